Background: an optimization exercise with open tools, aiming at small area, a short achievable clock period and few clock cycles per item. Do not read the settings as production practice. At most, simulation tests tie the RTL to the original design; equivalence was not proved. Runs are listed by start time; runs that overlapped did not see each other's results, and the first one shown may already differ from the original design. Not every run is shown, and edits may drop behaviour that the tests do not exercise. Only the layout flow was run in run 3; the RTL was not checked for function there.

==> flow/design.v <==
package hkrb_pkg;
   localparam int KEY_SLOTS_DEF   = 16;
   localparam int BLOCK_SLOTS_DEF = 4;
   localparam int REPORT_KEYS     = 6;
   localparam int MODIFIER_COUNT  = 8;
   localparam logic [2:0] FN_PRESS_MOD   = 3'd0;
   localparam logic [2:0] FN_RELEASE_MOD = 3'd1;
   localparam logic [2:0] FN_PRESS_KEY   = 3'd2;
   localparam logic [2:0] FN_RELEASE_KEY = 3'd3;
   localparam logic [2:0] FN_BLOCK       = 3'd4;
   localparam logic [2:0] FN_UNBLOCK     = 3'd5;
   localparam logic [2:0] FN_REPORT      = 3'd6;
   localparam logic [2:0] FN_QUERY       = 3'd7;
   localparam logic [1:0] ERR_OK         = 2'd0;
   localparam logic [1:0] ERR_KEY_FULL   = 2'd1;
   localparam logic [1:0] ERR_BLOCK_FULL = 2'd2;
   localparam logic [1:0] ERR_BAD_HANDLE = 2'd3;
   typedef struct packed {
      logic [7:0]  code;
      logic [7:0]  count;
      logic        reported;
      logic [63:0] act;
   } key_entry_type;
   typedef struct packed {
      logic          en;
      key_entry_type data;
   } key_wr_type;
endpackage
module hkrb_key_mem #(
   parameter int DEPTH = hkrb_pkg::KEY_SLOTS_DEF
) (
   input  logic                        clock,
   input  hkrb_pkg::key_wr_type        wr,
   input  logic [$clog2(DEPTH)-1:0]    wr_addr,
   input  logic [$clog2(DEPTH)-1:0]    rd_addr,
   output hkrb_pkg::key_entry_type     rd_data
);
   localparam int W = $bits(rd_data);
   logic [W-1:0] mem [0:DEPTH-1];
   logic [W-1:0] rd_data_ff;
   always_ff @(posedge clock) begin
      if (wr.en) begin
         mem[wr_addr] <= wr.data;
      end
      rd_data_ff <= mem[rd_addr];
   end
   assign rd_data = rd_data_ff;
endmodule
module hid_keyboard_report_builder #(
   parameter int KEY_SLOTS   = hkrb_pkg::KEY_SLOTS_DEF,
   parameter int BLOCK_SLOTS = hkrb_pkg::BLOCK_SLOTS_DEF
) (
   input  logic        clock,
   input  logic        reset,
   input  logic        start,
   output logic        busy,
   input  logic [2:0]  req_func,
   input  logic [2:0]  req_modifier_index,
   input  logic [7:0]  req_keycode,
   input  logic [63:0] req_timestamp,
   input  logic [1:0]  req_block_handle,
   output logic        rsp_valid,
   output logic        rsp_has_report,
   output logic [7:0]  rsp_modifier_bits,
   output logic [7:0]  rsp_key_slot0,
   output logic [7:0]  rsp_key_slot1,
   output logic [7:0]  rsp_key_slot2,
   output logic [7:0]  rsp_key_slot3,
   output logic [7:0]  rsp_key_slot4,
   output logic [7:0]  rsp_key_slot5,
   output logic [1:0]  rsp_handle_out,
   output logic [1:0]  rsp_error_code
);
   localparam int IDXW = $clog2(KEY_SLOTS);
   localparam int CNTW = $clog2(KEY_SLOTS + 1);
   localparam int ORDW = (BLOCK_SLOTS > 1) ? $clog2(BLOCK_SLOTS) : 1;
   localparam int NW   = $clog2(hkrb_pkg::REPORT_KEYS);
   typedef enum logic [2:0] {S_IDLE, S_RD, S_CHK, S_MRD, S_MCHK, S_DONE} state_type;
   state_type state_ff;
   logic [2:0]  op_ff;
   logic [7:0]  code_ff;
   logic [63:0] ts_ff;
   logic [CNTW-1:0] idx_ff, mv_ff, used_ff;
   logic [NW-1:0] n_ff;
   logic        hit_ff;
   logic        blocked_ff;
   logic [63:0] limit_ff;
   logic        last_empty_ff;
   logic [7:0]  mod_cnt_ff [hkrb_pkg::MODIFIER_COUNT];
   logic [63:0] blk_time_ff [BLOCK_SLOTS];
   logic [BLOCK_SLOTS-1:0] blk_valid_ff;
   logic [ORDW-1:0] blk_order_ff [BLOCK_SLOTS];
   logic [7:0]  keys_ff [hkrb_pkg::REPORT_KEYS];
   logic [1:0]  handle_ff, err_ff;
   logic        rsp_valid_ff, rsp_has_ff;
   logic [7:0]  rsp_mods_ff;
   logic [7:0]  rsp_keys_ff [hkrb_pkg::REPORT_KEYS];
   logic [1:0]  rsp_handle_ff, rsp_err_ff;
   hkrb_pkg::key_wr_type    wr;
   logic [IDXW-1:0]         wr_addr, rd_addr;
   hkrb_pkg::key_entry_type rd_data;
   hkrb_key_mem #(.DEPTH(KEY_SLOTS)) u_mem (
      .clock   (clock),
      .wr      (wr),
      .wr_addr (wr_addr),
      .rd_addr (rd_addr),
      .rd_data (rd_data)
   );
   logic [7:0] mod_bits;
   always_comb begin
      for (int i = 0; i < hkrb_pkg::MODIFIER_COUNT; i++) begin
         mod_bits[i] = (mod_cnt_ff[i] != 8'd0);
      end
   end
   logic code_match, purge, visible;
   logic [7:0] cnt_dec;
   assign code_match = (rd_data.code == code_ff);
   assign purge      = (rd_data.count == 8'd0) && rd_data.reported;
   assign visible    = !blocked_ff || (rd_data.act <= limit_ff);
   assign cnt_dec    = (rd_data.count != 8'd0) ? rd_data.count - 8'd1 : 8'd0;
   assign rd_addr = (state_ff == S_MRD) ? IDXW'(mv_ff + CNTW'(1)) : idx_ff[IDXW-1:0];
   always_comb begin
      wr      = '0;
      wr_addr = idx_ff[IDXW-1:0];
      unique case (state_ff)
         S_RD: begin
            if (idx_ff == used_ff && op_ff == hkrb_pkg::FN_PRESS_KEY
                && used_ff != CNTW'(KEY_SLOTS)) begin
               wr.en            = 1'b1;
               wr.data.code     = code_ff;
               wr.data.count    = 8'd1;
               wr.data.reported = 1'b0;
               wr.data.act      = ts_ff;
               wr_addr          = used_ff[IDXW-1:0];
            end
         end
         S_CHK: begin
            wr.data = rd_data;
            case (op_ff)
               hkrb_pkg::FN_PRESS_KEY: begin
                  wr.en = code_match;
                  if (rd_data.count != 8'hFF) wr.data.count = rd_data.count + 8'd1;
               end
               hkrb_pkg::FN_RELEASE_KEY: begin
                  wr.en         = code_match && !(cnt_dec == 8'd0 && rd_data.reported);
                  wr.data.count = cnt_dec;
               end
               default: begin
                  wr.en            = !purge && visible;
                  wr.data.reported = 1'b1;
               end
            endcase
         end
         S_MCHK: begin
            wr.en   = 1'b1;
            wr.data = rd_data;
            wr_addr = mv_ff[IDXW-1:0];
         end
         default: ;
      endcase
   end
   logic [BLOCK_SLOTS-1:0] free_slot;
   logic                   any_free;
   logic [ORDW-1:0]        active_n;
   logic                   hnd_ok;
   logic [ORDW-1:0]        hnd_rank;
   logic                   blocked_now;
   logic [63:0]            limit_now;
   always_comb begin
      free_slot   = '0;
      any_free    = 1'b0;
      active_n    = '0;
      hnd_ok      = 1'b0;
      hnd_rank    = '0;
      blocked_now = 1'b0;
      limit_now   = '0;
      for (int s = 0; s < BLOCK_SLOTS; s++) begin
         if (!blk_valid_ff[s] && !any_free) begin
            free_slot[s] = 1'b1;
            any_free     = 1'b1;
         end
         if (blk_valid_ff[s]) active_n = active_n + ORDW'(1);
         if (s < 4 && 2'(s) == req_block_handle && blk_valid_ff[s]) begin
            hnd_ok   = 1'b1;
            hnd_rank = blk_order_ff[s];
         end
         if (blk_valid_ff[s] && blk_order_ff[s] == '0) begin
            blocked_now = 1'b1;
            limit_now   = blk_time_ff[s];
         end
      end
   end
   logic le_next;
   assign le_next = (op_ff == hkrb_pkg::FN_REPORT) ? !(|mod_bits || hit_ff) : last_empty_ff;
   always_ff @(posedge clock) begin
      rsp_valid_ff <= 1'b0;
      if (reset) begin
         state_ff      <= S_IDLE;
         used_ff       <= '0;
         blk_valid_ff  <= '0;
         last_empty_ff <= 1'b1;
         for (int i = 0; i < hkrb_pkg::MODIFIER_COUNT; i++) mod_cnt_ff[i] <= 8'd0;
         for (int s = 0; s < BLOCK_SLOTS; s++) blk_order_ff[s] <= '0;
      end else begin
         unique case (state_ff)
            S_IDLE: begin
               if (start) begin
                  op_ff      <= req_func;
                  code_ff    <= req_keycode;
                  ts_ff      <= req_timestamp;
                  idx_ff     <= '0;
                  n_ff       <= '0;
                  hit_ff     <= 1'b0;
                  handle_ff  <= 2'd0;
                  err_ff     <= hkrb_pkg::ERR_OK;
                  blocked_ff <= blocked_now;
                  limit_ff   <= limit_now;
                  for (int k = 0; k < hkrb_pkg::REPORT_KEYS; k++) keys_ff[k] <= 8'd0;
                  state_ff   <= S_DONE;
                  case (req_func)
                     hkrb_pkg::FN_PRESS_MOD: begin
                        if (mod_cnt_ff[req_modifier_index] != 8'hFF)
                           mod_cnt_ff[req_modifier_index] <=
                              mod_cnt_ff[req_modifier_index] + 8'd1;
                     end
                     hkrb_pkg::FN_RELEASE_MOD: begin
                        if (mod_cnt_ff[req_modifier_index] != 8'd0)
                           mod_cnt_ff[req_modifier_index] <=
                              mod_cnt_ff[req_modifier_index] - 8'd1;
                     end
                     hkrb_pkg::FN_PRESS_KEY, hkrb_pkg::FN_RELEASE_KEY,
                     hkrb_pkg::FN_REPORT: begin
                        state_ff <= S_RD;
                     end
                     hkrb_pkg::FN_BLOCK: begin
                        if (!any_free) err_ff <= hkrb_pkg::ERR_BLOCK_FULL;
                        for (int s = 0; s < BLOCK_SLOTS; s++) begin
                           if (free_slot[s]) begin
                              blk_valid_ff[s] <= 1'b1;
                              blk_time_ff[s]  <= req_timestamp;
                              blk_order_ff[s] <= active_n;
                              handle_ff       <= 2'(s);
                           end
                        end
                     end
                     hkrb_pkg::FN_UNBLOCK: begin
                        if (!hnd_ok) err_ff <= hkrb_pkg::ERR_BAD_HANDLE;
                        for (int s = 0; s < BLOCK_SLOTS; s++) begin
                           if (hnd_ok) begin
                              if (s < 4 && 2'(s) == req_block_handle) begin
                                 blk_valid_ff[s] <= 1'b0;
                                 blk_order_ff[s] <= '0;
                              end else if (blk_valid_ff[s] && blk_order_ff[s] > hnd_rank) begin
                                 blk_order_ff[s] <= blk_order_ff[s] - ORDW'(1);
                              end
                           end
                        end
                     end
                     default: ;
                  endcase
               end
            end
            S_RD: begin
               if (idx_ff == used_ff) begin
                  if (op_ff == hkrb_pkg::FN_PRESS_KEY) begin
                     if (used_ff == CNTW'(KEY_SLOTS)) err_ff <= hkrb_pkg::ERR_KEY_FULL;
                     else used_ff <= used_ff + CNTW'(1);
                  end
                  state_ff <= S_DONE;
               end else begin
                  state_ff <= S_CHK;
               end
            end
            S_CHK: begin
               state_ff <= S_RD;
               idx_ff   <= idx_ff + CNTW'(1);
               case (op_ff)
                  hkrb_pkg::FN_PRESS_KEY: begin
                     if (code_match) state_ff <= S_DONE;
                  end
                  hkrb_pkg::FN_RELEASE_KEY: begin
                     if (code_match) begin
                        if (cnt_dec == 8'd0 && rd_data.reported) begin
                           mv_ff    <= idx_ff;
                           state_ff <= S_MRD;
                        end else begin
                           state_ff <= S_DONE;
                        end
                     end
                  end
                  default: begin
                     if (purge) begin
                        mv_ff    <= idx_ff;
                        idx_ff   <= idx_ff;
                        state_ff <= S_MRD;
                     end else if (visible) begin
                        keys_ff[n_ff] <= rd_data.code;
                        hit_ff        <= 1'b1;
                        n_ff          <= n_ff + NW'(1);
                        if (n_ff == NW'(hkrb_pkg::REPORT_KEYS - 1)) state_ff <= S_DONE;
                     end
                  end
               endcase
            end
            S_MRD: begin
               if (mv_ff + CNTW'(1) < used_ff) begin
                  state_ff <= S_MCHK;
               end else begin
                  used_ff  <= used_ff - CNTW'(1);
                  state_ff <= (op_ff == hkrb_pkg::FN_REPORT) ? S_RD : S_DONE;
               end
            end
            S_MCHK: begin
               mv_ff    <= mv_ff + CNTW'(1);
               state_ff <= S_MRD;
            end
            S_DONE: begin
               last_empty_ff <= le_next;
               rsp_valid_ff  <= 1'b1;
               rsp_has_ff    <= !le_next || |mod_bits || (used_ff != '0);
               rsp_mods_ff   <= (op_ff == hkrb_pkg::FN_REPORT) ? mod_bits : 8'd0;
               for (int k = 0; k < hkrb_pkg::REPORT_KEYS; k++) rsp_keys_ff[k] <= keys_ff[k];
               rsp_handle_ff <= handle_ff;
               rsp_err_ff    <= err_ff;
               state_ff      <= S_IDLE;
            end
            default: state_ff <= S_IDLE;
         endcase
      end
   end
   assign busy              = (state_ff != S_IDLE);
   assign rsp_valid         = rsp_valid_ff;
   assign rsp_has_report    = rsp_has_ff;
   assign rsp_modifier_bits = rsp_mods_ff;
   assign rsp_key_slot0     = rsp_keys_ff[0];
   assign rsp_key_slot1     = rsp_keys_ff[1];
   assign rsp_key_slot2     = rsp_keys_ff[2];
   assign rsp_key_slot3     = rsp_keys_ff[3];
   assign rsp_key_slot4     = rsp_keys_ff[4];
   assign rsp_key_slot5     = rsp_keys_ff[5];
   assign rsp_handle_out    = rsp_handle_ff;
   assign rsp_error_code    = rsp_err_ff;
endmodule
==> flow/run.sh <==
#!/bin/bash
# synth_recipe.tcl (not shown) runs the flow's synth.tcl, then flattens the netlist and writes it again
# the make line also repeats each setting of config.mk as NAME=value (left out here)
make -C /OpenROAD-flow-scripts/flow DESIGN_CONFIG=/design/flow/config.mk WORK_HOME=/design/flow/orfs CLKGATE_MAP_FILE= SYNTH_SCRIPT=/design/flow/synth_recipe.tcl finish
==> flow/config.mk <==
export PLATFORM = sky130hd
export DESIGN_NAME = hid_keyboard_report_builder
export DESIGN_NICKNAME = hid_keyboard_report_builder
export VERILOG_FILES = /design/flow/design.v
export SDC_FILE = /design/flow/constraint.sdc
export NUM_CORES = 4
export LEC_CHECK = 0
export CAP_MARGIN = 20
export CORE_MARGIN = 2
export CORE_UTILIZATION = 45
export PLACE_DENSITY = 0.6
export SLEW_MARGIN = 20
==> flow/constraint.sdc <==
create_clock -name core_clock -period 7.5 [get_ports {clock}]
set_input_delay 1.5000 -clock core_clock [delete_from_list [all_inputs] [get_ports {clock}]]
set_output_delay 1.5000 -clock core_clock [all_outputs]
set_load 0.01 [all_outputs]
==> results of run 1 <==
## flip-flops by register name (all words and copies together) (netlist names), 4 cells and up
| register | flops |
|---|---|
| mod_cnt_ff | 64 |
| code_ff | 8 |
| ts_ff | 64 |
| blk_valid_ff | 4 |
| rsp_key_slot2 | 8 |
| u_mem.rd_data_ff | 81 |
| rsp_key_slot4 | 8 |
| rsp_key_slot0 | 8 |
| rsp_key_slot3 | 8 |
| mv_ff | 5 |
| idx_ff | 5 |
| blk_order_ff | 8 |
| limit_ff | 64 |
| keys_ff | 48 |
| u_mem.mem | 1296 |
| rsp_key_slot1 | 8 |
| used_ff | 5 |
| rsp_key_slot5 | 8 |
| rsp_mods_ff | 8 |
| blk_time_ff | 256 |
## cell usage in the layout (no fill, tap or decap), types with 14 or more instances in the layout
master | synthesis | routed
clkbuf_16 | 0 | 204
nor3_1 | 49 | 47
o21ai_0 | 177 | 173
nor4_1 | 29 | 29
dfxtp_1 | 103 | 103
nand3_1 | 179 | 179
a21oi_1 | 157 | 139
xor2_1 | 20 | 20
nor2_1 | 145 | 142
ha_1 | 99 | 99
inv_1 | 120 | 119
clkinv_2 | 0 | 40
a21oi_4 | 0 | 19
a211oi_1 | 96 | 95
nand2_1 | 1473 | 1471
a311oi_1 | 163 | 163
nor2b_1 | 16 | 16
edfxtp_1 | 1883 | 1883
a31oi_1 | 171 | 171
clkbuf_1 | 278 | 53
xnor2_1 | 16 | 16
clkdlybuf4s50_1 | 0 | 145
and3_1 | 252 | 251
buf_12 | 0 | 18
a22o_1 | 65 | 65
a21o_1 | 17 | 17
nand2b_1 | 14 | 14
nand4_1 | 25 | 25
buf_4 | 2 | 80
a221o_1 | 68 | 68
clkinv_1 | 0 | 39
## final cells by class
class	count	area [um2]
Fill cell	14700	85700
Sequential cell	1986	58600
Multi-Input combinational cell	3389	19200
Clock buffer	266	5430
Tap cell	2340	2930
Timing Repair Buffer	247	2500
Clock inverter	107	932
Inverter	121	458
Antenna cell	2	5.00
## worst paths after layout
check | end | slack [ps] | start | depth (start not counted)
worst min register to register | rsp_key_slot2[1] | 420 | keys_ff[2][1] | 0
worst max register to register | u_mem.mem[13][33] | 1870 | state_ff[1] | 11
worst max-delay path | mod_cnt_ff[6][4] | 1840 | req_modifier_index[1] | 13
worst min-delay path | rsp_key_slot2[1] | 420 | keys_ff[2][1] | 0
## critical path, cell delays in order
cell and delay (ps):
clkdlybuf4s50_1 970, mux4_2 580, mux2_2 440, nor4_1 350
and3_1 290, a21o_1 180, inv_1 140, ha_1 390
nor2b_1 150, o21a_1 180, nor2_1 120, xor2_1 760
nor2_1 110
## synth_stat cells (16+ instances only)
cell / number
nand2_1: 1473
xnor2_1: 16
dfxtp_1: 103
nor2_1: 145
a21oi_1: 157
o21ai_0: 177
a211oi_1: 96
a31oi_1: 171
a221o_1: 68
a311oi_1: 163
nand4_1: 25
clkbuf_1: 278
nand3_1: 179
edfxtp_1: 1883
buf_2: 67
a22o_1: 65
a21o_1: 17
ha_1: 99
nor3_1: 49
xor2_1: 20
nor2b_1: 16
nor4_1: 29
buf_1: 17
and3_1: 252
inv_1: 120
## per-layer routing
| layer | vias up | part of all wire (%) |
|---|---|---|
| met2 | 1636 | 48 |
| met4 | 0 | 2.2 |
| li1 | 22100 | - |
| met1 | 24400 | 44 |
| met3 | 261 | 6.2 |
| met5 | - | 0 |
## stage by stage
stage	hold slack, ps	cell area (um2)	utilization, %	instances	worst slack, ps
floorplan	400	79400	-	5864	464
global placement	404	83600	47.6	8079	1050
detailed placement	405	83600	47.6	8080	1070
CTS	419	90000	51.2	8453	1880
global route	423	90000	51.2	8456	1610
finish	416	90100	51.2	8458	1840
## cells by family after synthesis
family,after synthesis,share of synthesized area (%)
flip-flops,1986,73.8
XOR/XNOR,36,0.397
adder cells (fa/ha/maj),101,1.61
AND/OR/NAND/NOR,2250,12.6
AO/OA/AOI/OAI,975,8.66
buffers and inverters,489,2.46
multiplexers,27,0.504
==> summary.txt, run 1 <==
* NumNets Final at about 6,100
* Area growth syn-to-layout at 13.4%
* TritonCTS Buffers at approximately 200
* Wire length per cell at between 20 and 25 um
* Netlist cell types at 86
* GRT Max-Usage Layer: met2
* Synth Net Count at slightly above 6,000
* Full die area at 180,000 um2
* Crit. End Element: flip-flop
* Synth top area share at 71.2%
* Initial Util at a little under half
* 1st-iter DRT viols at ~5,000
* Routing usage on met2 at between 30% and 40%
* Critical path class: input port to flip-flop
* CTS tree: done
* Avg Cell Area, Syn at 13.5 um2
* Post-route ant nets at 0
* Vias in the first global route at ~46,000
* Cells after Synth at between 5,000 and 6,000
* Synth Flop Type: edfxtp_1
* Sequential share of the synthesized area at approximately three quarters
* Total track usage at between 20% and 30%
* Vias at 48,400
* Root buffer cell: clkbuf_16
* First-pass GRT wire length at ~300,000 um
* Endpoints failing setup at 0
* Largest net degree at the start of global routing at 177
* Asr flop ratio synth at 0%
* Via density at around 5.7
* H-tree Lvls at 4
* Status: complete, no violations
* Setup TNS at 0 ps
* Largest area contributor in the netlist: edfxtp_1
* Share of cells above drive strength 1 at approximately 8%
* Startpoint types: input port
* CP arrival at a little over 6000 ps
* Synth area leaders: edfxtp_1, nand2_1, dfxtp_1
* Final Skew at between 40 and 50 ps
* Max Freq at between 150 and 200 MHz
* Final hold vios at 0
* I/O pin total at between 100 and 150
* Slew headroom at around a quarter
* Max_cap viols at 0
* Postcts setup bufs at 0
* Core Area at 176,000 um2
* Port-buffer cells at between 100 and 150
* Hold_buf cts at 0
* Gp weighted congestion at ~0.86
* GRT Residual Overflow at 0
* Worst Max-Slew Pin Slew at 1150 ps
* Critical path fanouts, max at 16
* CTS Sinks at 1,986
* GRT met3 Usage at between 2 and 3%
* Critical path data required time at approximately 8000 ps
* RSZ-0062 raised after global routing: false
* HPWL Detailed at 108,000 um
* Post-CTS sizing at 0
* First-pass DRT Iterations at 6
* Row count at about 150
* Post-Syn Area at ~79,000 um2
* Die H at between 400 and 500 um
* GRT met1 Usage at a little under a third
* Initial antenna violation count at 2
* Worst-path clk slew at around 60 ps
* Post-synth EDFFs at roughly 1,900
* Worst skew pair latency at 830 ps
* WL final at roughly 200,000 um
* Period utilization at ~75%
* DRC viols at 0
* Ys Warns at 5
* Min-delay worst type: flip-flop to flip-flop
* Crit path time final at between 5000 and 6000 ps
* Maximum clock path buffer count at 3
* Die width at about 420 um
* Seq cells post-synth at slightly below 2,000
* Max Slew Vio Count at 0
Testbench counts, summed over its fixed seeds: cycles 100,447, items 4,800.
Power of run 1 is not shown: the default activity estimate is doubtful for this run.
==> run 2: changes to the inputs <==
==> flow/design.v (replaced) <==
package hkrb_pkg;
   localparam int KEY_SLOTS_DEF   = 16;
   localparam int BLOCK_SLOTS_DEF = 4;
   localparam int REPORT_KEYS     = 6;
   localparam int MODIFIER_COUNT  = 8;
   localparam logic [2:0] FN_PRESS_MOD   = 3'd0;
   localparam logic [2:0] FN_RELEASE_MOD = 3'd1;
   localparam logic [2:0] FN_PRESS_KEY   = 3'd2;
   localparam logic [2:0] FN_RELEASE_KEY = 3'd3;
   localparam logic [2:0] FN_BLOCK       = 3'd4;
   localparam logic [2:0] FN_UNBLOCK     = 3'd5;
   localparam logic [2:0] FN_REPORT      = 3'd6;
   localparam logic [2:0] FN_QUERY       = 3'd7;
   localparam logic [1:0] ERR_OK         = 2'd0;
   localparam logic [1:0] ERR_KEY_FULL   = 2'd1;
   localparam logic [1:0] ERR_BLOCK_FULL = 2'd2;
   localparam logic [1:0] ERR_BAD_HANDLE = 2'd3;
   typedef struct packed {
      logic [7:0]  code;
      logic [7:0]  count;
      logic        reported;
      logic [63:0] act;
   } key_entry_type;
   typedef struct packed {
      logic          en;
      key_entry_type data;
   } key_wr_type;
endpackage
module hkrb_key_mem #(
   parameter int DEPTH = hkrb_pkg::KEY_SLOTS_DEF
) (
   input  logic                        clock,
   input  hkrb_pkg::key_wr_type        wr,
   input  logic [$clog2(DEPTH)-1:0]    wr_addr,
   input  logic [$clog2(DEPTH)-1:0]    rd_addr,
   output hkrb_pkg::key_entry_type     rd_data
);
   localparam int W = $bits(rd_data);
   logic [W-1:0] mem [0:DEPTH-1];
   logic [W-1:0] rd_data_ff;
   always_ff @(posedge clock) begin
      if (wr.en) begin
         mem[wr_addr] <= wr.data;
      end
      rd_data_ff <= mem[rd_addr];
   end
   assign rd_data = rd_data_ff;
endmodule
module hid_keyboard_report_builder #(
   parameter int KEY_SLOTS   = hkrb_pkg::KEY_SLOTS_DEF,
   parameter int BLOCK_SLOTS = hkrb_pkg::BLOCK_SLOTS_DEF
) (
   input  logic        clock,
   input  logic        reset,
   input  logic        start,
   output logic        busy,
   input  logic [2:0]  req_func,
   input  logic [2:0]  req_modifier_index,
   input  logic [7:0]  req_keycode,
   input  logic [63:0] req_timestamp,
   input  logic [1:0]  req_block_handle,
   output logic        rsp_valid,
   output logic        rsp_has_report,
   output logic [7:0]  rsp_modifier_bits,
   output logic [7:0]  rsp_key_slot0,
   output logic [7:0]  rsp_key_slot1,
   output logic [7:0]  rsp_key_slot2,
   output logic [7:0]  rsp_key_slot3,
   output logic [7:0]  rsp_key_slot4,
   output logic [7:0]  rsp_key_slot5,
   output logic [1:0]  rsp_handle_out,
   output logic [1:0]  rsp_error_code
);
   localparam int K  = KEY_SLOTS;
   localparam int B  = BLOCK_SLOTS;
   localparam int NM = hkrb_pkg::MODIFIER_COUNT;
   localparam int NR = hkrb_pkg::REPORT_KEYS;
   localparam int RW = (B > 1) ? $clog2(B) : 1;
   function automatic logic le64(input logic [63:0] a, input logic [63:0] b);
      logic [63:0] lt, eq;
      lt = ~a & b;
      eq = ~(a ^ b);
      for (int w = 1; w < 64; w = w * 2)
         for (int i = 0; i + w < 64; i = i + 2 * w) begin
            lt[i] = lt[i+w] | (eq[i+w] & lt[i]);
            eq[i] = eq[i+w] & eq[i];
         end
      le64 = lt[0] | eq[0];
   endfunction
   function automatic logic [1:0] fa(input logic a, input logic b, input logic c);
      fa = {(a & b) | (a & c) | (b & c), a ^ b ^ c};
   endfunction
   function automatic logic [3:0] pc15(input logic [14:0] x);
      logic [1:0] p0, p1, p2, p3, p4, q0, q1, r0, r1, r2, u;
      p0 = fa(x[0], x[1], x[2]);
      p1 = fa(x[3], x[4], x[5]);
      p2 = fa(x[6], x[7], x[8]);
      p3 = fa(x[9], x[10], x[11]);
      p4 = fa(x[12], x[13], x[14]);
      q0 = fa(p0[0], p1[0], p2[0]);
      q1 = fa(p3[0], p4[0], q0[0]);
      r0 = fa(p0[1], p1[1], p2[1]);
      r1 = fa(p3[1], p4[1], q0[1]);
      r2 = fa(r0[0], r1[0], q1[1]);
      u  = fa(r0[1], r1[1], r2[1]);
      pc15 = {u[1], u[0], r2[0], q1[0]};
   endfunction
   logic [7:0]  mod_cnt_ff [NM];
   logic [K-1:0] kv_ff;                  
   logic [7:0]  kcode_ff [K];
   logic [7:0]  kcnt_ff  [K];
   logic [K-1:0] krep_ff;
   logic [63:0] kact_ff  [K];
   logic [K-1:0] kvis_ff;                
   logic        older_ff [K][K];         
   logic [B-1:0] bv_ff;
   logic [63:0] btime_ff [B];
   logic [RW-1:0] brank_ff [B];
   logic        last_empty_ff;
   logic        sw_act_ff;               
   logic [1:0]  sw_grp_ff;               
   logic        rep_pend_ff;             
   logic        rsp_valid_ff, rsp_report_ff;
   logic [7:0]  rsp_keys_ff [NR];
   logic [1:0]  rsp_handle_ff, rsp_err_ff;
   logic acc;
   assign acc = start && !reset && !rep_pend_ff;
   logic f_pmod, f_rmod, f_pkey, f_rkey, f_blk, f_ublk;
   assign f_pmod = acc && req_func == hkrb_pkg::FN_PRESS_MOD;
   assign f_rmod = acc && req_func == hkrb_pkg::FN_RELEASE_MOD;
   assign f_pkey = acc && req_func == hkrb_pkg::FN_PRESS_KEY;
   assign f_rkey = acc && req_func == hkrb_pkg::FN_RELEASE_KEY;
   assign f_blk  = acc && req_func == hkrb_pkg::FN_BLOCK;
   assign f_ublk = acc && req_func == hkrb_pkg::FN_UNBLOCK;
   logic f_rep_acc, f_rep;
   assign f_rep_acc = acc && req_func == hkrb_pkg::FN_REPORT;
   assign f_rep  = (f_rep_acc || (rep_pend_ff && !reset)) && !sw_act_ff;
   logic [7:0] mod_nz;
   always_comb
      for (int m = 0; m < NM; m++) mod_nz[m] = (mod_cnt_ff[m] != 8'd0);
   logic [7:0] mod_sel, mod_new;
   assign mod_sel = mod_cnt_ff[req_modifier_index];
   always_comb begin
      mod_new = mod_sel;
      if (f_pmod && mod_sel != 8'hFF) mod_new = mod_sel + 8'd1;
      if (f_rmod && mod_sel != 8'h00) mod_new = mod_sel - 8'd1;
   end
   logic [K-1:0] match, free_first;
   logic         hit, full;
   logic [7:0]   cnt_sel, cnt_inc, cnt_dec;
   always_comb begin
      cnt_sel = '0;
      for (int i = 0; i < K; i++) begin
         match[i] = kv_ff[i] && (kcode_ff[i] == req_keycode);
         if (match[i]) cnt_sel = cnt_sel | kcnt_ff[i];
      end
      hit  = |match;
      full = &kv_ff;
      free_first = '0;
      for (int i = K - 1; i >= 0; i--)
         if (!kv_ff[i]) free_first = K'(1) << i;
   end
   assign cnt_inc = (cnt_sel != 8'hFF) ? cnt_sel + 8'd1 : cnt_sel;
   assign cnt_dec = (cnt_sel != 8'h00) ? cnt_sel - 8'd1 : cnt_sel;
   logic rel_remove;     
   always_comb begin
      rel_remove = 1'b0;
      for (int i = 0; i < K; i++)
         if (match[i] && krep_ff[i]) rel_remove = 1'b1;
      rel_remove = rel_remove && (cnt_dec == 8'd0);
   end
   logic         ins;
   logic [K-1:0] ins_v;
   assign ins   = f_pkey && !hit && !full;
   assign ins_v = ins ? free_first : '0;
   logic [B-1:0] bfree_first, brank0, brank1, bhnd;
   logic         bany_free;
   logic [RW-1:0] bactive_n, hnd_rank;
   logic         hnd_ok, blocked;
   logic [63:0]  lim_cur;
   always_comb begin
      bfree_first = '0;
      bany_free   = 1'b0;
      bactive_n   = '0;
      lim_cur     = '0;
      hnd_rank    = '0;
      for (int s = 0; s < B; s++) begin
         if (!bv_ff[s] && !bany_free) begin
            bfree_first[s] = 1'b1;
            bany_free      = 1'b1;
         end
         if (bv_ff[s]) bactive_n = bactive_n + RW'(1);
         brank0[s] = bv_ff[s] && brank_ff[s] == RW'(0);
         brank1[s] = bv_ff[s] && brank_ff[s] == RW'(1);
         bhnd[s]   = bv_ff[s] && 2'(s) == req_block_handle;
         if (brank0[s]) lim_cur = lim_cur | btime_ff[s];
         if (bhnd[s])   hnd_rank = hnd_rank | brank_ff[s];
      end
      blocked = |brank0;
      hnd_ok  = |bhnd;
   end
   logic         lim_chg, lim_blocked;
   always_comb begin
      lim_chg     = 1'b0;
      lim_blocked = 1'b1;
      if (f_blk && !blocked) lim_chg = 1'b1;
      if (f_ublk && hnd_ok && hnd_rank == RW'(0)) begin
         lim_chg     = 1'b1;
         lim_blocked = |brank1;
      end
   end
   logic vis_ins;
   assign vis_ins = !blocked || le64(req_timestamp, lim_cur);
   localparam int NG = 4;
   localparam int GS = K / NG;
   logic [GS-1:0] sw_vis;
   logic [63:0]   sw_act [GS];
   always_comb begin
      for (int c = 0; c < GS; c++) begin
         sw_act[c] = '0;
         for (int g = 0; g < NG; g++)
            if (sw_grp_ff == 2'(g)) sw_act[c] = sw_act[c] | kact_ff[g*GS+c];
         sw_vis[c] = le64(sw_act[c], lim_cur);
      end
   end
   logic [K-1:0] purge, cand, reached, placed, purged;
   logic [3:0]   nbef [K];
   logic [14:0]  older_c [K];
   always_comb begin
      for (int i = 0; i < K; i++) begin
         purge[i] = kv_ff[i] && krep_ff[i] && (kcnt_ff[i] == 8'd0);
         cand[i]  = kv_ff[i] && !purge[i] && kvis_ff[i];
      end
      for (int i = 0; i < K; i++) begin
         for (int j = 0; j < K; j++) begin
            if (j < i) older_c[i][j]   = older_ff[j][i] && cand[j];
            if (j > i) older_c[i][j-1] = !older_ff[i][j] && cand[j];
         end
         nbef[i]    = pc15(older_c[i]);
         reached[i] = nbef[i] < 4'(NR);
         placed[i]  = f_rep && reached[i] && cand[i];
         purged[i]  = f_rep && reached[i] && purge[i];
      end
   end
   logic [7:0] slot [NR];
   always_comb begin
      for (int k = 0; k < NR; k++) begin
         slot[k] = '0;
         for (int i = 0; i < K; i++)
            if (placed[i] && nbef[i] == 4'(k)) slot[k] = slot[k] | kcode_ff[i];
      end
   end
   always_ff @(posedge clock) begin
      rsp_valid_ff <= (acc && !f_rep_acc) || f_rep;
      if (f_rep_acc && sw_act_ff) rep_pend_ff <= 1'b1;
      if (f_rep) rep_pend_ff <= 1'b0;
      if (acc || f_rep) begin
         rsp_report_ff <= f_rep;
         for (int k = 0; k < NR; k++) rsp_keys_ff[k] <= slot[k];
         rsp_handle_ff <= '0;
         rsp_err_ff    <= hkrb_pkg::ERR_OK;
         if (f_pkey && !hit && full) rsp_err_ff <= hkrb_pkg::ERR_KEY_FULL;
         if (f_blk) begin
            if (!bany_free) rsp_err_ff <= hkrb_pkg::ERR_BLOCK_FULL;
            for (int s = 0; s < B; s++)
               if (bfree_first[s]) rsp_handle_ff <= 2'(s);
         end
         if (f_ublk && !hnd_ok) rsp_err_ff <= hkrb_pkg::ERR_BAD_HANDLE;
      end
      if (f_pmod || f_rmod) mod_cnt_ff[req_modifier_index] <= mod_new;
      if (sw_act_ff) begin
         sw_grp_ff <= sw_grp_ff + 2'd1;
         if (sw_grp_ff == 2'(NG - 1)) sw_act_ff <= 1'b0;
      end
      if (lim_chg) begin
         sw_act_ff <= lim_blocked;
         sw_grp_ff <= 2'd0;
      end
      for (int i = 0; i < K; i++) begin
         if (sw_act_ff && sw_grp_ff == 2'(i / GS)) kvis_ff[i] <= sw_vis[i % GS];
         if (lim_chg && !lim_blocked) kvis_ff[i] <= 1'b1;
         if (ins_v[i]) begin
            kcode_ff[i] <= req_keycode;
            kact_ff[i]  <= req_timestamp;
            kcnt_ff[i]  <= 8'd1;
            krep_ff[i]  <= 1'b0;
            kvis_ff[i]  <= vis_ins;
            kv_ff[i]    <= 1'b1;
         end
         if (match[i] && f_pkey) kcnt_ff[i] <= cnt_inc;
         if (match[i] && f_rkey) begin
            kcnt_ff[i] <= cnt_dec;
            if (rel_remove) kv_ff[i] <= 1'b0;
         end
         if (placed[i]) krep_ff[i] <= 1'b1;
         if (purged[i]) kv_ff[i] <= 1'b0;
         for (int j = i + 1; j < K; j++) begin
            if (ins_v[i]) older_ff[i][j] <= 1'b0;
            if (ins_v[j]) older_ff[i][j] <= 1'b1;
         end
      end
      if (f_rep) last_empty_ff <= !(|mod_nz || |cand);
      if (f_blk) begin
         for (int s = 0; s < B; s++)
            if (bfree_first[s]) begin
               bv_ff[s]    <= 1'b1;
               btime_ff[s] <= req_timestamp;
               brank_ff[s] <= bactive_n;
            end
      end
      if (f_ublk && hnd_ok) begin
         for (int s = 0; s < B; s++) begin
            if (bhnd[s]) bv_ff[s] <= 1'b0;
            else if (bv_ff[s] && brank_ff[s] > hnd_rank) brank_ff[s] <= brank_ff[s] - RW'(1);
         end
      end
      if (reset) begin
         rsp_valid_ff  <= 1'b0;
         rep_pend_ff   <= 1'b0;
         sw_act_ff     <= 1'b0;
         kv_ff         <= '0;
         bv_ff         <= '0;
         last_empty_ff <= 1'b1;
         for (int m = 0; m < NM; m++) mod_cnt_ff[m] <= 8'd0;
      end
   end
   assign busy              = rep_pend_ff;
   assign rsp_valid         = rsp_valid_ff;
   assign rsp_has_report    = !last_empty_ff || |mod_nz || |kv_ff;
   assign rsp_modifier_bits = rsp_report_ff ? mod_nz : 8'd0;
   assign rsp_key_slot0     = rsp_keys_ff[0];
   assign rsp_key_slot1     = rsp_keys_ff[1];
   assign rsp_key_slot2     = rsp_keys_ff[2];
   assign rsp_key_slot3     = rsp_keys_ff[3];
   assign rsp_key_slot4     = rsp_keys_ff[4];
   assign rsp_key_slot5     = rsp_keys_ff[5];
   assign rsp_handle_out    = rsp_handle_ff;
   assign rsp_error_code    = rsp_err_ff;
endmodule
==> run 2 against run 1 <==
Hold slack better by 34 ps. Global-route usage up 11 points. Die area up 9.4%. Routed wire length up 64%. Register-to-register slack worse by 1200 ps. Sequential cell count down 147. Non-clock buffer count up 224. Worst setup slack worse by 1200 ps. Critical path depth up 5. Critical path type is now flip-flop to flip-flop.
==> summary.txt, run 2 <==
* Share of cells above drive strength 1 at 11.1% (+3.2 points)
* Top-count cell post-synth: edfxtp_1
* H-tree Lvls at 4 (unchanged)
* Startpoint types: flip-flop
* NumNets Final at 7,410 (+21%)
* Vias in the first global route at 60,200 (+30%)
* I/O pin total at 146 (unchanged)
* CP arrival at 7520 ps (+1350 ps)
* Post-route ant nets at 0 (unchanged)
* DRC viols at 0 (unchanged)
* Commonest cells in the netlist: edfxtp_1, nand2_1, ha_1
* Row count at 161 (+4.5%)
* RSZ-0062 raised after global routing: false
* Crit path time final at 6820 ps (+1160 ps)
* CTS tree: done
* Seq cells post-synth at 1,839 (-7.4%)
* Most flops, register: kact_ff
* HPWL Detailed at 220,000 um (+100%)
* Critical Path, Cell by Cell: nor4_1 > nand4_1 > and3_1 > buf_4 > and2_1 > fa_1 > inv_1 > fa_1 > fa_1 > fa_1 > fa_1 > nand2b_1 > nor3_2 > buf_4 > a22o_1 > a221oi_1 > nand4_1 > a211o_1
* Post-Syn Area at 86,900 um2 (+9.5%)
* Sequential share of the synthesized area at 60.8% (-13 points)
* Wire length per cell at 34.6 um (+46%)
* DR WL met2 at 148,000 um (+55%)
* Vias at 62,000 (+28%)
* TritonCTS Buffers at 195 (-2.0%)
* Period utilization at 90.9% (+15 points)
* Status: complete, no violations
* Min-delay worst type: flip-flop to flip-flop
* Post-CTS sizing at 0 (unchanged)
* Final Skew at 66.4 ps (+23.6 ps)
* Critical path's most frequent cell: fa_1
* Max Slew Vio Count at 0 (unchanged)
* Initial antenna violation count at 10 (+8)
* Root buffer cell: clkbuf_16
* Most frequent cells in the layout: edfxtp_1, nand2_1, ha_1, a221oi_1, a22o_1
* Slew headroom at 8.86% (-14 points)
* Postcts setup bufs at 0 (unchanged)
* CP startpoint: kcnt_ff[1][3]
* Die H at 444 um (+4.6%)
* Die width at 444 um (+4.6%)
* Top flop regs: kact_ff (1024), btime_ff (256)
* WL final at 328,000 um (+64%)
* Maximum clock path buffer count at 3 (unchanged)
* Critical path fanouts, max at 18 (+2)
* Worst Max-Slew Pin Slew at 1370 ps (+216 ps)
* Worst Setup EP: rsp_keys_ff[5][3]
* Asr flop ratio synth at 0% (unchanged)
* 1st-iter DRT viols at 8,280 (+64%)
* Worst-path clk slew at 60 ps (about the same)
* Ys Warns at 12 (+7)
* Final hold vios at 0 (unchanged)
* Worst path slowest cell: nor3_2
* Reg2Reg Setup Slack at 680 ps (-1190 ps)
* Wire length on met3 at 29,200 um (+140%)
* Hold_buf cts at 0 (unchanged)
* Max FFs per register at 1,024 (-21%)
* Critical path data required time at 8200 ps (+190 ps)
* Synth area leaders: edfxtp_1, dfxtp_1, ha_1
* First-pass DRT Iterations at 12 (+6)
* Worst stage delay on the critical path at 920 ps (-50 ps)
* Netlist cell types at 97 (+13%)
* Cells after Synth at 6,563 (+12%)
* Post-synth EDFFs at 1,605 (-15%)
* First-pass GRT wire length at 461,000 um (+55%)
* RR Endpoint: rsp_keys_ff[5][3]
* Crit. End Element: flip-flop
* Port-buffer cells at 145 (unchanged)
* Most common cell after layout, fill and taps aside: edfxtp_1
* Worst R2R Start: kcnt_ff[1][3]
* Synth Flop Type: edfxtp_1
* Core Area at 192,000 um2 (+9.4%)
* Max_cap viols at 0 (unchanged)
* Via density at 6.54 (+14%)
* Gp weighted congestion at 1.06 (+23%)
* Initial Util at 45.2% (+0.051 points)
* Synth Net Count at 7,172 (+19%)
* M1 WL at 131,000 um (+50%)
* Worst skew pair latency at 890 ps (+60 ps)
* Max Freq at 147 MHz (-17%)
* Setup TNS at 0 ps (unchanged)
* Total track usage at 32.8% (+11 points)
* Full die area at 197,000 um2 (+9.4%)
* Largest area contributor in the netlist: edfxtp_1
* GRT Residual Overflow at 0 (unchanged)
* Highest routed layer: met5
* Reg2reg path depth at 18 (+7)
* Critical path class: flip-flop to flip-flop
* Largest net degree at the start of global routing at 85 (-52%)
* Avg Cell Area, Syn at 13.2 um2 (-2.2%)
* Endpoints failing setup at 0 (unchanged)
* Synth top area share at 55.4% (-16 points)
* CTS Sinks at 1,839 (-7.4%)
* Area growth syn-to-layout at 14.1%
==> run 2: cell count changes after synthesis, sizes merged, moves of 152 or more <==
cell | previous run | this run
ha | 99 | 350
a31oi | 171 | 12
a22o | 65 | 324
a311oi | 163 | 0
a22oi | 4 | 267
fa | 2 | 176
a221oi | 5 | 346
and3 | 252 | 58
nand2 | 1474 | 522
nor2 | 147 | 349
edfxtp | 1883 | 1605
inv | 121 | 273
==> run 2: how the worst min path moves through the flow <==
| stage | cells past startpoint | slack [ps] | from | to |
|---|---|---|---|---|
| 6_report | 2 | 450 | older_ff[39] | older_ff[39] |
| 2_1_floorplan | 2 | 430 | older_ff[13] | older_ff[13] |
| 5_1_grt | 2 | 470 | older_ff[189] | older_ff[189] |
| 4_1_cts | 2 | 450 | older_ff[39] | older_ff[39] |
| 3_5_place_dp | 2 | 440 | older_ff[39] | older_ff[39] |
| 3_3_place_gp | 2 | 440 | older_ff[39] | older_ff[39] |
==> run 2: metal layers <==
metal  track usage (%)  vias up
met1              43.7    31700
li1                  -    26100
met5            0.0977        -
met4              16.3        8
met3              7.24      822
met2              50.8     3395
==> run 2: worst max-delay path: cells and delay by family, from the launching register on <==
kind	cells	cell delay, ps
adder cells (fa/ha/maj)	5	2480
buffers and inverters	3	740
flip-flops	1	410
AND/OR/NAND/NOR	7	2540
AO/OA/AOI/OAI	3	450
==> run 2: area by class of cell <==
cell class	instances	area, um2
clock inverter	118	1170
tap	2526	3160
multi-input combinational	4020	31500
timing repair buffer	471	4320
fill	16400	93000
inverter	274	1080
sequential	1839	52900
antenna	4	10.0
clock buffer	240	5080
==> run 2: stage by stage <==
step	util, %	setup WS [ps]	hold slack (ps)	instance area, um2	instances
CTS	51.6	1060	449	99100	9488
global placement	48.3	417	437	92900	9128
finish	51.6	682	450	99200	9492
detailed placement	48.3	316	440	92900	9130
floorplan	-	1490	426	86900	6563
global route	51.6	739	473	99200	9489
==> run 2: cells by family after synthesis <==
group	share of synthesized area, %
and+or+nand+nor	10.1
DFF	60.8
xor gates and xnor gates	1.46
adders and majority gates	9.09
AOI/OAI and AO/OA	14.5
muxes	0.682
buffers and inverters	3.35
Testbench counts for the RTL of run 2, summed over its fixed seeds: cycles 4,890, items 4,800.
Power of run 2 is not shown: the default activity estimate is doubtful for this run.
==> run 3: changes to the inputs <==
--- a/flow/design.v
+++ b/flow/design.v
@@ -76,6 +76,8 @@
    localparam int NM = hkrb_pkg::MODIFIER_COUNT;
    localparam int NR = hkrb_pkg::REPORT_KEYS;
    localparam int RW = (B > 1) ? $clog2(B) : 1;
+   localparam int NG = 4;                 
+   localparam int GS = K / NG;            
    function automatic logic le64(input logic [63:0] a, input logic [63:0] b);
       logic [63:0] lt, eq;
       lt = ~a & b;
@@ -105,36 +107,37 @@
       u  = fa(r0[1], r1[1], r2[1]);
       pc15 = {u[1], u[0], r2[0], q1[0]};
    endfunction
-   logic [7:0]  mod_cnt_ff [NM];
+   logic [7:0]   mod_cnt_ff [NM];
    logic [K-1:0] kv_ff;                  
-   logic [7:0]  kcode_ff [K];
-   logic [7:0]  kcnt_ff  [K];
+   logic [7:0]   kcode_ff [K];
+   logic [7:0]   kcnt_ff  [K];
+   logic [K-1:0] kcz_ff;                 
    logic [K-1:0] krep_ff;
-   logic [63:0] kact_ff  [K];
+   logic [63:0]  kact_ff  [K];
    logic [K-1:0] kvis_ff;                
-   logic        older_ff [K][K];         
+   logic         older_ff [K][K];        
    logic [B-1:0] bv_ff;
-   logic [63:0] btime_ff [B];
+   logic [63:0]  btime_ff [B];
    logic [RW-1:0] brank_ff [B];
-   logic        last_empty_ff;
-   logic        sw_act_ff;               
-   logic [1:0]  sw_grp_ff;               
-   logic        rep_pend_ff;             
-   logic        rsp_valid_ff, rsp_report_ff;
-   logic [7:0]  rsp_keys_ff [NR];
-   logic [1:0]  rsp_handle_ff, rsp_err_ff;
+   logic         last_empty_ff;
+   logic         sw_act_ff;              
+   logic [1:0]   sw_grp_ff;              
+   logic         rep_pend_ff;            
+   logic         rsp_valid_ff, rsp_report_ff;
+   logic [K-1:0] placed_ff;              
+   logic [2:0]   pos_ff [K];             
+   logic [1:0]   rsp_handle_ff, rsp_err_ff;
    logic acc;
    assign acc = start && !reset && !rep_pend_ff;
-   logic f_pmod, f_rmod, f_pkey, f_rkey, f_blk, f_ublk;
-   assign f_pmod = acc && req_func == hkrb_pkg::FN_PRESS_MOD;
-   assign f_rmod = acc && req_func == hkrb_pkg::FN_RELEASE_MOD;
-   assign f_pkey = acc && req_func == hkrb_pkg::FN_PRESS_KEY;
-   assign f_rkey = acc && req_func == hkrb_pkg::FN_RELEASE_KEY;
-   assign f_blk  = acc && req_func == hkrb_pkg::FN_BLOCK;
-   assign f_ublk = acc && req_func == hkrb_pkg::FN_UNBLOCK;
-   logic f_rep_acc, f_rep;
+   logic f_pmod, f_rmod, f_pkey, f_rkey, f_blk, f_ublk, f_rep_acc, f_rep;
+   assign f_pmod    = acc && req_func == hkrb_pkg::FN_PRESS_MOD;
+   assign f_rmod    = acc && req_func == hkrb_pkg::FN_RELEASE_MOD;
+   assign f_pkey    = acc && req_func == hkrb_pkg::FN_PRESS_KEY;
+   assign f_rkey    = acc && req_func == hkrb_pkg::FN_RELEASE_KEY;
+   assign f_blk     = acc && req_func == hkrb_pkg::FN_BLOCK;
+   assign f_ublk    = acc && req_func == hkrb_pkg::FN_UNBLOCK;
    assign f_rep_acc = acc && req_func == hkrb_pkg::FN_REPORT;
-   assign f_rep  = (f_rep_acc || (rep_pend_ff && !reset)) && !sw_act_ff;
+   assign f_rep     = (f_rep_acc || (rep_pend_ff && !reset)) && !sw_act_ff;
    logic [7:0] mod_nz;
    always_comb
       for (int m = 0; m < NM; m++) mod_nz[m] = (mod_cnt_ff[m] != 8'd0);
@@ -145,13 +148,14 @@
       if (f_pmod && mod_sel != 8'hFF) mod_new = mod_sel + 8'd1;
       if (f_rmod && mod_sel != 8'h00) mod_new = mod_sel - 8'd1;
    end
-   logic [K-1:0] match, free_first;
+   logic [K-1:0] match, free_first, rel_rm;
    logic         hit, full;
    logic [7:0]   cnt_sel, cnt_inc, cnt_dec;
    always_comb begin
       cnt_sel = '0;
       for (int i = 0; i < K; i++) begin
-         match[i] = kv_ff[i] && (kcode_ff[i] == req_keycode);
+         match[i]  = kv_ff[i] && (kcode_ff[i] == req_keycode);
+         rel_rm[i] = match[i] && krep_ff[i] && kcnt_ff[i][7:1] == 7'd0;
          if (match[i]) cnt_sel = cnt_sel | kcnt_ff[i];
       end
       hit  = |match;
@@ -162,17 +166,8 @@
    end
    assign cnt_inc = (cnt_sel != 8'hFF) ? cnt_sel + 8'd1 : cnt_sel;
    assign cnt_dec = (cnt_sel != 8'h00) ? cnt_sel - 8'd1 : cnt_sel;
-   logic rel_remove;     
-   always_comb begin
-      rel_remove = 1'b0;
-      for (int i = 0; i < K; i++)
-         if (match[i] && krep_ff[i]) rel_remove = 1'b1;
-      rel_remove = rel_remove && (cnt_dec == 8'd0);
-   end
-   logic         ins;
-   logic [K-1:0] ins_v;
-   assign ins   = f_pkey && !hit && !full;
-   assign ins_v = ins ? free_first : '0;
+   logic ins;
+   assign ins = f_pkey && !hit && !full;
    logic [B-1:0] bfree_first, brank0, brank1, bhnd;
    logic         bany_free;
    logic [RW-1:0] bactive_n, hnd_rank;
@@ -199,7 +194,7 @@
       blocked = |brank0;
       hnd_ok  = |bhnd;
    end
-   logic         lim_chg, lim_blocked;
+   logic lim_chg, lim_blocked;
    always_comb begin
       lim_chg     = 1'b0;
       lim_blocked = 1'b1;
@@ -211,8 +206,6 @@
    end
    logic vis_ins;
    assign vis_ins = !blocked || le64(req_timestamp, lim_cur);
-   localparam int NG = 4;
-   localparam int GS = K / NG;
    logic [GS-1:0] sw_vis;
    logic [63:0]   sw_act [GS];
    always_comb begin
@@ -228,8 +221,8 @@
    logic [14:0]  older_c [K];
    always_comb begin
       for (int i = 0; i < K; i++) begin
-         purge[i] = kv_ff[i] && krep_ff[i] && (kcnt_ff[i] == 8'd0);
-         cand[i]  = kv_ff[i] && !purge[i] && kvis_ff[i];
+         purge[i] = kv_ff[i] && krep_ff[i] && kcz_ff[i];
+         cand[i]  = kv_ff[i] && !(krep_ff[i] && kcz_ff[i]) && kvis_ff[i];
       end
       for (int i = 0; i < K; i++) begin
          for (int j = 0; j < K; j++) begin
@@ -242,21 +235,14 @@
          purged[i]  = f_rep && reached[i] && purge[i];
       end
    end
-   logic [7:0] slot [NR];
-   always_comb begin
-      for (int k = 0; k < NR; k++) begin
-         slot[k] = '0;
-         for (int i = 0; i < K; i++)
-            if (placed[i] && nbef[i] == 4'(k)) slot[k] = slot[k] | kcode_ff[i];
-      end
-   end
    always_ff @(posedge clock) begin
       rsp_valid_ff <= (acc && !f_rep_acc) || f_rep;
       if (f_rep_acc && sw_act_ff) rep_pend_ff <= 1'b1;
       if (f_rep) rep_pend_ff <= 1'b0;
+      placed_ff <= placed;
+      for (int i = 0; i < K; i++) pos_ff[i] <= nbef[i][2:0];
       if (acc || f_rep) begin
          rsp_report_ff <= f_rep;
-         for (int k = 0; k < NR; k++) rsp_keys_ff[k] <= slot[k];
          rsp_handle_ff <= '0;
          rsp_err_ff    <= hkrb_pkg::ERR_OK;
          if (f_pkey && !hit && full) rsp_err_ff <= hkrb_pkg::ERR_KEY_FULL;
@@ -279,24 +265,29 @@
       for (int i = 0; i < K; i++) begin
          if (sw_act_ff && sw_grp_ff == 2'(i / GS)) kvis_ff[i] <= sw_vis[i % GS];
          if (lim_chg && !lim_blocked) kvis_ff[i] <= 1'b1;
-         if (ins_v[i]) begin
+         if (free_first[i]) begin
             kcode_ff[i] <= req_keycode;
             kact_ff[i]  <= req_timestamp;
             kcnt_ff[i]  <= 8'd1;
+            kcz_ff[i]   <= 1'b0;
             krep_ff[i]  <= 1'b0;
             kvis_ff[i]  <= vis_ins;
-            kv_ff[i]    <= 1'b1;
          end
-         if (match[i] && f_pkey) kcnt_ff[i] <= cnt_inc;
+         if (ins && free_first[i]) kv_ff[i] <= 1'b1;
+         if (match[i] && f_pkey) begin
+            kcnt_ff[i] <= cnt_inc;
+            kcz_ff[i]  <= 1'b0;
+         end
          if (match[i] && f_rkey) begin
             kcnt_ff[i] <= cnt_dec;
-            if (rel_remove) kv_ff[i] <= 1'b0;
+            kcz_ff[i]  <= kcnt_ff[i][7:1] == 7'd0;
+            if (rel_rm[i]) kv_ff[i] <= 1'b0;
          end
          if (placed[i]) krep_ff[i] <= 1'b1;
          if (purged[i]) kv_ff[i] <= 1'b0;
          for (int j = i + 1; j < K; j++) begin
-            if (ins_v[i]) older_ff[i][j] <= 1'b0;
-            if (ins_v[j]) older_ff[i][j] <= 1'b1;
+            if (free_first[i]) older_ff[i][j] <= 1'b0;
+            if (free_first[j]) older_ff[i][j] <= 1'b1;
          end
       end
       if (f_rep) last_empty_ff <= !(|mod_nz || |cand);
@@ -324,16 +315,24 @@
          for (int m = 0; m < NM; m++) mod_cnt_ff[m] <= 8'd0;
       end
    end
+   logic [7:0] slot [NR];
+   always_comb begin
+      for (int k = 0; k < NR; k++) begin
+         slot[k] = '0;
+         for (int i = 0; i < K; i++)
+            if (placed_ff[i] && pos_ff[i] == 3'(k)) slot[k] = slot[k] | kcode_ff[i];
+      end
+   end
    assign busy              = rep_pend_ff;
    assign rsp_valid         = rsp_valid_ff;
    assign rsp_has_report    = !last_empty_ff || |mod_nz || |kv_ff;
    assign rsp_modifier_bits = rsp_report_ff ? mod_nz : 8'd0;
-   assign rsp_key_slot0     = rsp_keys_ff[0];
-   assign rsp_key_slot1     = rsp_keys_ff[1];
-   assign rsp_key_slot2     = rsp_keys_ff[2];
-   assign rsp_key_slot3     = rsp_keys_ff[3];
-   assign rsp_key_slot4     = rsp_keys_ff[4];
-   assign rsp_key_slot5     = rsp_keys_ff[5];
+   assign rsp_key_slot0     = slot[0];
+   assign rsp_key_slot1     = slot[1];
+   assign rsp_key_slot2     = slot[2];
+   assign rsp_key_slot3     = slot[3];
+   assign rsp_key_slot4     = slot[4];
+   assign rsp_key_slot5     = slot[5];
    assign rsp_handle_out    = rsp_handle_ff;
    assign rsp_error_code    = rsp_err_ff;
 endmodule
--- a/flow/config.mk
+++ b/flow/config.mk
@@ -9,4 +9,5 @@
 export CORE_MARGIN = 2
 export CORE_UTILIZATION = 45
 export PLACE_DENSITY = 0.6
+export SETUP_SLACK_MARGIN = 3.5
 export SLEW_MARGIN = 20
==> run 3 against run 2 <==
Die area is 0.39% higher. Global-route usage is 0.90 points higher. Register-to-register slack better by 2600 ps. Worst setup slack better by 2500 ps. Non-clock buffer count is 432 higher. Clock skew is 18 ps lower. Sequential cell count is 32 higher. Utilization is 5.4 points higher. Synthesized cell count is 1.5% higher. Final cell count is 5.9% higher. Critical path type is now flip-flop to output port. Highest routed layer unchanged.
==> summary.txt, run 3 <==
* Status: complete, no violations
* Hold_buf cts at 0 (unchanged)
* Synth top area share at 54.1% (-1.3 points)
* FILL cells at 15,400 (-6.1%)
* Post-synthesis mux area share at 0.538% (-0.14 points)
* Ys Warns at 12 (unchanged)
* Total track usage at 33.7% (+0.90 points)
* Adder-cell area share of the yosys netlist at 9.05% (-0.036 points)
* Cells after Synth at 6,660 (+1.5%)
* Slew headroom at 24.3% (+15 points)
* Crit path time final at 4300 ps (-2520 ps)
* Max Slew Vio Count at 0 (unchanged)
* Area growth syn-to-layout at 25.9%
* CP arrival at 2800 ps (-4720 ps)
* Root buffer cell: clkbuf_16
* Synth Flop Type: edfxtp_1
* Die H at 444 um (+0.20%)
* Avg Cell Area, Syn at 13.1 um2 (-1.1%)
* Netlist cell types at 92 (-5.2%)
* Critical Path, Cell by Cell: a22o_1 > a221oi_1 > nand4_1 > buf_2
* Max FFs per register at 1,024 (unchanged)
* Period utilization at 57.4% (-34 points)
* Row count at 161 (unchanged)
* Simple-gate area share of the yosys netlist at 9.90% (-0.23 points)
* TritonCTS Buffers at 195 (unchanged)
* Vias at 65,000 (+4.8%)
* Routing usage on met2 at 53.0% (+2.2 points)
* CTS tree: done
* Critical path fanouts, max at 7 (-11)
* Final hold vios at 0 (unchanged)
* NumNets Final at 7,964 (+7.5%)
* First-pass DRT Iterations at 6 (-6)
* Largest net degree at the start of global routing at 85 (unchanged)
* HPWL Detailed at 210,000 um (-4.6%)
* WL final at 340,000 um (+3.5%)
* Worst stage delay on the critical path at 680 ps (-240 ps)
* Post-Syn Area at 87,300 um2 (+0.40%)
* Post-route ant nets at 0 (unchanged)
* Wire length per cell at 33.8 um (-2.2%)
* Crit. End Element: output port
* Post-synth EDFFs at 1,573 (-2.0%)
* Sequential share of the synthesized area at 61.0% (+0.13 points)
* CTS Sinks at 1,871 (+1.7%)
* Most frequent cells in the layout: edfxtp_1, buf_4, a22o_1, nand2_1, nor2_1
* Largest family of logic cells by synthesized area: compound AO/OA/AOI/OAI gates
* Maximum clock path buffer count at 3 (unchanged)
* Worst skew pair latency at 870 ps (-20 ps)
* H-tree Lvls at 4 (unchanged)
* Gp weighted congestion at 1.03 (-3.3%)
* Max_cap viols at 0 (unchanged)
* Crit-path leading delay family: flip-flops
* GRT Residual Overflow at 0 (unchanged)
* Synth Net Count at 7,269 (+1.4%)
* Via density at 6.47 (-1.0%)
* Port-buffer cells at 145 (unchanged)
* Asr flop ratio synth at 0% (unchanged)
* RSZ-0062 raised after global routing: true
* Endpoints failing setup at 0 (unchanged)
* I/O pin total at 146 (unchanged)
* Setup TNS at 0 ps (unchanged)
* Final Skew at 48.7 ps (-17.6 ps)
* Critical path class: flip-flop to output port
* Largest area contributor in the netlist: edfxtp_1
* Top flop regs: kact_ff (1024), btime_ff (256)
* Xor and xnor area share after synthesis at 1.44% (-0.019 points)
* First-pass GRT wire length at 476,000 um (+3.4%)
* Full die area at 197,000 um2 (+0.39%)
* Final Util at 57.1% (+5.4 points)
* Critical path data required time at 6000 ps (-2200 ps)
* Worst path slowest cell: edfxtp_1
* Core Area at 193,000 um2 (+0.21%)
* Post-synthesis compound-gate area fraction at 14.6% (+0.13 points)
* Most common cell after layout, fill and taps aside: edfxtp_1
* GRT met1 Usage at 44.0% (+0.32 points)
* Share of cells above drive strength 1 at 28.3% (+17 points)
* Max Freq at 232 MHz (+58%)
* Top-count cell post-synth: edfxtp_1
* Min-delay worst type: flip-flop to flip-flop
* CP Buf/Inv Count at 1 (-2)
* Initial antenna violation count at 25 (+15)
* Die width at 444 um (+0.20%)
* Startpoint types: flip-flop
* DRC viols at 0 (unchanged)
* GRT Max-Usage Layer: met2
* Worst Max-Slew Pin Slew at 1140 ps (-229 ps)
* Initial Util at 45.3% (+0.085 points)
* Vias in the first global route at 63,700 (+5.8%)
* Worst-path clk slew at 60 ps (about the same)
* 1st-iter DRT viols at 7,497 (-9.5%)
* Synth area leaders: edfxtp_1, dfxtp_1, ha_1
* Seq cells post-synth at 1,871 (+1.7%)
* GRT met3 Usage at 6.94% (-0.30 points)
* Most flops, register: kact_ff
* Commonest cells in the netlist: edfxtp_1, nand2_1, a22o_1
run 3: cell type report:
type	count	area, um2	share of cell area, %
clock buffer	252	5220	4.75
tap	2526	3160	2.88
antenna	8	20.0	0.0182
clock inverter	105	1160	1.05
timing repair buffer	903	9210	8.38
multi-input combinational	4038	36300	33.0
sequential	1871	53500	48.6
inverter	346	1400	1.28
run 3: worst paths after layout:
path                                      from  slack, ps               end  depth (start not counted)
worst max-delay path            kcode_ff[9][4]       3200  rsp_key_slot0[4]                          4
worst min-delay path                krep_ff[8]        450          kv_ff[8]                          1
worst max register to register      kvis_ff[1]       3240         kv_ff[10]                         17
worst min register to register      krep_ff[8]        450          kv_ff[8]                          1
run 3: per-stage QoR:
stage | std cells | hold WS [ps] | setup slack [ps] | area, um2
3_3_place_gp | 9106 | 437 | 1140 | 92400
4_1_cts | 9860 | 453 | 3240 | 107000
2_1_floorplan | 6660 | 426 | 3010 | 87900
3_5_place_dp | 9110 | 441 | 1040 | 92400
6_report | 10000 | 454 | 3200 | 110000
5_1_grt | 10000 | 471 | 3120 | 110000
run 3: routing by layer:
layer / wire [um] / vias up
met5: 103 / -
met4: 21500 / 18
met3: 29700 / 1039
met2: 155000 / 3604
met1: 133000 / 33200
li1: - / 27100
run 3: what timing repair did:
| item | 4_1_cts | 5_1_grt |
|---|---|---|
| setup endpoints to repair | 832 | 544 |
| cloned | 28 | 3 |
| pin swaps | 317 | 207 |
| hold endpoints to repair | 0 | 0 |
| resized for setup | 1333 | 349 |
| setup buffers | 365 | 177 |
run 3: kinds of logic after synthesis:
family | Yosys count
AO/OA/AOI/OAI | 1582
adder cells (fa/ha/maj) | 526
flip-flops | 1871
multiplexers | 35
AND/OR/NAND/NOR | 1748
buffers and inverters | 756
XOR/XNOR | 142
Power of run 3 is not shown: the default activity estimate is doubtful for this run.
==> run 4: changes to the inputs <==
--- a/flow/design.v
+++ b/flow/design.v
@@ -119,30 +119,40 @@
    logic [B-1:0] bv_ff;
    logic [63:0]  btime_ff [B];
    logic [RW-1:0] brank_ff [B];
+   logic [B-1:0] brank0_ff;              
    logic         last_empty_ff;
    logic         sw_act_ff;              
    logic [1:0]   sw_grp_ff;              
    logic         rep_pend_ff;            
+   logic         q_v;
+   logic [2:0]   q_func, q_mi;
+   logic [7:0]   q_kc;
+   logic [63:0]  q_ts;
+   logic [1:0]   q_bh;
    logic         rsp_valid_ff, rsp_report_ff;
    logic [K-1:0] placed_ff;              
    logic [2:0]   pos_ff [K];             
    logic [1:0]   rsp_handle_ff, rsp_err_ff;
-   logic acc;
-   assign acc = start && !reset && !rep_pend_ff;
-   logic f_pmod, f_rmod, f_pkey, f_rkey, f_blk, f_ublk, f_rep_acc, f_rep;
-   assign f_pmod    = acc && req_func == hkrb_pkg::FN_PRESS_MOD;
-   assign f_rmod    = acc && req_func == hkrb_pkg::FN_RELEASE_MOD;
-   assign f_pkey    = acc && req_func == hkrb_pkg::FN_PRESS_KEY;
-   assign f_rkey    = acc && req_func == hkrb_pkg::FN_RELEASE_KEY;
-   assign f_blk     = acc && req_func == hkrb_pkg::FN_BLOCK;
-   assign f_ublk    = acc && req_func == hkrb_pkg::FN_UNBLOCK;
-   assign f_rep_acc = acc && req_func == hkrb_pkg::FN_REPORT;
-   assign f_rep     = (f_rep_acc || (rep_pend_ff && !reset)) && !sw_act_ff;
+   logic rep_wait, acc, ex;
+   assign rep_wait = rep_pend_ff || (q_v && q_func == hkrb_pkg::FN_REPORT);
+   assign busy     = rep_wait && sw_act_ff;
+   assign acc      = start && !reset && !busy;
+   assign ex       = q_v && !reset;
+   logic f_pmod, f_rmod, f_pkey, f_rkey, f_blk, f_ublk, f_rep;
+   assign f_pmod    = ex && q_func == hkrb_pkg::FN_PRESS_MOD;
+   assign f_rmod    = ex && q_func == hkrb_pkg::FN_RELEASE_MOD;
+   assign f_pkey    = ex && q_func == hkrb_pkg::FN_PRESS_KEY;
+   assign f_rkey    = ex && q_func == hkrb_pkg::FN_RELEASE_KEY;
+   assign f_blk     = ex && q_func == hkrb_pkg::FN_BLOCK;
+   assign f_ublk    = ex && q_func == hkrb_pkg::FN_UNBLOCK;
+   assign f_rep     = rep_wait && !sw_act_ff && !reset;
+   logic f_other;
+   assign f_other   = ex && q_func != hkrb_pkg::FN_REPORT;
    logic [7:0] mod_nz;
    always_comb
       for (int m = 0; m < NM; m++) mod_nz[m] = (mod_cnt_ff[m] != 8'd0);
    logic [7:0] mod_sel, mod_new;
-   assign mod_sel = mod_cnt_ff[req_modifier_index];
+   assign mod_sel = mod_cnt_ff[q_mi];
    always_comb begin
       mod_new = mod_sel;
       if (f_pmod && mod_sel != 8'hFF) mod_new = mod_sel + 8'd1;
@@ -154,7 +164,7 @@
    always_comb begin
       cnt_sel = '0;
       for (int i = 0; i < K; i++) begin
-         match[i]  = kv_ff[i] && (kcode_ff[i] == req_keycode);
+         match[i]  = kv_ff[i] && (kcode_ff[i] == q_kc);
          rel_rm[i] = match[i] && krep_ff[i] && kcnt_ff[i][7:1] == 7'd0;
          if (match[i]) cnt_sel = cnt_sel | kcnt_ff[i];
       end
@@ -185,9 +195,9 @@
             bany_free      = 1'b1;
          end
          if (bv_ff[s]) bactive_n = bactive_n + RW'(1);
-         brank0[s] = bv_ff[s] && brank_ff[s] == RW'(0);
+         brank0[s] = brank0_ff[s];
          brank1[s] = bv_ff[s] && brank_ff[s] == RW'(1);
-         bhnd[s]   = bv_ff[s] && 2'(s) == req_block_handle;
+         bhnd[s]   = bv_ff[s] && 2'(s) == q_bh;
          if (brank0[s]) lim_cur = lim_cur | btime_ff[s];
          if (bhnd[s])   hnd_rank = hnd_rank | brank_ff[s];
       end
@@ -205,7 +215,7 @@
       end
    end
    logic vis_ins;
-   assign vis_ins = !blocked || le64(req_timestamp, lim_cur);
+   assign vis_ins = !blocked || le64(q_ts, lim_cur);
    logic [GS-1:0] sw_vis;
    logic [63:0]   sw_act [GS];
    always_comb begin
@@ -236,12 +246,17 @@
       end
    end
    always_ff @(posedge clock) begin
-      rsp_valid_ff <= (acc && !f_rep_acc) || f_rep;
-      if (f_rep_acc && sw_act_ff) rep_pend_ff <= 1'b1;
-      if (f_rep) rep_pend_ff <= 1'b0;
+      q_v    <= acc;
+      q_func <= req_func;
+      q_mi   <= req_modifier_index;
+      q_kc   <= req_keycode;
+      q_ts   <= req_timestamp;
+      q_bh   <= req_block_handle;
+      rep_pend_ff  <= busy;
+      rsp_valid_ff <= f_other || f_rep;
       placed_ff <= placed;
       for (int i = 0; i < K; i++) pos_ff[i] <= nbef[i][2:0];
-      if (acc || f_rep) begin
+      if (f_other || f_rep) begin
          rsp_report_ff <= f_rep;
          rsp_handle_ff <= '0;
          rsp_err_ff    <= hkrb_pkg::ERR_OK;
@@ -253,7 +268,7 @@
          end
          if (f_ublk && !hnd_ok) rsp_err_ff <= hkrb_pkg::ERR_BAD_HANDLE;
       end
-      if (f_pmod || f_rmod) mod_cnt_ff[req_modifier_index] <= mod_new;
+      if (f_pmod || f_rmod) mod_cnt_ff[q_mi] <= mod_new;
       if (sw_act_ff) begin
          sw_grp_ff <= sw_grp_ff + 2'd1;
          if (sw_grp_ff == 2'(NG - 1)) sw_act_ff <= 1'b0;
@@ -266,8 +281,8 @@
          if (sw_act_ff && sw_grp_ff == 2'(i / GS)) kvis_ff[i] <= sw_vis[i % GS];
          if (lim_chg && !lim_blocked) kvis_ff[i] <= 1'b1;
          if (free_first[i]) begin
-            kcode_ff[i] <= req_keycode;
-            kact_ff[i]  <= req_timestamp;
+            kcode_ff[i] <= q_kc;
+            kact_ff[i]  <= q_ts;
             kcnt_ff[i]  <= 8'd1;
             kcz_ff[i]   <= 1'b0;
             krep_ff[i]  <= 1'b0;
@@ -291,11 +306,13 @@
          end
       end
       if (f_rep) last_empty_ff <= !(|mod_nz || |cand);
+      if (f_blk && !blocked) brank0_ff <= bfree_first;
+      if (f_ublk && hnd_ok && hnd_rank == RW'(0)) brank0_ff <= brank1;
       if (f_blk) begin
          for (int s = 0; s < B; s++)
             if (bfree_first[s]) begin
                bv_ff[s]    <= 1'b1;
-               btime_ff[s] <= req_timestamp;
+               btime_ff[s] <= q_ts;
                brank_ff[s] <= bactive_n;
             end
       end
@@ -308,9 +325,11 @@
       if (reset) begin
          rsp_valid_ff  <= 1'b0;
          rep_pend_ff   <= 1'b0;
+         q_v           <= 1'b0;
          sw_act_ff     <= 1'b0;
          kv_ff         <= '0;
          bv_ff         <= '0;
+         brank0_ff     <= '0;
          last_empty_ff <= 1'b1;
          for (int m = 0; m < NM; m++) mod_cnt_ff[m] <= 8'd0;
       end
@@ -323,7 +342,6 @@
             if (placed_ff[i] && pos_ff[i] == 3'(k)) slot[k] = slot[k] | kcode_ff[i];
       end
    end
-   assign busy              = rep_pend_ff;
    assign rsp_valid         = rsp_valid_ff;
    assign rsp_has_report    = !last_empty_ff || |mod_nz || |kv_ff;
    assign rsp_modifier_bits = rsp_report_ff ? mod_nz : 8'd0;
==> run 4 against run 3 <==
Non-clock buffer count decreased by 34. Maximum frequency decreased by 1.4%. Sequential cell count increased by 85. First-iteration DRC count increased by 6.2%. Still clean.
==> summary.txt, run 4 <==
* Seq cells post-synth at 1,956 (+4.5%)
* Synth Net Count at 7,347 (+1.1%)
* Initial antenna violation count at 10 (-60%)
* Vias in the first global route at 63,100 (-0.91%)
* Initial Util at 45.1% (-0.19 points)
* Full die area at 201,000 um2 (+1.7%)
* Worst Max-Slew Pin Slew at 1090 ps (-43.2 ps)
* WHS at 421 ps (-32.8 ps)
* Wire length per cell at 32.0 um (-5.3%)
* Die H at 448 um (+0.87%)
* Critical path depth in cells at 16 (+12)
* I/O pin total at 146 (unchanged)
* Max Freq at 229 MHz (-1.4%)
* DRC viols at 0 (unchanged)
* Pre-CTS WS at 1190 ps (+144 ps)
* CP startpoint: sw_grp_ff[1]
* Most frequent cells in the layout: edfxtp_1, buf_4, nand2_1, a22o_1, nor2_1
* TritonCTS Buffers at 206 (+5.6%)
* PnR worst setup slack at 3140 ps (-59.6 ps)
* Worst-path clk slew at 60 ps (about the same)
* CTS Sinks at 1,956 (+4.5%)
* Asr flop ratio synth at 0% (unchanged)
* Top flop regs: kact_ff (1024), btime_ff (256)
* Ys Warns at 12 (unchanged)
* Max_cap viols at 0 (unchanged)
* Share of cells above drive strength 1 at 26.0% (-2.3 points)
* Critical path data required time at 8070 ps (+2070 ps)
* Largest area contributor in the netlist: edfxtp_1
* Worst R2R Start: sw_grp_ff[1]
* Worst skew pair latency at 910 ps (+40 ps)
* Total track usage at 31.8% (-2.0 points)
* Vias at 65,200 (+0.31%)
* HPWL Detailed at 199,000 um (-5.1%)
* Row count at 163 (+1.2%)
* Reg2reg path depth at 16 (-1)
* Slew headroom at 27.1% (+2.9 points)
* Root buffer cell: clkbuf_16
* Reg2Reg Setup Slack at 3140 ps (-100 ps)
* Top-count cell post-synth: edfxtp_1
* Critical path's most frequent cell: o21ai_4
* Critical path class: flip-flop to flip-flop
* Core Area at 197,000 um2 (+2.2%)
* First-pass DRT Iterations at 6 (unchanged)
* Gp weighted congestion at 1.02 (-0.22%)
* Most common cell after layout, fill and taps aside: edfxtp_1
* RSZ-0062 raised after global routing: true
* GRT Residual Overflow at 0 (unchanged)
* Via density at 6.38 (-1.3%)
* Crit path time final at 4360 ps (+59.6 ps)
* 1st-iter DRT viols at 7,959 (+6.2%)
* Hold Path Origin: krep_ff[6]
* Finished Cell Area at 110,000 um2 (+0.31%)
* H-tree Lvls at 4 (unchanged)
* FILL cells at 15,800 (+2.4%)
* Crit. End Element: flip-flop
* Synth top area share at 53.2% (-0.94 points)
* Commonest cells in the netlist: edfxtp_1, nand2_1, a22o_1
* Min-delay worst type: flip-flop to flip-flop
* Cells after Synth at 6,742 (+1.2%)
* Synth Flop Type: edfxtp_1
* Post-synth EDFFs at 1,573 (unchanged)
* Setup TNS at 0 ps (unchanged)
* Most flops, register: kact_ff
* CP Buf/Inv Count at 3 (+2)
* Avg Cell Area, Syn at 13.2 um2 (+0.52%)
* Die width at 448 um (+0.87%)
* Hold_buf cts at 0 (unchanged)
* Max FFs per register at 1,024 (unchanged)
* First-pass GRT wire length at 458,000 um (-3.8%)
* Worst path slowest cell: o211ai_1
* Largest net degree at the start of global routing at 94 (+11%)
* RR Endpoint: kvis_ff[2]
* Critical path fanouts, max at 9 (+2)
* Period utilization at 58.2% (+0.80 points)
* WL final at 327,000 um (-3.7%)
* Maximum clock path buffer count at 3 (unchanged)
* Synth area leaders: edfxtp_1, dfxtp_1, ha_1
* Max Slew Vio Count at 0 (unchanged)
* Critical Path, Cell by Cell: inv_4 > ha_4 > buf_12 > buf_6 > a22o_1 > a221oi_2 > ha_1 > and3_4 > a21oi_2 > o21ai_2 > o41a_1 > o211ai_1 > a41oi_4 > o21ai_4 > a31o_4 > o21ai_4
* Post-Syn Area at 88,800 um2 (+1.8%)
* Netlist cell types at 93 (+1.1%)
* Final Skew at 75.6 ps (+26.8 ps)
* Status: complete, no violations
* CTS tree: done
* DP Area at 93,800 um2 (+1.4%)
* Worst stage delay on the critical path at 610 ps (-70 ps)
* Startpoint types: flip-flop
* NumNets Final at 8,000 (+0.45%)
* Port-buffer cells at 145 (unchanged)
* Worst Setup EP: kvis_ff[2]
* Crit-path leading delay family: compound AO/OA/AOI/OAI gates
* Post-route ant nets at 0 (unchanged)
* Sequential share of the synthesized area at 61.8% (+0.86 points)
* Final hold vios at 0 (unchanged)
* Endpoints failing setup at 0 (unchanged)
* Area growth syn-to-layout at 24.1%
* CP arrival at 4930 ps (+2130 ps)
run 4: cell types whose count changed in the layout (fill, tap and decap cells not counted), moves of 23 or more:
cell / before / now
dfxtp_1: 207 / 287
clkdlybuf4s50_1: 50 / 94
nand2_2: 64 / 24
a221oi_2: 152 / 181
buf_12: 93 / 64
nand2_1: 454 / 483
nand4_1: 192 / 168
a221oi_1: 297 / 274
xor2_2: 26 / 3
run 4: worst min path at each step:
stage,end,slack (ps),depth (start not counted)
CTS,kv_ff[6],440,1
global route,kv_ff[6],430,1
global placement,older_ff[90],440,2
finish,kv_ff[6],420,1
floorplan,older_ff[106],430,2
detailed placement,older_ff[74],440,2
run 4: layer usage:
layer	wire length (um)	share of wire [%]	vias up	track usage, %
met3	30200	9.2	1002	6.40
li1	-	-	27300	-
met4	20000	6.1	6	15.9
met1	128000	39	33000	42.2
met2	149000	46	3818	49.7
met5	128	0.039	-	0
run 4: per-stage QoR:
step / util (%) / instances
finish: 56.0 / 10200
CTS: 54.2 / 9997
global placement: 47.6 / 9293
global route: 56.0 / 10200
detailed placement: 47.6 / 9298
floorplan: - / 6742
run 4: cell families (layout without fill, tap and decap cells):
| kind of cell | count (synthesis) | in the layout | synth area share [%] |
|---|---|---|---|
| other | 0 | 2 | 0 |
| XOR/XNOR | 142 | 142 | 1.40 |
| flip-flops | 1956 | 1956 | 61.8 |
| adder cells (fa/ha/maj) | 522 | 522 | 8.84 |
| AND/OR/NAND/NOR | 1666 | 1666 | 9.08 |
| buffers and inverters | 771 | 1605 | 3.53 |
| multiplexers | 42 | 42 | 0.644 |
| AO/OA/AOI/OAI | 1643 | 1643 | 14.7 |
run 4: cell type report:
cell class	count	area (um2)	share of cell area, %
diodes	2	5.00	0.00454
clock buffers	279	5640	5.12
clock inverters	110	1140	1.03
inverters	346	1370	1.25
multi-input cells	4015	35000	31.7
flip-flops and latches	1956	55200	50.0
well taps	2640	3300	3.00
repair buffers	869	8630	7.83
repair inverters	1	7.51	0.00681
run 4: repair_timing:
action / CTS / global route
pin swaps: 260 / 210
resized for setup: 965 / 440
gates cloned: 14 / 3
setup buffers: 296 / 216
setup endpoints to repair: 510 / 495
Testbench counts for the RTL of run 4, summed over its fixed seeds: cycles 4,898, items 4,800.
Power of run 4 is not shown: the default activity estimate is doubtful for this run.
==> run 5: changes to the inputs <==
--- a/flow/config.mk
+++ b/flow/config.mk
@@ -7,7 +7,8 @@
 export LEC_CHECK = 0
 export CAP_MARGIN = 20
 export CORE_MARGIN = 2
-export CORE_UTILIZATION = 45
-export PLACE_DENSITY = 0.6
+export CORE_UTILIZATION = 60
+export CTS_BUF_LIST = sky130_fd_sc_hd__clkbuf_4 sky130_fd_sc_hd__clkbuf_8
+export PLACE_DENSITY = 0.7
 export SETUP_SLACK_MARGIN = 3.5
 export SLEW_MARGIN = 20
==> run 5 against run 4 <==
Critical path type is now flip-flop to output port. Global-route usage rose by 9.4 points. Via count rose by 4.7%. Non-clock buffer count rose by 24. Critical endpoint is now rsp_key_slot4[6]. Sequential cell count did not move. Synthesized cell count did not move. Utilization rose by 19 points.
==> summary.txt, run 5 <==
* Dpl cells at 8,561 (-7.9%)
* Initial Util at 60.3% (+15 points)
* Synth Net Count at 7,347 (unchanged)
* Period utilization at 61.0% (+2.9 points)
* Top flop regs: kact_ff (1024), btime_ff (256)
* Reg2Reg Setup Slack at 3160 ps (+20 ps)
* Seq cells post-synth at 1,956 (unchanged)
* 1st-iter DRT viols at 9,804 (+23%)
* Min-delay worst type: flip-flop to flip-flop
* Final Skew at 98.1 ps (+22.5 ps)
* Asr flop ratio synth at 0% (unchanged)
* Setup TNS at 0 ps (unchanged)
* Endpoints failing setup at 0 (unchanged)
* WL final at 325,000 um (-0.68%)
* Worst skew pair latency at 1070 ps (+160 ps)
* Top-count cell post-synth: edfxtp_1
* Worst R2R Start: sw_grp_ff[0]
* Hold Path Origin: krep_ff[10]
* Hold Crit Depth at 1 (unchanged)
* TritonCTS Buffers at 327 (+59%)
* Wire length per cell at 33.5 um (+4.5%)
* Max Freq at 218 MHz (-4.7%)
* Gp weighted congestion at 1.11 (+8.1%)
* Synth Flop Type: edfxtp_1
* Largest net degree at the start of global routing at 74 (-21%)
* Final hold vios at 0 (unchanged)
* DRC viols at 0 (unchanged)
* WHS at 435 ps (+13.7 ps)
* Via density at 7.03 (+10%)
* RR Endpoint: kvis_ff[2]
* Netlist cell types at 93 (unchanged)
* Worst stage delay on the critical path at 480 ps (-130 ps)
* Commonest cells in the netlist: edfxtp_1, nand2_1, a22o_1
* NumNets Final at 8,146 (+1.8%)
* Synth top area share at 53.2% (unchanged)
* Share of cells above drive strength 1 at 29.5% (+3.5 points)
* Slew headroom at 19.3% (-7.8 points)
* Pre-CTS WS at 1710 ps (+520 ps)
* Most frequent cells in the layout: edfxtp_1, buf_4, nand2_1, a22o_1, clkbuf_8
* Max Slew Vio Count at 0 (unchanged)
* Cells after Synth at 6,742 (unchanged)
* Post-Syn Area at 88,800 um2 (unchanged)
* Die width at 389 um (-13%)
* HPWL Detailed at 187,000 um (-5.9%)
* Crit path time final at 4580 ps (+217 ps)
* First-pass DRT Iterations at 12 (+6)
* Sequential share of the synthesized area at 61.8% (unchanged)
* Fin cells at 9,710 (-5.0%)
* Largest area contributor in the netlist: edfxtp_1
* Hold endpoint: kv_ff[10]
* Worst path slowest cell: nand4_1
* Reg2reg path depth at 17 (+1)
* Critical path fanouts, max at 5 (-4)
* Crit. End Element: output port
* CTS tree: done
* GRT Residual Overflow at 0 (unchanged)
* Full die area at 151,000 um2 (-25%)
* Synth area leaders: edfxtp_1, dfxtp_1, ha_1
* Post-synth EDFFs at 1,573 (unchanged)
* Worst Max-Slew Pin Slew at 1200 ps (+105 ps)
* Vias at 68,300 (+4.7%)
* Crit-path leading delay family: simple AND/OR/NAND/NOR gates
* Vias in the first global route at 65,100 (+3.1%)
* Die H at 389 um (-13%)
* Worst-path clk slew at 60 ps (about the same)
* Port-buffer cells at 145 (unchanged)
* First-pass GRT wire length at 449,000 um (-2.0%)
* H-tree Lvls at 5 (+1)
* Critical Path, Cell by Cell: nand2b_4 > buf_12 > nor2_4 > a22o_1 > a221oi_2 > nand4_1 > buf_2
* Post-route ant nets at 0 (unchanged)
* CTS Sinks at 1,956 (unchanged)
* Most common cell after layout, fill and taps aside: edfxtp_1
* Status: complete, no violations
* Core Area at 147,000 um2 (-25%)
* Max_cap viols at 0 (unchanged)
* RSZ-0062 raised after global routing: true
* Root buffer cell: clkbuf_8
* Critical path data required time at 6000 ps (-2070 ps)
* Most flops, register: kact_ff
* Max FFs per register at 1,024 (unchanged)
* CP Buf/Inv Count at 2 (-1)
* Total track usage at 41.1% (+9.4 points)
* Row count at 141 (-13%)
* Startpoint types: flip-flop
* Critical path class: flip-flop to output port
* Ys Warns at 12 (unchanged)
* PnR worst setup slack at 2920 ps (-217 ps)
* Avg Cell Area, Syn at 13.2 um2 (unchanged)
* I/O pin total at 146 (unchanged)
* Area growth syn-to-layout at 24.1% (about the same)
* Maximum clock path buffer count at 4 (+1)
* CP arrival at 3080 ps (-1850 ps)
* Initial antenna violation count at 18 (+8)
==> run 5: cell counts after synthesis <==
No cell type changed its count.
==> run 5: stage by stage <==
step | utilization (%) | instance area [um2]
floorplan | - | 89000
global placement | 62.8 | 92600
detailed placement | 62.9 | 92600
CTS | 71.8 | 106000
global route | 74.8 | 110000
finish | 74.8 | 110000
==> run 5: area by class of cell <==
cell class / instances / area, um2
Timing Repair inverter: 2 / 12.5
Multi-Input combinational cell: 4015 / 35600
Clock buffer: 486 / 5960
Tap cell: 1930 / 2410
Sequential cell: 1956 / 55200
Fill cell: 9041 / 37100
Timing Repair Buffer: 893 / 9080
Antenna cell: 6 / 15.0
Clock inverter: 76 / 606
Inverter: 346 / 1350
==> run 5: per-layer routing <==
metal	part of all wire (%)	GRT usage, %	routed length [um]	up-vias
li1	-	-	-	27600
met1	35	52.2	114000	33500
met2	44	62.9	144000	5491
met3	13	12.1	40700	1674
met4	7.9	24.4	25500	30
met5	0.14	0.383	463	-
==> run 5: timing repair <==
item                                    in CTS  in global routing
hold buffers                                 0                  0
endpoints found under the hold margin        0                  0
endpoints found under the setup margin     552                532
resized for setup                         1094                455
pin swaps                                  286                251
setup buffers                              293                262
cloned                                      17                  9
==> run 5: worst max path at each step <==
stage | startpoint | to | slack [ps] | cells past startpoint
floorplan | kv_ff[2] | kcnt_ff[10][0] | 3230 | 8
global placement | sw_grp_ff[0] | kvis_ff[6] | 1720 | 14
detailed placement | sw_grp_ff[0] | kvis_ff[6] | 1710 | 14
CTS | mod_cnt_ff[1][3] | rsp_has_report | 3060 | 6
global route | pos_ff[0][0] | rsp_key_slot4[6] | 2940 | 7
finish | pos_ff[0][0] | rsp_key_slot4[6] | 2920 | 7
==> run 5: cells by family (layout without fill, tap and decap cells) <==
group                    after synthesis  count (layout)  share of synthesized area (%)
multiplexers                          42              42                          0.644
XOR/XNOR                             142             142                           1.40
buffers and inverters                771            1803                           3.53
flip-flops                          1956            1956                           61.8
AO/OA/AOI/OAI                       1643            1643                           14.7
other                                  0               6                              0
AND/OR/NAND/NOR                     1666            1666                           9.08
adder cells (fa/ha/maj)              522             522                           8.84
Power of run 5 is not shown: the default activity estimate is doubtful for this run.
==> run 6: changes to the inputs <==
--- a/flow/design.v
+++ b/flow/design.v
@@ -108,6 +108,7 @@
       pc15 = {u[1], u[0], r2[0], q1[0]};
    endfunction
    logic [7:0]   mod_cnt_ff [NM];
+   logic [NM-1:0] mod_nz_ff;             
    logic [K-1:0] kv_ff;                  
    logic [7:0]   kcode_ff [K];
    logic [7:0]   kcnt_ff  [K];
@@ -122,37 +123,26 @@
    logic [B-1:0] brank0_ff;              
    logic         last_empty_ff;
    logic         sw_act_ff;              
-   logic [1:0]   sw_grp_ff;              
+   logic [NG-1:0] sw_grp_ff;             
    logic         rep_pend_ff;            
-   logic         q_v;
-   logic [2:0]   q_func, q_mi;
-   logic [7:0]   q_kc;
-   logic [63:0]  q_ts;
-   logic [1:0]   q_bh;
    logic         rsp_valid_ff, rsp_report_ff;
-   logic [K-1:0] placed_ff;              
-   logic [2:0]   pos_ff [K];             
+   logic [NR-1:0] sel_ff [K];            
    logic [1:0]   rsp_handle_ff, rsp_err_ff;
-   logic rep_wait, acc, ex;
-   assign rep_wait = rep_pend_ff || (q_v && q_func == hkrb_pkg::FN_REPORT);
-   assign busy     = rep_wait && sw_act_ff;
-   assign acc      = start && !reset && !busy;
-   assign ex       = q_v && !reset;
-   logic f_pmod, f_rmod, f_pkey, f_rkey, f_blk, f_ublk, f_rep;
-   assign f_pmod    = ex && q_func == hkrb_pkg::FN_PRESS_MOD;
-   assign f_rmod    = ex && q_func == hkrb_pkg::FN_RELEASE_MOD;
-   assign f_pkey    = ex && q_func == hkrb_pkg::FN_PRESS_KEY;
-   assign f_rkey    = ex && q_func == hkrb_pkg::FN_RELEASE_KEY;
-   assign f_blk     = ex && q_func == hkrb_pkg::FN_BLOCK;
-   assign f_ublk    = ex && q_func == hkrb_pkg::FN_UNBLOCK;
-   assign f_rep     = rep_wait && !sw_act_ff && !reset;
-   logic f_other;
-   assign f_other   = ex && q_func != hkrb_pkg::FN_REPORT;
+   logic acc;
+   assign acc = start && !reset && !rep_pend_ff;
+   logic f_pmod, f_rmod, f_pkey, f_rkey, f_blk, f_ublk, f_rep_acc, f_rep;
+   assign f_pmod    = acc && req_func == hkrb_pkg::FN_PRESS_MOD;
+   assign f_rmod    = acc && req_func == hkrb_pkg::FN_RELEASE_MOD;
+   assign f_pkey    = acc && req_func == hkrb_pkg::FN_PRESS_KEY;
+   assign f_rkey    = acc && req_func == hkrb_pkg::FN_RELEASE_KEY;
+   assign f_blk     = acc && req_func == hkrb_pkg::FN_BLOCK;
+   assign f_ublk    = acc && req_func == hkrb_pkg::FN_UNBLOCK;
+   assign f_rep_acc = acc && req_func == hkrb_pkg::FN_REPORT;
+   assign f_rep     = (f_rep_acc || (rep_pend_ff && !reset)) && !sw_act_ff;
    logic [7:0] mod_nz;
-   always_comb
-      for (int m = 0; m < NM; m++) mod_nz[m] = (mod_cnt_ff[m] != 8'd0);
+   assign mod_nz = mod_nz_ff;
    logic [7:0] mod_sel, mod_new;
-   assign mod_sel = mod_cnt_ff[q_mi];
+   assign mod_sel = mod_cnt_ff[req_modifier_index];
    always_comb begin
       mod_new = mod_sel;
       if (f_pmod && mod_sel != 8'hFF) mod_new = mod_sel + 8'd1;
@@ -164,7 +154,7 @@
    always_comb begin
       cnt_sel = '0;
       for (int i = 0; i < K; i++) begin
-         match[i]  = kv_ff[i] && (kcode_ff[i] == q_kc);
+         match[i]  = kv_ff[i] && (kcode_ff[i] == req_keycode);
          rel_rm[i] = match[i] && krep_ff[i] && kcnt_ff[i][7:1] == 7'd0;
          if (match[i]) cnt_sel = cnt_sel | kcnt_ff[i];
       end
@@ -197,7 +187,7 @@
          if (bv_ff[s]) bactive_n = bactive_n + RW'(1);
          brank0[s] = brank0_ff[s];
          brank1[s] = bv_ff[s] && brank_ff[s] == RW'(1);
-         bhnd[s]   = bv_ff[s] && 2'(s) == q_bh;
+         bhnd[s]   = bv_ff[s] && 2'(s) == req_block_handle;
          if (brank0[s]) lim_cur = lim_cur | btime_ff[s];
          if (bhnd[s])   hnd_rank = hnd_rank | brank_ff[s];
       end
@@ -215,14 +205,14 @@
       end
    end
    logic vis_ins;
-   assign vis_ins = !blocked || le64(q_ts, lim_cur);
+   assign vis_ins = !blocked || le64(req_timestamp, lim_cur);
    logic [GS-1:0] sw_vis;
    logic [63:0]   sw_act [GS];
    always_comb begin
       for (int c = 0; c < GS; c++) begin
          sw_act[c] = '0;
          for (int g = 0; g < NG; g++)
-            if (sw_grp_ff == 2'(g)) sw_act[c] = sw_act[c] | kact_ff[g*GS+c];
+            if (sw_grp_ff[g]) sw_act[c] = sw_act[c] | kact_ff[g*GS+c];
          sw_vis[c] = le64(sw_act[c], lim_cur);
       end
    end
@@ -246,17 +236,12 @@
       end
    end
    always_ff @(posedge clock) begin
-      q_v    <= acc;
-      q_func <= req_func;
-      q_mi   <= req_modifier_index;
-      q_kc   <= req_keycode;
-      q_ts   <= req_timestamp;
-      q_bh   <= req_block_handle;
-      rep_pend_ff  <= busy;
-      rsp_valid_ff <= f_other || f_rep;
-      placed_ff <= placed;
-      for (int i = 0; i < K; i++) pos_ff[i] <= nbef[i][2:0];
-      if (f_other || f_rep) begin
+      rsp_valid_ff <= (acc && !f_rep_acc) || f_rep;
+      if (f_rep_acc && sw_act_ff) rep_pend_ff <= 1'b1;
+      if (f_rep) rep_pend_ff <= 1'b0;
+      for (int i = 0; i < K; i++)
+         for (int k = 0; k < NR; k++) sel_ff[i][k] <= placed[i] && nbef[i][2:0] == 3'(k);
+      if (acc || f_rep) begin
          rsp_report_ff <= f_rep;
          rsp_handle_ff <= '0;
          rsp_err_ff    <= hkrb_pkg::ERR_OK;
@@ -268,21 +253,24 @@
          end
          if (f_ublk && !hnd_ok) rsp_err_ff <= hkrb_pkg::ERR_BAD_HANDLE;
       end
-      if (f_pmod || f_rmod) mod_cnt_ff[q_mi] <= mod_new;
+      if (f_pmod || f_rmod) begin
+         mod_cnt_ff[req_modifier_index] <= mod_new;
+         mod_nz_ff[req_modifier_index]  <= f_pmod || mod_sel[7:1] != 7'd0;
+      end
       if (sw_act_ff) begin
-         sw_grp_ff <= sw_grp_ff + 2'd1;
-         if (sw_grp_ff == 2'(NG - 1)) sw_act_ff <= 1'b0;
+         sw_grp_ff <= sw_grp_ff << 1;
+         if (sw_grp_ff[NG-1]) sw_act_ff <= 1'b0;
       end
       if (lim_chg) begin
          sw_act_ff <= lim_blocked;
-         sw_grp_ff <= 2'd0;
+         sw_grp_ff <= NG'(1);
       end
       for (int i = 0; i < K; i++) begin
-         if (sw_act_ff && sw_grp_ff == 2'(i / GS)) kvis_ff[i] <= sw_vis[i % GS];
+         if (sw_act_ff && sw_grp_ff[i / GS]) kvis_ff[i] <= sw_vis[i % GS];
          if (lim_chg && !lim_blocked) kvis_ff[i] <= 1'b1;
          if (free_first[i]) begin
-            kcode_ff[i] <= q_kc;
-            kact_ff[i]  <= q_ts;
+            kcode_ff[i] <= req_keycode;
+            kact_ff[i]  <= req_timestamp;
             kcnt_ff[i]  <= 8'd1;
             kcz_ff[i]   <= 1'b0;
             krep_ff[i]  <= 1'b0;
@@ -312,7 +300,7 @@
          for (int s = 0; s < B; s++)
             if (bfree_first[s]) begin
                bv_ff[s]    <= 1'b1;
-               btime_ff[s] <= q_ts;
+               btime_ff[s] <= req_timestamp;
                brank_ff[s] <= bactive_n;
             end
       end
@@ -325,13 +313,13 @@
       if (reset) begin
          rsp_valid_ff  <= 1'b0;
          rep_pend_ff   <= 1'b0;
-         q_v           <= 1'b0;
          sw_act_ff     <= 1'b0;
          kv_ff         <= '0;
          bv_ff         <= '0;
          brank0_ff     <= '0;
          last_empty_ff <= 1'b1;
          for (int m = 0; m < NM; m++) mod_cnt_ff[m] <= 8'd0;
+         mod_nz_ff     <= '0;
       end
    end
    logic [7:0] slot [NR];
@@ -339,9 +327,10 @@
       for (int k = 0; k < NR; k++) begin
          slot[k] = '0;
          for (int i = 0; i < K; i++)
-            if (placed_ff[i] && pos_ff[i] == 3'(k)) slot[k] = slot[k] | kcode_ff[i];
+            if (sel_ff[i][k]) slot[k] = slot[k] | kcode_ff[i];
       end
    end
+   assign busy              = rep_pend_ff;
    assign rsp_valid         = rsp_valid_ff;
    assign rsp_has_report    = !last_empty_ff || |mod_nz || |kv_ff;
    assign rsp_modifier_bits = rsp_report_ff ? mod_nz : 8'd0;
--- a/flow/config.mk
+++ b/flow/config.mk
@@ -7,8 +7,7 @@
 export LEC_CHECK = 0
 export CAP_MARGIN = 20
 export CORE_MARGIN = 2
-export CORE_UTILIZATION = 60
-export CTS_BUF_LIST = sky130_fd_sc_hd__clkbuf_4 sky130_fd_sc_hd__clkbuf_8
-export PLACE_DENSITY = 0.7
+export CORE_UTILIZATION = 45
+export PLACE_DENSITY = 0.6
 export SETUP_SLACK_MARGIN = 3.5
 export SLEW_MARGIN = 20
==> run 6 against run 5 <==
Synthesized cell count shrank 0.59%. Critical path depth shrank 2. Hold slack gained 19 ps. Maximum frequency shrank 0.89%. Routed wire length grew 8.3%. Critical endpoint is now rsp_key_slot0[5]. Largest cell class unchanged.
==> summary.txt, run 6 <==
* Max FFs per register at 1,024 (unchanged)
* Synth area leaders: edfxtp_1, dfxtp_1, ha_1
* Most common cell after layout, fill and taps aside: edfxtp_1
* Sequential share of the synthesized area at 61.4% (-0.40 points)
* Wire length per cell at 34.4 um (+3.0%)
* Root buffer cell: clkbuf_16
* Post-route ant nets at 0 (unchanged)
* Core Area at 195,000 um2 (+32%)
* Min-delay worst type: flip-flop to flip-flop
* Via density at 6.44 (-8.4%)
* Top-count cell post-synth: edfxtp_1
* Maximum clock path buffer count at 3 (-1)
* Final hold vios at 0 (unchanged)
* I/O pin total at 146 (unchanged)
* 1st-iter DRT viols at 8,006 (-18%)
* First-pass GRT wire length at 480,000 um (+6.8%)
* Avg Cell Area, Syn at 13.1 um2 (-0.20%)
* Synth top area share at 53.6% (+0.42 points)
* Synth Flop Type: edfxtp_1
* Worst path slowest cell: nand4_1
* WL final at 352,000 um (+8.3%)
* Period utilization at 61.6% (+0.55 points)
* Post-synth EDFFs at 1,573 (unchanged)
* DRC viols at 0 (unchanged)
* Share of cells above drive strength 1 at 28.6% (-0.86 points)
* Worst skew pair latency at 890 ps (-180 ps)
* Row count at 162 (+15%)
* Synth Net Count at 7,306 (-0.56%)
* Reg area at 54,300 um2 (-1.6%)
* Commonest cells in the netlist: edfxtp_1, nand2_1, a22o_1
* CTS Sinks at 1,917 (-2.0%)
* Top flop regs: kact_ff (1024), btime_ff (256)
* Ys Warns at 12 (unchanged)
* Vias at 65,800 (-3.7%)
* CP arrival at 3120 ps (+40 ps)
* Crit path time final at 4620 ps (+41.0 ps)
* Total track usage at 33.9% (-7.2 points)
* Initial Util at 45.2% (-15 points)
* Full die area at 199,000 um2 (+32%)
* Asr flop ratio synth at 0% (unchanged)
* Largest net degree at the start of global routing at 78 (+5.4%)
* Crit-path leading delay family: simple AND/OR/NAND/NOR gates
* NumNets Final at 8,013 (-1.6%)
* Critical Path, Cell by Cell: buf_6 > a22o_1 > a221oi_2 > nand4_1 > buf_2
* CTS tree: done
* Post-Syn Area at 88,100 um2 (-0.79%)
* H-tree Lvls at 4 (-1)
* Cells after Synth at 6,702 (-0.59%)
* Critical path data required time at 6000 ps (about the same)
* Critical path class: flip-flop to output port
* FILL cells at 15,600 (+73%)
* Seq cells post-synth at 1,917 (-2.0%)
* GRT Residual Overflow at 0 (unchanged)
* Most frequent cells in the layout: edfxtp_1, buf_4, nand2_1, a22o_1, ha_1
* Worst stage delay on the critical path at 810 ps (+330 ps)
* Final Skew at 58.5 ps (-39.5 ps)
* Startpoint types: flip-flop
* CP Buf/Inv Count at 2 (unchanged)
* HPWL Detailed at 212,000 um (+13%)
* Multi-input gate area at 35,300 um2 (-0.78%)
* Initial antenna violation count at 36 (+18)
* Die width at 447 um (+15%)
* Critical path fanouts, max at 3 (-2)
* Crit. End Element: output port
* Gp weighted congestion at 1.05 (-5.1%)
* Area growth syn-to-layout at 25.4%
* Max_cap viols at 0 (unchanged)
* Worst Max-Slew Pin Slew at 1090 ps (-104 ps)
* Endpoints failing setup at 0 (unchanged)
* Die H at 447 um (+15%)
* Most flops, register: kact_ff
* Max Slew Vio Count at 0 (unchanged)
* TritonCTS Buffers at 202 (-38%)
* Slew headroom at 26.8% (+7.5 points)
* Vias in the first global route at 63,100 (-3.0%)
* Port-buffer cells at 145 (unchanged)
* Max Freq at 216 MHz (-0.89%)
* Worst-path clk slew at 60 ps (about the same)
* First-pass DRT Iterations at 11 (-1)
* Setup TNS at 0 ps (unchanged)
* Status: complete, no violations
* RSZ-0062 raised after global routing: true
* Netlist cell types at 91 (-2.2%)
* Largest area contributor in the netlist: edfxtp_1
## run 6: worst paths after layout
check / start / end / slack [ps] / cells past startpoint
worst max-delay path: kcode_ff[8][5] / rsp_key_slot0[5] / 2880 / 5
worst min-delay path: older_ff[139] / older_ff[139] / 450 / 2
worst max register to register: kvis_ff[0] / sel_ff[2][2] / 3060 / 13
worst min register to register: older_ff[139] / older_ff[139] / 450 / 2
## run 6: what timing repair did
item                                    4_1_cts  5_1_grt
endpoints found under the setup margin      868      798
pin swaps                                   326      297
resized for setup                          1083      657
gates cloned                                 39       21
hold buffers                                  0        0
setup buffers                               473      187
## run 6: worst register-to-register path, delay by kind of cell (launching register included)
| family | cells | cell delay (ps) |
|---|---|---|
| AO/OA/AOI/OAI | 1 | 140 |
| adder cells (fa/ha/maj) | 5 | 2400 |
| buffers and inverters | 3 | 350 |
| flip-flops | 1 | 570 |
| AND/OR/NAND/NOR | 4 | 820 |
## run 6: kinds of logic (layout without fill, tap and decap cells)
family	after synthesis	after routing	share of synthesized area [%]
multiplexers	52	52	0.662
flip-flops	1917	1917	61.4
AND/OR/NAND/NOR	1641	1644	9.08
XOR/XNOR	141	141	1.40
buffers and inverters	785	1647	3.66
AO/OA/AOI/OAI	1645	1646	14.9
adder cells (fa/ha/maj)	521	521	8.90
other	0	19	0
## run 6: layout make-up
type                       instances  area share [%]
sequential                      1917            49.1
multi-input combinational       4004            31.9
timing repair buffer            1015            9.09
clock buffer                     268            5.01
tap                             2624            2.97
inverter                         267            1.01
clock inverter                    95           0.804
antenna                           19          0.0430
timing repair inverter             2          0.0147
## run 6: routing by layer
metal  track usage [%]  part of all wire, %  wire [um]  vias to the layer above
li1                  -                    -          -                    27300
met1              42.1                   37     130000                    33200
met2              54.3                   46     162000                     3989
met3              7.40                  9.0      31700                     1225
met4              20.4                  7.9      27700                       22
met5             0.415                0.041        144                        -
## run 6: metrics by stage
step / area, um2 / utilization [%] / hold slack (ps) / worst slack [ps] / instances
detailed placement: 92300 / 47.4 / 442 / 840 / 9109
global placement: 92300 / 47.4 / 440 / 825 / 9109
global route: 110000 / 56.7 / 468 / 2960 / 10200
finish: 111000 / 56.7 / 454 / 2880 / 10200
CTS: 106000 / 54.4 / 451 / 3160 / 9984
floorplan: 88500 / - / 426 / 2860 / 6702
Testbench counts for the RTL of run 6, summed over its fixed seeds: cycles 4,890, items 4,800.
Power of run 6 is not shown: the default activity estimate is doubtful for this run.
==> run 7: changes to the inputs <==
--- a/flow/config.mk
+++ b/flow/config.mk
@@ -9,5 +9,5 @@
 export CORE_MARGIN = 2
 export CORE_UTILIZATION = 45
 export PLACE_DENSITY = 0.6
-export SETUP_SLACK_MARGIN = 3.5
+export SETUP_SLACK_MARGIN = 4.5
 export SLEW_MARGIN = 20
==> run 7 against run 6 <==
Still clean on timing, DRC and antenna. Clock-buffer cell count shrank 14. Routed wire length is 2.0% higher. Critical path depth unchanged. Clock skew increased by 9.9 ps. Area after synthesis stayed put. Via count grew 2.1%. Die area stayed put. Register-to-register slack better by 50 ps. Highest routed layer unchanged.
==> summary.txt, run 7 <==
* Most flops, register: kact_ff
* Post-synth EDFFs at 1,573 (unchanged)
* Final hold vios at 0 (unchanged)
* Dpl cells at 9,119 (+0.11%)
* Setup TNS at 0 ps (unchanged)
* Commonest cells in the netlist: edfxtp_1, nand2_1, a22o_1
* Critical path fanouts, max at 4 (+1)
* Vias in the first global route at 64,900 (+2.8%)
* Routing usage on met2 at 55.5% (+1.2 points)
* CP arrival at 2910 ps (-210 ps)
* Row count at 162 (unchanged)
* Cells after Synth at 6,702 (unchanged)
* Max_cap viols at 0 (unchanged)
* WL final at 359,000 um (+2.0%)
* Critical Path, Cell by Cell: buf_6 > a22o_1 > a221oi_2 > nand4_1 > buf_2
* GRT Residual Overflow at 0 (unchanged)
* CTS Sinks at 1,917 (unchanged)
* GRT met1 Usage at 43.7% (+1.6 points)
* Synth Net Count at 7,306 (unchanged)
* Endpoints failing setup at 0 (unchanged)
* Crit path time final at 4410 ps (-206 ps)
* Vias at 67,200 (+2.1%)
* Wire length per cell at 34.4 um (about the same)
* Share of cells above drive strength 1 at 34.7% (+6.0 points)
* PnR worst setup slack at 3090 ps (+206 ps)
* DRC viols at 0 (unchanged)
* Worst Max-Slew Pin Slew at 1140 ps (+41.7 ps)
* FILL cells at 15,000 (-4.4%)
* Gp weighted congestion at 1.03 (-2.3%)
* Post-Syn Area at 88,100 um2 (unchanged)
* Crit. End Element: output port
* NumNets Final at 8,213 (+2.5%)
* Total track usage at 34.8% (+0.90 points)
* Multi-input gate area at 37,400 um2 (+5.9%)
* Synth area leaders: edfxtp_1, dfxtp_1, ha_1
* Seq cells post-synth at 1,917 (unchanged)
* Status: complete, no violations
* Most common cell after layout, fill and taps aside: edfxtp_1
* HPWL Detailed at 209,000 um (-1.6%)
* Root buffer cell: clkbuf_16
* Largest net degree at the start of global routing at 63 (-19%)
* Final Util at 59.7% (+3.0 points)
* GRT Max-Usage Layer: met2
* First-pass GRT wire length at 492,000 um (+2.6%)
* Top flop regs: kact_ff (1024), btime_ff (256)
* Slew headroom at 24.3% (-2.5 points)
* Max Slew Vio Count at 0 (unchanged)
* Worst stage delay on the critical path at 600 ps (-210 ps)
* Startpoint types: flip-flop
* GRT met3 Usage at 7.64% (+0.24 points)
* Die width at 447 um (unchanged)
* H-tree Lvls at 4 (unchanged)
* Maximum clock path buffer count at 3 (unchanged)
* Post-route ant nets at 0 (unchanged)
* 1st-iter DRT viols at 8,175 (+2.1%)
* Worst path slowest cell: nand4_1
* Most frequent cells in the layout: edfxtp_1, buf_4, a22o_1, nand2_1, ha_1
* CTS tree: done
* Worst skew pair latency at 880 ps (about the same)
* Synth Flop Type: edfxtp_1
* Max Freq at 227 MHz (+4.7%)
* TritonCTS Buffers at 201 (-0.50%)
* Core Area at 195,000 um2 (unchanged)
* Ys Warns at 12 (unchanged)
* Initial Util at 45.2% (unchanged)
* Worst-path clk slew at 60 ps (about the same)
* Critical path class: flip-flop to output port
* Top-count cell post-synth: edfxtp_1
* Full die area at 199,000 um2 (unchanged)
* Synth top area share at 53.6% (unchanged)
* Avg Cell Area, Syn at 13.1 um2 (unchanged)
* Via density at 6.45 (+0.10%)
* Area growth syn-to-layout at 32.0%
* CP Buf/Inv Count at 2 (unchanged)
* Max FFs per register at 1,024 (unchanged)
* Largest area contributor in the netlist: edfxtp_1
* Initial antenna violation count at 29 (-19%)
* Min-delay worst type: flip-flop to flip-flop
* I/O pin total at 146 (unchanged)
* Die H at 447 um (unchanged)
* RSZ-0062 raised after global routing: true
* Port-buffer cells at 145 (unchanged)
* First-pass DRT Iterations at 8 (-3)
* Fin cells at 10,400 (+2.0%)
* Netlist cell types at 91 (unchanged)
* Final Skew at 68.4 ps (+9.90 ps)
* Pre-CTS WS at 676 ps (-164 ps)
* Critical path data required time at 6000 ps (about the same)
* Reg area at 54,300 um2 (about the same)
* Asr flop ratio synth at 0% (unchanged)
* Crit-path leading delay family: simple AND/OR/NAND/NOR gates
* Period utilization at 58.8% (-2.7 points)
* Sequential share of the synthesized area at 61.4% (unchanged)
## run 7: stage by stage
stage / hold WS (ps) / cell area, um2
3_5_place_dp: 437 / 93700
4_1_cts: 374 / 112000
2_1_floorplan: 420 / 90200
3_3_place_gp: 432 / 93700
5_1_grt: 410 / 116000
6_report: 384 / 116000
## run 7: final cells by class
cell class / count / area share, %
sequential: 1917 / 46.7
multi-input combinational: 4004 / 32.1
timing repair buffer: 1212 / 11.3
clock buffer: 254 / 4.59
tap: 2624 / 2.82
clock inverter: 118 / 1.39
inverter: 267 / 0.965
antenna: 16 / 0.0344
timing repair inverter: 6 / 0.0323
## run 7: repair_timing
item	in CTS	in global routing
cloned	69	20
setup endpoints to repair	1799	890
setup buffers	646	176
hold buffers	0	0
pin swaps	302	330
gates resized for setup	1505	644
## run 7: logic make-up (layout without fill, tap and decap cells)
family          count (synthesis)  in the layout  share of synthesized area [%]
mux                            52             52                          0.662
xor+xnor                      141            141                           1.40
flops                        1917           1917                           61.4
buf+inv                       785           1857                           3.66
simple gates                 1641           1644                           9.08
fa+ha+maj                     521            521                           8.90
compound gates               1645           1646                           14.9
other cells                     0             16                              0
## run 7: layer usage
layer,up-vias,part of all wire (%)
li1,27800,-
met1,33900,37
met2,4093,46
met3,1376,9.3
met4,14,7.7
met5,-,0.024
## run 7: worst paths after layout
kind	slack [ps]	to	depth (start not counted)	start
min reg2reg	380	kv_ff[5]	1	krep_ff[5]
max	3090	rsp_key_slot3[1]	5	kcode_ff[1][1]
min	380	kv_ff[5]	1	krep_ff[5]
max reg2reg	3110	kv_ff[12]	13	kvis_ff[0]
Power of run 7 is not shown: the default activity estimate is doubtful for this run.
==> run 8: changes to the inputs <==
--- a/flow/design.v
+++ b/flow/design.v
@@ -122,27 +122,46 @@
    logic [RW-1:0] brank_ff [B];
    logic [B-1:0] brank0_ff;              
    logic         last_empty_ff;
-   logic         sw_act_ff;              
+   logic [NG-1:0] sw_pend_ff;            
    logic [NG-1:0] sw_grp_ff;             
    logic         rep_pend_ff;            
+   logic         q_v;
+   logic [2:0]   q_func, q_mi;
+   logic [7:0]   q_kc;
+   logic [63:0]  q_ts;
+   logic [1:0]   q_bh;
    logic         rsp_valid_ff, rsp_report_ff;
-   logic [NR-1:0] sel_ff [K];            
+   logic [K-1:0] placed_ff;              
+   logic [2:0]   pos_ff [K];             
    logic [1:0]   rsp_handle_ff, rsp_err_ff;
-   logic acc;
-   assign acc = start && !reset && !rep_pend_ff;
-   logic f_pmod, f_rmod, f_pkey, f_rkey, f_blk, f_ublk, f_rep_acc, f_rep;
-   assign f_pmod    = acc && req_func == hkrb_pkg::FN_PRESS_MOD;
-   assign f_rmod    = acc && req_func == hkrb_pkg::FN_RELEASE_MOD;
-   assign f_pkey    = acc && req_func == hkrb_pkg::FN_PRESS_KEY;
-   assign f_rkey    = acc && req_func == hkrb_pkg::FN_RELEASE_KEY;
-   assign f_blk     = acc && req_func == hkrb_pkg::FN_BLOCK;
-   assign f_ublk    = acc && req_func == hkrb_pkg::FN_UNBLOCK;
-   assign f_rep_acc = acc && req_func == hkrb_pkg::FN_REPORT;
-   assign f_rep     = (f_rep_acc || (rep_pend_ff && !reset)) && !sw_act_ff;
+   logic         o_valid, o_has;
+   logic [7:0]   o_mods;
+   logic [7:0]   o_keys [NR];
+   logic [1:0]   o_handle, o_err;
+   logic rep_wait, acc, ex;
+   assign rep_wait = rep_pend_ff || (q_v && q_func == hkrb_pkg::FN_REPORT);
+   logic [NG-1:0] sw_gv;
+   logic          sw_act;
+   always_comb
+      for (int g = 0; g < NG; g++) sw_gv[g] = |kv_ff[g*GS +: GS];
+   assign sw_act   = |(sw_pend_ff & sw_gv);
+   assign busy     = rep_wait && sw_act;
+   assign acc      = start && !reset && !busy;
+   assign ex       = q_v && !reset;
+   logic f_pmod, f_rmod, f_pkey, f_rkey, f_blk, f_ublk, f_rep;
+   assign f_pmod    = ex && q_func == hkrb_pkg::FN_PRESS_MOD;
+   assign f_rmod    = ex && q_func == hkrb_pkg::FN_RELEASE_MOD;
+   assign f_pkey    = ex && q_func == hkrb_pkg::FN_PRESS_KEY;
+   assign f_rkey    = ex && q_func == hkrb_pkg::FN_RELEASE_KEY;
+   assign f_blk     = ex && q_func == hkrb_pkg::FN_BLOCK;
+   assign f_ublk    = ex && q_func == hkrb_pkg::FN_UNBLOCK;
+   assign f_rep     = rep_wait && !sw_act && !reset;
+   logic f_other;
+   assign f_other   = ex && q_func != hkrb_pkg::FN_REPORT;
    logic [7:0] mod_nz;
    assign mod_nz = mod_nz_ff;
    logic [7:0] mod_sel, mod_new;
-   assign mod_sel = mod_cnt_ff[req_modifier_index];
+   assign mod_sel = mod_cnt_ff[q_mi];
    always_comb begin
       mod_new = mod_sel;
       if (f_pmod && mod_sel != 8'hFF) mod_new = mod_sel + 8'd1;
@@ -154,7 +173,7 @@
    always_comb begin
       cnt_sel = '0;
       for (int i = 0; i < K; i++) begin
-         match[i]  = kv_ff[i] && (kcode_ff[i] == req_keycode);
+         match[i]  = kv_ff[i] && (kcode_ff[i] == q_kc);
          rel_rm[i] = match[i] && krep_ff[i] && kcnt_ff[i][7:1] == 7'd0;
          if (match[i]) cnt_sel = cnt_sel | kcnt_ff[i];
       end
@@ -187,7 +206,7 @@
          if (bv_ff[s]) bactive_n = bactive_n + RW'(1);
          brank0[s] = brank0_ff[s];
          brank1[s] = bv_ff[s] && brank_ff[s] == RW'(1);
-         bhnd[s]   = bv_ff[s] && 2'(s) == req_block_handle;
+         bhnd[s]   = bv_ff[s] && 2'(s) == q_bh;
          if (brank0[s]) lim_cur = lim_cur | btime_ff[s];
          if (bhnd[s])   hnd_rank = hnd_rank | brank_ff[s];
       end
@@ -205,15 +224,15 @@
       end
    end
    logic vis_ins;
-   assign vis_ins = !blocked || le64(req_timestamp, lim_cur);
+   assign vis_ins = !blocked || le64(q_ts, lim_cur);
    logic [GS-1:0] sw_vis;
-   logic [63:0]   sw_act [GS];
+   logic [63:0]   sw_opd [GS];
    always_comb begin
       for (int c = 0; c < GS; c++) begin
-         sw_act[c] = '0;
+         sw_opd[c] = '0;
          for (int g = 0; g < NG; g++)
-            if (sw_grp_ff[g]) sw_act[c] = sw_act[c] | kact_ff[g*GS+c];
-         sw_vis[c] = le64(sw_act[c], lim_cur);
+            if (sw_grp_ff[g]) sw_opd[c] = sw_opd[c] | kact_ff[g*GS+c];
+         sw_vis[c] = le64(sw_opd[c], lim_cur);
       end
    end
    logic [K-1:0] purge, cand, reached, placed, purged;
@@ -236,12 +255,17 @@
       end
    end
    always_ff @(posedge clock) begin
-      rsp_valid_ff <= (acc && !f_rep_acc) || f_rep;
-      if (f_rep_acc && sw_act_ff) rep_pend_ff <= 1'b1;
-      if (f_rep) rep_pend_ff <= 1'b0;
-      for (int i = 0; i < K; i++)
-         for (int k = 0; k < NR; k++) sel_ff[i][k] <= placed[i] && nbef[i][2:0] == 3'(k);
-      if (acc || f_rep) begin
+      q_v    <= acc;
+      q_func <= req_func;
+      q_mi   <= req_modifier_index;
+      q_kc   <= req_keycode;
+      q_ts   <= req_timestamp;
+      q_bh   <= req_block_handle;
+      rep_pend_ff  <= busy;
+      rsp_valid_ff <= f_other || f_rep;
+      placed_ff <= placed;
+      for (int i = 0; i < K; i++) pos_ff[i] <= nbef[i][2:0];
+      if (f_other || f_rep) begin
          rsp_report_ff <= f_rep;
          rsp_handle_ff <= '0;
          rsp_err_ff    <= hkrb_pkg::ERR_OK;
@@ -254,23 +278,21 @@
          if (f_ublk && !hnd_ok) rsp_err_ff <= hkrb_pkg::ERR_BAD_HANDLE;
       end
       if (f_pmod || f_rmod) begin
-         mod_cnt_ff[req_modifier_index] <= mod_new;
-         mod_nz_ff[req_modifier_index]  <= f_pmod || mod_sel[7:1] != 7'd0;
-      end
-      if (sw_act_ff) begin
-         sw_grp_ff <= sw_grp_ff << 1;
-         if (sw_grp_ff[NG-1]) sw_act_ff <= 1'b0;
+         mod_cnt_ff[q_mi] <= mod_new;
+         mod_nz_ff[q_mi]  <= f_pmod || mod_sel[7:1] != 7'd0;
       end
+      sw_pend_ff <= sw_pend_ff & ~sw_grp_ff;
+      sw_grp_ff  <= sw_grp_ff << 1;
       if (lim_chg) begin
-         sw_act_ff <= lim_blocked;
-         sw_grp_ff <= NG'(1);
+         sw_pend_ff <= lim_blocked ? '1 : '0;
+         sw_grp_ff  <= lim_blocked ? NG'(1) : '0;
       end
       for (int i = 0; i < K; i++) begin
-         if (sw_act_ff && sw_grp_ff[i / GS]) kvis_ff[i] <= sw_vis[i % GS];
+         if (sw_grp_ff[i / GS]) kvis_ff[i] <= sw_vis[i % GS];
          if (lim_chg && !lim_blocked) kvis_ff[i] <= 1'b1;
          if (free_first[i]) begin
-            kcode_ff[i] <= req_keycode;
-            kact_ff[i]  <= req_timestamp;
+            kcode_ff[i] <= q_kc;
+            kact_ff[i]  <= q_ts;
             kcnt_ff[i]  <= 8'd1;
             kcz_ff[i]   <= 1'b0;
             krep_ff[i]  <= 1'b0;
@@ -300,7 +322,7 @@
          for (int s = 0; s < B; s++)
             if (bfree_first[s]) begin
                bv_ff[s]    <= 1'b1;
-               btime_ff[s] <= req_timestamp;
+               btime_ff[s] <= q_ts;
                brank_ff[s] <= bactive_n;
             end
       end
@@ -313,7 +335,9 @@
       if (reset) begin
          rsp_valid_ff  <= 1'b0;
          rep_pend_ff   <= 1'b0;
-         sw_act_ff     <= 1'b0;
+         q_v           <= 1'b0;
+         sw_pend_ff    <= '0;
+         sw_grp_ff     <= '0;
          kv_ff         <= '0;
          bv_ff         <= '0;
          brank0_ff     <= '0;
@@ -327,19 +351,26 @@
       for (int k = 0; k < NR; k++) begin
          slot[k] = '0;
          for (int i = 0; i < K; i++)
-            if (sel_ff[i][k]) slot[k] = slot[k] | kcode_ff[i];
+            if (placed_ff[i] && pos_ff[i] == 3'(k)) slot[k] = slot[k] | kcode_ff[i];
       end
    end
-   assign busy              = rep_pend_ff;
-   assign rsp_valid         = rsp_valid_ff;
-   assign rsp_has_report    = !last_empty_ff || |mod_nz || |kv_ff;
-   assign rsp_modifier_bits = rsp_report_ff ? mod_nz : 8'd0;
-   assign rsp_key_slot0     = slot[0];
-   assign rsp_key_slot1     = slot[1];
-   assign rsp_key_slot2     = slot[2];
-   assign rsp_key_slot3     = slot[3];
-   assign rsp_key_slot4     = slot[4];
-   assign rsp_key_slot5     = slot[5];
-   assign rsp_handle_out    = rsp_handle_ff;
-   assign rsp_error_code    = rsp_err_ff;
+   always_ff @(posedge clock) begin
+      o_valid  <= rsp_valid_ff && !reset;
+      o_has    <= !last_empty_ff || |mod_nz || |kv_ff;
+      o_mods   <= rsp_report_ff ? mod_nz : 8'd0;
+      for (int k = 0; k < NR; k++) o_keys[k] <= slot[k];
+      o_handle <= rsp_handle_ff;
+      o_err    <= rsp_err_ff;
+   end
+   assign rsp_valid         = o_valid;
+   assign rsp_has_report    = o_has;
+   assign rsp_modifier_bits = o_mods;
+   assign rsp_key_slot0     = o_keys[0];
+   assign rsp_key_slot1     = o_keys[1];
+   assign rsp_key_slot2     = o_keys[2];
+   assign rsp_key_slot3     = o_keys[3];
+   assign rsp_key_slot4     = o_keys[4];
+   assign rsp_key_slot5     = o_keys[5];
+   assign rsp_handle_out    = o_handle;
+   assign rsp_error_code    = o_err;
 endmodule
--- a/flow/config.mk
+++ b/flow/config.mk
@@ -9,5 +9,5 @@
 export CORE_MARGIN = 2
 export CORE_UTILIZATION = 45
 export PLACE_DENSITY = 0.6
-export SETUP_SLACK_MARGIN = 4.5
+export SETUP_SLACK_MARGIN = 3.5
 export SLEW_MARGIN = 20
==> run 8 against run 7 <==
Sequential share of layout area grew 5.1 points. Critical endpoint is now krep_ff[8]. Largest cell class unchanged. Area after synthesis grew 3.0%. Synthesized cell count grew 1.8%. Critical path depth grew 11. Final area shrank 6.2%. Via count shrank 3.1%. First-iteration DRC count grew 3.5%. Non-clock buffer count shrank 531.
==> summary.txt, run 8 <==
* Area growth syn-to-layout at 20.2%
* Hold Crit Depth at 0 (-1)
* Setup TNS at 0 ps (unchanged)
* CP Buf/Inv Count at 6 (+4)
* Initial Util at 45.3% (+0.11 points)
* CP arrival at 5120 ps (+2210 ps)
* Total track usage at 31.7% (-3.2 points)
* Max Slew Vio Count at 0 (unchanged)
* GRT Residual Overflow at 0 (unchanged)
* Commonest cells in the netlist: edfxtp_1, nand2_1, a22o_1
* 1st-iter DRT viols at 8,461 (+3.5%)
* Vias in the first global route at 63,800 (-1.7%)
* Max FFs per register at 1,024 (unchanged)
* Root buffer cell: clkbuf_16
* First-pass DRT Iterations at 10 (+2)
* Startpoint types: flip-flop
* Synth Net Count at 7,428 (+1.7%)
* Synth top area share at 52.1% (-1.5 points)
* Post-Syn Area at 90,700 um2 (+3.0%)
* Worst stage delay on the critical path at 560 ps (-40 ps)
* Top-count cell post-synth: edfxtp_1
* Port-buffer cells at 145 (unchanged)
* Final hold vios at 0 (unchanged)
* Cells after Synth at 6,824 (+1.8%)
* RSZ-0062 raised after global routing: true
* Worst Max-Slew Pin Slew at 1440 ps (+300 ps)
* Critical path depth in cells at 16 (+11)
* Min-delay worst type: flip-flop to flip-flop
* CTS tree: done
* Row count at 164 (+1.2%)
* DRC viols at 0 (unchanged)
* Most frequent cells in the layout: edfxtp_1, nand2_1, a22o_1, a221oi_1, dfxtp_1
* Core Area at 200,000 um2 (+2.7%)
* Critical path's most frequent cell: fa_2
* Reg2reg path depth at 16 (+3)
* Die H at 453 um (+1.5%)
* Period utilization at 57.8% (-1.1 points)
* Top flop regs: kact_ff (1024), btime_ff (256)
* Netlist cell types at 104 (+14%)
* Synth area leaders: edfxtp_1, dfxtp_1, ha_1
* Crit-path leading delay family: adder cells
* Post-synth EDFFs at 1,573 (unchanged)
* Max_cap viols at 0 (unchanged)
* Reg2Reg Setup Slack at 3170 ps (+60 ps)
* Critical path data required time at 8280 ps (+2280 ps)
* Crit. End Element: flip-flop
* Vias at 65,100 (-3.1%)
* Critical path class: flip-flop to flip-flop
* Largest area contributor in the netlist: edfxtp_1
* Max Freq at 231 MHz (+1.8%)
* Worst path slowest cell: fa_1
* Avg Cell Area, Syn at 13.3 um2 (+1.1%)
* Largest net degree at the start of global routing at 99 (+57%)
* First-pass GRT wire length at 468,000 um (-4.9%)
* Full die area at 205,000 um2 (+2.9%)
* Slew headroom at 3.95% (-20 points)
* Status: complete, no violations
* Post-route ant nets at 0 (unchanged)
* Worst-path clk slew at 60 ps (about the same)
* Seq cells post-synth at 2,031 (+5.9%)
* Share of cells above drive strength 1 at 19.5% (-15 points)
* Ys Warns at 13 (+1)
* I/O pin total at 146 (unchanged)
* Asr flop ratio synth at 0% (unchanged)
* Hold_buf cts at 0 (unchanged)
* WL final at 332,000 um (-7.4%)
* Gp weighted congestion at 1.04 (+1.6%)
* Final Skew at 96.7 ps (+28.3 ps)
* CTS Sinks at 2,031 (+5.9%)
* Maximum clock path buffer count at 3 (unchanged)
* Worst skew pair latency at 920 ps (+40 ps)
* Critical path fanouts, max at 4 (unchanged)
* Sequential share of the synthesized area at 62.2% (+0.76 points)
* Most flops, register: kact_ff
* Via density at 6.42 (-0.42%)
* Initial antenna violation count at 15 (-48%)
* Wire length per cell at 32.8 um (-4.8%)
* HPWL Detailed at 202,000 um (-3.3%)
* Crit path time final at 4330 ps (-80.0 ps)
* H-tree Lvls at 4 (unchanged)
* TritonCTS Buffers at 206 (+2.5%)
* NumNets Final at 7,893 (-3.9%)
* Critical Path, Cell by Cell: and3_4 > buf_6 > buf_6 > and2_4 > fa_1 > inv_2 > fa_2 > inv_2 > fa_2 > fa_2 > inv_2 > fa_2 > o21ai_4 > buf_4 > nor3_2 > a21o_1
* Synth Flop Type: edfxtp_1
* Die width at 453 um (+1.5%)
* Endpoints failing setup at 0 (unchanged)
* Most common cell after layout, fill and taps aside: edfxtp_1
==> run 8: cell count changes after synthesis, moves of 36 or more <==
cell      before  now
clkbuf_1     395  258
buf_1         32   77
inv_1        265  340
nand2b_1      67  103
dfxtp_1      344  458
nand2_1      585  543
==> run 8: layout make-up <==
cell class | count | area [um2]
Timing Repair Buffer | 681 | 6920
Inverter | 344 | 1390
Tap cell | 2656 | 3320
Multi-Input combinational cell | 4024 | 33600
Sequential cell | 2031 | 56500
Timing Repair inverter | 1 | 7.51
Clock buffer | 278 | 5730
Antenna cell | 10 | 25.0
Clock inverter | 112 | 1560
Fill cell | 16300 | 91000
==> run 8: timing repair <==
item,in CTS,in global routing
pin swaps,96,146
gates cloned,19,6
setup buffers,260,82
gates resized for setup,356,328
setup endpoints to repair,580,381
==> run 8: final timing paths <==
path / start / to
setup / recovery: kvis_ff[5] / krep_ff[8]
hold / removal: rsp_err_ff[1] / o_err[1]
setup reg to reg: kvis_ff[5] / krep_ff[8]
hold reg to reg: rsp_err_ff[1] / o_err[1]
==> run 8: logic make-up after synthesis <==
logic type	after synthesis	share of synthesized area, %
compound gates	1662	14.5
xor+xnor	140	1.35
fa+ha+maj	521	8.64
buf+inv	770	3.52
flops	2031	62.2
mux	73	0.946
simple gates	1627	8.82
==> run 8: per-stage QoR <==
step | hold slack, ps | instance area (um2) | setup WS (ps) | std cells | util, %
final | 344 | 109000 | 3170 | 10100 | 54.5
after global routing | 359 | 109000 | 3110 | 10100 | 54.5
after CTS | 351 | 107000 | 3100 | 10000 | 53.4
after detailed placement | 334 | 95400 | 1660 | 9369 | 47.7
after global placement | 331 | 95300 | 1690 | 9369 | 47.6
after floorplan | 323 | 90900 | 3500 | 6824 | -
==> run 8: worst reg2reg max path: stages, from the launching register on <==
cell,delay [ps]
edfxtp_1,540
and3_4,310
buf_6,120
buf_6,100
and2_4,150
fa_1,560
inv_2,60
fa_2,540
inv_2,40
fa_2,330
fa_2,340
inv_2,70
fa_2,450
o21ai_4,240
buf_4,150
nor3_2,40
a21o_1,190
==> run 8: layer usage <==
metal	vias up	part of all wire, %	track usage, %
li1	27200	-	-
met1	33000	39	40.9
met3	1132	9.3	7.96
met2	3758	46	49.8
met5	-	0.080	0.700
met4	16	6.0	15.1
Testbench counts for the RTL of run 8, summed over its fixed seeds: cycles 4,885, items 4,800.
Power of run 8 is not shown: the default activity estimate is doubtful for this run.
==> run 9: changes to the inputs <==
--- a/flow/design.v
+++ b/flow/design.v
@@ -116,6 +116,7 @@
    logic [K-1:0] krep_ff;
    logic [63:0]  kact_ff  [K];
    logic [K-1:0] kvis_ff;                
+   logic [K-1:0] cand_ff;                
    logic         older_ff [K][K];        
    logic [B-1:0] bv_ff;
    logic [63:0]  btime_ff [B];
@@ -241,7 +242,7 @@
    always_comb begin
       for (int i = 0; i < K; i++) begin
          purge[i] = kv_ff[i] && krep_ff[i] && kcz_ff[i];
-         cand[i]  = kv_ff[i] && !(krep_ff[i] && kcz_ff[i]) && kvis_ff[i];
+         cand[i]  = cand_ff[i];
       end
       for (int i = 0; i < K; i++) begin
          for (int j = 0; j < K; j++) begin
@@ -254,6 +255,31 @@
          purged[i]  = f_rep && reached[i] && purge[i];
       end
    end
+   logic [K-1:0] n_kv, n_krep, n_kcz, n_kvis;
+   always_comb begin
+      for (int i = 0; i < K; i++) begin
+         n_kv[i]   = kv_ff[i];
+         n_krep[i] = krep_ff[i];
+         n_kcz[i]  = kcz_ff[i];
+         n_kvis[i] = kvis_ff[i];
+         if (sw_grp_ff[i / GS]) n_kvis[i] = sw_vis[i % GS];
+         if (lim_chg && !lim_blocked) n_kvis[i] = 1'b1;
+         if (free_first[i]) begin
+            n_kcz[i]  = 1'b0;
+            n_krep[i] = 1'b0;
+            n_kvis[i] = vis_ins;
+         end
+         if (ins && free_first[i]) n_kv[i] = 1'b1;
+         if (match[i] && f_pkey) n_kcz[i] = 1'b0;
+         if (match[i] && f_rkey) begin
+            n_kcz[i] = kcnt_ff[i][7:1] == 7'd0;
+            if (rel_rm[i]) n_kv[i] = 1'b0;
+         end
+         if (placed[i]) n_krep[i] = 1'b1;
+         if (purged[i]) n_kv[i] = 1'b0;
+         if (reset) n_kv[i] = 1'b0;
+      end
+   end
    always_ff @(posedge clock) begin
       q_v    <= acc;
       q_func <= req_func;
@@ -288,28 +314,18 @@
          sw_grp_ff  <= lim_blocked ? NG'(1) : '0;
       end
       for (int i = 0; i < K; i++) begin
-         if (sw_grp_ff[i / GS]) kvis_ff[i] <= sw_vis[i % GS];
-         if (lim_chg && !lim_blocked) kvis_ff[i] <= 1'b1;
          if (free_first[i]) begin
             kcode_ff[i] <= q_kc;
             kact_ff[i]  <= q_ts;
             kcnt_ff[i]  <= 8'd1;
-            kcz_ff[i]   <= 1'b0;
-            krep_ff[i]  <= 1'b0;
-            kvis_ff[i]  <= vis_ins;
-         end
-         if (ins && free_first[i]) kv_ff[i] <= 1'b1;
-         if (match[i] && f_pkey) begin
-            kcnt_ff[i] <= cnt_inc;
-            kcz_ff[i]  <= 1'b0;
-         end
-         if (match[i] && f_rkey) begin
-            kcnt_ff[i] <= cnt_dec;
-            kcz_ff[i]  <= kcnt_ff[i][7:1] == 7'd0;
-            if (rel_rm[i]) kv_ff[i] <= 1'b0;
          end
-         if (placed[i]) krep_ff[i] <= 1'b1;
-         if (purged[i]) kv_ff[i] <= 1'b0;
+         if (match[i] && f_pkey) kcnt_ff[i] <= cnt_inc;
+         if (match[i] && f_rkey) kcnt_ff[i] <= cnt_dec;
+         kv_ff[i]   <= n_kv[i];
+         krep_ff[i] <= n_krep[i];
+         kcz_ff[i]  <= n_kcz[i];
+         kvis_ff[i] <= n_kvis[i];
+         cand_ff[i] <= n_kv[i] && n_kvis[i] && !(n_krep[i] && n_kcz[i]);
          for (int j = i + 1; j < K; j++) begin
             if (free_first[i]) older_ff[i][j] <= 1'b0;
             if (free_first[j]) older_ff[i][j] <= 1'b1;
@@ -338,7 +354,6 @@
          q_v           <= 1'b0;
          sw_pend_ff    <= '0;
          sw_grp_ff     <= '0;
-         kv_ff         <= '0;
          bv_ff         <= '0;
          brank0_ff     <= '0;
          last_empty_ff <= 1'b1;
==> run 9 against run 8 <==
Via count is 2.2% higher. Critical path depth is 1 higher. Area after synthesis is 1.5% higher. Utilization is 0.88 points lower. Worst setup slack improved by 110 ps. Sequential share of layout area decreased by 0.12 points. Final cell count is 1.8% higher. Final area is 0.30% higher. Non-clock buffer count fell by 62. Register-to-register slack better by 110 ps. Global-route usage rose by 0.81 points. Maximum frequency up 2.5%. Critical path type unchanged. Critical endpoint is now cand_ff[7]. Largest cell class unchanged.
==> summary.txt, run 9 <==
* CTS Sinks at 2,047 (+0.79%)
* H-tree Lvls at 4 (unchanged)
* Most flops, register: kact_ff
* FILL cells at 16,900 (+3.7%)
* Setup TNS at 0 ps (unchanged)
* Pre-CTS WS at 1470 ps (-186 ps)
* WHS at 341 ps (-2.93 ps)
* Initial Util at 45.1% (-0.22 points)
* Top flop regs: kact_ff (1024), btime_ff (256)
* Root buffer cell: clkbuf_16
* Largest net degree at the start of global routing at 67 (-32%)
* Crit path time final at 4230 ps (-107 ps)
* GRT Residual Overflow at 0 (unchanged)
* Share of cells above drive strength 1 at 18.3% (-1.3 points)
* Wire length per cell at 33.5 um (+2.3%)
* Hold Path Origin: rsp_handle_ff[0]
* Full die area at 208,000 um2 (+1.4%)
* Post-synth EDFFs at 1,541 (-2.0%)
* Final hold vios at 0 (unchanged)
* Worst-path clk slew at 60 ps (about the same)
* Maximum clock path buffer count at 3 (unchanged)
* Synth top area share at 50.3% (-1.8 points)
* Reg area at 56,500 um2 (about the same)
* Most common cell after layout, fill and taps aside: edfxtp_1
* Seq cells post-synth at 2,047 (+0.79%)
* Initial antenna violation count at 17 (+2)
* PnR worst setup slack at 3270 ps (+107 ps)
* HPWL Detailed at 216,000 um (+7.2%)
* DRC viols at 0 (unchanged)
* Worst path slowest cell: fa_2
* CTS tree: done
* Post-Syn Area at 92,000 um2 (+1.5%)
* CP Buf/Inv Count at 5 (-1)
* Commonest cells in the netlist: edfxtp_1, nand2_1, dfxtp_1
* Reg2reg path depth at 17 (+1)
* Min-delay worst type: flip-flop to flip-flop
* Asr flop ratio synth at 0% (unchanged)
* Cells after Synth at 7,029 (+3.0%)
* Vias in the first global route at 64,400 (+0.92%)
* Critical Path, Cell by Cell: buf_12 > and2_1 > fa_1 > inv_2 > fa_2 > inv_1 > fa_2 > fa_2 > inv_2 > fa_1 > inv_1 > nand2_1 > and3_4 > nand3_2 > nand2_2 > a211oi_4 > and3_1
* NumNets Final at 8,034 (+1.8%)
* Endpoints failing setup at 0 (unchanged)
* Vias at 66,500 (+2.2%)
* Worst Max-Slew Pin Slew at 1300 ps (-139 ps)
* Die H at 456 um (+0.72%)
* Final Util at 53.6% (-0.88 points)
* Max Slew Vio Count at 0 (unchanged)
* Max FFs per register at 1,024 (unchanged)
* Slew headroom at 13.5% (+9.5 points)
* CP arrival at 5070 ps (-50 ps)
* Final Skew at 75.3 ps (-21.4 ps)
* Crit-path leading delay family: adder cells
* Port-buffer cells at 145 (unchanged)
* RSZ-0062 raised after global routing: true
* Synth Net Count at 7,633 (+2.8%)
* Crit. End Element: flip-flop
* Post-route ant nets at 0 (unchanged)
* Synth Flop Type: edfxtp_1
* Sequential share of the synthesized area at 61.3% (-0.89 points)
* Reg2Reg Setup Slack at 3270 ps (+110 ps)
* TritonCTS Buffers at 216 (+4.9%)
* Hold endpoint: o_handle[0]
* First-pass DRT Iterations at 8 (-2)
* Startpoint types: flip-flop
* Core Area at 204,000 um2 (+1.9%)
* Multi-input gate area at 34,500 um2 (+2.6%)
* Top-count cell post-synth: edfxtp_1
* First-pass GRT wire length at 486,000 um (+3.8%)
* 1st-iter DRT viols at 8,929 (+5.5%)
* Critical path fanouts, max at 8 (+4)
* Worst stage delay on the critical path at 560 ps (about the same)
* Critical path's most frequent cell: fa_2
* Max_cap viols at 0 (unchanged)
* Worst R2R Start: cand_ff[4]
* I/O pin total at 146 (unchanged)
* Critical path data required time at 8340 ps (+60 ps)
* CP startpoint: cand_ff[4]
* Worst skew pair latency at 910 ps (about the same)
* Die width at 456 um (+0.72%)
* Largest area contributor in the netlist: edfxtp_1
* RR Endpoint: cand_ff[7]
* Hold Crit Depth at 0 (unchanged)
* Max Freq at 237 MHz (+2.5%)
* Period utilization at 56.3% (-1.4 points)
* Via density at 6.45 (+0.44%)
* Most frequent cells in the layout: edfxtp_1, nand2_1, a22o_1, dfxtp_1, a221oi_1
* Critical path class: flip-flop to flip-flop
* Status: complete, no violations
* Avg Cell Area, Syn at 13.1 um2 (-1.5%)
* Gp weighted congestion at 1.05 (+0.33%)
* Row count at 166 (+1.2%)
* Ys Warns at 13 (unchanged)
* Netlist cell types at 102 (-1.9%)
* WL final at 346,000 um (+4.1%)
* Area growth syn-to-layout at 18.8%
* Synth area leaders: edfxtp_1, dfxtp_1, a22o_1
* Total track usage at 32.5% (+0.81 points)
-- run 9: metrics by stage --
step | cell area (um2) | cells
detailed placement | 97200 | 9649
global placement | 97100 | 9647
CTS | 108000 | 10200
finish | 109000 | 10300
floorplan | 92200 | 7029
global route | 109000 | 10300
-- run 9: cells by family (layout without fill, tap and decap cells) --
group	Yosys count	count (layout)	share of synthesized area, %
buffers and inverters	787	1379	3.55
AOI/OAI and AO/OA	1761	1761	15.1
and+or+nand+nor	1706	1707	9.26
muxes	61	61	0.851
DFF	2047	2047	61.3
xor gates and xnor gates	146	146	1.41
other	0	6	0
adders and majority gates	521	521	8.52
-- run 9: worst register-to-register path, delay by kind of cell, from the launching register on --
family | cells | cell delay [ps]
adder cells (fa/ha/maj) | 5 | 2170
AND/OR/NAND/NOR | 6 | 830
flip-flops | 1 | 410
buffers and inverters | 5 | 400
AO/OA/AOI/OAI | 1 | 370
-- run 9: layer usage --
| layer | GRT usage, % | part of all wire [%] | up-vias |
|---|---|---|---|
| met5 | 0 | 0.021 | - |
| li1 | - | - | 28000 |
| met2 | 49.9 | 45 | 3991 |
| met3 | 7.27 | 9.6 | 1001 |
| met1 | 42.8 | 39 | 33600 |
| met4 | 17.8 | 6.5 | 10 |
-- run 9: what timing repair did --
| item | 4_1_cts | 5_1_grt |
|---|---|---|
| hold buffers | 0 | 0 |
| gates resized for setup | 382 | 209 |
| setup buffers | 156 | 84 |
| gates cloned | 6 | 4 |
| hold endpoints to repair | 0 | 0 |
| pin swaps | 120 | 121 |
| endpoints found under the setup margin | 511 | 369 |
-- run 9: cell type report --
type,instances,share of cell area [%]
Sequential cell,2047,51.7
Multi-Input combinational cell,4196,31.5
Timing Repair Buffer,619,5.60
Clock buffer,304,5.58
Tap cell,2688,3.07
Clock inverter,106,1.26
Inverter,350,1.26
Antenna cell,6,0.0137
-- run 9: how the worst max path moves through the flow --
| stage | end | slack [ps] | cells past startpoint |
|---|---|---|---|
| final | cand_ff[7] | 3270 | 17 |
| after global routing | cand_ff[14] | 3200 | 17 |
| after CTS | cand_ff[3] | 3290 | 17 |
| after detailed placement | cand_ff[14] | 1470 | 15 |
| after global placement | cand_ff[14] | 1540 | 15 |
| after floorplan | cand_ff[13] | 3500 | 17 |
Testbench counts for the RTL of run 9, summed over its fixed seeds: cycles 4,885, items 4,800.
Power of run 9 is not shown: the default activity estimate is doubtful for this run.
==> run 10: changes to the inputs <==
--- a/flow/design.v
+++ b/flow/design.v
@@ -126,11 +126,15 @@
    logic [NG-1:0] sw_pend_ff;            
    logic [NG-1:0] sw_grp_ff;             
    logic         rep_pend_ff;            
-   logic         q_v;
    logic [2:0]   q_func, q_mi;
    logic [7:0]   q_kc;
    logic [63:0]  q_ts;
    logic [1:0]   q_bh;
+   assign q_func = req_func;
+   assign q_mi   = req_modifier_index;
+   assign q_kc   = req_keycode;
+   assign q_ts   = req_timestamp;
+   assign q_bh   = req_block_handle;
    logic         rsp_valid_ff, rsp_report_ff;
    logic [K-1:0] placed_ff;              
    logic [2:0]   pos_ff [K];             
@@ -140,15 +144,15 @@
    logic [7:0]   o_keys [NR];
    logic [1:0]   o_handle, o_err;
    logic rep_wait, acc, ex;
-   assign rep_wait = rep_pend_ff || (q_v && q_func == hkrb_pkg::FN_REPORT);
+   assign rep_wait = rep_pend_ff || (acc && q_func == hkrb_pkg::FN_REPORT);
    logic [NG-1:0] sw_gv;
    logic          sw_act;
    always_comb
       for (int g = 0; g < NG; g++) sw_gv[g] = |kv_ff[g*GS +: GS];
    assign sw_act   = |(sw_pend_ff & sw_gv);
-   assign busy     = rep_wait && sw_act;
+   assign busy     = rep_pend_ff;
    assign acc      = start && !reset && !busy;
-   assign ex       = q_v && !reset;
+   assign ex       = acc;
    logic f_pmod, f_rmod, f_pkey, f_rkey, f_blk, f_ublk, f_rep;
    assign f_pmod    = ex && q_func == hkrb_pkg::FN_PRESS_MOD;
    assign f_rmod    = ex && q_func == hkrb_pkg::FN_RELEASE_MOD;
@@ -281,13 +285,7 @@
       end
    end
    always_ff @(posedge clock) begin
-      q_v    <= acc;
-      q_func <= req_func;
-      q_mi   <= req_modifier_index;
-      q_kc   <= req_keycode;
-      q_ts   <= req_timestamp;
-      q_bh   <= req_block_handle;
-      rep_pend_ff  <= busy;
+      rep_pend_ff  <= rep_wait && sw_act;
       rsp_valid_ff <= f_other || f_rep;
       placed_ff <= placed;
       for (int i = 0; i < K; i++) pos_ff[i] <= nbef[i][2:0];
@@ -351,7 +349,6 @@
       if (reset) begin
          rsp_valid_ff  <= 1'b0;
          rep_pend_ff   <= 1'b0;
-         q_v           <= 1'b0;
          sw_pend_ff    <= '0;
          sw_grp_ff     <= '0;
          bv_ff         <= '0;
==> run 10 against run 9 <==
Routed wire length up 0.31%. Via count decreased by 2.5%. Final cell count decreased by 2.0%. Die area down 2.8%. Area after synthesis down 2.8%. Global-route usage is 0.49 points higher. Clock skew fell by 25 ps. Worst setup slack worse by 12 ps. Critical path depth grew 1. Utilization rose by 0.91 points. Critical endpoint is now cand_ff[14].
==> summary.txt, run 10 <==
* Commonest cells in the netlist: edfxtp_1, nand2_1, a22o_1
* Max Slew Vio Count at 0 (unchanged)
* Post-synth EDFFs at 1,541 (unchanged)
* Max Freq at 236 MHz (-0.29%)
* I/O pin total at 146 (unchanged)
* Post-synthesis compound-gate area fraction at 14.9% (-0.28 points)
* Full die area at 202,000 um2 (-2.8%)
* Port-buffer cells at 145 (unchanged)
* Share of cells above drive strength 1 at 21.1% (+2.8 points)
* HPWL Detailed at 214,000 um (-1.2%)
* Initial Util at 45.3% (+0.18 points)
* Die H at 450 um (-1.4%)
* GRT Residual Overflow at 0 (unchanged)
* Final hold vios at 0 (unchanged)
* First-pass DRT Iterations at 8 (unchanged)
* Die width at 450 um (-1.4%)
* Asr flop ratio synth at 0% (unchanged)
* Vias in the first global route at 62,400 (-3.1%)
* Total track usage at 33.0% (+0.49 points)
* Xor and xnor area share after synthesis at 1.40% (-0.0052 points)
* Final Skew at 50.5 ps (-24.8 ps)
* Synth Net Count at 7,435 (-2.6%)
* Seq cells post-synth at 1,966 (-4.0%)
* Slew headroom at 12.8% (-0.62 points)
* GRT met3 Usage at 6.18% (-1.1 points)
* Top-count cell post-synth: edfxtp_1
* TritonCTS Buffers at 202 (-6.5%)
* Largest area contributor in the netlist: edfxtp_1
* WL final at 347,000 um (+0.31%)
* Cells after Synth at 6,831 (-2.8%)
* Avg Cell Area, Syn at 13.1 um2 (about the same)
* Worst-path clk slew at 70 ps (about the same)
* Via density at 6.41 (-0.52%)
* Period utilization at 56.5% (+0.16 points)
* Max_cap viols at 0 (unchanged)
* Post-synthesis mux area share at 0.544% (-0.31 points)
* RSZ-0062 raised after global routing: true
* Area growth syn-to-layout at 20.4%
* First-pass GRT wire length at 478,000 um (-1.6%)
* Reg2Reg Setup Slack at 3260 ps (about the same)
* Row count at 163 (-1.8%)
* Netlist cell types at 102 (unchanged)
* Post-Syn Area at 89,400 um2 (-2.8%)
* Pre-CTS WS at 901 ps (-573 ps)
* Post-route ant nets at 0 (unchanged)
* Min-delay worst type: flip-flop to flip-flop
* Most common cell after layout, fill and taps aside: edfxtp_1
* Status: complete, no violations
* Synth area leaders: edfxtp_1, dfxtp_1, ha_1
* Final Util at 54.5% (+0.91 points)
* CP arrival at 5030 ps (-40 ps)
* Worst skew pair latency at 870 ps (-40 ps)
* Ys Warns at 13 (unchanged)
* Multi-input gate area at 34,300 um2 (-0.43%)
* Most flops, register: kact_ff
* Synth top area share at 51.7% (+1.5 points)
* Gp weighted congestion at 1.04 (-1.0%)
* Root buffer cell: clkbuf_16
* Max FFs per register at 1,024 (unchanged)
* CTS Sinks at 1,966 (-4.0%)
* GRT met1 Usage at 43.4% (+0.60 points)
* GRT Max-Usage Layer: met2
* FILL cells at 16,400 (-3.0%)
* Fin cells at 10,100 (-2.0%)
* Crit. End Element: flip-flop
* Critical path class: flip-flop to flip-flop
* Synth Flop Type: edfxtp_1
* Reg area at 54,800 um2 (-3.0%)
* Endpoints failing setup at 0 (unchanged)
* 1st-iter DRT viols at 8,056 (-9.8%)
* Worst Max-Slew Pin Slew at 1300 ps (+3.62 ps)
* Adder-cell area share of the yosys netlist at 8.77% (+0.25 points)
* Sequential share of the synthesized area at 61.3% (about the same)
* Maximum clock path buffer count at 3 (unchanged)
* Simple-gate area share of the yosys netlist at 9.60% (+0.35 points)
* DRC viols at 0 (unchanged)
* Setup TNS at 0 ps (unchanged)
* Dpl cells at 9,432 (-2.2%)
* NumNets Final at 7,890 (-1.8%)
* Critical path fanouts, max at 4 (-4)
* Routing usage on met2 at 52.2% (+2.3 points)
* Core Area at 197,000 um2 (-3.2%)
* Largest net degree at the start of global routing at 70 (+4.5%)
* CTS tree: done
* H-tree Lvls at 4 (unchanged)
* Most frequent cells in the layout: edfxtp_1, nand2_1, a22o_1, a221oi_1, dfxtp_1
* Top flop regs: kact_ff (1024), btime_ff (256)
* Critical path data required time at 8290 ps (-50 ps)
* Largest family of logic cells by synthesized area: compound AO/OA/AOI/OAI gates
* Initial antenna violation count at 27 (+10)
* PnR worst setup slack at 3260 ps (-12.2 ps)
* Startpoint types: flip-flop
* Wire length per cell at 34.3 um (+2.4%)
* Vias at 64,800 (-2.5%)
* Crit path time final at 4240 ps (+12.2 ps)
run 10: timing repair:
action | in CTS | in global routing
setup buffers | 148 | 108
hold buffers | 0 | 0
pin swaps | 123 | 188
gates resized for setup | 607 | 463
gates cloned | 19 | 14
setup endpoints to repair | 475 | 351
run 10: logic make-up after synthesis:
group | count (synthesis)
AOI/OAI and AO/OA | 1688
xor gates and xnor gates | 143
adders and majority gates | 521
buffers and inverters | 778
DFF | 1966
muxes | 39
and+or+nand+nor | 1696
run 10: worst max-delay path: stages, from the launching register on:
cell and delay (ps):
dfxtp_4 360, buf_12 140, and2_1 170, fa_1 550
inv_2 70, fa_1 510, inv_2 50, fa_2 350
fa_2 360, inv_2 60, fa_1 370, inv_1 80
nand2_1 50, and3_4 180, a31o_4 250, a21oi_2 110
o21a_1 150, a21bo_4 250, a21oi_2 110
run 10: cell type report:
class	instances	area share, %
Sequential cell	1966	50.9
Tap cell	2640	3.07
Timing Repair Buffer	682	6.55
Multi-Input combinational cell	4088	31.9
Clock inverter	124	1.16
Timing Repair inverter	1	0.00697
Inverter	345	1.27
Antenna cell	8	0.0186
Clock buffer	254	5.08
run 10: path summary, 6_finish.rpt:
kind,from,to,cells past startpoint
worst max-delay path,cand_ff[5],cand_ff[14],18
worst min-delay path,rsp_handle_ff[0],o_handle[0],0
worst max register to register,cand_ff[5],cand_ff[14],18
worst min register to register,rsp_handle_ff[0],o_handle[0],0
run 10: through the flow:
step,hold slack [ps],instance area [um2]
after CTS,349,105000
after detailed placement,337,94800
final,346,108000
after global routing,354,108000
after global placement,332,94700
after floorplan,323,89800
run 10: layer usage:
| metal | up-vias | wire length [um] |
|---|---|---|
| li1 | 27300 | - |
| met1 | 33100 | 137000 |
| met2 | 3542 | 159000 |
| met3 | 962 | 29500 |
| met4 | 14 | 21600 |
| met5 | - | 93 |
Testbench counts for the RTL of run 10, summed over its fixed seeds: cycles 4,877, items 4,800.
Power of run 10 is not shown: the default activity estimate is doubtful for this run.
==> run 11: changes to the inputs <==
--- a/flow/config.mk
+++ b/flow/config.mk
@@ -8,6 +8,8 @@
 export CAP_MARGIN = 20
 export CORE_MARGIN = 2
 export CORE_UTILIZATION = 45
+export CTS_CLUSTER_DIAMETER = 150
+export CTS_CLUSTER_SIZE = 24
 export PLACE_DENSITY = 0.6
 export SETUP_SLACK_MARGIN = 3.5
 export SLEW_MARGIN = 20
==> run 11 against run 10 <==
Routed wire length fell by 0.55%. Clock skew is 11 ps lower. Die area did not move. Worst setup slack improved by 17 ps. Synthesized cell count unchanged. Critical endpoint unchanged.
==> summary.txt, run 11 <==
* Netlist cell types at 102 (unchanged)
* Fin cells at 9,889 (-2.2%)
* Area growth syn-to-layout at 16.5%
* Max FFs per register at 1,024 (unchanged)
* Commonest cells in the netlist: edfxtp_1, nand2_1, a22o_1
* Initial Util at 45.3% (unchanged)
* TritonCTS Buffers at 92 (-54%)
* Hold Crit Depth at 0 (unchanged)
* CP Buf/Inv Count at 5 (unchanged)
* Largest net degree at the start of global routing at 70 (unchanged)
* Setup TNS at 0 ps (unchanged)
* Most common cell after layout, fill and taps aside: edfxtp_1
* Core Area at 197,000 um2 (unchanged)
* Hold endpoint: o_err[1]
* CP startpoint: cand_ff[6]
* Max Freq at 237 MHz (+0.40%)
* Via density at 6.48 (+1.0%)
* Worst R2R Start: cand_ff[6]
* Final hold vios at 0 (unchanged)
* Top flop regs: kact_ff (1024), btime_ff (256)
* Hold Path Origin: rsp_err_ff[1]
* Hold_buf cts at 0 (unchanged)
* 1st-iter DRT viols at 8,007 (-0.61%)
* Reg2Reg Setup Slack at 3280 ps (+20 ps)
* H-tree Lvls at 3 (-1)
* Synth Flop Type: edfxtp_1
* Critical path fanouts, max at 17 (+13)
* DRC viols at 0 (unchanged)
* First-pass DRT Iterations at 6 (-2)
* Status: complete, no violations
* Sequential share of the synthesized area at 61.3% (unchanged)
* Worst stage delay on the critical path at 530 ps (-20 ps)
* Root buffer cell: clkbuf_16
* Maximum clock path buffer count at 3 (unchanged)
* Initial antenna violation count at 20 (-26%)
* FILL cells at 16,700 (+1.8%)
* PnR worst setup slack at 3280 ps (+17.0 ps)
* Wire length per cell at 34.9 um (+1.6%)
* Full die area at 202,000 um2 (unchanged)
* WL final at 345,000 um (-0.55%)
* RSZ-0062 raised after global routing: true
* Multi-input gate area at 34,600 um2 (+0.77%)
* Critical path data required time at 8230 ps (-60 ps)
* Critical Path, Cell by Cell: buf_12 > and2_4 > fa_1 > inv_1 > fa_1 > inv_2 > fa_2 > fa_2 > inv_2 > fa_1 > inv_1 > nand2_1 > and3_4 > a31o_4 > a21oi_2 > o21a_1 > a21bo_4 > a21oi_2
* HPWL Detailed at 214,000 um (unchanged)
* Final Util at 52.8% (-1.8 points)
* Die H at 450 um (unchanged)
* Synth top area share at 51.7% (unchanged)
* Worst-path clk slew at 100 ps (+30 ps)
* Crit path time final at 4220 ps (-17.0 ps)
* Crit. End Element: flip-flop
* Total track usage at 33.1% (+0.094 points)
* CTS Sinks at 1,966 (unchanged)
* Port-buffer cells at 145 (unchanged)
* RR Endpoint: cand_ff[14]
* Critical path class: flip-flop to flip-flop
* Die width at 450 um (unchanged)
* Post-route ant nets at 0 (unchanged)
* Top-count cell post-synth: edfxtp_1
* Gp weighted congestion at 1.04 (unchanged)
* Seq cells post-synth at 1,966 (unchanged)
* Vias at 64,100 (-1.2%)
* Post-Syn Area at 89,400 um2 (unchanged)
* Pre-CTS WS at 901 ps (unchanged)
* Cells after Synth at 6,831 (unchanged)
* Row count at 163 (unchanged)
* Worst path slowest cell: fa_1
* Post-synth EDFFs at 1,541 (unchanged)
* Asr flop ratio synth at 0% (unchanged)
* Critical path's most frequent cell: fa_1
* Startpoint types: flip-flop
* Worst Max-Slew Pin Slew at 1300 ps (+0.796 ps)
* CP arrival at 4950 ps (-80 ps)
* GRT Residual Overflow at 0 (unchanged)
* Synth Net Count at 7,435 (unchanged)
* Largest area contributor in the netlist: edfxtp_1
* Ys Warns at 13 (unchanged)
* CTS tree: done
* Slew headroom at 12.9% (+0.099 points)
* Endpoints failing setup at 0 (unchanged)
* Worst skew pair latency at 800 ps (-70 ps)
* Reg area at 54,800 um2 (about the same)
* Share of cells above drive strength 1 at 19.5% (-1.6 points)
* I/O pin total at 146 (unchanged)
* Min-delay worst type: flip-flop to flip-flop
* NumNets Final at 7,802 (-1.1%)
* Vias in the first global route at 61,500 (-1.4%)
* First-pass GRT wire length at 478,000 um (about the same)
* Max Slew Vio Count at 0 (unchanged)
* Period utilization at 56.3% (-0.23 points)
* Reg2reg path depth at 18 (unchanged)
* Final Skew at 39.6 ps (-11.0 ps)
* Critical path depth in cells at 18 (unchanged)
* Avg Cell Area, Syn at 13.1 um2 (unchanged)
* Most flops, register: kact_ff
* Most frequent cells in the layout: edfxtp_1, nand2_1, a22o_1, dfxtp_1, a221oi_1
* Max_cap viols at 0 (unchanged)
* Crit-path leading delay family: adder cells
* Dpl cells at 9,432 (unchanged)
* Synth area leaders: edfxtp_1, dfxtp_1, ha_1
==> run 11: cell counts after synthesis <==
Identical to the previous run, type by type.
==> run 11: layer usage <==
metal  routed length, um  global-route usage (%)
met5                  51                       0
met4               19900                    15.8
met3               28800                    5.49
met2              159000                    52.7
met1              137000                    44.1
==> run 11: stage by stage <==
| stage | hold slack, ps | cell area, um2 |
|---|---|---|
| global route | 371 | 104000 |
| CTS | 365 | 102000 |
| detailed placement | 337 | 94800 |
| finish | 351 | 104000 |
| floorplan | 323 | 89800 |
| global placement | 332 | 94700 |
==> run 11: worst max-delay path by stage <==
stage	to	slack [ps]
after floorplan	kcnt_ff[10][1]	2870
after detailed placement	kcnt_ff[11][1]	900
final	cand_ff[14]	3280
after global placement	kcnt_ff[8][5]	840
after global routing	cand_ff[6]	3180
after CTS	cand_ff[14]	3260
==> run 11: timing repair <==
action,in CTS,in global routing
hold endpoints to repair,0,0
setup endpoints to repair,504,327
setup buffers,179,96
cloned,27,8
gates resized for setup,660,457
pin swaps,160,152
==> run 11: area by class of cell <==
| class | count | area share, % |
|---|---|---|
| antenna | 12 | 0.0288 |
| clock buffer | 125 | 2.37 |
| clock inverter | 8 | 0.161 |
| inverter | 345 | 1.32 |
| multi-input combinational | 4088 | 33.2 |
| sequential | 1966 | 52.7 |
| tap | 2640 | 3.17 |
| timing repair buffer | 704 | 7.07 |
| timing repair inverter | 1 | 0.00481 |
==> run 11: cells by family (layout without fill, tap and decap cells) <==
| group | count (synthesis) | after routing | synth area share (%) |
|---|---|---|---|
| adders and majority gates | 521 | 521 | 8.77 |
| DFF | 1966 | 1966 | 61.3 |
| muxes | 39 | 39 | 0.544 |
| and+or+nand+nor | 1696 | 1697 | 9.60 |
| other | 0 | 12 | 0 |
| AOI/OAI and AO/OA | 1688 | 1688 | 14.9 |
| xor gates and xnor gates | 143 | 143 | 1.40 |
| buffers and inverters | 778 | 1183 | 3.57 |
==> run 11: worst register-to-register path, stage by stage (launching register included) <==
cell     delay, ps
dfxtp_2        340
buf_12         150
and2_4         200
fa_1           510
inv_1           50
fa_1           530
inv_2           50
fa_2           350
fa_2           370
inv_2           70
fa_1           370
inv_1           80
nand2_1         60
and3_4         190
a31o_4         240
a21oi_2        110
o21a_1         150
a21bo_4        250
a21oi_2        110
Power of run 11 is not shown: the default activity estimate is doubtful for this run.
==> run 12: changes to the inputs <==
--- a/flow/design.v
+++ b/flow/design.v
@@ -126,15 +126,11 @@
    logic [NG-1:0] sw_pend_ff;            
    logic [NG-1:0] sw_grp_ff;             
    logic         rep_pend_ff;            
+   logic         q_v;
    logic [2:0]   q_func, q_mi;
    logic [7:0]   q_kc;
    logic [63:0]  q_ts;
    logic [1:0]   q_bh;
-   assign q_func = req_func;
-   assign q_mi   = req_modifier_index;
-   assign q_kc   = req_keycode;
-   assign q_ts   = req_timestamp;
-   assign q_bh   = req_block_handle;
    logic         rsp_valid_ff, rsp_report_ff;
    logic [K-1:0] placed_ff;              
    logic [2:0]   pos_ff [K];             
@@ -144,15 +140,15 @@
    logic [7:0]   o_keys [NR];
    logic [1:0]   o_handle, o_err;
    logic rep_wait, acc, ex;
-   assign rep_wait = rep_pend_ff || (acc && q_func == hkrb_pkg::FN_REPORT);
+   assign rep_wait = rep_pend_ff || (q_v && q_func == hkrb_pkg::FN_REPORT);
    logic [NG-1:0] sw_gv;
    logic          sw_act;
    always_comb
       for (int g = 0; g < NG; g++) sw_gv[g] = |kv_ff[g*GS +: GS];
    assign sw_act   = |(sw_pend_ff & sw_gv);
-   assign busy     = rep_pend_ff;
+   assign busy     = rep_wait && sw_act;
    assign acc      = start && !reset && !busy;
-   assign ex       = acc;
+   assign ex       = q_v && !reset;
    logic f_pmod, f_rmod, f_pkey, f_rkey, f_blk, f_ublk, f_rep;
    assign f_pmod    = ex && q_func == hkrb_pkg::FN_PRESS_MOD;
    assign f_rmod    = ex && q_func == hkrb_pkg::FN_RELEASE_MOD;
@@ -285,7 +281,13 @@
       end
    end
    always_ff @(posedge clock) begin
-      rep_pend_ff  <= rep_wait && sw_act;
+      q_v    <= acc;
+      q_func <= req_func;
+      q_mi   <= req_modifier_index;
+      q_kc   <= req_keycode;
+      q_ts   <= req_timestamp;
+      q_bh   <= req_block_handle;
+      rep_pend_ff  <= busy;
       rsp_valid_ff <= f_other || f_rep;
       placed_ff <= placed;
       for (int i = 0; i < K; i++) pos_ff[i] <= nbef[i][2:0];
@@ -349,6 +351,7 @@
       if (reset) begin
          rsp_valid_ff  <= 1'b0;
          rep_pend_ff   <= 1'b0;
+         q_v           <= 1'b0;
          sw_pend_ff    <= '0;
          sw_grp_ff     <= '0;
          bv_ff         <= '0;
--- a/flow/config.mk
+++ b/flow/config.mk
@@ -8,8 +8,6 @@
 export CAP_MARGIN = 20
 export CORE_MARGIN = 2
 export CORE_UTILIZATION = 45
-export CTS_CLUSTER_DIAMETER = 150
-export CTS_CLUSTER_SIZE = 24
 export PLACE_DENSITY = 0.6
-export SETUP_SLACK_MARGIN = 3.5
+export SETUP_SLACK_MARGIN = 3.2
 export SLEW_MARGIN = 20
==> run 12 against run 11 <==
Synthesized cell count is 2.9% higher. First-iteration DRC count fell by 7.8%. Clock skew up 14 ps. Final cell count grew 3.2%. Sequential cell count up 81. Register-to-register slack got worse by 200 ps. Hold slack got worse by 14 ps. Sequential share of layout area decreased by 0.095 points. Still clean. Largest cell class unchanged. Area after synthesis rose by 2.9%. Routed wire length fell by 2.9%. Worst setup slack got worse by 200 ps. Critical path depth fell by 1.
==> summary.txt, run 12 <==
* Status: complete, no violations
* Reg2reg path depth at 17 (-1)
* Min-delay worst type: flip-flop to flip-flop
* Ys Warns at 13 (unchanged)
* Slew headroom at 17.0% (+4.1 points)
* Critical path fanouts, max at 5 (-12)
* Most common cell after layout, fill and taps aside: edfxtp_1
* Final hold vios at 0 (unchanged)
* Area growth syn-to-layout at 16.8%
* Wire length per cell at 32.8 um (-5.9%)
* Crit path time final at 4420 ps (+200 ps)
* DRC viols at 0 (unchanged)
* Worst Setup EP: cand_ff[3]
* Post-Syn Area at 92,000 um2 (+2.9%)
* Most frequent cells in the layout: edfxtp_1, nand2_1, a22o_1, dfxtp_1, a221oi_1
* Initial Util at 45.1% (-0.18 points)
* Commonest cells in the netlist: edfxtp_1, nand2_1, dfxtp_1
* Row count at 166 (+1.8%)
* Reg area at 56,500 um2 (+3.0%)
* Core Area at 204,000 um2 (+3.3%)
* Worst skew pair latency at 900 ps (+100 ps)
* Gp weighted congestion at 0.962 (-7.1%)
* Reg2Reg Setup Slack at 3080 ps (-200 ps)
* RR Endpoint: cand_ff[3]
* Hold Path Origin: rsp_err_ff[0]
* I/O pin total at 146 (unchanged)
* Total track usage at 31.2% (-1.9 points)
* Most flops, register: kact_ff
* Worst path slowest cell: fa_1
* Worst stage delay on the critical path at 560 ps (+30 ps)
* Root buffer cell: clkbuf_16
* Synth top area share at 50.3% (-1.5 points)
* Top flop regs: kact_ff (1024), btime_ff (256)
* NumNets Final at 7,931 (+1.7%)
* Period utilization at 59.0% (+2.7 points)
* Multi-input gate area at 33,900 um2 (-2.1%)
* Post-synth EDFFs at 1,541 (unchanged)
* FILL cells at 17,100 (+1.9%)
* HPWL Detailed at 215,000 um (+0.36%)
* Max Freq at 226 MHz (-4.5%)
* Initial antenna violation count at 5 (-75%)
* Full die area at 208,000 um2 (+2.9%)
* H-tree Lvls at 4 (+1)
* Largest net degree at the start of global routing at 105 (+50%)
* CP startpoint: cand_ff[6]
* Seq cells post-synth at 2,047 (+4.1%)
* Critical path data required time at 8320 ps (+90 ps)
* Setup TNS at 0 ps (unchanged)
* Worst Max-Slew Pin Slew at 1240 ps (-63.3 ps)
* CTS Sinks at 2,047 (+4.1%)
* Critical path's most frequent cell: inv_2
* Maximum clock path buffer count at 3 (unchanged)
* Vias at 65,100 (+1.6%)
* TritonCTS Buffers at 213 (+130%)
* Startpoint types: flip-flop
* Synth area leaders: edfxtp_1, dfxtp_1, a22o_1
* Via density at 6.38 (-1.6%)
* Largest area contributor in the netlist: edfxtp_1
* Max_cap viols at 0 (unchanged)
* 1st-iter DRT viols at 7,379 (-7.8%)
* Crit. End Element: flip-flop
* GRT Residual Overflow at 0 (unchanged)
* RSZ-0062 raised after global routing: true
* Final Skew at 53.7 ps (+14.2 ps)
* Netlist cell types at 102 (unchanged)
* Vias in the first global route at 63,200 (+2.7%)
* Worst R2R Start: cand_ff[6]
* Worst-path clk slew at 60 ps (-40 ps)
* Critical path class: flip-flop to flip-flop
* WL final at 335,000 um (-2.9%)
* Avg Cell Area, Syn at 13.1 um2 (about the same)
* Sequential share of the synthesized area at 61.3% (about the same)
* Hold_buf cts at 0 (unchanged)
* Synth Net Count at 7,633 (+2.7%)
* First-pass DRT Iterations at 7 (+1)
* Synth Flop Type: edfxtp_1
* Post-route ant nets at 0 (unchanged)
* First-pass GRT wire length at 470,000 um (-1.7%)
* Critical Path, Cell by Cell: buf_8 > nor2b_4 > fa_1 > inv_2 > fa_1 > inv_2 > fa_2 > fa_2 > inv_2 > fa_1 > inv_2 > nand2_2 > and3_4 > a31o_4 > a211oi_2 > a21bo_4 > a211oi_2
* Port-buffer cells at 145 (unchanged)
* Die H at 456 um (+1.4%)
* CP arrival at 5240 ps (+290 ps)
* CTS tree: done
* Max Slew Vio Count at 0 (unchanged)
* Hold Crit Depth at 0 (unchanged)
* Cells after Synth at 7,029 (+2.9%)
* Asr flop ratio synth at 0% (unchanged)
* Share of cells above drive strength 1 at 15.7% (-3.8 points)
* Max FFs per register at 1,024 (unchanged)
* Die width at 456 um (+1.4%)
* Endpoints failing setup at 0 (unchanged)
* Top-count cell post-synth: edfxtp_1
## run 12: cell families after synthesis
| logic type | share of synthesized area (%) |
|---|---|
| muxes | 0.851 |
| xor gates and xnor gates | 1.41 |
| buffers and inverters | 3.55 |
| AOI/OAI and AO/OA | 15.1 |
| DFF | 61.3 |
| adders and majority gates | 8.52 |
| and+or+nand+nor | 9.26 |
## run 12: how the worst min path moves through the flow
stage               end
2_1_floorplan  o_err[0]
3_3_place_gp   o_err[1]
3_5_place_dp   o_err[0]
4_1_cts        o_err[0]
5_1_grt        o_err[0]
6_report       o_err[0]
## run 12: critical path, delay by kind of cell, from the launching register on
family	cells	cell delay (ps)
buffers and inverters	5	400
and+or+nand+nor	3	360
adders and majority gates	5	2260
AOI/OAI and AO/OA	4	950
DFF	1	370
## run 12: repair_timing
item / CTS / global route
setup endpoints to repair: 283 / 183
cloned: 1 / 3
setup buffers: 73 / 74
pin swaps: 31 / 109
resized for setup: 184 / 234
## run 12: per-stage QoR
stage                     utilization, %  setup WS, ps  cells  hold slack (ps)  area (um2)
after floorplan                        -          3170   7029              323       92100
after global placement              47.6          1180   9646              328       97000
after detailed placement            47.6          1900   9649              329       97100
after CTS                           52.0          3050  10100              339      106000
after global routing                52.7          2990  10200              357      107000
final                               52.7          3080  10200              337      107000
## run 12: final cells by class
| class | count | share of cell area (%) |
|---|---|---|
| Sequential cell | 2047 | 52.6 |
| Multi-Input combinational cell | 4196 | 31.5 |
| Clock buffer | 274 | 5.39 |
| Timing Repair Buffer | 519 | 4.70 |
| Tap cell | 2688 | 3.13 |
| Clock inverter | 133 | 1.43 |
| Inverter | 350 | 1.29 |
| Antenna cell | 1 | 0.00233 |
## run 12: metal layers
metal  track usage [%]  part of all wire, %  vias up
met5                 0               0.0039        -
met4              14.2                  5.5        2
li1                  -                    -    27700
met2              50.3                   47     3418
met1              41.7                   40    33100
met3              4.81                  7.7      868
Testbench counts for the RTL of run 12, summed over its fixed seeds: cycles 4,885, items 4,800.
Power of run 12 is not shown: the default activity estimate is doubtful for this run.
==> run 13: changes to the inputs <==
--- a/flow/design.v
+++ b/flow/design.v
@@ -126,11 +126,15 @@
    logic [NG-1:0] sw_pend_ff;            
    logic [NG-1:0] sw_grp_ff;             
    logic         rep_pend_ff;            
-   logic         q_v;
    logic [2:0]   q_func, q_mi;
    logic [7:0]   q_kc;
    logic [63:0]  q_ts;
    logic [1:0]   q_bh;
+   assign q_func = req_func;
+   assign q_mi   = req_modifier_index;
+   assign q_kc   = req_keycode;
+   assign q_ts   = req_timestamp;
+   assign q_bh   = req_block_handle;
    logic         rsp_valid_ff, rsp_report_ff;
    logic [K-1:0] placed_ff;              
    logic [2:0]   pos_ff [K];             
@@ -140,15 +144,15 @@
    logic [7:0]   o_keys [NR];
    logic [1:0]   o_handle, o_err;
    logic rep_wait, acc, ex;
-   assign rep_wait = rep_pend_ff || (q_v && q_func == hkrb_pkg::FN_REPORT);
+   assign rep_wait = rep_pend_ff || (acc && q_func == hkrb_pkg::FN_REPORT);
    logic [NG-1:0] sw_gv;
    logic          sw_act;
    always_comb
       for (int g = 0; g < NG; g++) sw_gv[g] = |kv_ff[g*GS +: GS];
    assign sw_act   = |(sw_pend_ff & sw_gv);
-   assign busy     = rep_wait && sw_act;
+   assign busy     = rep_pend_ff;
    assign acc      = start && !reset && !busy;
-   assign ex       = q_v && !reset;
+   assign ex       = acc;
    logic f_pmod, f_rmod, f_pkey, f_rkey, f_blk, f_ublk, f_rep;
    assign f_pmod    = ex && q_func == hkrb_pkg::FN_PRESS_MOD;
    assign f_rmod    = ex && q_func == hkrb_pkg::FN_RELEASE_MOD;
@@ -281,13 +285,7 @@
       end
    end
    always_ff @(posedge clock) begin
-      q_v    <= acc;
-      q_func <= req_func;
-      q_mi   <= req_modifier_index;
-      q_kc   <= req_keycode;
-      q_ts   <= req_timestamp;
-      q_bh   <= req_block_handle;
-      rep_pend_ff  <= busy;
+      rep_pend_ff  <= rep_wait && sw_act;
       rsp_valid_ff <= f_other || f_rep;
       placed_ff <= placed;
       for (int i = 0; i < K; i++) pos_ff[i] <= nbef[i][2:0];
@@ -351,7 +349,6 @@
       if (reset) begin
          rsp_valid_ff  <= 1'b0;
          rep_pend_ff   <= 1'b0;
-         q_v           <= 1'b0;
          sw_pend_ff    <= '0;
          sw_grp_ff     <= '0;
          bv_ff         <= '0;
==> run 13 against run 12 <==
Largest cell class unchanged. Final cell count shrank 2.7%. Still clean on timing, DRC and antenna. Critical path type unchanged. Synthesized cell count shrank 2.8%. Sequential share of layout area grew 0.10 points. Routed wire length shrank 0.51%. Critical endpoint is now cand_ff[6]. Hold slack gained 12 ps.
==> summary.txt, run 13 <==
* Final hold vios at 0 (unchanged)
* Hold Path Origin: rsp_handle_ff[0]
* DRC viols at 0 (unchanged)
* Crit path time final at 4420 ps (+2.03 ps)
* 1st-iter DRT viols at 7,288 (-1.2%)
* H-tree Lvls at 4 (unchanged)
* Final Util at 52.7% (about the same)
* Share of cells above drive strength 1 at 14.9% (-0.88 points)
* Avg Cell Area, Syn at 13.1 um2 (about the same)
* Netlist cell types at 102 (unchanged)
* Vias in the first global route at 62,000 (-1.9%)
* Post-Syn Area at 89,400 um2 (-2.8%)
* Synth top area share at 51.7% (+1.5 points)
* Hold Crit Depth at 0 (unchanged)
* RSZ-0062 raised after global routing: true
* Worst skew pair latency at 900 ps (about the same)
* Xor and xnor area share after synthesis at 1.40% (-0.0052 points)
* I/O pin total at 146 (unchanged)
* Largest family of logic cells by synthesized area: compound AO/OA/AOI/OAI gates
* Gp weighted congestion at 1.05 (+8.9%)
* Crit. End Element: flip-flop
* Initial Util at 45.3% (+0.18 points)
* Total track usage at 32.1% (+0.95 points)
* NumNets Final at 7,699 (-2.9%)
* Largest net degree at the start of global routing at 74 (-30%)
* Dpl cells at 9,406 (-2.5%)
* Post-synthesis compound-gate area fraction at 14.9% (-0.28 points)
* Worst R2R Start: cand_ff[7]
* Max Slew Vio Count at 0 (unchanged)
* Largest area contributor in the netlist: edfxtp_1
* Min-delay worst type: flip-flop to flip-flop
* Most frequent cells in the layout: edfxtp_1, nand2_1, a22o_1, a221oi_1, dfxtp_1
* Asr flop ratio synth at 0% (unchanged)
* Worst path slowest cell: fa_2
* Synth Net Count at 7,435 (-2.6%)
* Most common cell after layout, fill and taps aside: edfxtp_1
* Die width at 450 um (-1.4%)
* Max Freq at 226 MHz (about the same)
* Top-count cell post-synth: edfxtp_1
* Root buffer cell: clkbuf_16
* Hold_buf cts at 0 (unchanged)
* Simple-gate area share of the yosys netlist at 9.60% (+0.35 points)
* Fin cells at 9,929 (-2.7%)
* Initial antenna violation count at 29 (+24)
* Synth area leaders: edfxtp_1, dfxtp_1, ha_1
* Hold endpoint: o_handle[0]
* Die H at 450 um (-1.4%)
* Max_cap viols at 0 (unchanged)
* Reg2Reg Setup Slack at 3080 ps (about the same)
* Post-synthesis mux area share at 0.544% (-0.31 points)
* Cells after Synth at 6,831 (-2.8%)
* RR Endpoint: cand_ff[6]
* Wire length per cell at 33.6 um (+2.3%)
* Critical Path, Cell by Cell: buf_8 > buf_4 > buf_6 > nor2b_4 > fa_1 > inv_2 > fa_2 > inv_2 > fa_2 > fa_2 > inv_2 > fa_1 > inv_2 > nand2_2 > and3_4 > nand3_2 > nand2_2 > a211oi_2 > nand2_2 > a21oi_2
* Status: complete, no violations
* TritonCTS Buffers at 204 (-4.2%)
* Adder-cell area share of the yosys netlist at 8.77% (+0.25 points)
* Via density at 6.43 (+0.79%)
* Endpoints failing setup at 0 (unchanged)
* Worst Max-Slew Pin Slew at 1300 ps (+62.5 ps)
* Full die area at 202,000 um2 (-2.8%)
* Worst stage delay on the critical path at 590 ps (+30 ps)
* Post-route ant nets at 0 (unchanged)
* GRT Residual Overflow at 0 (unchanged)
* Port-buffer cells at 145 (unchanged)
* Critical path's most frequent cell: inv_2
* Sequential share of the synthesized area at 61.3% (about the same)
* Top flop regs: kact_ff (1024), btime_ff (256)
* CP arrival at 5230 ps (about the same)
* CTS Sinks at 1,966 (-4.0%)
* Row count at 163 (-1.8%)
* Vias at 63,800 (-2.0%)
* Slew headroom at 12.8% (-4.2 points)
* WL final at 333,000 um (-0.51%)
* Core Area at 197,000 um2 (-3.2%)
* First-pass GRT wire length at 468,000 um (-0.53%)
* CTS tree: done
* First-pass DRT Iterations at 9 (+2)
* Commonest cells in the netlist: edfxtp_1, nand2_1, a22o_1
* Critical path data required time at 8310 ps (about the same)
* Period utilization at 59.0% (about the same)
* Worst-path clk slew at 60 ps (about the same)
* Seq cells post-synth at 1,966 (-4.0%)
* Ys Warns at 13 (unchanged)
* Max FFs per register at 1,024 (unchanged)
* Critical path fanouts, max at 6 (+1)
* HPWL Detailed at 211,000 um (-1.8%)
* Synth Flop Type: edfxtp_1
* Startpoint types: flip-flop
* Post-synth EDFFs at 1,541 (unchanged)
* Most flops, register: kact_ff
* Reg2reg path depth at 20 (+3)
* Final Skew at 86.0 ps (+32.3 ps)
* Area growth syn-to-layout at 16.4%
* Critical path class: flip-flop to flip-flop
* Maximum clock path buffer count at 3 (unchanged)
* Setup TNS at 0 ps (unchanged)
-- run 13: cell types whose count changed after synthesis, moves of 26 or more --
| cell | change |
|---|---|
| a21o_1 | +40 |
| a22o_1 | -30 |
| buf_1 | +26 |
| dfxtp_1 | -81 |
| nand2_1 | -121 |
| nand4_1 | +59 |
| nor2_1 | +63 |
| o21ai_0 | +34 |
| o22ai_1 | -88 |
| xnor2_1 | -52 |
| xor2_1 | +51 |
-- run 13: area by class of cell --
class	instances	area (um2)
fillers	16800	93300
flip-flops and latches	1966	54800
multi-input cells	4087	33100
clock buffers	263	5450
repair buffers	491	4780
well taps	2640	3300
inverters	345	1390
clock inverters	118	1210
diodes	19	47.5
-- run 13: worst max-delay path by stage --
stage,startpoint,endpoint,slack [ps]
4_1_cts,sw_grp_ff[0],cand_ff[3],3030
3_3_place_gp,req_timestamp[45],cand_ff[3],810
2_1_floorplan,req_keycode[6],kcnt_ff[10][1],2860
6_report,cand_ff[7],cand_ff[6],3080
5_1_grt,cand_ff[7],cand_ff[6],3030
3_5_place_dp,req_timestamp[45],cand_ff[3],750
-- run 13: repair_timing --
item / CTS / global route
setup buffers: 71 / 42
gates cloned: 8 / 2
pin swaps: 41 / 68
gates resized for setup: 280 / 231
setup endpoints to repair: 572 / 319
-- run 13: kinds of logic after synthesis --
logic type	Yosys count
xor gates and xnor gates	143
and+or+nand+nor	1696
buffers and inverters	778
adders and majority gates	521
muxes	39
AOI/OAI and AO/OA	1688
DFF	1966
-- run 13: layer usage --
metal	global-route usage, %	wire length [um]	vias up
met3	7.47	30100	913
met4	14.7	17900	12
met5	0.0710	82	-
met2	51.2	155000	3490
li1	-	-	26900
met1	41.8	131000	32500
-- run 13: critical path, delay by kind of cell, from the launching register on --
| family | cells | cell delay, ps |
|---|---|---|
| AND/OR/NAND/NOR | 6 | 630 |
| flip-flops | 1 | 410 |
| buffers and inverters | 7 | 650 |
| adder cells (fa/ha/maj) | 5 | 2230 |
| AO/OA/AOI/OAI | 2 | 440 |
-- run 13: per-stage QoR --
step,worst slack (ps),cell area [um2],hold WS [ps]
after floorplan,2860,89800,323
after global placement,807,94600,329
after detailed placement,751,94700,331
after CTS,3030,103000,352
after global routing,3030,104000,359
final,3080,104000,349
Testbench counts for the RTL of run 13, summed over its fixed seeds: cycles 4,877, items 4,800.
Power of run 13 is not shown: the default activity estimate is doubtful for this run.
==> run 14: changes to the inputs <==
--- a/flow/config.mk
+++ b/flow/config.mk
@@ -7,7 +7,9 @@
 export LEC_CHECK = 0
 export CAP_MARGIN = 20
 export CORE_MARGIN = 2
-export CORE_UTILIZATION = 45
-export PLACE_DENSITY = 0.6
-export SETUP_SLACK_MARGIN = 3.2
+export CORE_UTILIZATION = 50
+export CTS_CLUSTER_DIAMETER = 150
+export CTS_CLUSTER_SIZE = 24
+export PLACE_DENSITY = 0.65
+export SETUP_SLACK_MARGIN = 3.5
 export SLEW_MARGIN = 20
==> run 14 against run 13 <==
Sequential share of layout area increased by 0.31 points. First-iteration DRC count increased by 12%. Sequential cell count unchanged. Global-route usage increased by 5.3 points. Clock-buffer cell count decreased by 114. Critical path type unchanged. Largest cell class unchanged. Highest routed layer unchanged.
==> summary.txt, run 14 <==
* RR Endpoint: cand_ff[12]
* Endpoints failing setup at 0 (unchanged)
* Synth area leaders: edfxtp_1, dfxtp_1, ha_1
* Most frequent cells in the layout: edfxtp_1, nand2_1, a22o_1, a221oi_1, dfxtp_1
* Hold Crit Depth at 0 (unchanged)
* Reg2Reg Setup Slack at 3220 ps (+150 ps)
* Post-route ant nets at 0 (unchanged)
* WHS at 349 ps (-0.0690 ps)
* Final hold vios at 0 (unchanged)
* Synth top area share at 51.7% (unchanged)
* Vias at 64,700 (+1.3%)
* Vias in the first global route at 61,300 (-1.1%)
* Worst Setup EP: cand_ff[12]
* RSZ-0062 raised after global routing: true
* Period utilization at 57.0% (-2.0 points)
* Synth Flop Type: edfxtp_1
* Status: complete, no violations
* Post-synth EDFFs at 1,541 (unchanged)
* GRT Residual Overflow at 0 (unchanged)
* Hold_buf cts at 0 (unchanged)
* Critical path class: flip-flop to flip-flop
* Worst Max-Slew Pin Slew at 1340 ps (+34.8 ps)
* Seq cells post-synth at 1,966 (unchanged)
* Ys Warns at 13 (unchanged)
* HPWL Detailed at 219,000 um (+3.8%)
* Crit. End Element: flip-flop
* Netlist cell types at 102 (unchanged)
* H-tree Lvls at 3 (-1)
* Slew headroom at 10.9% (-1.9 points)
* Root buffer cell: clkbuf_16
* DR WL met2 at 158,000 um (+2.0%)
* Die width at 427 um (-5.1%)
* FILL cells at 14,100 (-16%)
* Finished Cell Area at 104,000 um2 (-0.58%)
* Avg Cell Area, Syn at 13.1 um2 (unchanged)
* Gp weighted congestion at 1.06 (+0.72%)
* Maximum clock path buffer count at 3 (unchanged)
* Most flops, register: kact_ff
* Highest routed layer: met5
* Critical path data required time at 8200 ps (-110 ps)
* Top-count cell post-synth: edfxtp_1
* Row count at 155 (-4.9%)
* NumNets Final at 7,767 (+0.88%)
* Initial antenna violation count at 22 (-24%)
* Worst R2R Start: cand_ff[8]
* Largest area contributor in the netlist: edfxtp_1
* First-pass GRT wire length at 479,000 um (+2.4%)
* Final Skew at 56.4 ps (-29.6 ps)
* Most common cell after layout, fill and taps aside: edfxtp_1
* Reg2reg path depth at 19 (-5.0%)
* Synth Net Count at 7,435 (unchanged)
* DP Area at 94,300 um2 (-0.42%)
* CP startpoint: cand_ff[8]
* Share of cells above drive strength 1 at 19.3% (+4.4 points)
* Max Freq at 234 MHz (+3.4%)
* Cells after Synth at 6,831 (unchanged)
* Worst-path clk slew at 100 ps (+40 ps)
* Dpl cells at 9,113 (-3.1%)
* Die H at 427 um (-5.1%)
* Area growth syn-to-layout at 15.8%
* First-pass DRT Iterations at 8 (-1)
* Largest net degree at the start of global routing at 78 (+5.4%)
* 1st-iter DRT viols at 8,185 (+12%)
* Max_cap viols at 0 (unchanged)
* Via density at 6.74 (+4.9%)
* WL final at 349,000 um (+4.6%)
* Fin cells at 9,590 (-3.4%)
* CTS tree: done
* Min-delay worst type: flip-flop to flip-flop
* Port-buffer cells at 145 (unchanged)
* Critical path fanouts, max at 6 (unchanged)
* Setup TNS at 0 ps (unchanged)
* Top flop regs: kact_ff (1024), btime_ff (256)
* CP arrival at 4980 ps (-250 ps)
* Commonest cells in the netlist: edfxtp_1, nand2_1, a22o_1
* Post-Syn Area at 89,400 um2 (unchanged)
* Max FFs per register at 1,024 (unchanged)
* Full die area at 182,000 um2 (-9.9%)
* Worst skew pair latency at 810 ps (-90 ps)
* Initial Util at 50.2% (+4.9 points)
* Total track usage at 37.4% (+5.3 points)
* I/O pin total at 146 (unchanged)
* Wire length per cell at 36.4 um (+8.3%)
* Startpoint types: flip-flop
* TritonCTS Buffers at 91 (-55%)
* Wire length on met3 at 33,700 um (+12%)
* Sequential share of the synthesized area at 61.3% (unchanged)
* Crit path time final at 4280 ps (-147 ps)
* Asr flop ratio synth at 0% (unchanged)
* Max Slew Vio Count at 0 (unchanged)
* CTS Sinks at 1,966 (unchanged)
* Core Area at 178,000 um2 (-9.8%)
* DRC viols at 0 (unchanged)
* M1 WL at 134,000 um (+2.6%)
-- run 14: cell counts after synthesis --
Identical to the previous run, type by type.
-- run 14: worst min path at each step --
stage / from / endpoint / slack, ps
CTS: rsp_handle_ff[1] / o_handle[1] / 350
detailed placement: rsp_handle_ff[1] / o_handle[1] / 330
global route: rsp_handle_ff[1] / o_handle[1] / 360
global placement: rsp_handle_ff[1] / o_handle[1] / 330
floorplan: rsp_err_ff[0] / o_err[0] / 320
finish: rsp_handle_ff[1] / o_handle[1] / 350
-- run 14: worst max-delay path, cell delays in order, from the launching register on --
cell and delay, ps:
dfxtp_4 420, buf_6 140, buf_12 140, buf_12 130, and2_4 150, fa_1 490, inv_2 50, fa_2 530
inv_2 40, fa_2 340, fa_2 360, inv_2 60, fa_1 410, inv_2 80, nand2_2 50, and3_4 190
nand3_2 80, o21ai_2 60, a211oi_2 260, and3_1 180
-- run 14: final cells by class --
type                       count  area [um2]  area share, %
antenna                       10        25.0         0.0242
clock buffer                 149        2500           2.42
clock inverter                 6         103         0.0991
inverter                     345        1370           1.32
multi-input combinational   4089       34600           33.4
sequential                  1966       54800           53.0
tap                         2355        2950           2.85
timing repair buffer         669        7140           6.90
timing repair inverter         1        5.00        0.00483
-- run 14: per-layer routing --
metal	vias up	GRT usage (%)
met5	-	0.291
met4	20	20.0
met3	835	6.87
met2	3874	58.3
met1	33100	50.0
li1	26800	-
-- run 14: cell families (layout without fill, tap and decap cells) --
logic type,after synthesis,count (layout),synth area share [%]
xor+xnor,143,143,1.40
fa+ha+maj,521,521,8.77
mux,39,39,0.544
compound gates,1688,1689,14.9
flops,1966,1966,61.3
simple gates,1696,1697,9.60
buf+inv,778,1170,3.57
other cells,0,10,0
-- run 14: what timing repair did --
action / CTS / global route
pin swaps: 145 / 172
gates resized for setup: 677 / 488
setup buffers: 204 / 81
setup endpoints to repair: 949 / 433
cloned: 15 / 10
-- run 14: stage by stage --
stage	util (%)	setup WS, ps
6_report	58.1	3220
5_1_grt	58.1	3160
2_1_floorplan	-	2870
4_1_cts	56.6	3260
3_5_place_dp	53.0	1040
3_3_place_gp	52.9	1060
Power of run 14 is not shown: the default activity estimate is doubtful for this run.
==> run 15: changes to the inputs <==
--- a/flow/design.v
+++ b/flow/design.v
@@ -259,7 +259,7 @@
          purged[i]  = f_rep && reached[i] && purge[i];
       end
    end
-   logic [K-1:0] n_kv, n_krep, n_kcz, n_kvis;
+   logic [K-1:0] n_kv, n_krep, n_kcz, n_kvis, n_cand;
    always_comb begin
       for (int i = 0; i < K; i++) begin
          n_kv[i]   = kv_ff[i];
@@ -282,6 +282,8 @@
          if (placed[i]) n_krep[i] = 1'b1;
          if (purged[i]) n_kv[i] = 1'b0;
          if (reset) n_kv[i] = 1'b0;
+         n_cand[i] = f_rep ? cand_ff[i] && !(reached[i] && kcz_ff[i])
+                           : n_kv[i] && n_kvis[i] && !(n_krep[i] && n_kcz[i]);
       end
    end
    always_ff @(posedge clock) begin
@@ -323,7 +325,7 @@
          krep_ff[i] <= n_krep[i];
          kcz_ff[i]  <= n_kcz[i];
          kvis_ff[i] <= n_kvis[i];
-         cand_ff[i] <= n_kv[i] && n_kvis[i] && !(n_krep[i] && n_kcz[i]);
+         cand_ff[i] <= n_cand[i];
          for (int j = i + 1; j < K; j++) begin
             if (free_first[i]) older_ff[i][j] <= 1'b0;
             if (free_first[j]) older_ff[i][j] <= 1'b1;
--- a/flow/config.mk
+++ b/flow/config.mk
@@ -7,9 +7,9 @@
 export LEC_CHECK = 0
 export CAP_MARGIN = 20
 export CORE_MARGIN = 2
-export CORE_UTILIZATION = 50
+export CORE_UTILIZATION = 45
 export CTS_CLUSTER_DIAMETER = 150
 export CTS_CLUSTER_SIZE = 24
-export PLACE_DENSITY = 0.65
+export PLACE_DENSITY = 0.6
 export SETUP_SLACK_MARGIN = 3.5
 export SLEW_MARGIN = 20
==> run 15 against run 14 <==
Still clean on timing, DRC and antenna. First-iteration DRC count down 4.5%. Synthesized cell count up 0.47%. Clock skew up 18 ps. Via count about the same. Register-to-register slack better by 40 ps. Final cell count up 3.6%. Die area up 11%. Sequential share of layout area down 0.87 points. Critical endpoint is now cand_ff[3].
==> summary.txt, run 15 <==
* Final hold vios at 0 (unchanged)
* Port-buffer cells at 145 (unchanged)
* Area growth syn-to-layout at 17.6%
* First-pass GRT wire length at 489,000 um (+2.1%)
* DRC viols at 0 (unchanged)
* Die width at 450 um (+5.4%)
* Share of cells above drive strength 1 at 19.9% (+0.61 points)
* RR Endpoint: cand_ff[3]
* Wire length per cell at 35.7 um (-1.7%)
* Worst R2R Start: cand_ff[7]
* Gp weighted congestion at 1.06 (+0.43%)
* Largest area contributor in the netlist: edfxtp_1
* GRT Residual Overflow at 0 (unchanged)
* Synth Net Count at 7,467 (+0.43%)
* Largest net degree at the start of global routing at 85 (+9.0%)
* Crit. End Element: flip-flop
* CTS tree: done
* Hold endpoint: o_handle[0]
* Commonest cells in the netlist: edfxtp_1, nand2_1, a22o_1
* H-tree Lvls at 3 (unchanged)
* Status: complete, no violations
* Root buffer cell: clkbuf_16
* Ys Warns at 13 (unchanged)
* Core Area at 197,000 um2 (+11%)
* Reg2reg path depth at 18 (-1)
* Reg2Reg Setup Slack at 3270 ps (+40 ps)
* Via density at 6.51 (-3.5%)
* Final Skew at 74.8 ps (+18.5 ps)
* Post-synth EDFFs at 1,541 (unchanged)
* Worst skew pair latency at 820 ps (about the same)
* Post-route ant nets at 0 (unchanged)
* Critical path data required time at 8200 ps (about the same)
* Synth top area share at 51.7% (about the same)
* WL final at 355,000 um (+1.8%)
* 1st-iter DRT viols at 7,819 (-4.5%)
* Most frequent cells in the layout: edfxtp_1, nand2_1, a22o_1, dfxtp_1, a221oi_1
* Worst Max-Slew Pin Slew at 1270 ps (-68.3 ps)
* Top flop regs: kact_ff (1024), btime_ff (256)
* Endpoints failing setup at 0 (unchanged)
* NumNets Final at 7,833 (+0.85%)
* Avg Cell Area, Syn at 13.0 um2 (-0.37%)
* Initial Util at 45.3% (-4.9 points)
* Seq cells post-synth at 1,966 (unchanged)
* Max Freq at 236 MHz (+0.98%)
* Row count at 163 (+5.2%)
* Slew headroom at 15.5% (+4.6 points)
* Vias in the first global route at 62,100 (+1.3%)
* Most flops, register: kact_ff
* TritonCTS Buffers at 93 (+2.2%)
* Synth Flop Type: edfxtp_1
* Total track usage at 34.0% (-3.4 points)
* RSZ-0062 raised after global routing: true
* Crit path time final at 4230 ps (-41.4 ps)
* Critical path class: flip-flop to flip-flop
* Top-count cell post-synth: edfxtp_1
* Max_cap viols at 0 (unchanged)
* Initial antenna violation count at 28 (+27%)
* Startpoint types: flip-flop
* Hold_buf cts at 0 (unchanged)
* Die H at 450 um (+5.4%)
* HPWL Detailed at 220,000 um (+0.61%)
* Hold Crit Depth at 0 (unchanged)
* I/O pin total at 146 (unchanged)
* CTS Sinks at 1,966 (unchanged)
* Full die area at 203,000 um2 (+11%)
* Synth area leaders: edfxtp_1, dfxtp_1, ha_1
* Cells after Synth at 6,863 (+0.47%)
* Worst-path clk slew at 100 ps (about the same)
* Post-Syn Area at 89,500 um2 (about the same)
* Hold Path Origin: rsp_handle_ff[0]
* Vias at 64,600 (-0.042%)
* First-pass DRT Iterations at 7 (-1)
* Critical path fanouts, max at 7 (+1)
* Period utilization at 56.5% (-0.55 points)
* Netlist cell types at 85 (-17%)
* Most common cell after layout, fill and taps aside: edfxtp_1
* Maximum clock path buffer count at 3 (unchanged)
* Max FFs per register at 1,024 (unchanged)
* CP arrival at 4940 ps (-40 ps)
* Min-delay worst type: flip-flop to flip-flop
* Setup TNS at 0 ps (unchanged)
* Max Slew Vio Count at 0 (unchanged)
* Sequential share of the synthesized area at 61.2% (about the same)
* Asr flop ratio synth at 0% (unchanged)
-- run 15: cell count changes after synthesis, moves of 18 or more --
cell	delta
and2_1	-18
nor3_1	+23
o21bai_1	+19
a211oi_1	+22
nor2_1	+30
mux2i_1	+21
nand2_1	+40
a21oi_1	-41
o21ai_0	-57
-- run 15: cells by family after synthesis --
family,count (synthesis),synth area share [%]
AOI/OAI and AO/OA,1651,14.7
xor gates and xnor gates,140,1.37
adders and majority gates,521,8.76
buffers and inverters,757,3.35
DFF,1966,61.2
muxes,60,0.779
and+or+nand+nor,1768,9.87
-- run 15: per-layer routing --
metal	vias to the layer above	GRT usage, %	share of wire [%]
met1	33200	44.6	40
met4	14	17.7	6.4
li1	27100	-	-
met2	3371	53.3	46
met5	-	0	0.023
met3	923	7.10	8.2
-- run 15: area by class of cell --
cell class	instances	area, um2
clock buffer	130	2490
fill	16600	92200
sequential	1966	54800
multi-input combinational	4141	35700
timing repair buffer	691	7330
antenna	17	42.5
tap	2640	3300
inverter	333	1360
timing repair inverter	3	17.5
clock inverter	11	215
-- run 15: per-stage QoR --
| step | instance area [um2] | instances | utilization (%) | hold slack (ps) | worst slack [ps] |
|---|---|---|---|---|---|
| 2_1_floorplan | 89900 | 6863 | - | 323 | 2970 |
| 3_3_place_gp | 95200 | 9466 | 48.2 | 332 | 946 |
| 3_5_place_dp | 95200 | 9467 | 48.2 | 333 | 927 |
| 4_1_cts | 102000 | 9805 | 51.9 | 356 | 3240 |
| 5_1_grt | 105000 | 9922 | 53.3 | 368 | 3200 |
| 6_report | 105000 | 9932 | 53.3 | 356 | 3270 |
-- run 15: how the worst max path moves through the flow --
stage / from / endpoint / slack, ps
6_report: cand_ff[7] / cand_ff[3] / 3270
5_1_grt: cand_ff[7] / cand_ff[11] / 3200
4_1_cts: sw_grp_ff[1] / cand_ff[3] / 3240
3_5_place_dp: req_keycode[6] / kcnt_ff[13][7] / 930
3_3_place_gp: req_keycode[6] / kcnt_ff[12][3] / 950
2_1_floorplan: req_keycode[3] / kcnt_ff[5][1] / 2970
-- run 15: worst max-delay path, stage by stage (launching register included) --
cell and delay, ps:
dfxtp_2 340, buf_12 140, buf_12 130, buf_4 140, nor2b_4 120, fa_1 570
inv_2 50, fa_2 530, inv_2 40, fa_2 340, fa_2 340, inv_2 60
fa_1 420, inv_2 90, a21boi_4 60, and4_1 170, o21a_1 170, nor3_2 180
a31o_2 170
-- run 15: timing repair --
action	CTS	global route
endpoints found under the setup margin	785	527
resized for setup	685	499
cloned	25	14
setup buffers	172	94
pin swaps	163	239
Testbench counts for the RTL of run 15, summed over its fixed seeds: cycles 4,877, items 4,800.
Power of run 15 is not shown: the default activity estimate is doubtful for this run.

## re-timing with driven ports
In the flow no input, the clock included, has a driving cell. The finished layouts below were timed again as built, in two steps.
Step 1 sets driving cells, clkbuf_16 on the clock port and buf_2 on the other inputs (assumed; they add their load-dependent delay and slew).
Step 2, shift: input delay + t, output delay - t, t = (earliest + latest rising clock arrival at the registers) / 2. This alone moves slack from input paths to output paths.
a / b / c = ideal ports / drivers / drivers and shift; a / b = the first two.
| run | t, ns | slack for setup (ns) | clock arrival spread, ns | slew at the worst register clock pin (ns) | worst data-port slew with drivers (ns) |
|---|---|---|---|---|---|
| run 1 | 0.883 | 1.841 / 1.870 / 1.002 | 0.043 / 0.043 | 0.07 / 0.07 | 0.08 |
| run 2 | 0.940 | 0.682 / 0.682 / 0.124 | 0.066 / 0.067 | 0.07 / 0.07 | 0.16 |
| run 3 | 0.936 | 3.198 / 3.104 / 2.420 | 0.058 / 0.059 | 0.07 / 0.07 | 0.16 |
| run 4 | 0.953 | 3.139 / 3.139 / 2.840 | 0.076 / 0.075 | 0.07 / 0.07 | 0.06 |
| run 5 | 1.099 | 2.922 / 2.838 / 2.462 | 0.104 / 0.105 | 0.08 / 0.08 | 0.05 |
| run 6 | 0.949 | 2.881 / 2.789 / 2.309 | 0.071 / 0.071 | 0.07 / 0.07 | 0.24 |
| run 7 | 0.942 | 3.087 / 2.988 / 2.440 | 0.069 / 0.069 | 0.07 / 0.07 | 0.24 |
| run 8 | 0.959 | 3.167 / 3.167 / 2.486 | 0.105 / 0.106 | 0.07 / 0.07 | 0.07 |
| run 9 | 0.968 | 3.274 / 3.274 / 2.534 | 0.078 / 0.078 | 0.07 / 0.07 | 0.10 |
| run 10 | 0.944 | 3.262 / 3.196 / 2.252 | 0.059 / 0.059 | 0.07 / 0.07 | 0.27 |
| run 11 | 0.871 | 3.279 / 3.276 / 2.405 | 0.049 / 0.049 | 0.11 / 0.11 | 0.24 |
| run 12 | 0.971 | 3.079 / 3.079 / 2.400 | 0.054 / 0.054 | 0.07 / 0.07 | 0.07 |
| run 13 | 0.944 | 3.077 / 3.077 / 2.222 | 0.091 / 0.091 | 0.07 / 0.07 | 0.23 |
| run 14 | 0.867 | 3.224 / 3.224 / 2.443 | 0.061 / 0.061 | 0.12 / 0.12 | 0.17 |
| run 15 | 0.876 | 3.265 / 3.265 / 2.448 | 0.080 / 0.080 | 0.11 / 0.11 | 0.24 |
After both steps setup and hold are still met in every run listed. For run 10, which loses most, drivers alone change the setup slack by -0.066 ns; drivers and shift together by -1.010 ns.
